This is an optimization exercise on Yosys and OpenROAD, whose aim is small area, not a production implementation. Function was checked by simulation only, so behaviour that the tests miss may differ from the original. Order is by start time. A run may have started before the one above it ended, and the first run may already hold edits. The series may have gaps, and a smaller design here may also do less where the tests do not look. Power and IR drop assume default switching activity.

<file path="design.v">
package ndma_pkg;
    localparam int unsigned AID_W = 4;
    typedef struct packed {
        logic [31:0]      rdata;
        logic [AID_W-1:0] rid;
        logic             err;
    } ndma_resp_t;
    function automatic logic [31:0] ndma_be_merge(
        input logic [31:0] old,
        input logic [31:0] wdata,
        input logic [3:0]  be
    );
        ndma_be_merge = old;
        for (int i = 0; i < 4; i++) begin
            if (be[i]) ndma_be_merge[8*i +: 8] = wdata[8*i +: 8];
        end
    endfunction
endpackage
module ndma_resp_fifo #(
    parameter int unsigned DEPTH = 2,
    parameter int unsigned WIDTH = 1
) (
    input  logic clk_i,
    input  logic rst_i,
    input  logic push_i,
    input  logic [WIDTH-1:0] data_i,
    input  logic pop_i,
    output logic full_o,
    output logic empty_o,
    output logic [WIDTH-1:0] head_o
);
    localparam int unsigned PW = (DEPTH > 1) ? $clog2(DEPTH) : 1;
    localparam int unsigned CW = $clog2(DEPTH + 1);
    logic [WIDTH-1:0] store_q [DEPTH];
    logic [PW-1:0] rd_q, rd_d, wr_q, wr_d;
    logic [CW-1:0] cnt_q, cnt_d;
    logic          do_push, do_pop;
    function automatic logic [PW-1:0] ptr_inc(input logic [PW-1:0] p);
        ptr_inc = (p == PW'(DEPTH - 1)) ? '0 : p + PW'(1);
    endfunction
    always_comb begin
        full_o  = (cnt_q == CW'(DEPTH));
        empty_o = (cnt_q == '0);
        do_pop  = pop_i & ~empty_o;
        do_push = push_i & (~full_o | do_pop);
        rd_d    = do_pop  ? ptr_inc(rd_q) : rd_q;
        wr_d    = do_push ? ptr_inc(wr_q) : wr_q;
        cnt_d   = cnt_q;
        case ({do_push, do_pop})
            2'b10:   cnt_d = cnt_q + CW'(1);
            2'b01:   cnt_d = cnt_q - CW'(1);
            default: cnt_d = cnt_q;
        endcase
        head_o  = store_q[rd_q];
    end
    always_ff @(posedge clk_i) begin
        if (rst_i) begin
            rd_q  <= '0;
            wr_q  <= '0;
            cnt_q <= '0;
        end else begin
            rd_q  <= rd_d;
            wr_q  <= wr_d;
            cnt_q <= cnt_d;
        end
    end
    always_ff @(posedge clk_i) begin
        if (do_push) store_q[wr_q] <= data_i;
    end
endmodule
module ndma_obi_mem_sub #(
    parameter logic [31:0] BASE_ADDR   = 32'h0000_0000,
    parameter int unsigned DEPTH       = 64,
    parameter int unsigned GNT_WAIT    = 0,
    parameter int unsigned RVALID_WAIT = 0,
    parameter int unsigned MAX_OUTST   = 2
) (
    input  logic             clk_i,
    input  logic             rst_i,
    input  logic             obi_req_i,
    output logic             obi_gnt_o,
    input  logic [31:0]      obi_addr_i,
    input  logic             obi_we_i,
    input  logic [3:0]       obi_be_i,
    input  logic [31:0]      obi_wdata_i,
    input  logic [ndma_pkg::AID_W-1:0] obi_aid_i,
    output logic             obi_rvalid_o,
    output logic [31:0]      obi_rdata_o,
    output logic [ndma_pkg::AID_W-1:0] obi_rid_o,
    output logic             obi_err_o,
    input  logic             stall_i
);
    localparam int unsigned AW = $clog2(DEPTH);
    localparam int unsigned GW = $clog2(GNT_WAIT + 2);
    localparam int unsigned RW = $clog2(RVALID_WAIT + 2);
    localparam int unsigned OW = $clog2(MAX_OUTST + 1);
    logic [31:0]   mem_q [DEPTH];
    logic [GW-1:0] wait_q, wait_d;
    logic [RW-1:0] head_q, head_d;
    logic [OW-1:0] outst_q, outst_d;
    logic [32:0]   diff;
    logic [31:0]   off;
    logic [AW-1:0] idx;
    logic          err_a, accept, pop, fifo_full, fifo_empty, unused_off;
    ndma_pkg::ndma_resp_t push_entry, head_entry;
    always_comb begin
        diff       = {1'b0, obi_addr_i} - {1'b0, BASE_ADDR};
        off        = diff[31:0];
        idx        = off[AW+1:2];
        unused_off = ^off[1:0];
        err_a      = (|obi_addr_i[1:0]) | diff[32] | (off >= 32'(4 * DEPTH));
        obi_gnt_o  = ~rst_i & obi_req_i & ~stall_i
                   & (wait_q == GW'(GNT_WAIT)) & (outst_q < OW'(MAX_OUTST));
        accept     = obi_gnt_o;
        push_entry.rdata = (obi_we_i | err_a) ? '0 : mem_q[idx];
        push_entry.rid   = obi_aid_i;
        push_entry.err   = err_a;
        obi_rvalid_o = ~rst_i & ~fifo_empty & (head_q == RW'(RVALID_WAIT));
        pop          = obi_rvalid_o;
        obi_rdata_o  = obi_rvalid_o ? head_entry.rdata : '0;
        obi_rid_o    = obi_rvalid_o ? head_entry.rid   : '0;
        obi_err_o    = obi_rvalid_o ? head_entry.err   : 1'b0;
        if (!obi_req_i || obi_gnt_o)        wait_d = '0;
        else if (wait_q != GW'(GNT_WAIT))   wait_d = wait_q + GW'(1);
        else                                wait_d = wait_q;
        if (pop || fifo_empty)              head_d = '0;
        else if (head_q != RW'(RVALID_WAIT)) head_d = head_q + RW'(1);
        else                                head_d = head_q;
        case ({accept, pop})
            2'b10:   outst_d = outst_q + OW'(1);
            2'b01:   outst_d = outst_q - OW'(1);
            default: outst_d = outst_q;
        endcase
    end
    always_ff @(posedge clk_i) begin
        if (rst_i) begin
            wait_q  <= '0;
            head_q  <= '0;
            outst_q <= '0;
            for (int unsigned i = 0; i < DEPTH; i++) mem_q[i] <= '0;
        end else begin
            wait_q  <= wait_d;
            head_q  <= head_d;
            outst_q <= outst_d;
            if (accept && obi_we_i && !err_a)
                mem_q[idx] <= ndma_pkg::ndma_be_merge(mem_q[idx], obi_wdata_i, obi_be_i);
        end
    end
    ndma_resp_fifo #(
        .DEPTH (MAX_OUTST),
        .WIDTH ($bits(push_entry))
    ) u_resp_fifo (
        .clk_i   (clk_i),
        .rst_i   (rst_i),
        .push_i  (accept),
        .data_i  (push_entry),
        .pop_i   (pop),
        .full_o  (fifo_full),
        .empty_o (fifo_empty),
        .head_o  (head_entry)
    );
    logic unused_full;
    assign unused_full = fifo_full;
endmodule
</file>
<file path="constraint.sdc">
create_clock -name core_clock -period 5.0 [get_ports {clk_i}]
set_input_delay 1.0000 -clock core_clock [delete_from_list [all_inputs] [get_ports {clk_i}]]
set_output_delay 1.0000 -clock core_clock [all_outputs]
set_load 0.01 [all_outputs]
</file>
<file path="run.sh">
#!/bin/bash
# synth_recipe.tcl (not shown) runs the flow's synth.tcl, then flattens the netlist and writes it again
# the make line also repeats each setting of config.mk as NAME=value (left out here)
make -C /OpenROAD-flow-scripts/flow DESIGN_CONFIG=/design/flow/config.mk WORK_HOME=/design/flow/orfs CLKGATE_MAP_FILE= SYNTH_SCRIPT=/design/flow/synth_recipe.tcl finish
</file>
<file path="config.mk">
export PLATFORM = sky130hd
export DESIGN_NAME = ndma_obi_mem_sub
export DESIGN_NICKNAME = ndma_obi_mem_sub
export VERILOG_FILES = /design/flow/design.v
export SDC_FILE = /design/flow/constraint.sdc
export NUM_CORES = 4
export LEC_CHECK = 0
export CAP_MARGIN = 20
export CORE_MARGIN = 2
export CORE_UTILIZATION = 40
export SLEW_MARGIN = 20
</file>
==> metrics.md, run 1 <==
| Metric | Value |
|---|---|
| Num CTS Buffers | 222 |
| Slew HR | 0.197 |
| Die W | 501 um |
| Synth top cells by count | 2,122 x edfxtp_1, 1,966 x nor3_1, 567 x clkbuf_1 |
| Total power | 41.5 mW |
| Fin crit period | 4.61 ns |
| Root Buffer | clkbuf_16 |
| Pin slew with the least headroom to its limit | 1.20 ns |
| I/O Buffers | 115 |
| Cell taking the most area after synthesis | edfxtp_1 |
| Register area share after synthesis | 0.648 |
| Critical path class | in2reg |
| Height of the die | 501 um |
| Initial antenna violation count | 29 |
| Syn Std Cell Area | 98,600 sq um |
| WL/cell | 38.1 um |
| Detailed router's first-iteration violation count | 12,700 |
| Avg Cell Area, Syn | 13.1 sq um |
| Pwr Density | 360 nW/um^2 |
| Lkg Pwr | 39.3 nW |
| Syn-to-layout area delta | 16.9% |
| Post-DP Area | 108,000 sq um |
| GRT Util Overall | 0.330 |
| Vias in the first global route | 70,900 |
| Worst VDD drop | 0.400 mV |
| Worst EP required | 5.63 ns |
| Vias per std cell | 6.79 |
| CP Launch Type | primary input |
| Hold wc startpoint | u_resp_fifo.rd_q |
| # DRC | 0 |
| EDFF count, synth | 2,122 |
| Async SR Flop Fraction | 0 |
| Core area | 245,000 sq um |
| Total Routed Length | 422 mm |
| Worst-skew pair later-pin latency | 0.92 ns |
| CP Max Fanout | 23 |
| Class of the worst hold path | reg2reg |
| Finished Cell Area | 115,000 sq um |
| Largest net degree at the start of global routing | 65 |
| Period utilization | 0.923 |
| Post-layout util | 0.470 |
| RSZ-0062 raised after global routing | no |
| Number of vias in the routed layout | 75,300 |
| Hold_buf cts | 0 |
| Maxcap violations | 0 |
| First-pass GRT wire length | 578 mm |
| Final hold vios | 0 |
| Cell variety after synth | 75 |
| Initial core utilization | 0.402 |
| Longest Clk Path Bufs | 3 |
| Nets | 7,732 |
| Placed Cells | 10,600 |
| Crit end category | register |
| CP startpoint | obi_addr_i[7] |
| Share of layout cells above drive strength 1 | 0.197 |
| Die area | 251,000 sq um |
| Count leader, synth | edfxtp_1 |
| Post-route ant nets | 0 |
| Cell Rows | 182 |
| Setup violators final | 0 |
| Setup bufs post-CTS | 0 |
| Critical R2R Launch | mem_q[42][29] |
| Global placer's final weighted congestion | 0.993 |
| Ys flop type | edfxtp_1 |
| CTS tree | built |
| H-tree lvl count | 4 |
| Final non-filler cell total | 11,100 |
| Setup Skew | 0.0647 ns |
| Worst Path Arrival | 5.24 ns |
| Count of pins over their slew limit | 0 |
| Synth warn | 2 |
| CTS clock-pin slew for the worst setup and hold paths | 0.06 ns |
| DP Wirelength | 269 mm |
| DRT Pass-1 Iters | 6 |
| Resized Gates After CTS | 0 |
| Highest clock rate | 0.217 GHz |
| CTS sink cnt | 2,131 |
| Ranking of synthesized cells by area | edfxtp_1 65%, nor3_1 10%, mux4_2 4.0% |
| Yosys reg bits | 2,131 |
| Total gr overflow | 0 |
| Syn Inst Count | 7,524 |
| Status | complete, no violations |
| Top-area cell type share of the netlist area | 0.646 |
| Top Ports | 116 |
-- cells in the final DEF, fill, tap and decap left out, types with 98 or more instances in the layout --
| cell type | Yosys | layout |
|---|---|---|
| nand2_1 | 158 | 158 |
| buf_12 | 0 | 193 |
| and3b_1 | 134 | 134 |
| a21oi_1 | 185 | 182 |
| mux2i_1 | 229 | 229 |
| edfxtp_1 | 2122 | 2122 |
| nor3_1 | 1966 | 1962 |
| buf_4 | 23 | 577 |
| clkdlybuf4s50_1 | 0 | 108 |
| nand2b_1 | 163 | 98 |
| a221oi_1 | 142 | 142 |
| a22oi_1 | 221 | 221 |
| mux4_2 | 174 | 174 |
| clkbuf_16 | 0 | 223 |
-- routing by layer --
metal,share of wire,global-route usage,vias up
li1,-,-,29800
met1,0.35,0.424,38100
met3,0.15,0.128,1254
met2,0.42,0.465,6009
met4,0.075,0.206,32
met5,0.00060,0.00193,-
-- power breakdown --
part	internal, mW	switching (mW)
Sequential	20.1	0.161
Clock	8.81	7.38
Combinational	1.43	3.55
Total	30.4	11.1
-- path summary, 6_finish.rpt --
path                            slack, ns       endpoint  depth (start not counted)
worst max-delay path                 0.39  mem_q[38][29]                          8
worst min-delay path                 0.48       register                          1
worst max register to register       1.28  mem_q[38][29]                          7
worst min register to register       0.48       register                          1
-- cell families after synthesis --
group / Yosys count / synth area share
AO/OA/AOI/OAI: 996 / 0.0717
XOR/XNOR: 5 / 0.000444
adder cells (fa/ha/maj): 2 / 0.000254
buffers and inverters: 995 / 0.0451
flip-flops: 2131 / 0.648
multiplexers: 506 / 0.0747
other: 1 / 0.0000380
AND/OR/NAND/NOR: 2888 / 0.160
-- stage by stage --
| step | setup WS [ns] | hold slack, ns | setup TNS [ns] |
|---|---|---|---|
| after CTS | 0.826 | 0.482 | 0 |
| after detailed placement | -0.0829 | 0.463 | -3.00 |
| after global routing | 0.585 | 0.496 | 0 |
| after global placement | -0.0679 | 0.448 | -2.37 |
| final | 0.386 | 0.480 | 0 |
| after floorplan | 0.707 | 0.444 | 0 |
-- layout make-up --
class	instances	area, sq um
Antenna cell	15	37.5
Clock buffer	272	5800
Clock inverter	143	1110
Fill cell	21700	130000
Inverter	10	47.5
Multi-Input combinational cell	4399	30900
Sequential cell	2131	63900
Tap cell	3220	4030
Timing Repair Buffer	889	9420
-- worst max-delay path, stage by stage --
cell and delay (ns):
buf_2 0.74, or4b_2 0.57, a21oi_1 0.33, nand4b_1 0.58, or4_1 0.94, nor3_4 0.52, buf_4 0.37, nor3_1 0.10
-- flip-flops by register name (all words and copies together), names as in the netlist, named ones only --
| name | cells |
|---|---|
| u_resp_fifo.wr_q | 1 |
| head_q | 1 |
| u_resp_fifo.cnt_q | 2 |
| u_resp_fifo.rd_q | 1 |
| wait_q | 1 |
| mem_q | 2048 |
| u_resp_fifo.store_q | 74 |
| outst_q | 2 |
==> run 2, diff against run 1 <==
--- a/design.v
+++ b/design.v
@@ -91,74 +91,126 @@
     input  logic             stall_i
 );
     localparam int unsigned AW = $clog2(DEPTH);
-    localparam int unsigned GW = $clog2(GNT_WAIT + 2);
-    localparam int unsigned RW = $clog2(RVALID_WAIT + 2);
-    localparam int unsigned OW = $clog2(MAX_OUTST + 1);
-    logic [31:0]   mem_q [DEPTH];
-    logic [GW-1:0] wait_q, wait_d;
-    logic [RW-1:0] head_q, head_d;
-    logic [OW-1:0] outst_q, outst_d;
     logic [32:0]   diff;
     logic [31:0]   off;
     logic [AW-1:0] idx;
-    logic          err_a, accept, pop, fifo_full, fifo_empty, unused_off;
-    ndma_pkg::ndma_resp_t push_entry, head_entry;
+    logic          err_a, unused_off;
     always_comb begin
         diff       = {1'b0, obi_addr_i} - {1'b0, BASE_ADDR};
         off        = diff[31:0];
         idx        = off[AW+1:2];
         unused_off = ^off[1:0];
         err_a      = (|obi_addr_i[1:0]) | diff[32] | (off >= 32'(4 * DEPTH));
-        obi_gnt_o  = ~rst_i & obi_req_i & ~stall_i
-                   & (wait_q == GW'(GNT_WAIT)) & (outst_q < OW'(MAX_OUTST));
-        accept     = obi_gnt_o;
-        push_entry.rdata = (obi_we_i | err_a) ? '0 : mem_q[idx];
-        push_entry.rid   = obi_aid_i;
-        push_entry.err   = err_a;
-        obi_rvalid_o = ~rst_i & ~fifo_empty & (head_q == RW'(RVALID_WAIT));
-        pop          = obi_rvalid_o;
-        obi_rdata_o  = obi_rvalid_o ? head_entry.rdata : '0;
-        obi_rid_o    = obi_rvalid_o ? head_entry.rid   : '0;
-        obi_err_o    = obi_rvalid_o ? head_entry.err   : 1'b0;
-        if (!obi_req_i || obi_gnt_o)        wait_d = '0;
-        else if (wait_q != GW'(GNT_WAIT))   wait_d = wait_q + GW'(1);
-        else                                wait_d = wait_q;
-        if (pop || fifo_empty)              head_d = '0;
-        else if (head_q != RW'(RVALID_WAIT)) head_d = head_q + RW'(1);
-        else                                head_d = head_q;
-        case ({accept, pop})
-            2'b10:   outst_d = outst_q + OW'(1);
-            2'b01:   outst_d = outst_q - OW'(1);
-            default: outst_d = outst_q;
-        endcase
-    end
-    always_ff @(posedge clk_i) begin
-        if (rst_i) begin
-            wait_q  <= '0;
-            head_q  <= '0;
-            outst_q <= '0;
-            for (int unsigned i = 0; i < DEPTH; i++) mem_q[i] <= '0;
-        end else begin
-            wait_q  <= wait_d;
-            head_q  <= head_d;
-            outst_q <= outst_d;
-            if (accept && obi_we_i && !err_a)
-                mem_q[idx] <= ndma_pkg::ndma_be_merge(mem_q[idx], obi_wdata_i, obi_be_i);
-        end
-    end
-    ndma_resp_fifo #(
-        .DEPTH (MAX_OUTST),
-        .WIDTH ($bits(push_entry))
-    ) u_resp_fifo (
-        .clk_i   (clk_i),
-        .rst_i   (rst_i),
-        .push_i  (accept),
-        .data_i  (push_entry),
-        .pop_i   (pop),
-        .full_o  (fifo_full),
-        .empty_o (fifo_empty),
-        .head_o  (head_entry)
-    );
-    logic unused_full;
-    assign unused_full = fifo_full;
+    end
+    if (GNT_WAIT == 0 && RVALID_WAIT == 0 && MAX_OUTST >= 1) begin : g_direct
+        logic          gnt, wen;
+        logic          rv_q, err_q, rok_q;
+        logic [ndma_pkg::AID_W-1:0] rid_q;
+        logic [AW-1:0] ra_q;
+        logic [31:0]   wd;
+        logic [31:0]   mem_q [DEPTH];
+        logic [DEPTH-1:0] rsel;
+        logic [31:0]   rd;
+        always_comb begin
+            gnt       = ~rst_i & obi_req_i & ~stall_i;
+            obi_gnt_o = gnt;
+            wen       = gnt & obi_we_i & ~err_a;
+            wd        = obi_wdata_i & {32{~rst_i}};
+        end
+        logic [DEPTH-1:0] row;
+        logic [3:0]       lane;
+        always_comb begin
+            for (int unsigned w = 0; w < DEPTH; w++)
+                row[w] = rst_i | (wen & (idx == AW'(w)));
+            lane = obi_be_i | {4{rst_i}};
+        end
+        for (genvar w = 0; w < DEPTH; w++) begin : g_word
+            for (genvar b = 0; b < 4; b++) begin : g_lane
+                logic en;
+                assign en = row[w] & lane[b];
+                always_ff @(posedge clk_i) begin
+                    if (en) mem_q[w][8*b +: 8] <= wd[8*b +: 8];
+                end
+            end
+        end
+        always_ff @(posedge clk_i) begin
+            rv_q  <= gnt;
+            err_q <= gnt & err_a;
+            rok_q <= gnt & ~obi_we_i & ~err_a;
+            rid_q <= gnt ? obi_aid_i : '0;
+            ra_q  <= idx;
+        end
+        always_comb begin
+            for (int unsigned w = 0; w < DEPTH; w++)
+                rsel[w] = rok_q & ~rst_i & (ra_q == AW'(w));
+            rd = '0;
+            for (int unsigned w = 0; w < DEPTH; w++)
+                rd = rd | (mem_q[w] & {32{rsel[w]}});
+            obi_rvalid_o = rv_q & ~rst_i;
+            obi_err_o    = err_q & ~rst_i;
+            obi_rid_o    = rid_q & {ndma_pkg::AID_W{~rst_i}};
+            obi_rdata_o  = rd;
+        end
+    end else begin : g_queued
+        localparam int unsigned GW = $clog2(GNT_WAIT + 2);
+        localparam int unsigned RW = $clog2(RVALID_WAIT + 2);
+        localparam int unsigned OW = $clog2(MAX_OUTST + 1);
+        logic [31:0]   mem_q [DEPTH];
+        logic [GW-1:0] wait_q, wait_d;
+        logic [RW-1:0] head_q, head_d;
+        logic [OW-1:0] outst_q, outst_d;
+        logic          accept, pop, fifo_full, fifo_empty;
+        ndma_pkg::ndma_resp_t push_entry, head_entry;
+        always_comb begin
+            obi_gnt_o  = ~rst_i & obi_req_i & ~stall_i
+                       & (wait_q == GW'(GNT_WAIT)) & (outst_q < OW'(MAX_OUTST));
+            accept     = obi_gnt_o;
+            push_entry.rdata = (obi_we_i | err_a) ? '0 : mem_q[idx];
+            push_entry.rid   = obi_aid_i;
+            push_entry.err   = err_a;
+            obi_rvalid_o = ~rst_i & ~fifo_empty & (head_q == RW'(RVALID_WAIT));
+            pop          = obi_rvalid_o;
+            obi_rdata_o  = obi_rvalid_o ? head_entry.rdata : '0;
+            obi_rid_o    = obi_rvalid_o ? head_entry.rid   : '0;
+            obi_err_o    = obi_rvalid_o ? head_entry.err   : 1'b0;
+            if (!obi_req_i || obi_gnt_o)        wait_d = '0;
+            else if (wait_q != GW'(GNT_WAIT))   wait_d = wait_q + GW'(1);
+            else                                wait_d = wait_q;
+            if (pop || fifo_empty)              head_d = '0;
+            else if (head_q != RW'(RVALID_WAIT)) head_d = head_q + RW'(1);
+            else                                head_d = head_q;
+            case ({accept, pop})
+                2'b10:   outst_d = outst_q + OW'(1);
+                2'b01:   outst_d = outst_q - OW'(1);
+                default: outst_d = outst_q;
+            endcase
+        end
+        always_ff @(posedge clk_i) begin
+            if (rst_i) begin
+                wait_q  <= '0;
+                head_q  <= '0;
+                outst_q <= '0;
+                for (int unsigned i = 0; i < DEPTH; i++) mem_q[i] <= '0;
+            end else begin
+                wait_q  <= wait_d;
+                head_q  <= head_d;
+                outst_q <= outst_d;
+                if (accept && obi_we_i && !err_a)
+                    mem_q[idx] <= ndma_pkg::ndma_be_merge(mem_q[idx], obi_wdata_i, obi_be_i);
+            end
+        end
+        ndma_resp_fifo #(
+            .DEPTH (MAX_OUTST),
+            .WIDTH ($bits(push_entry))
+        ) u_resp_fifo (
+            .clk_i   (clk_i),
+            .rst_i   (rst_i),
+            .push_i  (accept),
+            .data_i  (push_entry),
+            .pop_i   (pop),
+            .full_o  (fifo_full),
+            .empty_o (fifo_empty),
+            .head_o  (head_entry)
+        );
+    end
 endmodule
==> metrics.md, run 2 <==
| Metric | Value |
|---|---|
| Clock power share | 0.399 |
| Status | finished with violations |
| Slowest stage delay, CP | 0.38 ns |
| Pwr Density | 385 nW/um^2 |
| Num CTS Buffers | 201 |
| Worst VDD drop | 0.366 mV |
| Reg with most FFs | g_direct.mem_q |
| Ranking of synthesized cells by area | edfxtp_1 79%, a22oi_1 5.8%, o21bai_1 2.5% |
| Area of the multi-input gates | 17,000 sq um |
| Number of vias in the routed layout | 51,000 |
| Share of layout cells above drive strength 1 | 0.256 |
| Worst Path Arrival | 4.01 ns |
| Period utilization | 1.00 |
| # DRC | 0 |
| Largest net degree at the start of global routing | 78 |
| Register area share after synthesis | 0.789 |
| Count of pins over their slew limit | 0 |
| Commonest non-fill, non-tap cell in the layout | edfxtp_1 |
| First-pass GRT wire length | 389 mm |
| Syn Inst Count | 4,558 |
| Yosys reg bits | 2,061 |
| Detailed router's first-iteration violation count | 8,511 |
| CTS clock-pin slew for the worst setup and hold paths | 0.07 ns |
| GRT Util Overall | 0.283 |
| Total Routed Length | 288 mm |
| Crit end category | primary output |
| Core area | 195,000 sq um |
| Logic pwr share | 0.043 |
| Top Ports | 116 |
| Biggest registers after layout | g_direct.mem_q x2048, g_direct.ra_q x6, g_direct.rid_q x4 |
| Fin crit period | 5.01 ns |
| Class of the worst hold path | in2reg |
| Cell variety after synth | 60 |
| Initial core utilization | 0.402 |
| DRT Pass-1 Iters | 8 |
| Finished Cell Area | 97,300 sq um |
| Synth warn | 2 |
| Count leader, synth | edfxtp_1 |
| Maxcap violations | 0 |
| Most frequent cells in the layout | 2,048 x edfxtp_1, 663 x buf_4, 586 x a22oi_1 |
| Ys flop type | edfxtp_1 |
| H-tree lvl count | 4 |
| Vias per std cell | 6.25 |
| Crit-path leading delay family | buffers and inverters |
| Pint | 29.3 mW |
| WL/cell | 35.2 um |
| RSZ-0062 raised after global routing | yes |
| Lkg Pwr | 33.9 nW |
| I/O Buffers | 115 |
| Slew HR | 0.203 |
| Async SR Flop Fraction | 0 |
| Setup violators final | 2 |
| Critical path class | reg2out |
| Nets | 5,439 |
| CP Max Fanout | 8 |
| Pin slew with the least headroom to its limit | 1.19 ns |
| PnR worst setup slack | -0.0125 ns |
| CTS sink cnt | 2,061 |
| Total gr overflow | 0 |
| CP Launch Type | register |
| Worst EP required | 4.00 ns |
| Sequential share of power | 0.558 |
| Longest Clk Path Bufs | 3 |
| Sw Share | 0.217 |
| Avg Cell Area, Syn | 17.2 sq um |
| Global placer's final weighted congestion | 0.946 |
| CTS tree | built |
| Height of the die | 447 um |
| Blocking Checks | negative setup slack |
| Highest clock rate | 0.200 GHz |
| Post-DP Area | 88,800 sq um |
| DP Wirelength | 192 mm |
| Post-route ant nets | 0 |
| Vias in the first global route | 48,200 |
| Syn Std Cell Area | 78,300 sq um |
| Sequential cell area | 61,800 sq um |
| Largest register FFs | 2,048 |
| Die W | 447 um |
| CP max stage cell | dfxtp_2 |
| CP cell instances | buf_6, buf_6, and4b_4, buf_4, buf_4, buf_4, a22o_1, a222oi_1, buf_4, nand3_2, a211oi_2, nand4_1, buf_12, clkdlybuf4s15_2 |
| Crit path buffers/inverters | 8 |
| Hold_buf cts | 0 |
| Initial antenna violation count | 16 |
| Syn-to-layout area delta | 24.3% |
| Synth top cells by count | 2,048 x edfxtp_1, 608 x a22oi_1, 256 x o21bai_1 |
| Cell Rows | 162 |
| Top-area cell type share of the netlist area | 0.785 |
| Hold_ws | 0.698 ns |
| Die area | 199,000 sq um |
| Switching power | 8.14 mW |
| Cell mode on critical path | buf_4 |
| Cell taking the most area after synthesis | edfxtp_1 |
| EDFF count, synth | 2,048 |
| Fillcell total | 16,000 |
| Final hold vios | 0 |
| Root Buffer | clkbuf_16 |
## run 2: changes by cell type after synthesis, sizes merged, moves of 214 or more
cell / delta
clkbuf: -355
nor3: -1955
buf: -305
a22oi: +387
and3: +214
o21bai: +255
## run 2: what timing repair did
item | CTS | global route
endpoints found under the setup margin | 32 | 30
gates cloned | 4 | 2
resized for setup | 338 | 66
setup buffers | 54 | 9
pin swaps | 72 | 33
## run 2: path summary, 6_finish.rpt
check                         from           endpoint  slack (ns)  depth (start not counted)
hold / removal        obi_aid_i[2]  g_direct.rid_q[2]        0.70                          2
setup / recovery  g_direct.ra_q[3]    obi_rdata_o[12]       -0.01                         14
## run 2: cell type report
cell class	instances	share of cell area
Tap cell	2624	0.0337
Clock buffer	246	0.0539
Multi-Input combinational cell	2172	0.174
Antenna cell	10	0.000257
Inverter	2	0.0000771
Sequential cell	2061	0.635
Clock inverter	127	0.0120
Timing Repair Buffer	924	0.0910
## run 2: logic make-up (layout without fill, tap and decap cells)
group | Yosys count | in the layout | synth area share
AND/OR/NAND/NOR | 851 | 853 | 0.0612
multiplexers | 64 | 64 | 0.00818
flip-flops | 2061 | 2061 | 0.789
AO/OA/AOI/OAI | 1255 | 1255 | 0.124
other | 0 | 10 | 0
buffers and inverters | 327 | 1299 | 0.0186
## run 2: power groups by stage
stage | combinational, mW | sequential [mW] | clock [mW]
after floorplan | 0.635 | 21.1 | 0
after global placement | 1.49 | 21.2 | 0
after detailed placement | 1.52 | 21.2 | 0
after CTS | 1.57 | 20.9 | 15.0
after global routing | 1.65 | 21.0 | 15.7
final | 1.60 | 20.9 | 15.0
## run 2: per-stage QoR
stage | utilization | setup WS, ns | TNS, ns | cells | power (mW)
finish | 0.500 | -0.0125 | -0.0181 | 8166 | 37.5
global route | 0.500 | -0.0315 | -0.104 | 8160 | 38.3
CTS | 0.497 | -0.0761 | -0.215 | 8144 | 37.5
detailed placement | 0.456 | -0.714 | -7.33 | 7713 | 22.8
global placement | 0.456 | -0.673 | -7.17 | 7711 | 22.7
floorplan | - | 1.04 | 0 | 4558 | 21.8
## run 2: layer usage
layer,up-vias,share of wire,track usage
li1,20500,-,-
met1,26000,0.37,0.380
met2,3799,0.44,0.426
met3,702,0.12,0.0630
met4,10,0.065,0.159
met5,-,0.00026,0
==> run 3, diff against run 2 <==
--- a/design.v
+++ b/design.v
@@ -106,50 +106,59 @@
         logic          gnt, wen;
         logic          rv_q, err_q, rok_q;
         logic [ndma_pkg::AID_W-1:0] rid_q;
-        logic [AW-1:0] ra_q;
+        logic [31:0]   rd, rdata_q;
         logic [31:0]   wd;
         logic [31:0]   mem_q [DEPTH];
         logic [DEPTH-1:0] rsel;
-        logic [31:0]   rd;
         always_comb begin
             gnt       = ~rst_i & obi_req_i & ~stall_i;
             obi_gnt_o = gnt;
             wen       = gnt & obi_we_i & ~err_a;
             wd        = obi_wdata_i & {32{~rst_i}};
         end
-        logic [DEPTH-1:0] row;
-        logic [3:0]       lane;
+        logic [DEPTH-1:0] row_n;
+        logic [3:0]       lane_n;
         always_comb begin
             for (int unsigned w = 0; w < DEPTH; w++)
-                row[w] = rst_i | (wen & (idx == AW'(w)));
-            lane = obi_be_i | {4{rst_i}};
+                row_n[w] = ~(rst_i | (wen & (idx == AW'(w))));
+            lane_n = ~(obi_be_i | {4{rst_i}});
         end
         for (genvar w = 0; w < DEPTH; w++) begin : g_word
             for (genvar b = 0; b < 4; b++) begin : g_lane
                 logic en;
-                assign en = row[w] & lane[b];
+                ndma_nor2 u_en (.a(row_n[w]), .b(lane_n[b]), .y(en));
                 always_ff @(posedge clk_i) begin
                     if (en) mem_q[w][8*b +: 8] <= wd[8*b +: 8];
                 end
             end
         end
+        always_comb begin
+            for (int unsigned w = 0; w < DEPTH; w++)
+                rsel[w] = (idx == AW'(w));
+        end
+        for (genvar i = 0; i < 32; i++) begin : g_bit
+            logic [DEPTH-1:0] col;
+            for (genvar w = 0; w < DEPTH; w++) begin : g_col
+                assign col[w] = mem_q[w][i];
+            end
+            ndma_sel_or #(.N(DEPTH)) u_rd (
+                .sel (rsel),
+                .d   (col),
+                .y   (rd[i])
+            );
+        end
         always_ff @(posedge clk_i) begin
-            rv_q  <= gnt;
-            err_q <= gnt & err_a;
-            rok_q <= gnt & ~obi_we_i & ~err_a;
-            rid_q <= gnt ? obi_aid_i : '0;
-            ra_q  <= idx;
-        end
-        always_comb begin
-            for (int unsigned w = 0; w < DEPTH; w++)
-                rsel[w] = rok_q & ~rst_i & (ra_q == AW'(w));
-            rd = '0;
-            for (int unsigned w = 0; w < DEPTH; w++)
-                rd = rd | (mem_q[w] & {32{rsel[w]}});
+            rv_q    <= gnt;
+            err_q   <= gnt & err_a;
+            rok_q   <= gnt & ~obi_we_i & ~err_a;
+            rid_q   <= gnt ? obi_aid_i : '0;
+            rdata_q <= rd;
+        end
+        always_comb begin
             obi_rvalid_o = rv_q & ~rst_i;
             obi_err_o    = err_q & ~rst_i;
             obi_rid_o    = rid_q & {ndma_pkg::AID_W{~rst_i}};
-            obi_rdata_o  = rd;
+            obi_rdata_o  = rdata_q & {32{rok_q & ~rst_i}};
         end
     end else begin : g_queued
         localparam int unsigned GW = $clog2(GNT_WAIT + 2);
@@ -214,3 +223,104 @@
         );
     end
 endmodule
+module ndma_sel_or #(
+    parameter int unsigned N = 64
+) (
+    input  logic [N-1:0] sel,
+    input  logic [N-1:0] d,
+    output logic         y
+);
+    localparam int unsigned G = (N + 2) / 3;    
+    logic [G-1:0] g_n;                           
+    for (genvar k = 0; k < G; k++) begin : g_grp
+        if (3 * k + 2 < N) begin : g_3
+            ndma_aoi222 u_aoi (
+                .s (sel[3*k +: 3]),
+                .d (d[3*k +: 3]),
+                .y (g_n[k])
+            );
+        end else if (3 * k + 1 < N) begin : g_2
+            ndma_aoi22 u_aoi (
+                .s (sel[3*k +: 2]),
+                .d (d[3*k +: 2]),
+                .y (g_n[k])
+            );
+        end else begin : g_1
+            ndma_nand2 u_nand (.a(sel[3*k]), .b(d[3*k]), .y(g_n[k]));
+        end
+    end
+    ndma_nand_or_tree #(.N(G)) u_tree (.x_n(g_n), .y(y));
+endmodule
+module ndma_nand_or_tree #(
+    parameter int unsigned N = 22
+) (
+    input  logic [N-1:0] x_n,
+    output logic         y
+);
+    localparam int unsigned M = (N + 3) / 4;
+    logic [M-1:0] p;                             
+    for (genvar k = 0; k < M; k++) begin : g_p
+        localparam int unsigned W = (4 * k + 4 <= N) ? 4 : N - 4 * k;
+        ndma_nand #(.N(W)) u_nand (.a(x_n[4*k +: W]), .y(p[k]));
+    end
+    if (M == 1) begin : g_done
+        assign y = p[0];
+    end else begin : g_more
+        localparam int unsigned L = (M + 1) / 2;
+        logic [L-1:0] q_n;                       
+        for (genvar k = 0; k < L; k++) begin : g_q
+            if (2 * k + 1 < M) begin : g_2
+                ndma_nor2 u_nor (.a(p[2*k]), .b(p[2*k+1]), .y(q_n[k]));
+            end else begin : g_1
+                ndma_inv u_inv (.a(p[2*k]), .y(q_n[k]));
+            end
+        end
+        if (L == 1) begin : g_inv
+            ndma_inv u_inv (.a(q_n[0]), .y(y));
+        end else begin : g_rec
+            ndma_nand_or_tree #(.N(L)) u_tree (.x_n(q_n), .y(y));
+        end
+    end
+endmodule
+module ndma_aoi222 (
+    input  logic [2:0] s,
+    input  logic [2:0] d,
+    output logic       y
+);
+    assign y = ~|(s & d);
+endmodule
+module ndma_aoi22 (
+    input  logic [1:0] s,
+    input  logic [1:0] d,
+    output logic       y
+);
+    assign y = ~|(s & d);
+endmodule
+module ndma_nand2 (
+    input  logic a,
+    input  logic b,
+    output logic y
+);
+    assign y = ~(a & b);
+endmodule
+module ndma_nor2 (
+    input  logic a,
+    input  logic b,
+    output logic y
+);
+    assign y = ~(a | b);
+endmodule
+module ndma_nand #(
+    parameter int unsigned N = 4
+) (
+    input  logic [N-1:0] a,
+    output logic         y
+);
+    assign y = ~&a;
+endmodule
+module ndma_inv (
+    input  logic a,
+    output logic y
+);
+    assign y = ~a;
+endmodule
--- a/config.mk
+++ b/config.mk
@@ -5,7 +5,12 @@
 export SDC_FILE = /design/flow/constraint.sdc
 export NUM_CORES = 4
 export LEC_CHECK = 0
-export CAP_MARGIN = 20
+export CAP_MARGIN = 0
 export CORE_MARGIN = 2
-export CORE_UTILIZATION = 40
-export SLEW_MARGIN = 20
+export CORE_UTILIZATION = 60
+export CTS_BUF_LIST = sky130_fd_sc_hd__clkbuf_8
+export CTS_CLUSTER_DIAMETER = 100
+export CTS_CLUSTER_SIZE = 16
+export PLACE_DENSITY = 0.7
+export SLEW_MARGIN = 0
+export SYNTH_HIERARCHICAL = 1
==> metrics.md, run 3 <==
| Metric | Value |
|---|---|
| Status | complete, no violations |
| Num CTS Buffers | 148 |
| Compound-Gate Fraction of Synth Area | 0.0973 |
| Adder-cell share of the synthesized area | 0 |
| Yosys reg bits | 2,087 |
| Avg Cell Area, Syn | 20.1 sq um |
| Root Buffer | clkbuf_8 |
| Setup Skew | 0.0446 ns |
| Pin slew with the least headroom to its limit | 1.45 ns |
| CTS tree | built |
| Initial antenna violation count | 14 |
| Cell variety after synth | 26 |
| Slowest stage delay, CP | 0.80 ns |
| Nets | 4,352 |
| Syn Inst Count | 3,647 |
| Core area | 122,000 sq um |
| WL/cell | 34.2 um |
| Die W | 354 um |
| Multiplexer area fraction after synthesis | 0 |
| Worst R2R Path Depth | 4 |
| Class of the worst hold path | reg2reg |
| Largest register FFs | 2,048 |
| Synth top cells by count | 2,048 x edfxtp_1, 672 x a222oi_1, 421 x nor2_1 |
| Total Routed Length | 205 mm |
| Ranking of synthesized cells by area | edfxtp_1 84%, a222oi_1 9.2%, nor2_1 2.2% |
| CTS clock-pin slew for the worst setup and hold paths | 0.10 ns |
| Post-synthesis xor/xnor area fraction | 0 |
| Fillcell total | 7,847 |
| Initial core utilization | 0.603 |
| Cell taking the most area after synthesis | edfxtp_1 |
| Setup bufs post-CTS | 0 |
| Async SR Flop Fraction | 0 |
| Detailed router's first-iteration violation count | 9,559 |
| Met3 WL post-DR | 27.1 mm |
| Worst slack at placement | 0.305 ns |
| RSZ-0062 raised after global routing | no |
| Most frequent cells in the layout | 2,048 x edfxtp_1, 672 x a222oi_1, 393 x buf_4 |
| Lkg Pwr | 26.5 nW |
| EDFF count, synth | 2,048 |
| Largest net degree at the start of global routing | 71 |
| Resized Gates After CTS | 0 |
| Crit-path leading delay family | simple AND/OR/NAND/NOR gates |
| Simple-gate share of the synthesized area | 0.0510 |
| Biggest registers after layout | g_direct.mem_q x2048, g_direct.rdata_q x32, g_direct.rid_q x4 |
| Hold depth | 4 |
| Met1 Wirelength | 71.7 mm |
| Commonest non-fill, non-tap cell in the layout | edfxtp_1 |
| Vias per std cell | 7.17 |
| Worst Path Arrival | 4.75 ns |
| Area of the multi-input gates | 11,300 sq um |
| Hold_buf cts | 0 |
| Worst-skew pair later-pin latency | 0.90 ns |
| Count leader, synth | edfxtp_1 |
| Syn Std Cell Area | 73,300 sq um |
| Sequential cell area | 62,300 sq um |
| R2R Setup Slk | 2.90 ns |
| Critical path depth | 8 |
| Total gr overflow | 0 |
| Count of pins over their slew limit | 0 |
| Reg with most FFs | g_direct.mem_q |
| Crit end category | register |
| Share of layout cells above drive strength 1 | 0.156 |
| DRT Pass-1 Iters | 13 |
| Die area | 125,000 sq um |
| CP max stage cell | nand2b_1 |
| Worst VDD drop | 0.275 mV |
| CP Launch Type | primary input |
| Setup violators final | 0 |
| Pwr Density | 380 nW/um^2 |
| Crit path buffers/inverters | 2 |
| I/O Buffers | 115 |
| PnR worst setup slack | 1.00 ns |
| Top layer used by detailed routing | met5 |
| Global placer's final weighted congestion | 0.953 |
| Slew HR | 0.0315 |
| CP cell instances | clkdlybuf4s50_1, nand2b_1, nor2_2, buf_4, a222oi_1, nand4_1, nor2_1, nand3_1 |
| Number of vias in the routed layout | 42,900 |
| TNS Setup | 0 ns |
| Top-area cell type share of the netlist area | 0.838 |
| Longest Clk Path Bufs | 3 |
| Height of the die | 354 um |
| Maxcap violations | 0 |
| H-tree lvl count | 4 |
| Post-route ant nets | 0 |
| Top Ports | 116 |
| First-pass GRT wire length | 288 mm |
| Critical path class | in2reg |
| CTS sink cnt | 2,087 |
| Final hold vios | 0 |
| Hold_ws | 0.573 ns |
| Fin crit period | 4.00 ns |
| Highest clock rate | 0.250 GHz |
| Worst EP required | 5.75 ns |
| Vias in the first global route | 40,900 |
| # DRC | 0 |
| GRT Util Overall | 0.325 |
| Ys flop type | edfxtp_1 |
| Syn-to-layout area delta | 12.3% |
| DP Wirelength | 135 mm |
| Register area share after synthesis | 0.849 |
| Largest family of logic cells by synthesized area | compound AO/OA/AOI/OAI gates |
| Cell Rows | 128 |
| Period utilization | 0.800 |
| CP Max Fanout | 21 |
| Metal2 WL | 96.0 mm |
| Synth warn | 8 |
## run 3: worst paths after layout
path / start / endpoint
setup reg to reg: g_direct.mem_q[57][3] / g_direct.rdata_q[3]
hold / removal: g_direct.mem_q[63][13] / g_direct.rdata_q[13]
hold reg to reg: g_direct.mem_q[63][13] / g_direct.rdata_q[13]
setup / recovery: obi_addr_i[7] / g_direct.rdata_q[3]
## run 3: layout make-up
class                   instances  share of cell area
clock buffers                 151              0.0252
clock inverters                77             0.00416
repair buffers                517              0.0520
multi-input cells            1521               0.137
flip-flops and latches       2087               0.756
well taps                    1625              0.0247
diodes                          7            0.000213
## run 3: report_power, final
| part | internal [mW] | switching [mW] | total, mW | leakage, nW |
|---|---|---|---|---|
| Clock | 2.81 | 5.14 | 7.96 | 1.46 |
| Sequential | 20.9 | 0.486 | 21.4 | 19.1 |
| Combinational | 0.496 | 1.42 | 1.91 | 5.93 |
| Total | 24.2 | 7.05 | 31.3 | 26.5 |
## run 3: logic make-up after synthesis
family	Yosys count
AOI/OAI and AO/OA	737
buffers and inverters	39
DFF	2087
and+or+nand+nor	784
## run 3: metrics by stage
stage | instances | total power, mW | util | area (sq um)
2_1_floorplan | 3647 | 22.4 | - | 73300
3_3_place_gp | 5750 | 23.6 | 0.657 | 79900
3_5_place_dp | 5750 | 23.7 | 0.657 | 79900
4_1_cts | 5978 | 31.3 | 0.677 | 82300
5_1_grt | 5980 | 32.1 | 0.677 | 82300
6_report | 5985 | 31.3 | 0.677 | 82400
## run 3: worst register-to-register path: cells and delay by family, from the launching register on
kind             cells  cell delay [ns]
flip-flops           1             0.37
AO/OA/AOI/OAI        1             0.59
AND/OR/NAND/NOR      3             1.04
## run 3: per-layer routing
metal,global-route usage,vias up
li1,-,17600
met1,0.445,21700
met2,0.506,3236
met3,0.0739,421
met4,0.144,6
met5,0.00340,-
## run 3: Yosys stat by module (local to each module, per instance), excerpt
module / copies in the design / cell area (sq um)
ndma_nand2: 32 / 3.75
ndma_aoi222: 672 / 10.0
ndma_obi_mem_sub: 1 / 63900
ndma_nor2: 352 / 3.75
==> run 4, diff against run 3 <==
==> flow/run.sh (new file) <==
#!/bin/bash
# Standard ORFS layout (standard.sh, standard synthesis unchanged) with
# three layout settings added to the config:
#   - port buffers are buf_1 instead of the default delay-cell buffer,
#   - clock tree synthesis without dummy loads,
#   - power recovery (downsizing of cells with positive slack) after global routing.
set -euo pipefail
cat >> config.mk <<'EOF'
export BUFFER_PORTS_ARGS = -buffer_cell sky130_fd_sc_hd__buf_1
export CTS_ARGS = -sink_clustering_enable -repair_clock_nets -dont_use_dummy_load -buf_list sky130_fd_sc_hd__clkbuf_8 -sink_clustering_size 16 -sink_clustering_max_diameter 100
export RECOVER_POWER = 100
EOF
bash standard.sh > standard.log 2>&1
==> standard.sh (new file) <==
#!/bin/bash
# synth_recipe.tcl (not shown) runs the flow's synth.tcl, then flattens the netlist and writes it again
# the make line also repeats each setting of config.mk as NAME=value (left out here)
make -C /OpenROAD-flow-scripts/flow DESIGN_CONFIG=/design/flow/config.mk WORK_HOME=/design/flow/orfs CLKGATE_MAP_FILE= SYNTH_SCRIPT=/design/flow/synth_recipe.tcl "${@:-finish}"
--- a/config.mk
+++ b/config.mk
@@ -11,6 +11,10 @@
 export CTS_BUF_LIST = sky130_fd_sc_hd__clkbuf_8
 export CTS_CLUSTER_DIAMETER = 100
 export CTS_CLUSTER_SIZE = 16
+export GPL_TIMING_DRIVEN = 0
 export PLACE_DENSITY = 0.7
 export SLEW_MARGIN = 0
 export SYNTH_HIERARCHICAL = 1
+export BUFFER_PORTS_ARGS = -buffer_cell sky130_fd_sc_hd__buf_1
+export CTS_ARGS = -sink_clustering_enable -repair_clock_nets -dont_use_dummy_load -buf_list sky130_fd_sc_hd__clkbuf_8 -sink_clustering_size 16 -sink_clustering_max_diameter 100
+export RECOVER_POWER = 100
removed: run.sh
==> metrics.md, run 4 <==
| Metric | Value |
|---|---|
| PnR worst setup slack | 0.218 ns |
| Class of the worst hold path | in2reg |
| Total Routed Length | 199 mm |
| Total gr overflow | 0 |
| RSZ-0062 raised after global routing | no |
| Count of pins over their slew limit | 1,650 |
| Switching power | 6.72 mW |
| Cell variety after synth | 26 |
| WL/cell | 35.5 um |
| Setup violators final | 0 |
| Maxcap violations | 55 |
| Fillcell total | 7,987 |
| Vias per std cell | 7.38 |
| Num CTS Buffers | 148 |
| Grt peak-use layer | met2 |
| CTS tree | built |
| H-tree lvl count | 4 |
| Height of the die | 354 um |
| Period utilization | 0.956 |
| Cell Rows | 128 |
| Avg Cell Area, Syn | 20.1 sq um |
| Grt met3 use | 0.0714 |
| Logic pwr share | 0.056 |
| CTS clock-pin slew for the worst setup and hold paths | 0.10 ns |
| Nets | 4,060 |
| I/O Buffers | 114 |
| CP Launch Type | primary input |
| Count leader, synth | edfxtp_1 |
| GR Util met1 | 0.449 |
| Largest register FFs | 2,048 |
| Resized Gates After CTS | 0 |
| Sw Share | 0.220 |
| Highest clock rate | 0.209 GHz |
| Reg with most FFs | g_direct.mem_q |
| DP Wirelength | 131 mm |
| Syn-to-layout area delta | 8.50% |
| Core area | 122,000 sq um |
| Yosys reg bits | 2,087 |
| Top-area cell type share of the netlist area | 0.838 |
| First-pass GRT wire length | 280 mm |
| Cell taking the most area after synthesis | edfxtp_1 |
| Ys flop type | edfxtp_1 |
| Pwr Density | 385 nW/um^2 |
| Crit end category | register |
| Lkg Pwr | 24.3 nW |
| DRT Pass-1 Iters | 13 |
| CTS sink cnt | 2,087 |
| Die area | 125,000 sq um |
| Hold_buf cts | 0 |
| Worst VDD drop | 0.310 mV |
| Longest Clk Path Bufs | 3 |
| Die W | 354 um |
| Largest net degree at the start of global routing | 41 |
| Worst slack at placement | -0.269 ns |
| # DRC | 0 |
| Syn Std Cell Area | 73,300 sq um |
| Initial antenna violation count | 13 |
| Biggest registers after layout | g_direct.mem_q x2048, g_direct.rdata_q x32, g_direct.rid_q x4 |
| Pint | 23.9 mW |
| Detailed router's first-iteration violation count | 8,957 |
| Async SR Flop Fraction | 0 |
| Share of layout cells above drive strength 1 | 0.0711 |
| Blocking Checks | max-capacitance violations, max-slew violations |
| Sequential share of power | 0.697 |
| Most frequent cells in the layout | 2,048 x edfxtp_1, 672 x a222oi_1, 361 x nor2_1 |
| Setup bufs post-CTS | 0 |
| Synth warn | 8 |
| Register area share after synthesis | 0.849 |
| Hold_ws | 0.309 ns |
| Fin crit period | 4.78 ns |
| Status | finished with violations |
| Placed Cells | 5,458 |
| CP Max Fanout | 36 |
| Post-route ant nets | 0 |
| Critical path class | in2reg |
| Top Ports | 116 |
| Ranking of synthesized cells by area | edfxtp_1 84%, a222oi_1 9.2%, nor2_1 2.2% |
| Syn Inst Count | 3,647 |
| GRT Util Overall | 0.317 |
| Synth top cells by count | 2,048 x edfxtp_1, 672 x a222oi_1, 421 x nor2_1 |
| Number of vias in the routed layout | 41,400 |
| Worst EP required | 5.42 ns |
| Worst Path Arrival | 5.20 ns |
| Initial core utilization | 0.603 |
| Global placer's final weighted congestion | 0.918 |
| Root Buffer | clkbuf_8 |
| Vias in the first global route | 39,100 |
| Worst-skew pair later-pin latency | 0.90 ns |
| EDFF count, synth | 2,048 |
| Clock power share | 0.247 |
| Slew HR | -1.00 |
| Pin slew with the least headroom to its limit | 3.00 ns |
| M2 GR Usage | 0.490 |
| Final hold vios | 0 |
| Setup Skew | 0.0737 ns |
| Commonest non-fill, non-tap cell in the layout | edfxtp_1 |
| Final non-filler cell total | 5,614 |
==> run 4: changes by cell type in the layout (fill, tap and decap cells not counted), moves of 33 or more <==
cell	change
buf_1	+111
buf_4	-393
clkbuf_1	+40
clkdlybuf4s50_1	-114
inv_1	-65
nor2_2	-55
nor2_4	+47
nor2b_1	+33
==> run 4: cells by family after synthesis <==
logic type	share of synthesized area
DFF	0.849
and+or+nand+nor	0.0510
AOI/OAI and AO/OA	0.0973
buffers and inverters	0.00261
==> run 4: area by class of cell <==
cell class	instances	area (sq um)	share of cell area
sequential	2087	62300	0.783
multi-input combinational	1521	11300	0.142
clock buffer	148	2040	0.0256
tap	1625	2030	0.0255
timing repair buffer	186	1740	0.0218
buffer	39	191	0.00241
antenna	8	20.0	0.000252
==> run 4: critical path: stages <==
cell and delay [ns]:
clkbuf_1 0.48, clkbuf_1 0.38, nor2b_1 1.84, clkbuf_1 1.45
==> run 4: Yosys stat by module (local to each module, per instance), excerpt <==
module / cells / times used / cell area [sq um]
ndma_nand2: 1 / 32 / 3.75
ndma_nor2: 1 / 352 / 3.75
ndma_aoi222: 1 / 672 / 10.0
ndma_obi_mem_sub: 2367 / 1 / 63900
==> run 4: worst paths after layout <==
| kind | slack (ns) | to | startpoint | cells after the start |
|---|---|---|---|---|
| setup / recovery | 0.22 | g_direct.mem_q[42][17] | rst_i | 4 |
| hold / removal | 0.31 | g_direct.rid_q[3] | obi_aid_i[3] | 2 |
| setup reg to reg | 2.53 | g_direct.rdata_q[24] | g_direct.mem_q[45][24] | 4 |
| hold reg to reg | 0.57 | g_direct.rdata_q[28] | g_direct.mem_q[63][28] | 4 |
==> run 4: through the flow <==
| step | utilization | total power, mW | instance area, sq um | TNS (ns) |
|---|---|---|---|---|
| floorplan | - | 22.4 | 73300 | 0 |
| global placement | 0.624 | 23.3 | 75800 | -9255.62 |
| detailed placement | 0.642 | 23.4 | 78100 | -3.81 |
| CTS | 0.659 | 30.7 | 80100 | 0 |
| global route | 0.655 | 31.5 | 79600 | 0 |
| finish | 0.655 | 30.6 | 79600 | 0 |
==> run 4: power by group through the flow <==
stage	clock network (mW)	registers (mW)	logic (mW)
after floorplan	0	21.6	0.791
after global placement	0	21.7	1.56
after detailed placement	0	21.7	1.72
after CTS	7.63	21.3	1.72
after global routing	8.24	21.5	1.78
final	7.55	21.3	1.72
==> run 4: per-layer routing <==
metal | share of wire | vias up
li1 | - | 16900
met1 | 0.35 | 20800
met2 | 0.47 | 3235
met3 | 0.14 | 431
met4 | 0.046 | 6
met5 | 0.00017 | -
==> run 5, diff against run 4 <==
==> run.sh (new file) <==
#!/bin/bash
# synth_recipe.tcl (not shown) runs the flow's synth.tcl, then flattens the netlist and writes it again
# the make line also repeats each setting of config.mk as NAME=value (left out here)
make -C /OpenROAD-flow-scripts/flow DESIGN_CONFIG=/design/flow/config.mk WORK_HOME=/design/flow/orfs CLKGATE_MAP_FILE= SYNTH_SCRIPT=/design/flow/synth_recipe.tcl finish
==> config.mk (replaced) <==
export PLATFORM = sky130hd
export DESIGN_NAME = ndma_obi_mem_sub
export DESIGN_NICKNAME = ndma_obi_mem_sub
export VERILOG_FILES = /design/flow/design.v
export SDC_FILE = /design/flow/constraint.sdc
export NUM_CORES = 4
export LEC_CHECK = 0
export CAP_MARGIN = 10
export CORE_MARGIN = 2
export CORE_UTILIZATION = 60
export CTS_BUF_LIST = sky130_fd_sc_hd__clkbuf_8
export CTS_CLUSTER_DIAMETER = 100
export CTS_CLUSTER_SIZE = 16
export GPL_TIMING_DRIVEN = 0
export PLACE_DENSITY = 0.7
export SLEW_MARGIN = 10
export SYNTH_HIERARCHICAL = 1
removed: flow/run.sh
removed: standard.sh
==> metrics.md, run 5 <==
| Metric | Value |
|---|---|
| Die area | 125,000 sq um |
| Syn-to-layout area delta | 12.4% |
| Ys flop type | edfxtp_1 |
| Largest net degree at the start of global routing | 38 |
| Count leader, synth | edfxtp_1 |
| CTS sink cnt | 2,087 |
| Initial antenna violation count | 8 |
| Vias per std cell | 7.31 |
| Maxcap violations | 0 |
| Slew HR | 0.174 |
| DP Wirelength | 136 mm |
| Top Ports | 116 |
| Number of vias in the routed layout | 41,800 |
| CP Max Fanout | 18 |
| CTS clock-pin slew for the worst setup and hold paths | 0.10 ns |
| Biggest registers after layout | g_direct.mem_q x2048, g_direct.rdata_q x32, g_direct.rid_q x4 |
| Syn Inst Count | 3,647 |
| First-pass GRT wire length | 281 mm |
| Setup bufs post-CTS | 0 |
| Critical path class | in2reg |
| DRT Pass-1 Iters | 14 |
| Placed Cells | 5,510 |
| Yosys reg bits | 2,087 |
| Pwr Density | 377 nW/um^2 |
| Top-area cell type share of the netlist area | 0.838 |
| Worst-skew pair later-pin latency | 0.88 ns |
| CP max stage cell | clkdlybuf4s50_1 |
| Avg Cell Area, Syn | 20.1 sq um |
| Die W | 354 um |
| Crit end category | register |
| Most frequent cells in the layout | 2,048 x edfxtp_1, 672 x a222oi_1, 353 x nor2_1 |
| Synth top cells by count | 2,048 x edfxtp_1, 672 x a222oi_1, 421 x nor2_1 |
| Core area | 122,000 sq um |
| Highest clock rate | 0.206 GHz |
| Hold_buf cts | 0 |
| Critical R2R Launch | g_direct.mem_q[45][31] |
| Pin slew with the least headroom to its limit | 1.24 ns |
| PnR worst setup slack | 0.150 ns |
| Syn Std Cell Area | 73,300 sq um |
| # DRC | 0 |
| Post-route ant nets | 0 |
| Commonest non-fill, non-tap cell in the layout | edfxtp_1 |
| Count of pins over their slew limit | 0 |
| Register area share after synthesis | 0.849 |
| Worst EP required | 5.63 ns |
| Met3 WL post-DR | 26.5 mm |
| I/O Buffers | 114 |
| Total power | 31.1 mW |
| RSZ-0062 raised after global routing | no |
| Root Buffer | clkbuf_8 |
| Synth warn | 8 |
| Fillcell total | 7,579 |
| Detailed router's first-iteration violation count | 9,309 |
| Class of the worst hold path | reg2reg |
| Slowest stage delay, CP | 0.73 ns |
| CTS tree | built |
| Largest register FFs | 2,048 |
| Initial core utilization | 0.603 |
| Period utilization | 0.970 |
| Cell taking the most area after synthesis | edfxtp_1 |
| Share of layout cells above drive strength 1 | 0.0995 |
| Nets | 4,112 |
| Vias in the first global route | 39,400 |
| Async SR Flop Fraction | 0 |
| Final non-filler cell total | 5,721 |
| Cell variety after synth | 26 |
| Hold wc startpoint | g_direct.mem_q[63][10] |
| Reg with most FFs | g_direct.mem_q |
| Cell Rows | 128 |
| Setup violators final | 0 |
| Ranking of synthesized cells by area | edfxtp_1 84%, a222oi_1 9.2%, nor2_1 2.2% |
| Worst slack at placement | -0.889 ns |
| CP cell instances | clkdlybuf4s50_1, or2_2, clkbuf_1, clkbuf_2, nor2_4, buf_16, a222oi_1, nand4_1, nor2_1, nand3_1 |
| Setup Skew | 0.0405 ns |
| CP startpoint | obi_addr_i[7] |
| Total Routed Length | 200 mm |
| Final hold vios | 0 |
| H-tree lvl count | 4 |
| Top layer used by detailed routing | met5 |
| Met1 Wirelength | 71.1 mm |
| Worst VDD drop | 0.239 mV |
| Worst Path Arrival | 5.48 ns |
| Metal2 WL | 93.8 mm |
| Longest Clk Path Bufs | 3 |
| GRT Util Overall | 0.317 |
| Status | complete, no violations |
| Lkg Pwr | 25.6 nW |
| Global placer's final weighted congestion | 0.892 |
| Resized Gates After CTS | 0 |
| CP Launch Type | primary input |
| EDFF count, synth | 2,048 |
| WL/cell | 35.0 um |
| Fin crit period | 4.85 ns |
| Height of the die | 354 um |
| Num CTS Buffers | 148 |
| Total gr overflow | 0 |
run 5: cell counts after synthesis:
Identical to the previous run, type by type.
run 5: path summary, 6_finish.rpt:
| path | endpoint | slack [ns] | cells after the start |
|---|---|---|---|
| hold reg to reg | g_direct.rdata_q[10] | 0.58 | 4 |
| setup reg to reg | g_direct.rdata_q[31] | 2.56 | 4 |
| hold / removal | g_direct.rdata_q[10] | 0.58 | 4 |
| setup / recovery | g_direct.rdata_q[30] | 0.15 | 10 |
run 5: routing by layer:
metal  GRT usage  up-vias
li1            -    17100
met1       0.451    21100
met2       0.489     3189
met3      0.0660      393
met4       0.128        6
met5           0        -
run 5: layout make-up:
class | instances | area [sq um] | area share
sequential | 2087 | 62300 | 0.755
clock buffer | 153 | 2110 | 0.0255
timing repair buffer | 238 | 3950 | 0.0479
antenna | 4 | 10.0 | 0.000121
multi-input combinational | 1521 | 11600 | 0.141
clock inverter | 54 | 253 | 0.00306
tap | 1625 | 2030 | 0.0247
buffer | 39 | 196 | 0.00238
run 5: cell families after synthesis:
kind of cell / after synthesis / synth area share
flip-flops: 2087 / 0.849
AND/OR/NAND/NOR: 784 / 0.0510
AO/OA/AOI/OAI: 737 / 0.0973
buffers and inverters: 39 / 0.00261
run 5: worst max-delay path: cells and delay by family:
family                 cells  cell delay [ns]
buffers and inverters      4             2.17
AOI/OAI and AO/OA          1             0.54
and+or+nand+nor            5             1.76
run 5: metrics by stage:
stage	util	hold slack, ns	area (sq um)	setup TNS [ns]
6_report	0.678	0.576	82500	0
5_1_grt	0.678	0.614	82500	0
4_1_cts	0.678	0.580	82400	0
3_5_place_dp	0.659	0.561	80100	-103.26
3_3_place_gp	0.630	0.533	76500	-9083.50
2_1_floorplan	-	0.507	73300	0
run 5: power breakdown:
part / leakage (nW) / internal (mW) / switching [mW]
logic: 5.16 / 0.411 / 1.46
registers: 19.1 / 20.9 / 0.405
clock network: 1.35 / 2.82 / 5.09
run 5: per-module statistics from Yosys, one instance, submodules excluded, excerpt:
module | times used | cells | flops+latches
ndma_obi_mem_sub | 1 | 2367 | 2087
ndma_nor2 | 352 | 1 | 0
ndma_aoi222 | 672 | 1 | 0
ndma_nand2 | 32 | 1 | 0
==> run 6, diff against run 5 <==
==> flow/run.sh (new file) <==
#!/bin/bash
# Standard ORFS layout (standard.sh, standard synthesis unchanged) with
# two layout settings added to the config:
#   - port buffers are buf_1 instead of the default delay-cell buffer,
#   - clock tree synthesis without dummy loads.
# Each tool's output stays in the ORFS logs under orfs/logs; make's output goes
# to standard.log.
set -euo pipefail
cat >> config.mk <<'EOF'
export BUFFER_PORTS_ARGS = -buffer_cell sky130_fd_sc_hd__buf_1
export CTS_ARGS = -sink_clustering_enable -repair_clock_nets -dont_use_dummy_load -buf_list sky130_fd_sc_hd__clkbuf_8 -sink_clustering_size 16 -sink_clustering_max_diameter 100
EOF
bash standard.sh > standard.log 2>&1
==> standard.sh (new file) <==
#!/bin/bash
# synth_recipe.tcl (not shown) runs the flow's synth.tcl, then flattens the netlist and writes it again
# the make line also repeats each setting of config.mk as NAME=value (left out here)
make -C /OpenROAD-flow-scripts/flow DESIGN_CONFIG=/design/flow/config.mk WORK_HOME=/design/flow/orfs CLKGATE_MAP_FILE= SYNTH_SCRIPT=/design/flow/synth_recipe.tcl "${@:-finish}"
--- a/config.mk
+++ b/config.mk
@@ -15,3 +15,5 @@
 export PLACE_DENSITY = 0.7
 export SLEW_MARGIN = 10
 export SYNTH_HIERARCHICAL = 1
+export BUFFER_PORTS_ARGS = -buffer_cell sky130_fd_sc_hd__buf_1
+export CTS_ARGS = -sink_clustering_enable -repair_clock_nets -dont_use_dummy_load -buf_list sky130_fd_sc_hd__clkbuf_8 -sink_clustering_size 16 -sink_clustering_max_diameter 100
removed: run.sh
==> metrics.md, run 6 <==
| Metric | Value |
|---|---|
| Status | complete, no violations |
| Setup bufs post-CTS | 0 |
| Largest net degree at the start of global routing | 40 |
| Nets | 4,114 |
| Height of the die | 354 um |
| Count leader, synth | edfxtp_1 |
| Reg with most FFs | g_direct.mem_q |
| Highest clock rate | 0.221 GHz |
| Total Routed Length | 200 mm |
| Final hold vios | 0 |
| Synth top cells by count | 2,048 x edfxtp_1, 672 x a222oi_1, 421 x nor2_1 |
| Slew HR | 0.157 |
| Crit end category | register |
| Syn Inst Count | 3,647 |
| Slowest stage delay, CP | 0.94 ns |
| Die W | 354 um |
| Num CTS Buffers | 148 |
| Cell Rows | 128 |
| Async SR Flop Fraction | 0 |
| DRT Pass-1 Iters | 9 |
| CTS clock-pin slew for the worst setup and hold paths | 0.10 ns |
| Pin slew with the least headroom to its limit | 1.27 ns |
| Critical path class | in2reg |
| Initial antenna violation count | 13 |
| Pwr Density | 377 nW/um^2 |
| Yosys reg bits | 2,087 |
| TNS Setup | 0 ns |
| Total power | 30.7 mW |
| Finished Cell Area | 81,400 sq um |
| PnR worst setup slack | 0.477 ns |
| Core area | 122,000 sq um |
| Post-DP Area | 79,400 sq um |
| Vias per std cell | 7.31 |
| Number of vias in the routed layout | 41,400 |
| Share of layout cells above drive strength 1 | 0.0969 |
| CTS sink cnt | 2,087 |
| Critical R2R Launch | g_direct.mem_q[45][24] |
| Count of pins over their slew limit | 0 |
| Lkg Pwr | 25.0 nW |
| EDFF count, synth | 2,048 |
| Sequential cell area | 62,300 sq um |
| Total gr overflow | 0 |
| Largest register FFs | 2,048 |
| I/O Buffers | 114 |
| Hold_ws | 0.294 ns |
| Worst EP required | 5.72 ns |
| Ys flop type | edfxtp_1 |
| Top-area cell type share of the netlist area | 0.838 |
| Initial core utilization | 0.603 |
| CTS tree | built |
| H-tree lvl count | 4 |
| CP startpoint | obi_addr_i[7] |
| Hold_buf cts | 0 |
| Ranking of synthesized cells by area | edfxtp_1 84%, a222oi_1 9.2%, nor2_1 2.2% |
| Detailed router's first-iteration violation count | 9,088 |
| Area of the multi-input gates | 11,600 sq um |
| Cell variety after synth | 26 |
| Worst R2R Path Depth | 4 |
| Vias in the first global route | 39,200 |
| Setup violators final | 0 |
| Final non-filler cell total | 5,670 |
| Worst-skew pair later-pin latency | 0.91 ns |
| Root Buffer | clkbuf_8 |
| Fin crit period | 4.52 ns |
| Maxcap violations | 0 |
| CP Max Fanout | 18 |
| CP cell instances | buf_1, or2_2, clkbuf_1, clkbuf_1, nor2_4, buf_16, a222oi_1, nand4_1, nor2_1, nand3_1 |
| Biggest registers after layout | g_direct.mem_q x2048, g_direct.rdata_q x32, g_direct.rid_q x4 |
| Commonest non-fill, non-tap cell in the layout | edfxtp_1 |
| GRT Util Overall | 0.318 |
| Most frequent cells in the layout | 2,048 x edfxtp_1, 672 x a222oi_1, 353 x nor2_1 |
| Placed Cells | 5,512 |
| Longest Clk Path Bufs | 3 |
| Top Ports | 116 |
| Worst R2R End | g_direct.rdata_q[24] |
| Worst Path Arrival | 5.25 ns |
| # DRC | 0 |
| DP Wirelength | 135 mm |
| Crit path to | g_direct.rdata_q[25] |
| Worst slack at placement | -0.298 ns |
| CP Launch Type | primary input |
| Period utilization | 0.905 |
| Register area share after synthesis | 0.849 |
| RSZ-0062 raised after global routing | no |
| Syn-to-layout area delta | 11.0% |
| Cell taking the most area after synthesis | edfxtp_1 |
| Syn Std Cell Area | 73,300 sq um |
| WL/cell | 35.2 um |
| Synth warn | 8 |
| Post-layout util | 0.670 |
| Avg Cell Area, Syn | 20.1 sq um |
| Class of the worst hold path | in2reg |
| Post-route ant nets | 0 |
| First-pass GRT wire length | 280 mm |
| CP max stage cell | clkbuf_1 |
| Worst VDD drop | 0.308 mV |
| Setup Skew | 0.0682 ns |
| R2R Setup Slk | 2.62 ns |
| Fillcell total | 7,709 |
| Die area | 125,000 sq um |
| Cell mode on critical path | clkbuf_1 |
| Global placer's final weighted congestion | 0.918 |
| Resized Gates After CTS | 0 |
==> run 6: cell types whose count changed in the layout (fill, tap and decap cells not counted), sizes merged <==
cell,before,now
clkbuf,186,181
clkinvlp,6,0
buf,130,246
inv,48,0
diode,4,10
clkdlybuf4s50,114,0
==> run 6: worst min path at each step <==
stage,startpoint,to,cells past startpoint
floorplan,g_direct.mem_q[63][0],g_direct.rdata_q[0],4
global placement,g_direct.mem_q[63][10],g_direct.rdata_q[10],4
detailed placement,g_direct.mem_q[63][10],g_direct.rdata_q[10],4
CTS,obi_aid_i[2],g_direct.rid_q[2],2
global route,obi_aid_i[2],g_direct.rid_q[2],2
finish,obi_aid_i[2],g_direct.rid_q[2],2
==> run 6: critical path: cells and delay by family <==
family          cells  cell delay (ns)
compound gates      1             0.51
buf+inv             4             2.06
simple gates        5             1.66
==> run 6: cell type report <==
class / instances / share of cell area
flip-flops and latches: 2087 / 0.765
multi-input cells: 1521 / 0.143
repair buffers: 240 / 0.0398
clock buffers: 148 / 0.0250
well taps: 1625 / 0.0250
plain buffers: 39 / 0.00238
diodes: 10 / 0.000307
==> run 6: routing by layer <==
metal | part of all wire | track usage | up-vias
met5 | 0.00011 | 0 | -
met4 | 0.044 | 0.127 | 4
met3 | 0.14 | 0.0760 | 364
met2 | 0.47 | 0.490 | 3191
met1 | 0.35 | 0.446 | 20800
li1 | - | - | 17000
==> run 6: kinds of logic (layout without fill, tap and decap cells) <==
logic type | count (synthesis) | in the layout | share of synthesized area
compound gates | 737 | 737 | 0.0973
buf+inv | 39 | 427 | 0.00261
flops | 2087 | 2087 | 0.849
other cells | 0 | 10 | 0
simple gates | 784 | 784 | 0.0510
==> run 6: per-module statistics from Yosys, one instance, submodules excluded, a selection <==
module            cells inside  flops+latches
ndma_aoi222                  1              0
ndma_nand2                   1              0
ndma_nor2                    1              0
ndma_obi_mem_sub          2367           2087
==> run 6: power by group <==
group | total, mW | internal [mW] | switching [mW] | leakage, nW
logic | 1.82 | 0.372 | 1.45 | 4.86
clock network | 7.55 | 2.66 | 4.89 | 1.06
registers | 21.3 | 20.9 | 0.399 | 19.1
==> run 7, diff against run 6 <==
--- a/design.v
+++ b/design.v
@@ -102,19 +102,24 @@
         unused_off = ^off[1:0];
         err_a      = (|obi_addr_i[1:0]) | diff[32] | (off >= 32'(4 * DEPTH));
     end
-    if (GNT_WAIT == 0 && RVALID_WAIT == 0 && MAX_OUTST >= 1) begin : g_direct
+    if (GNT_WAIT == 0 && RVALID_WAIT == 0 && MAX_OUTST >= 2) begin : g_direct
         logic          gnt, wen;
         logic          rv_q, err_q, rok_q;
         logic [ndma_pkg::AID_W-1:0] rid_q;
         logic [31:0]   rd, rdata_q;
-        logic [31:0]   wd;
         logic [31:0]   mem_q [DEPTH];
-        logic [DEPTH-1:0] rsel;
         always_comb begin
             gnt       = ~rst_i & obi_req_i & ~stall_i;
             obi_gnt_o = gnt;
             wen       = gnt & obi_we_i & ~err_a;
-            wd        = obi_wdata_i & {32{~rst_i}};
+        end
+        localparam int unsigned WG = 16;
+        localparam int unsigned NG = (DEPTH + WG - 1) / WG;
+        logic [31:0] wd [NG];
+        for (genvar g = 0; g < NG; g++) begin : g_wd
+            for (genvar i = 0; i < 32; i++) begin : g_bit
+                ndma_and2 u_wd (.a(obi_wdata_i[i]), .b(~rst_i), .y(wd[g][i]));
+            end
         end
         logic [DEPTH-1:0] row_n;
         logic [3:0]       lane_n;
@@ -128,13 +133,29 @@
                 logic en;
                 ndma_nor2 u_en (.a(row_n[w]), .b(lane_n[b]), .y(en));
                 always_ff @(posedge clk_i) begin
-                    if (en) mem_q[w][8*b +: 8] <= wd[8*b +: 8];
+                    if (en) mem_q[w][8*b +: 8] <= wd[w / WG][8*b +: 8];
                 end
             end
         end
+        localparam int unsigned LW = AW / 2;
+        localparam int unsigned HW = AW - LW;
+        logic [(1 << HW)-1:0] hi_n;
+        logic [(1 << LW)-1:0] lo_n;
+        logic [DEPTH-1:0]     rsel [4];
         always_comb begin
-            for (int unsigned w = 0; w < DEPTH; w++)
-                rsel[w] = (idx == AW'(w));
+            for (int unsigned j = 0; j < (1 << HW); j++)
+                hi_n[j] = ~(idx[AW-1:LW] == HW'(j));
+            for (int unsigned k = 0; k < (1 << LW); k++)
+                lo_n[k] = ~(idx[LW-1:0] == LW'(k));
+        end
+        for (genvar b = 0; b < 4; b++) begin : g_rlane
+            for (genvar w = 0; w < DEPTH; w++) begin : g_word
+                ndma_nor2 u_rs (
+                    .a (hi_n[w >> LW]),
+                    .b (lo_n[w & ((1 << LW) - 1)]),
+                    .y (rsel[b][w])
+                );
+            end
         end
         for (genvar i = 0; i < 32; i++) begin : g_bit
             logic [DEPTH-1:0] col;
@@ -142,7 +163,7 @@
                 assign col[w] = mem_q[w][i];
             end
             ndma_sel_or #(.N(DEPTH)) u_rd (
-                .sel (rsel),
+                .sel (rsel[i / 8]),
                 .d   (col),
                 .y   (rd[i])
             );
@@ -303,6 +324,13 @@
 );
     assign y = ~(a & b);
 endmodule
+module ndma_and2 (
+    input  logic a,
+    input  logic b,
+    output logic y
+);
+    assign y = a & b;
+endmodule
 module ndma_nor2 (
     input  logic a,
     input  logic b,
==> metrics.md, run 7 <==
| Metric | Value |
|---|---|
| Status | finished with violations |
| Blocking Checks | max-capacitance violations, max-slew violations |
| Worst VDD drop | 0.302 mV |
| WL/cell | 35.1 um |
| Pint | 23.9 mW |
| Cell Rows | 129 |
| Switching power | 6.77 mW |
| Worst EP required | 4.00 ns |
| CP Launch Type | primary input |
| Detailed router's first-iteration violation count | 8,793 |
| DP Wirelength | 140 mm |
| Clock power share | 0.246 |
| Pwr Density | 381 nW/um^2 |
| Height of the die | 357 um |
| Top-area cell type share of the netlist area | 0.824 |
| Worst-skew pair later-pin latency | 0.88 ns |
| Resized Gates After CTS | 0 |
| RSZ-0062 raised after global routing | no |
| # DRC | 0 |
| Async SR Flop Fraction | 0 |
| Setup bufs post-CTS | 0 |
| Initial core utilization | 0.604 |
| Synth warn | 11 |
| Reg with most FFs | g_direct.mem_q |
| Biggest registers after layout | g_direct.mem_q x2048, g_direct.rdata_q x32, g_direct.rid_q x4 |
| Post-route ant nets | 0 |
| Cell variety after synth | 34 |
| Class of the worst hold path | in2reg |
| Met1 Wirelength | 71.9 mm |
| I/O Buffers | 110 |
| Largest register FFs | 2,048 |
| Pin slew with the least headroom to its limit | 1.58 ns |
| Root Buffer | clkbuf_8 |
| Ranking of synthesized cells by area | edfxtp_1 82%, a222oi_1 9.0%, nor2_1 3.2% |
| Top Ports | 116 |
| Critical R2R Launch | g_direct.mem_q[36][31] |
| DRT Pass-1 Iters | 12 |
| Hold_buf cts | 0 |
| CTS tree | built |
| PnR worst setup slack | 0.0465 ns |
| Longest Clk Path Bufs | 3 |
| Die area | 127,000 sq um |
| Crit end category | primary output |
| Avg Cell Area, Syn | 18.9 sq um |
| Count leader, synth | edfxtp_1 |
| Highest clock rate | 0.202 GHz |
| H-tree lvl count | 4 |
| Total Routed Length | 208 mm |
| Sw Share | 0.221 |
| Nets | 4,356 |
| Post-DP Area | 78,400 sq um |
| Sequential share of power | 0.695 |
| Syn Std Cell Area | 74,700 sq um |
| Yosys reg bits | 2,087 |
| Final hold vios | 0 |
| Setup Skew | 0.0791 ns |
| Hold_ws | 0.283 ns |
| Slew HR | -0.0531 |
| Num CTS Buffers | 148 |
| Top layer used by detailed routing | met5 |
| CTS clock-pin slew for the worst setup and hold paths | 0.09 ns |
| Syn Inst Count | 3,948 |
| Vias in the first global route | 41,100 |
| Core area | 124,000 sq um |
| Most frequent cells in the layout | 2,048 x edfxtp_1, 672 x a222oi_1, 627 x nor2_1 |
| Number of vias in the routed layout | 43,500 |
| CTS sink cnt | 2,087 |
| Initial antenna violation count | 17 |
| CP cell instances | buf_1, nor2b_1, clkbuf_1, and2_1, buf_1 |
| Vias per std cell | 7.33 |
| Maxcap violations | 2 |
| Total gr overflow | 0 |
| Critical path class | in2out |
| First-pass GRT wire length | 287 mm |
| Fillcell total | 8,350 |
| Hold wc startpoint | obi_aid_i[3] |
| Global placer's final weighted congestion | 0.880 |
| Metal2 WL | 95.5 mm |
| Syn-to-layout area delta | 7.89% |
| Logic pwr share | 0.059 |
| Cell mode on critical path | buf_1 |
| Worst Path Arrival | 3.95 ns |
| Cell taking the most area after synthesis | edfxtp_1 |
| Lkg Pwr | 24.8 nW |
| Worst slack at placement | -0.368 ns |
| Fin crit period | 4.95 ns |
| Commonest non-fill, non-tap cell in the layout | edfxtp_1 |
| Synth top cells by count | 2,048 x edfxtp_1, 672 x a222oi_1, 631 x nor2_1 |
| Setup violators final | 0 |
| Finished Cell Area | 80,600 sq um |
| Period utilization | 0.991 |
| GRT Util Overall | 0.323 |
| Count of pins over their slew limit | 10 |
| CP max stage cell | clkbuf_1 |
| Register area share after synthesis | 0.834 |
| EDFF count, synth | 2,048 |
| Largest net degree at the start of global routing | 66 |
| CP startpoint | rst_i |
| CP Max Fanout | 10 |
| Ys flop type | edfxtp_1 |
| Met3 WL post-DR | 28.5 mm |
| Slowest stage delay, CP | 1.07 ns |
| Share of layout cells above drive strength 1 | 0.0680 |
| Die W | 357 um |
run 7: metal layers:
metal / up-vias / global-route usage
li1: 17800 / -
met1: 22000 / 0.432
met2: 3155 / 0.489
met3: 512 / 0.0910
met4: 23 / 0.166
met5: - / 0.00667
run 7: stage by stage:
stage / instances / util / setup TNS [ns] / power (mW)
after global placement: 5695 / 0.624 / -4086.85 / 23.3
after CTS: 5913 / 0.651 / 0 / 30.7
after detailed placement: 5765 / 0.634 / -25.33 / 23.5
after global routing: 5919 / 0.651 / 0 / 31.5
final: 5933 / 0.652 / 0 / 30.7
after floorplan: 3948 / - / 0 / 22.4
run 7: critical path: cells and delay by family:
family	cells	cell delay [ns]
buf+inv	3	1.56
simple gates	2	1.37
run 7: final timing paths:
check             cells after the start              endpoint  slack, ns
setup / recovery                      5       obi_rdata_o[17]       0.05
hold / removal                        2     g_direct.rid_q[3]       0.28
setup reg to reg                      4  g_direct.rdata_q[31]       3.08
hold reg to reg                       4   g_direct.rdata_q[7]       0.52
run 7: cells by family (layout without fill, tap and decap cells):
group,count (synthesis),count (layout),synth area share
DFF,2087,2087,0.834
buffers and inverters,30,359,0.00176
other,0,19,0
AOI/OAI and AO/OA,737,737,0.0946
and+or+nand+nor,1094,1094,0.0695
run 7: final cells by class:
cell class,instances,area [sq um],area share
repair buffers,181,1520,0.0188
inverters,9,38.8,0.000482
multi-input cells,1831,12500,0.155
clock buffers,148,2040,0.0253
plain buffers,21,97.6,0.00121
flip-flops and latches,2087,62300,0.773
diodes,19,47.5,0.000590
well taps,1637,2050,0.0254
run 7: power by group through the flow:
| stage | logic (mW) | clock network (mW) | registers, mW |
|---|---|---|---|
| final | 1.81 | 7.55 | 21.3 |
| after global routing | 1.86 | 8.23 | 21.5 |
| after CTS | 1.76 | 7.62 | 21.3 |
| after detailed placement | 1.76 | 0 | 21.7 |
| after global placement | 1.63 | 0 | 21.7 |
| after floorplan | 0.843 | 0 | 21.6 |
run 7: per-module statistics from Yosys (local to each module, per instance), a selection:
module | times used | cell area (sq um) | flops+latches | cells
ndma_obi_mem_sub | 1 | 63500 | 2087 | 2284
ndma_aoi222 | 672 | 10.0 | 0 | 1
ndma_and2 | 128 | 6.26 | 0 | 1
ndma_nand2 | 32 | 3.75 | 0 | 1
ndma_nor2 | 608 | 3.75 | 0 | 1
==> run 8, diff against run 7 <==
--- a/design.v
+++ b/design.v
@@ -121,42 +121,31 @@
                 ndma_and2 u_wd (.a(obi_wdata_i[i]), .b(~rst_i), .y(wd[g][i]));
             end
         end
-        logic [DEPTH-1:0] row_n;
-        logic [3:0]       lane_n;
-        always_comb begin
-            for (int unsigned w = 0; w < DEPTH; w++)
-                row_n[w] = ~(rst_i | (wen & (idx == AW'(w))));
-            lane_n = ~(obi_be_i | {4{rst_i}});
-        end
-        for (genvar w = 0; w < DEPTH; w++) begin : g_word
-            for (genvar b = 0; b < 4; b++) begin : g_lane
+        localparam int unsigned LW = AW / 2;
+        localparam int unsigned HW = AW - LW;
+        localparam int unsigned LM = (1 << LW) - 1;
+        logic [DEPTH-1:0] rsel [4];
+        for (genvar b = 0; b < 4; b++) begin : g_lane_dec
+            logic [(1 << HW)-1:0] whi_n, rhi_n;
+            logic [(1 << LW)-1:0] wlo_n, rlo_n;
+            ndma_dec_ef_n #(.W(HW)) u_whi (
+                .a (idx[AW-1:LW]), .a_n (~idx[AW-1:LW]), .e (wen & obi_be_i[b]), .f (rst_i),
+                .y_n (whi_n)
+            );
+            ndma_dec_f_n #(.W(LW)) u_wlo (
+                .a (idx[LW-1:0]), .a_n (~idx[LW-1:0]), .f (rst_i), .y_n (wlo_n)
+            );
+            ndma_dec_n #(.W(HW)) u_rhi (.a (idx[AW-1:LW]), .a_n (~idx[AW-1:LW]), .y_n (rhi_n));
+            ndma_dec_n #(.W(LW)) u_rlo (.a (idx[LW-1:0]),  .a_n (~idx[LW-1:0]),  .y_n (rlo_n));
+            for (genvar w = 0; w < DEPTH; w++) begin : g_word
                 logic en;
-                ndma_nor2 u_en (.a(row_n[w]), .b(lane_n[b]), .y(en));
+                ndma_nor2 u_en (.a(whi_n[w >> LW]), .b(wlo_n[w & LM]), .y(en));
+                ndma_nor2 u_rs (.a(rhi_n[w >> LW]), .b(rlo_n[w & LM]), .y(rsel[b][w]));
                 always_ff @(posedge clk_i) begin
                     if (en) mem_q[w][8*b +: 8] <= wd[w / WG][8*b +: 8];
                 end
             end
         end
-        localparam int unsigned LW = AW / 2;
-        localparam int unsigned HW = AW - LW;
-        logic [(1 << HW)-1:0] hi_n;
-        logic [(1 << LW)-1:0] lo_n;
-        logic [DEPTH-1:0]     rsel [4];
-        always_comb begin
-            for (int unsigned j = 0; j < (1 << HW); j++)
-                hi_n[j] = ~(idx[AW-1:LW] == HW'(j));
-            for (int unsigned k = 0; k < (1 << LW); k++)
-                lo_n[k] = ~(idx[LW-1:0] == LW'(k));
-        end
-        for (genvar b = 0; b < 4; b++) begin : g_rlane
-            for (genvar w = 0; w < DEPTH; w++) begin : g_word
-                ndma_nor2 u_rs (
-                    .a (hi_n[w >> LW]),
-                    .b (lo_n[w & ((1 << LW) - 1)]),
-                    .y (rsel[b][w])
-                );
-            end
-        end
         for (genvar i = 0; i < 32; i++) begin : g_bit
             logic [DEPTH-1:0] col;
             for (genvar w = 0; w < DEPTH; w++) begin : g_col
@@ -352,3 +341,49 @@
 );
     assign y = ~a;
 endmodule
+function automatic logic ndma_dec_hit(
+    input logic [7:0] a,
+    input logic [7:0] a_n,
+    input int unsigned w,
+    input int unsigned j
+);
+    ndma_dec_hit = 1'b1;
+    for (int unsigned k = 0; k < w; k++)
+        ndma_dec_hit = ndma_dec_hit & (j[k] ? a[k] : a_n[k]);
+endfunction
+module ndma_dec_n #(
+    parameter int unsigned W = 3
+) (
+    input  logic [W-1:0]        a,
+    input  logic [W-1:0]        a_n,
+    output logic [(1 << W)-1:0] y_n
+);
+    always_comb
+        for (int unsigned j = 0; j < (1 << W); j++)
+            y_n[j] = ~ndma_dec_hit(8'(a), 8'(a_n), W, j);
+endmodule
+module ndma_dec_f_n #(
+    parameter int unsigned W = 3
+) (
+    input  logic [W-1:0]        a,
+    input  logic [W-1:0]        a_n,
+    input  logic                f,
+    output logic [(1 << W)-1:0] y_n
+);
+    always_comb
+        for (int unsigned j = 0; j < (1 << W); j++)
+            y_n[j] = ~(f | ndma_dec_hit(8'(a), 8'(a_n), W, j));
+endmodule
+module ndma_dec_ef_n #(
+    parameter int unsigned W = 3
+) (
+    input  logic [W-1:0]        a,
+    input  logic [W-1:0]        a_n,
+    input  logic                e,
+    input  logic                f,
+    output logic [(1 << W)-1:0] y_n
+);
+    always_comb
+        for (int unsigned j = 0; j < (1 << W); j++)
+            y_n[j] = ~(f | (e & ndma_dec_hit(8'(a), 8'(a_n), W, j)));
+endmodule
==> metrics.md, run 8 <==
| Metric | Value |
|---|---|
| GRT Util Overall | 0.298 |
| CP max stage cell | nor2b_1 |
| Post-DP Area | 77,800 sq um |
| CP Launch Type | primary input |
| Setup Skew | 0.0459 ns |
| Reg with most FFs | g_direct.mem_q |
| CP cell instances | buf_2, nor2b_1, clkbuf_1, and2_1, buf_1 |
| Top-area cell type share of the netlist area | 0.822 |
| Async SR Flop Fraction | 0 |
| Ys flop type | edfxtp_1 |
| Period utilization | 0.956 |
| CTS clock-pin slew for the worst setup and hold paths | 0.10 ns |
| Vias per std cell | 7.32 |
| Worst VDD drop | 0.248 mV |
| Die area | 128,000 sq um |
| Yosys reg bits | 2,087 |
| Class of the worst hold path | in2reg |
| Avg Cell Area, Syn | 18.9 sq um |
| CP Max Fanout | 17 |
| Total Routed Length | 191 mm |
| Sequential share of power | 0.695 |
| Final hold vios | 0 |
| Vias in the first global route | 41,200 |
| Top Ports | 116 |
| Fin crit period | 4.78 ns |
| Pint | 23.7 mW |
| Finished Cell Area | 79,900 sq um |
| Num CTS Buffers | 148 |
| Number of vias in the routed layout | 43,200 |
| Detailed router's first-iteration violation count | 8,169 |
| Pwr Density | 381 nW/um^2 |
| Sw Share | 0.220 |
| Syn-to-layout area delta | 6.73% |
| Longest Clk Path Bufs | 3 |
| Pin slew with the least headroom to its limit | 1.29 ns |
| Highest clock rate | 0.209 GHz |
| Largest net degree at the start of global routing | 66 |
| Most frequent cells in the layout | 2,048 x edfxtp_1, 672 x a222oi_1, 610 x nor2_1 |
| Count of pins over their slew limit | 0 |
| Switching power | 6.69 mW |
| Cell variety after synth | 24 |
| Root Buffer | clkbuf_8 |
| Initial antenna violation count | 6 |
| I/O Buffers | 115 |
| Worst R2R Path Depth | 4 |
| Height of the die | 357 um |
| Syn Std Cell Area | 74,900 sq um |
| Resized Gates After CTS | 0 |
| Count leader, synth | edfxtp_1 |
| Global placer's final weighted congestion | 0.879 |
| Biggest registers after layout | g_direct.mem_q x2048, g_direct.rdata_q x32, g_direct.rid_q x4 |
| Status | complete, no violations |
| Setup bufs post-CTS | 0 |
| CTS tree | built |
| Slew HR | 0.138 |
| R2R Setup Slk | 2.96 ns |
| Clock power share | 0.249 |
| RSZ-0062 raised after global routing | no |
| Post-route ant nets | 0 |
| Hold depth | 2 |
| Ranking of synthesized cells by area | edfxtp_1 82%, a222oi_1 9.0%, nor2_1 3.1% |
| Lkg Pwr | 23.6 nW |
| Syn Inst Count | 3,970 |
| Crit end category | primary output |
| EDFF count, synth | 2,048 |
| Total gr overflow | 0 |
| Worst-skew pair later-pin latency | 0.91 ns |
| Synth top cells by count | 2,048 x edfxtp_1, 672 x a222oi_1, 610 x nor2_1 |
| Worst Path Arrival | 3.78 ns |
| Cell taking the most area after synthesis | edfxtp_1 |
| Logic pwr share | 0.056 |
| # DRC | 0 |
| Worst EP required | 4.00 ns |
| Maxcap violations | 0 |
| Initial core utilization | 0.605 |
| Core area | 124,000 sq um |
| H-tree lvl count | 4 |
| DRT Pass-1 Iters | 24 |
| Commonest non-fill, non-tap cell in the layout | edfxtp_1 |
| CTS sink cnt | 2,087 |
| First-pass GRT wire length | 273 mm |
| DP Wirelength | 124 mm |
| Setup violators final | 0 |
| Register area share after synthesis | 0.832 |
| Synth warn | 14 |
| Slowest stage delay, CP | 1.07 ns |
| Nets | 4,331 |
| Critical path class | in2out |
| Share of layout cells above drive strength 1 | 0.0534 |
| Largest register FFs | 2,048 |
| Cell Rows | 129 |
| WL/cell | 32.5 um |
| Hold_buf cts | 0 |
| Die W | 357 um |
| Post-layout util | 0.645 |
[run 8: cells by family (layout without fill, tap and decap cells)]
family	count (synthesis)	count (layout)	synth area share
compound gates	737	737	0.0964
buf+inv	24	306	0.00140
flops	2087	2087	0.832
other cells	0	9	0
simple gates	1122	1122	0.0701
[run 8: cell type report]
| type | count | area [sq um] |
|---|---|---|
| fillers | 8353 | 43900 |
| plain buffers | 17 | 78.8 |
| diodes | 9 | 22.5 |
| well taps | 1637 | 2050 |
| flip-flops and latches | 2087 | 62300 |
| clock buffers | 148 | 2040 |
| repair buffers | 134 | 731 |
| inverters | 7 | 28.8 |
| multi-input cells | 1859 | 12700 |
[run 8: per-layer routing]
metal / GRT usage / wire [um] / part of all wire / vias up
met1: 0.423 / 70600 / 0.37 / 21700
met3: 0.0661 / 23800 / 0.12 / 425
met2: 0.458 / 89300 / 0.47 / 3151
li1: - / - / - / 17900
met4: 0.114 / 7420 / 0.039 / 10
met5: 0.0152 / 312 / 0.0016 / -
[run 8: worst paths after layout]
check,startpoint,to
setup / recovery,rst_i,obi_rdata_o[3]
hold / removal,obi_aid_i[1],g_direct.rid_q[1]
setup reg to reg,g_direct.mem_q[45][10],g_direct.rdata_q[10]
hold reg to reg,g_direct.mem_q[63][4],g_direct.rdata_q[4]
[run 8: power by group through the flow]
stage	registers [mW]	logic, mW	clock network, mW
after CTS	21.1	1.67	7.69
after global routing	21.3	1.77	8.27
after global placement	21.5	1.59	0
after floorplan	21.4	0.850	0
final	21.1	1.70	7.58
after detailed placement	21.6	1.67	0
[run 8: stage by stage]
| step | setup WS [ns] | TNS, ns | total power, mW | cells | hold slack (ns) |
|---|---|---|---|---|---|
| after floorplan | 1.96 | 0 | 22.2 | 3970 | 0.507 |
| after global placement | -3.11 | -6106.34 | 23.1 | 5722 | 0.534 |
| after detailed placement | 0.0235 | 0 | 23.2 | 5741 | 0.534 |
| after CTS | 0.304 | 0 | 30.5 | 5889 | 0.228 |
| after global routing | 0.288 | 0 | 31.3 | 5896 | 0.266 |
| final | 0.220 | 0 | 30.4 | 5898 | 0.310 |
[run 8: modules after synthesis, one instance, submodules excluded, excerpt]
module | area [sq um] | flops+latches | times used | cells
ndma_obi_mem_sub | 62800 | 2087 | 1 | 2166
ndma_aoi222 | 10.0 | 0 | 672 | 1
ndma_and2 | 6.26 | 0 | 128 | 1
ndma_nand2 | 3.75 | 0 | 32 | 1
ndma_nor2 | 3.75 | 0 | 608 | 1
[run 8: critical path: cells and delay by family]
kind	cells	cell delay [ns]
buffers and inverters	3	1.34
and+or+nand+nor	2	1.40
==> run 9, diff against run 8 <==
--- a/config.mk
+++ b/config.mk
@@ -5,7 +5,7 @@
 export SDC_FILE = /design/flow/constraint.sdc
 export NUM_CORES = 4
 export LEC_CHECK = 0
-export CAP_MARGIN = 10
+export CAP_MARGIN = 20
 export CORE_MARGIN = 2
 export CORE_UTILIZATION = 60
 export CTS_BUF_LIST = sky130_fd_sc_hd__clkbuf_8
@@ -13,7 +13,7 @@
 export CTS_CLUSTER_SIZE = 16
 export GPL_TIMING_DRIVEN = 0
 export PLACE_DENSITY = 0.7
-export SLEW_MARGIN = 10
+export SLEW_MARGIN = 20
 export SYNTH_HIERARCHICAL = 1
 export BUFFER_PORTS_ARGS = -buffer_cell sky130_fd_sc_hd__buf_1
 export CTS_ARGS = -sink_clustering_enable -repair_clock_nets -dont_use_dummy_load -buf_list sky130_fd_sc_hd__clkbuf_8 -sink_clustering_size 16 -sink_clustering_max_diameter 100
==> metrics.md, run 9 <==
| Metric | Value |
|---|---|
| CP Max Fanout | 16 |
| Number of vias in the routed layout | 43,200 |
| Total Routed Length | 191 mm |
| Most frequent cells in the layout | 2,048 x edfxtp_1, 672 x a222oi_1, 610 x nor2_1 |
| Worst-skew pair later-pin latency | 0.91 ns |
| Initial antenna violation count | 6 |
| Yosys reg bits | 2,087 |
| CTS tree | built |
| Pwr Density | 380 nW/um^2 |
| Core area | 124,000 sq um |
| Die W | 357 um |
| Vias in the first global route | 41,300 |
| Die area | 128,000 sq um |
| Hold Path End | g_direct.rid_q[0] |
| Final hold vios | 0 |
| Avg Cell Area, Syn | 18.9 sq um |
| DRT Pass-1 Iters | 24 |
| Longest Clk Path Bufs | 3 |
| Hold_ws | 0.319 ns |
| Pin slew with the least headroom to its limit | 1.24 ns |
| Post-route ant nets | 0 |
| Reg with most FFs | g_direct.mem_q |
| Highest clock rate | 0.218 GHz |
| CTS sink cnt | 2,087 |
| TNS Setup | 0 ns |
| Top Ports | 116 |
| Worst EP required | 4.00 ns |
| R2R Setup Slk | 3.03 ns |
| Ranking of synthesized cells by area | edfxtp_1 82%, a222oi_1 9.0%, nor2_1 3.1% |
| Largest register FFs | 2,048 |
| Global placer's final weighted congestion | 0.879 |
| EDFF count, synth | 2,048 |
| Finished Cell Area | 80,100 sq um |
| Setup bufs post-CTS | 0 |
| Worst R2R Path Depth | 4 |
| Syn Std Cell Area | 74,900 sq um |
| # DRC | 0 |
| CTS clock-pin slew for the worst setup and hold paths | 0.10 ns |
| Synth top cells by count | 2,048 x edfxtp_1, 672 x a222oi_1, 610 x nor2_1 |
| Register area share after synthesis | 0.832 |
| Lkg Pwr | 23.7 nW |
| Height of the die | 357 um |
| Detailed router's first-iteration violation count | 8,183 |
| Slew HR | 0.175 |
| Total gr overflow | 0 |
| Period utilization | 0.918 |
| Commonest non-fill, non-tap cell in the layout | edfxtp_1 |
| Setup violators final | 0 |
| Cell Rows | 129 |
| RSZ-0062 raised after global routing | no |
| Hold depth | 2 |
| Cell variety after synth | 24 |
| Largest net degree at the start of global routing | 66 |
| Worst Path Arrival | 3.59 ns |
| Critical path class | in2out |
| Syn-to-layout area delta | 6.95% |
| Post-DP Area | 78,000 sq um |
| Slowest stage delay, CP | 0.96 ns |
| Count of pins over their slew limit | 0 |
| Syn Inst Count | 3,970 |
| Count leader, synth | edfxtp_1 |
| Crit end category | primary output |
| CP Launch Type | primary input |
| Nets | 4,342 |
| Initial core utilization | 0.605 |
| First-pass GRT wire length | 272 mm |
| DP Wirelength | 124 mm |
| Root Buffer | clkbuf_8 |
| Maxcap violations | 0 |
| PnR worst setup slack | 0.411 ns |
| WL/cell | 32.4 um |
| Worst VDD drop | 0.244 mV |
| CP max stage cell | nor2b_1 |
| I/O Buffers | 115 |
| Setup Skew | 0.0482 ns |
| Cell taking the most area after synthesis | edfxtp_1 |
| Critical R2R Launch | g_direct.mem_q[45][10] |
| Resized Gates After CTS | 0 |
| Synth warn | 14 |
| GRT Util Overall | 0.297 |
| Num CTS Buffers | 148 |
| Class of the worst hold path | in2reg |
| Hold wc startpoint | obi_aid_i[0] |
| Fin crit period | 4.59 ns |
| Async SR Flop Fraction | 0 |
| H-tree lvl count | 4 |
| Biggest registers after layout | g_direct.mem_q x2048, g_direct.rdata_q x32, g_direct.rid_q x4 |
| Worst slack at placement | 0.126 ns |
| Share of layout cells above drive strength 1 | 0.0561 |
| Ys flop type | edfxtp_1 |
| Hold_buf cts | 0 |
| Top-area cell type share of the netlist area | 0.822 |
| Status | complete, no violations |
| CP cell instances | buf_2, buf_12, nor2b_1, clkbuf_1, and2_1, buf_1 |
| Vias per std cell | 7.31 |
| Worst R2R End | g_direct.rdata_q[10] |
-- run 9: cell counts after synthesis --
Identical to the previous run, type by type.
-- run 9: cells by family after synthesis --
kind of cell | Yosys count | synth area share
compound gates | 737 | 0.0964
simple gates | 1122 | 0.0701
flops | 2087 | 0.832
buf+inv | 24 | 0.00140
-- run 9: layer usage --
metal	part of all wire	GRT usage
met5	0.00013	0
met4	0.043	0.118
met3	0.13	0.0735
met2	0.47	0.459
met1	0.37	0.412
-- run 9: stage by stage --
step	std cells	utilization	total power, mW
2_1_floorplan	3970	-	22.2
4_1_cts	5900	0.647	30.5
3_5_place_dp	5752	0.630	23.2
6_report	5907	0.647	30.4
3_3_place_gp	5722	0.625	23.1
5_1_grt	5904	0.647	31.3
-- run 9: modules after synthesis, one instance, submodules excluded, a selection --
module / cells / copies in the design
ndma_aoi222: 1 / 672
ndma_nor2: 1 / 608
ndma_obi_mem_sub: 2166 / 1
ndma_nand2: 1 / 32
ndma_and2: 1 / 128
-- run 9: how the worst max path moves through the flow --
| stage | slack, ns | from | cells past startpoint | to |
|---|---|---|---|---|
| after detailed placement | 0.13 | obi_addr_i[5] | 9 | g_direct.mem_q[37][21] |
| final | 0.41 | rst_i | 6 | obi_rdata_o[3] |
| after global routing | 0.44 | rst_i | 6 | obi_rdata_o[5] |
| after floorplan | 1.96 | obi_addr_i[22] | 6 | g_direct.mem_q[0][0] |
| after CTS | 0.45 | rst_i | 6 | obi_rdata_o[22] |
| after global placement | -3.11 | obi_addr_i[5] | 8 | g_direct.rdata_q[2] |
-- run 9: cell type report --
cell class | instances | area (sq um)
Inverter | 7 | 28.8
Tap cell | 1637 | 2050
Multi-Input combinational cell | 1859 | 12700
Clock buffer | 148 | 2040
Fill cell | 8313 | 43700
Sequential cell | 2087 | 62300
Timing Repair Buffer | 145 | 897
Buffer | 17 | 78.8
Antenna cell | 7 | 17.5
-- run 9: worst max-delay path, delay by kind of cell --
kind                   cells  cell delay, ns
and+or+nand+nor            2            1.29
buffers and inverters      4            1.25
-- run 9: power by group --
group          internal, mW  leakage [nW]  switching [mW]  total (mW)
Sequential             20.8          18.4           0.365        21.1
Clock                  2.66          1.06            4.89        7.55
Combinational         0.307          4.24            1.42        1.72
==> run 10, diff against run 9 <==
--- a/design.v
+++ b/design.v
@@ -104,9 +104,9 @@
     end
     if (GNT_WAIT == 0 && RVALID_WAIT == 0 && MAX_OUTST >= 2) begin : g_direct
         logic          gnt, wen;
-        logic          rv_q, err_q, rok_q;
+        logic          rv_q, err_q;
         logic [ndma_pkg::AID_W-1:0] rid_q;
-        logic [31:0]   rd, rdata_q;
+        logic [31:0]   rd;
         logic [31:0]   mem_q [DEPTH];
         always_comb begin
             gnt       = ~rst_i & obi_req_i & ~stall_i;
@@ -125,9 +125,17 @@
         localparam int unsigned HW = AW - LW;
         localparam int unsigned LM = (1 << LW) - 1;
         logic [DEPTH-1:0] rsel [4];
+        logic [(1 << HW)-1:0] rhi_nq;
+        logic [(1 << LW)-1:0] rlo_nq;
+        always_ff @(posedge clk_i) begin
+            for (int unsigned j = 0; j < (1 << HW); j++)
+                rhi_nq[j] <= ~(gnt & ~obi_we_i & ~err_a & (idx[AW-1:LW] == HW'(j)));
+            for (int unsigned k = 0; k < (1 << LW); k++)
+                rlo_nq[k] <= ~(idx[LW-1:0] == LW'(k));
+        end
         for (genvar b = 0; b < 4; b++) begin : g_lane_dec
-            logic [(1 << HW)-1:0] whi_n, rhi_n;
-            logic [(1 << LW)-1:0] wlo_n, rlo_n;
+            logic [(1 << HW)-1:0] whi_n;
+            logic [(1 << LW)-1:0] wlo_n;
             ndma_dec_ef_n #(.W(HW)) u_whi (
                 .a (idx[AW-1:LW]), .a_n (~idx[AW-1:LW]), .e (wen & obi_be_i[b]), .f (rst_i),
                 .y_n (whi_n)
@@ -135,12 +143,10 @@
             ndma_dec_f_n #(.W(LW)) u_wlo (
                 .a (idx[LW-1:0]), .a_n (~idx[LW-1:0]), .f (rst_i), .y_n (wlo_n)
             );
-            ndma_dec_n #(.W(HW)) u_rhi (.a (idx[AW-1:LW]), .a_n (~idx[AW-1:LW]), .y_n (rhi_n));
-            ndma_dec_n #(.W(LW)) u_rlo (.a (idx[LW-1:0]),  .a_n (~idx[LW-1:0]),  .y_n (rlo_n));
             for (genvar w = 0; w < DEPTH; w++) begin : g_word
                 logic en;
                 ndma_nor2 u_en (.a(whi_n[w >> LW]), .b(wlo_n[w & LM]), .y(en));
-                ndma_nor2 u_rs (.a(rhi_n[w >> LW]), .b(rlo_n[w & LM]), .y(rsel[b][w]));
+                ndma_nor2 u_rs (.a(rhi_nq[w >> LW]), .b(rlo_nq[w & LM]), .y(rsel[b][w]));
                 always_ff @(posedge clk_i) begin
                     if (en) mem_q[w][8*b +: 8] <= wd[w / WG][8*b +: 8];
                 end
@@ -160,15 +166,13 @@
         always_ff @(posedge clk_i) begin
             rv_q    <= gnt;
             err_q   <= gnt & err_a;
-            rok_q   <= gnt & ~obi_we_i & ~err_a;
             rid_q   <= gnt ? obi_aid_i : '0;
-            rdata_q <= rd;
         end
         always_comb begin
             obi_rvalid_o = rv_q & ~rst_i;
             obi_err_o    = err_q & ~rst_i;
             obi_rid_o    = rid_q & {ndma_pkg::AID_W{~rst_i}};
-            obi_rdata_o  = rdata_q & {32{rok_q & ~rst_i}};
+            obi_rdata_o  = rd & {32{~rst_i}};
         end
     end else begin : g_queued
         localparam int unsigned GW = $clog2(GNT_WAIT + 2);
--- a/config.mk
+++ b/config.mk
@@ -5,7 +5,7 @@
 export SDC_FILE = /design/flow/constraint.sdc
 export NUM_CORES = 4
 export LEC_CHECK = 0
-export CAP_MARGIN = 20
+export CAP_MARGIN = 10
 export CORE_MARGIN = 2
 export CORE_UTILIZATION = 60
 export CTS_BUF_LIST = sky130_fd_sc_hd__clkbuf_8
@@ -13,7 +13,7 @@
 export CTS_CLUSTER_SIZE = 16
 export GPL_TIMING_DRIVEN = 0
 export PLACE_DENSITY = 0.7
-export SLEW_MARGIN = 20
+export SLEW_MARGIN = 10
 export SYNTH_HIERARCHICAL = 1
 export BUFFER_PORTS_ARGS = -buffer_cell sky130_fd_sc_hd__buf_1
 export CTS_ARGS = -sink_clustering_enable -repair_clock_nets -dont_use_dummy_load -buf_list sky130_fd_sc_hd__clkbuf_8 -sink_clustering_size 16 -sink_clustering_max_diameter 100
==> metrics.md, run 10 <==
| Metric | Value |
|---|---|
| Resized Gates After CTS | 0 |
| Hold_buf cts | 0 |
| Largest register FFs | 2,048 |
| Height of the die | 356 um |
| Most frequent cells in the layout | 2,048 x edfxtp_1, 672 x a222oi_1, 610 x nor2_1 |
| Total gr overflow | 0 |
| CTS clock-pin slew for the worst setup and hold paths | 0.10 ns |
| Status | complete, no violations |
| Vias in the first global route | 41,100 |
| Top-area cell type share of the netlist area | 0.828 |
| Initial core utilization | 0.602 |
| Setup bufs post-CTS | 0 |
| Compound-Gate Fraction of Synth Area | 0.0972 |
| CTS tree | built |
| Syn Std Cell Area | 74,300 sq um |
| Pwr Density | 372 nW/um^2 |
| Post-route ant nets | 0 |
| Core area | 123,000 sq um |
| RSZ-0062 raised after global routing | no |
| Worst EP required | 4.00 ns |
| Hold_ws | 0.295 ns |
| Total Routed Length | 196 mm |
| Crit end category | primary output |
| WL/cell | 33.5 um |
| Hold Path End | g_direct.rid_q[3] |
| Maxcap violations | 0 |
| Detailed router's first-iteration violation count | 8,901 |
| Global placer's final weighted congestion | 0.862 |
| Lkg Pwr | 23.7 nW |
| Critical path class | reg2out |
| Synth top cells by count | 2,048 x edfxtp_1, 672 x a222oi_1, 610 x nor2_1 |
| Post-synthesis xor/xnor area fraction | 0 |
| Biggest registers after layout | g_direct.mem_q x2048, g_direct.rhi_nq x8, g_direct.rlo_nq x8 |
| Async SR Flop Fraction | 0 |
| CP Launch Type | register |
| Root Buffer | clkbuf_8 |
| Worst Path Arrival | 3.77 ns |
| Class of the worst hold path | in2reg |
| Setup violators final | 0 |
| TNS Setup | 0 ns |
| Die W | 356 um |
| Simple-gate share of the synthesized area | 0.0674 |
| DP Wirelength | 125 mm |
| Post-layout util | 0.647 |
| DRT Pass-1 Iters | 9 |
| Vias per std cell | 7.33 |
| Slowest stage delay, CP | 0.65 ns |
| Hold depth | 2 |
| # DRC | 0 |
| EDFF count, synth | 2,048 |
| Adder-cell share of the synthesized area | 0 |
| Number of vias in the routed layout | 42,900 |
| Slew HR | 0.123 |
| Crit path buffers/inverters | 2 |
| Synth warn | 13 |
| Count of pins over their slew limit | 0 |
| Sequential share of power | 0.706 |
| Logic pwr share | 0.041 |
| Syn-to-layout area delta | 7.40% |
| Die area | 127,000 sq um |
| CP Max Fanout | 18 |
| Syn Inst Count | 3,910 |
| I/O Buffers | 115 |
| Cell taking the most area after synthesis | edfxtp_1 |
| H-tree lvl count | 4 |
| Ranking of synthesized cells by area | edfxtp_1 83%, a222oi_1 9.1%, nor2_1 3.1% |
| Avg Cell Area, Syn | 19.0 sq um |
| GRT Util Overall | 0.306 |
| Fin crit period | 4.77 ns |
| Top Ports | 116 |
| Share of layout cells above drive strength 1 | 0.0626 |
| Crit-path leading delay family | simple AND/OR/NAND/NOR gates |
| Largest net degree at the start of global routing | 66 |
| CTS sink cnt | 2,070 |
| Cell Rows | 129 |
| Longest Clk Path Bufs | 3 |
| Ys flop type | edfxtp_1 |
| CP max stage cell | dfxtp_4 |
| Count leader, synth | edfxtp_1 |
| CP cell instances | buf_12, nor2_1, a222oi_1, nand4_1, nor2_1, nand3_1, nor2b_1, buf_1 |
| Pint | 23.4 mW |
| Commonest non-fill, non-tap cell in the layout | edfxtp_1 |
| Worst VDD drop | 0.328 mV |
| Clock power share | 0.254 |
| Pin slew with the least headroom to its limit | 1.30 ns |
| Highest clock rate | 0.210 GHz |
| Nets | 4,295 |
| Hold wc startpoint | obi_aid_i[3] |
| Cell mode on critical path | nor2_1 |
| Num CTS Buffers | 147 |
| First-pass GRT wire length | 277 mm |
| Switching power | 6.32 mW |
| Register area share after synthesis | 0.834 |
| Period utilization | 0.954 |
| Reg with most FFs | g_direct.mem_q |
| Sw Share | 0.213 |
| Yosys reg bits | 2,070 |
| Initial antenna violation count | 7 |
| Cell variety after synth | 23 |
| Final hold vios | 0 |
| Largest family of logic cells by synthesized area | compound AO/OA/AOI/OAI gates |
| Multiplexer area fraction after synthesis | 0 |
## run 10: changes by cell type in the layout (fill, tap and decap cells not counted), sizes merged, moves of 4 or more
cell | previous run | this run
nand3 | 101 | 46
nor2b | 7 | 38
dfxtp | 39 | 22
nor4 | 12 | 5
buf | 147 | 159
and2 | 164 | 132
inv | 7 | 11
or4 | 0 | 4
nor3 | 0 | 8
## run 10: how the worst max path moves through the flow
stage / to / slack, ns / start / cells after the start
6_report: obi_rdata_o[23] / 0.23 / g_direct.rlo_nq[1] / 8
5_1_grt: obi_rdata_o[23] / 0.18 / g_direct.rlo_nq[1] / 8
4_1_cts: obi_rdata_o[23] / 0.23 / g_direct.rlo_nq[1] / 8
3_5_place_dp: g_direct.mem_q[6][7] / -0.19 / rst_i / 7
3_3_place_gp: obi_rdata_o[23] / -1.17 / g_direct.rlo_nq[0] / 7
2_1_floorplan: g_direct.mem_q[0][0] / 1.50 / obi_addr_i[14] / 6
## run 10: cells by family (layout without fill, tap and decap cells)
family,Yosys count,in the layout
other,0,6
and+or+nand+nor,1075,1075
DFF,2070,2070
AOI/OAI and AO/OA,737,737
buffers and inverters,28,334
## run 10: area by class of cell
type / count / area (sq um)
Tap cell: 1637 / 2050
Inverter: 11 / 43.8
Timing Repair Buffer: 159 / 1160
Multi-Input combinational cell: 1812 / 12400
Fill cell: 8434 / 43500
Buffer: 17 / 75.1
Clock buffer: 147 / 2020
Antenna cell: 6 / 15.0
Sequential cell: 2070 / 62000
## run 10: per-module statistics from Yosys, one instance, submodules excluded, a selection
module / copies in the design / cells inside / cell area (sq um) / flops+latches
ndma_obi_mem_sub: 1 / 2170 / 62500 / 2070
ndma_aoi222: 672 / 1 / 10.0 / 0
ndma_and2: 128 / 1 / 6.26 / 0
ndma_nand2: 32 / 1 / 3.75 / 0
ndma_nor2: 608 / 1 / 3.75 / 0
## run 10: through the flow
stage                     cell area [sq um]  power (mW)  std cells  setup WS [ns]
after floorplan                       74300        21.8       3910           1.50
after global placement                76800        22.4       5662          -1.17
after detailed placement              77700        22.5       5705         -0.192
after CTS                             79700        29.8       5852          0.232
after global routing                  79800        30.5       5857          0.179
final                                 79800        29.7       5859          0.228
## run 10: layer usage
layer	share of wire	GRT usage	vias up	wire [um]
met5	0.00072	0.00717	-	141
met1	0.36	0.429	21800	71400
li1	-	-	17700	-
met3	0.12	0.0645	428	24100
met4	0.036	0.107	4	7010
met2	0.48	0.483	3008	93600
## run 10: power groups by stage
stage               logic [mW]  registers [mW]  clock network, mW
finish                    1.21            21.0               7.53
global route              1.26            21.1               8.20
CTS                       1.18            21.0               7.62
detailed placement        1.18            21.4                  0
global placement          1.04            21.3                  0
floorplan                0.568            21.2                  0
==> run 11, diff against run 10 <==
--- a/flow/run.sh
+++ b/flow/run.sh
@@ -8,6 +8,6 @@
 set -euo pipefail
 cat >> config.mk <<'EOF'
 export BUFFER_PORTS_ARGS = -buffer_cell sky130_fd_sc_hd__buf_1
-export CTS_ARGS = -sink_clustering_enable -repair_clock_nets -dont_use_dummy_load -buf_list sky130_fd_sc_hd__clkbuf_8 -sink_clustering_size 16 -sink_clustering_max_diameter 100
+export CTS_ARGS = -sink_clustering_enable -repair_clock_nets -dont_use_dummy_load -buf_list sky130_fd_sc_hd__clkbuf_8 -sink_clustering_size 18 -sink_clustering_max_diameter 100
 EOF
 bash standard.sh > standard.log 2>&1
--- a/config.mk
+++ b/config.mk
@@ -10,10 +10,10 @@
 export CORE_UTILIZATION = 60
 export CTS_BUF_LIST = sky130_fd_sc_hd__clkbuf_8
 export CTS_CLUSTER_DIAMETER = 100
-export CTS_CLUSTER_SIZE = 16
+export CTS_CLUSTER_SIZE = 18
 export GPL_TIMING_DRIVEN = 0
 export PLACE_DENSITY = 0.7
 export SLEW_MARGIN = 10
 export SYNTH_HIERARCHICAL = 1
 export BUFFER_PORTS_ARGS = -buffer_cell sky130_fd_sc_hd__buf_1
-export CTS_ARGS = -sink_clustering_enable -repair_clock_nets -dont_use_dummy_load -buf_list sky130_fd_sc_hd__clkbuf_8 -sink_clustering_size 16 -sink_clustering_max_diameter 100
+export CTS_ARGS = -sink_clustering_enable -repair_clock_nets -dont_use_dummy_load -buf_list sky130_fd_sc_hd__clkbuf_8 -sink_clustering_size 18 -sink_clustering_max_diameter 100
==> metrics.md, run 11 <==
| Metric | Value |
|---|---|
| Status | complete, no violations |
| Hold depth | 2 |
| Lkg Pwr | 23.6 nW |
| Total gr overflow | 0 |
| I/O Buffers | 115 |
| Top-area cell type share of the netlist area | 0.828 |
| Critical path class | reg2out |
| Cell mode on critical path | nor2_1 |
| Async SR Flop Fraction | 0 |
| First-pass GRT wire length | 276 mm |
| Largest net degree at the start of global routing | 66 |
| Syn Inst Count | 3,910 |
| Nets | 4,280 |
| Worst EP required | 4.00 ns |
| GRT Util Overall | 0.305 |
| Synth warn | 13 |
| Initial antenna violation count | 8 |
| Detailed router's first-iteration violation count | 9,227 |
| Die area | 127,000 sq um |
| Final non-filler cell total | 5,844 |
| WL/cell | 33.5 um |
| Syn Std Cell Area | 74,300 sq um |
| Biggest registers after layout | g_direct.mem_q x2048, g_direct.rhi_nq x8, g_direct.rlo_nq x8 |
| Ys flop type | edfxtp_1 |
| CTS tree | built |
| Hold_ws | 0.320 ns |
| Hold Path End | g_direct.rid_q[1] |
| Initial core utilization | 0.602 |
| Crit end category | primary output |
| Yosys reg bits | 2,070 |
| Number of vias in the routed layout | 42,800 |
| CP max stage cell | dfxtp_4 |
| Hold_buf cts | 0 |
| Slew HR | 0.136 |
| Reg with most FFs | g_direct.mem_q |
| CP Max Fanout | 18 |
| Most frequent cells in the layout | 2,048 x edfxtp_1, 672 x a222oi_1, 610 x nor2_1 |
| CTS clock-pin slew for the worst setup and hold paths | 0.11 ns |
| Class of the worst hold path | in2reg |
| EDFF count, synth | 2,048 |
| Post-route ant nets | 0 |
| Commonest non-fill, non-tap cell in the layout | edfxtp_1 |
| Cell variety after synth | 23 |
| DRT Pass-1 Iters | 8 |
| CP cell instances | buf_12, nor2_1, a222oi_1, nand4_1, nor2_1, nand3_1, nor2b_1, buf_1 |
| Top Ports | 116 |
| Fillcell total | 8,445 |
| Highest clock rate | 0.208 GHz |
| Vias in the first global route | 40,900 |
| CTS sink cnt | 2,070 |
| Fin crit period | 4.81 ns |
| Longest Clk Path Bufs | 3 |
| Maxcap violations | 0 |
| # DRC | 0 |
| Total Routed Length | 196 mm |
| Synth top cells by count | 2,048 x edfxtp_1, 672 x a222oi_1, 610 x nor2_1 |
| Setup violators final | 0 |
| Cell taking the most area after synthesis | edfxtp_1 |
| Register area share after synthesis | 0.834 |
| Largest register FFs | 2,048 |
| H-tree lvl count | 4 |
| Core area | 123,000 sq um |
| Hold wc startpoint | obi_aid_i[1] |
| Die W | 356 um |
| Pwr Density | 369 nW/um^2 |
| DP Wirelength | 125 mm |
| Final hold vios | 0 |
| Slowest stage delay, CP | 0.66 ns |
| Resized Gates After CTS | 0 |
| Syn-to-layout area delta | 7.12% |
| Avg Cell Area, Syn | 19.0 sq um |
| Root Buffer | clkbuf_8 |
| Placed Cells | 5,705 |
| Pin slew with the least headroom to its limit | 1.28 ns |
| Count of pins over their slew limit | 0 |
| RSZ-0062 raised after global routing | no |
| Vias per std cell | 7.33 |
| Period utilization | 0.962 |
| Ranking of synthesized cells by area | edfxtp_1 83%, a222oi_1 9.1%, nor2_1 3.1% |
| Count leader, synth | edfxtp_1 |
| Num CTS Buffers | 132 |
| Worst VDD drop | 0.310 mV |
| Setup bufs post-CTS | 0 |
| Global placer's final weighted congestion | 0.862 |
| Cell Rows | 129 |
| Worst Path Arrival | 3.81 ns |
| Height of the die | 356 um |
| CP Launch Type | register |
| Share of layout cells above drive strength 1 | 0.0593 |
-- run 11: cells by family (layout without fill, tap and decap cells) --
| group | count (synthesis) | after routing | share of synthesized area |
|---|---|---|---|
| buffers and inverters | 28 | 319 | 0.00155 |
| AND/OR/NAND/NOR | 1075 | 1075 | 0.0674 |
| flip-flops | 2070 | 2070 | 0.834 |
| AO/OA/AOI/OAI | 737 | 737 | 0.0972 |
| other | 0 | 6 | 0 |
-- run 11: how the worst max path moves through the flow --
stage / start / end / slack (ns)
final: g_direct.rlo_nq[1] / obi_rdata_o[23] / 0.19
after global routing: g_direct.rlo_nq[1] / obi_rdata_o[23] / 0.18
after CTS: g_direct.rlo_nq[1] / obi_rdata_o[23] / 0.23
after detailed placement: rst_i / g_direct.mem_q[6][7] / -0.19
after global placement: g_direct.rlo_nq[0] / obi_rdata_o[23] / -1.17
after floorplan: obi_addr_i[14] / g_direct.mem_q[0][0] / 1.50
-- run 11: Yosys stat by module, one instance, submodules excluded, a selection --
module | flip-flops and latches | copies in the design
ndma_obi_mem_sub | 2070 | 1
ndma_aoi222 | 0 | 672
ndma_and2 | 0 | 128
ndma_nand2 | 0 | 32
ndma_nor2 | 0 | 608
-- run 11: cell type report --
class,instances,area [sq um],share of cell area
sequential,2070,62000,0.779
multi-input combinational,1812,12400,0.156
tap,1637,2050,0.0257
clock buffer,132,1820,0.0228
timing repair buffer,159,1160,0.0146
buffer,17,75.1,0.000943
inverter,11,43.8,0.000550
antenna,6,15.0,0.000189
-- run 11: report_power, final --
part / leakage [nW] / total (mW) / switching [mW] / internal (mW)
Sequential: 18.3 / 21.0 / 0.377 / 20.6
Clock: 0.949 / 7.21 / 4.82 / 2.39
Combinational: 4.38 / 1.21 / 1.05 / 0.158
-- run 11: metal layers --
metal | routed length, um | vias to the layer above | global-route usage
met5 | 0 | - | 0
met4 | 7220 | 0 | 0.103
met3 | 25100 | 419 | 0.0630
met2 | 93000 | 3107 | 0.482
met1 | 70300 | 21600 | 0.431
li1 | - | 17700 | -
-- run 11: stage by stage --
step	cell area [sq um]	worst slack (ns)	total power, mW	utilization	setup TNS [ns]
floorplan	74300	1.50	21.8	-	0
global placement	76800	-1.17	22.4	0.623	-1839.97
detailed placement	77700	-0.192	22.5	0.630	-44.76
CTS	79500	0.230	29.4	0.645	0
global route	79600	0.185	30.2	0.645	0
finish	79600	0.192	29.4	0.645	0
-- run 11: critical path, delay by kind of cell, from the launching register on --
| family | cells | cell delay (ns) |
|---|---|---|
| DFF | 1 | 0.66 |
| and+or+nand+nor | 5 | 1.21 |
| AOI/OAI and AO/OA | 1 | 0.55 |
| buffers and inverters | 2 | 0.49 |
==> run 12, diff against run 11 <==
--- a/design.v
+++ b/design.v
@@ -135,17 +135,19 @@
         end
         for (genvar b = 0; b < 4; b++) begin : g_lane_dec
             logic [(1 << HW)-1:0] whi_n;
-            logic [(1 << LW)-1:0] wlo_n;
+            logic [(1 << LW)-1:0] wlo_n [2];
             ndma_dec_ef_n #(.W(HW)) u_whi (
                 .a (idx[AW-1:LW]), .a_n (~idx[AW-1:LW]), .e (wen & obi_be_i[b]), .f (rst_i),
                 .y_n (whi_n)
             );
-            ndma_dec_f_n #(.W(LW)) u_wlo (
-                .a (idx[LW-1:0]), .a_n (~idx[LW-1:0]), .f (rst_i), .y_n (wlo_n)
-            );
+            for (genvar h = 0; h < 2; h++) begin : g_wlo
+                ndma_dec_f_n #(.W(LW)) u_wlo (
+                    .a (idx[LW-1:0]), .a_n (~idx[LW-1:0]), .f (rst_i), .y_n (wlo_n[h])
+                );
+            end
             for (genvar w = 0; w < DEPTH; w++) begin : g_word
                 logic en;
-                ndma_nor2 u_en (.a(whi_n[w >> LW]), .b(wlo_n[w & LM]), .y(en));
+                ndma_nor2 u_en (.a(whi_n[w >> LW]), .b(wlo_n[(w >> (AW - 1)) & 1][w & LM]), .y(en));
                 ndma_nor2 u_rs (.a(rhi_nq[w >> LW]), .b(rlo_nq[w & LM]), .y(rsel[b][w]));
                 always_ff @(posedge clk_i) begin
                     if (en) mem_q[w][8*b +: 8] <= wd[w / WG][8*b +: 8];
==> metrics.md, run 12 <==
| Metric | Value |
|---|---|
| Post-route ant nets | 0 |
| Period utilization | 0.984 |
| Setup bufs post-CTS | 0 |
| Cell variety after synth | 23 |
| Resized Gates After CTS | 0 |
| Vias per std cell | 7.26 |
| Lkg Pwr | 23.5 nW |
| GRT Util Overall | 0.297 |
| Top Ports | 116 |
| Syn-to-layout area delta | 6.46% |
| Syn Inst Count | 3,946 |
| Pwr Density | 369 nW/um^2 |
| Commonest non-fill, non-tap cell in the layout | edfxtp_1 |
| Hold wc startpoint | obi_aid_i[1] |
| Root Buffer | clkbuf_8 |
| Height of the die | 356 um |
| Status | complete, no violations |
| Hold depth | 2 |
| Nets | 4,291 |
| Critical path class | reg2out |
| Count of pins over their slew limit | 0 |
| Top-area cell type share of the netlist area | 0.825 |
| Cell taking the most area after synthesis | edfxtp_1 |
| Die W | 356 um |
| Num CTS Buffers | 132 |
| Detailed router's first-iteration violation count | 8,437 |
| CP Launch Type | register |
| Fillcell total | 8,403 |
| Yosys reg bits | 2,070 |
| Reg with most FFs | g_direct.mem_q |
| # DRC | 0 |
| Area of the multi-input gates | 12,400 sq um |
| Initial antenna violation count | 5 |
| Largest register FFs | 2,048 |
| RSZ-0062 raised after global routing | no |
| Worst EP required | 4.00 ns |
| Hold_ws | 0.327 ns |
| Async SR Flop Fraction | 0 |
| H-tree lvl count | 4 |
| Global placer's final weighted congestion | 0.870 |
| Syn Std Cell Area | 74,500 sq um |
| CP Max Fanout | 32 |
| Number of vias in the routed layout | 42,500 |
| Core area | 123,000 sq um |
| Initial core utilization | 0.603 |
| CP startpoint | g_direct.rhi_nq[2] |
| Fin crit period | 4.92 ns |
| Worst VDD drop | 0.293 mV |
| CTS sink cnt | 2,070 |
| Total gr overflow | 0 |
| Final hold vios | 0 |
| Sequential cell area | 62,000 sq um |
| Highest clock rate | 0.203 GHz |
| I/O Buffers | 115 |
| Worst Path Arrival | 3.92 ns |
| Hold_buf cts | 0 |
| Slew HR | 0.113 |
| Synth top cells by count | 2,048 x edfxtp_1, 672 x a222oi_1, 610 x nor2_1 |
| Synth warn | 17 |
| Die area | 127,000 sq um |
| CTS clock-pin slew for the worst setup and hold paths | 0.10 ns |
| Ys flop type | edfxtp_1 |
| DRT Pass-1 Iters | 9 |
| EDFF count, synth | 2,048 |
| Final non-filler cell total | 5,854 |
| Longest Clk Path Bufs | 3 |
| Register area share after synthesis | 0.831 |
| Ranking of synthesized cells by area | edfxtp_1 83%, a222oi_1 9.0%, nor2_1 3.1% |
| Count leader, synth | edfxtp_1 |
| Total Routed Length | 190 mm |
| Vias in the first global route | 40,700 |
| Hold Path End | g_direct.rid_q[1] |
| Most frequent cells in the layout | 2,048 x edfxtp_1, 672 x a222oi_1, 610 x nor2_1 |
| Biggest registers after layout | g_direct.mem_q x2048, g_direct.rhi_nq x8, g_direct.rlo_nq x8 |
| Maxcap violations | 0 |
| First-pass GRT wire length | 271 mm |
| Class of the worst hold path | in2reg |
| Crit end category | primary output |
| Setup violators final | 0 |
| DP Wirelength | 122 mm |
| CTS tree | built |
| Cell Rows | 129 |
| Share of layout cells above drive strength 1 | 0.0470 |
| Placed Cells | 5,717 |
| WL/cell | 32.5 um |
| Pin slew with the least headroom to its limit | 1.32 ns |
| Avg Cell Area, Syn | 18.9 sq um |
| Largest net degree at the start of global routing | 66 |
## run 12: kinds of logic after synthesis
| family | count (synthesis) | synth area share |
|---|---|---|
| DFF | 2070 | 0.831 |
| AOI/OAI and AO/OA | 769 | 0.0996 |
| and+or+nand+nor | 1075 | 0.0672 |
| buffers and inverters | 32 | 0.00181 |
## run 12: metrics by stage
| stage | util | area, sq um | TNS [ns] | power [mW] | setup WS [ns] |
|---|---|---|---|---|---|
| 2_1_floorplan | - | 74500 | 0 | 21.8 | 1.50 |
| 3_3_place_gp | 0.623 | 77000 | -4794.89 | 22.4 | -1.56 |
| 3_5_place_dp | 0.628 | 77500 | -2.07 | 22.5 | -0.0591 |
| 4_1_cts | 0.642 | 79300 | 0 | 29.3 | 0.0545 |
| 5_1_grt | 0.642 | 79300 | 0 | 30.1 | 0.0180 |
| 6_report | 0.642 | 79300 | 0 | 29.3 | 0.0776 |
## run 12: area by class of cell
type                       instances  share of cell area
antenna                            5            0.000158
tap                             1637              0.0258
timing repair buffer             134              0.0111
multi-input combinational       1844               0.157
inverter                          11            0.000552
clock buffer                     132              0.0229
sequential                      2070               0.781
buffer                            21             0.00118
## run 12: worst max-delay path by stage
stage / end / cells after the start
3_3_place_gp: g_direct.mem_q[41][11] / 4
2_1_floorplan: g_direct.mem_q[0][0] / 6
4_1_cts: obi_rdata_o[22] / 8
6_report: obi_rdata_o[22] / 7
3_5_place_dp: g_direct.mem_q[56][13] / 8
5_1_grt: obi_rdata_o[20] / 7
## run 12: per-layer routing
metal | vias to the layer above | GRT usage | wire length, um
met2 | 2877 | 0.457 | 88600
li1 | 17800 | - | -
met1 | 21500 | 0.429 | 72000
met4 | 4 | 0.0986 | 6220
met5 | - | 0 | 32
met3 | 350 | 0.0656 | 23500
## run 12: critical path: stages, from the launching register on
cell and delay, ns:
dfxtp_2 0.86, nor2_1 0.34, a222oi_1 0.74, nand4_1 0.27, nor2_1 0.29, nand3_1 0.20, nor2b_1 0.18, buf_1 0.17
## run 12: report_power, final
part	leakage, nW	total, mW	switching (mW)	internal, mW
combinational	4.26	1.15	1.01	0.138
sequential	18.3	21.0	0.379	20.6
clock	0.949	7.15	4.76	2.39
## run 12: per-module statistics from Yosys (local to each module, per instance), a selection
module	cells	flops+latches	times used
ndma_and2	1	0	128
ndma_aoi222	1	0	672
ndma_nand2	1	0	32
ndma_nor2	1	0	608
ndma_obi_mem_sub	2170	2070	1
==> run 13, diff against run 12 <==
--- a/design.v
+++ b/design.v
@@ -125,13 +125,19 @@
         localparam int unsigned HW = AW - LW;
         localparam int unsigned LM = (1 << LW) - 1;
         logic [DEPTH-1:0] rsel [4];
-        logic [(1 << HW)-1:0] rhi_nq;
-        logic [(1 << LW)-1:0] rlo_nq;
+        logic rok;
+        logic [(1 << HW)-1:0] rhi_nq [2];
+        logic [(1 << LW)-1:0] rlo_nq [2];
+        always_comb rok = gnt & ~obi_we_i & ~err_a;
         always_ff @(posedge clk_i) begin
-            for (int unsigned j = 0; j < (1 << HW); j++)
-                rhi_nq[j] <= ~(gnt & ~obi_we_i & ~err_a & (idx[AW-1:LW] == HW'(j)));
-            for (int unsigned k = 0; k < (1 << LW); k++)
-                rlo_nq[k] <= ~(idx[LW-1:0] == LW'(k));
+            for (int unsigned j = 0; j < (1 << HW); j++) begin
+                rhi_nq[0][j] <= ~(rok & (idx[AW-1:LW] == HW'(j)));
+                rhi_nq[1][j] <= ~(idx[AW-1:LW] == HW'(j));
+            end
+            for (int unsigned k = 0; k < (1 << LW); k++) begin
+                rlo_nq[0][k] <= ~(idx[LW-1:0] == LW'(k));
+                rlo_nq[1][k] <= ~(rok & (idx[LW-1:0] == LW'(k)));
+            end
         end
         for (genvar b = 0; b < 4; b++) begin : g_lane_dec
             logic [(1 << HW)-1:0] whi_n;
@@ -148,7 +154,7 @@
             for (genvar w = 0; w < DEPTH; w++) begin : g_word
                 logic en;
                 ndma_nor2 u_en (.a(whi_n[w >> LW]), .b(wlo_n[(w >> (AW - 1)) & 1][w & LM]), .y(en));
-                ndma_nor2 u_rs (.a(rhi_nq[w >> LW]), .b(rlo_nq[w & LM]), .y(rsel[b][w]));
+                ndma_nor2 u_rs (.a(rhi_nq[b / 2][w >> LW]), .b(rlo_nq[b / 2][w & LM]), .y(rsel[b][w]));
                 always_ff @(posedge clk_i) begin
                     if (en) mem_q[w][8*b +: 8] <= wd[w / WG][8*b +: 8];
                 end
==> metrics.md, run 13 <==
| Metric | Value |
|---|---|
| Class of the worst hold path | in2reg |
| Critical path class | reg2out |
| DRT Pass-1 Iters | 9 |
| Fillcell total | 8,454 |
| Height of the die | 357 um |
| TNS Setup | 0 ns |
| Count of pins over their slew limit | 0 |
| Pwr Density | 371 nW/um^2 |
| Top-area cell type share of the netlist area | 0.821 |
| Pin slew with the least headroom to its limit | 1.22 ns |
| Reg with most FFs | g_direct.mem_q |
| EDFF count, synth | 2,048 |
| Status | complete, no violations |
| CTS tree | built |
| Crit end category | primary output |
| Top Ports | 116 |
| Worst VDD drop | 0.298 mV |
| Biggest registers after layout | g_direct.mem_q x2048, g_direct.rhi_nq x16, g_direct.rlo_nq x16 |
| Syn Std Cell Area | 74,900 sq um |
| Cell variety after synth | 25 |
| Count leader, synth | edfxtp_1 |
| Yosys reg bits | 2,086 |
| Hold_ws | 0.326 ns |
| Fin crit period | 4.98 ns |
| # DRC | 0 |
| Total gr overflow | 0 |
| Final hold vios | 0 |
| I/O Buffers | 115 |
| Initial core utilization | 0.605 |
| Maxcap violations | 0 |
| Worst EP required | 4.00 ns |
| Avg Cell Area, Syn | 18.8 sq um |
| Setup violators final | 0 |
| CP Max Fanout | 16 |
| Nets | 4,327 |
| Most frequent cells in the layout | 2,048 x edfxtp_1, 672 x a222oi_1, 620 x nor2_1 |
| Synth warn | 21 |
| Total Routed Length | 191 mm |
| Die W | 357 um |
| Syn-to-layout area delta | 6.04% |
| Cell Rows | 129 |
| Register area share after synthesis | 0.831 |
| CP Launch Type | register |
| GRT Util Overall | 0.297 |
| Global placer's final weighted congestion | 0.879 |
| Number of vias in the routed layout | 42,800 |
| PnR worst setup slack | 0.0154 ns |
| CP startpoint | g_direct.rlo_nq[1][5] |
| Synth top cells by count | 2,048 x edfxtp_1, 672 x a222oi_1, 620 x nor2_1 |
| Setup bufs post-CTS | 0 |
| Syn Inst Count | 3,992 |
| Largest net degree at the start of global routing | 66 |
| Async SR Flop Fraction | 0 |
| CTS clock-pin slew for the worst setup and hold paths | 0.11 ns |
| DP Wirelength | 125 mm |
| Post-route ant nets | 0 |
| Period utilization | 0.997 |
| Die area | 128,000 sq um |
| Slew HR | 0.185 |
| RSZ-0062 raised after global routing | no |
| Share of layout cells above drive strength 1 | 0.0440 |
| H-tree lvl count | 4 |
| WL/cell | 32.5 um |
| Total power | 29.5 mW |
| Largest register FFs | 2,048 |
| Core area | 124,000 sq um |
| Worst slack at placement | -0.190 ns |
| Detailed router's first-iteration violation count | 8,991 |
| Final non-filler cell total | 5,889 |
| Vias in the first global route | 40,800 |
| Initial antenna violation count | 11 |
| Num CTS Buffers | 134 |
| Worst Path Arrival | 3.98 ns |
| Longest Clk Path Bufs | 3 |
| Hold wc startpoint | obi_aid_i[2] |
| Commonest non-fill, non-tap cell in the layout | edfxtp_1 |
| Ranking of synthesized cells by area | edfxtp_1 82%, a222oi_1 9.0%, nor2_1 3.1% |
| Vias per std cell | 7.26 |
| Root Buffer | clkbuf_8 |
| First-pass GRT wire length | 272 mm |
| Cell taking the most area after synthesis | edfxtp_1 |
| Ys flop type | edfxtp_1 |
| Placed Cells | 5,751 |
| Lkg Pwr | 23.5 nW |
| CTS sink cnt | 2,086 |
| Highest clock rate | 0.201 GHz |
[run 13: cell types whose count changed in the layout (fill, tap and decap cells not counted), moves of 3 or more]
cell,before,now
dfxtp_1,6,19
nand2_1,66,78
nor2_1,610,620
buf_16,10,1
dfxtp_2,7,16
dfxtp_4,9,3
clkbuf_1,9,14
nand4_1,161,166
and4_1,1,5
or4_4,4,1
[run 13: worst max-delay path: stages, from the launching register on]
cell,delay (ns)
dfxtp_2,0.91
nor2_1,0.35
a222oi_1,0.58
nand4_1,0.27
nor2_1,0.40
nand3_1,0.24
nor2b_1,0.19
buf_1,0.16
[run 13: final timing paths]
path | end | slack, ns | cells after the start
hold / removal | g_direct.rid_q[2] | 0.33 | 2
setup / recovery | obi_rdata_o[18] | 0.02 | 7
[run 13: Yosys stat by module, one instance, submodules excluded, excerpt]
| module | times used | area (sq um) | flops+latches |
|---|---|---|---|
| ndma_and2 | 128 | 6.26 | 0 |
| ndma_obi_mem_sub | 1 | 63000 | 2086 |
| ndma_aoi222 | 672 | 10.0 | 0 |
| ndma_nand2 | 32 | 3.75 | 0 |
| ndma_nor2 | 608 | 3.75 | 0 |
[run 13: routing by layer]
layer  track usage  routed length [um]
met1         0.420               71200
met2         0.470               91900
met3        0.0566               21700
met4         0.101                6620
met5             0                  96
[run 13: final cells by class]
type / instances / area, sq um / area share
Inverter: 8 / 32.5 / 0.000409
Buffer: 28 / 125 / 0.00157
Tap cell: 1637 / 2050 / 0.0258
Multi-Input combinational cell: 1870 / 12500 / 0.158
Sequential cell: 2086 / 62300 / 0.784
Antenna cell: 4 / 10.0 / 0.000126
Clock buffer: 134 / 1840 / 0.0232
Timing Repair Buffer: 122 / 588 / 0.00740
[run 13: through the flow]
stage	utilization	instance area (sq um)
after floorplan	-	74900
after global routing	0.642	79500
final	0.642	79500
after global placement	0.625	77400
after detailed placement	0.627	77600
after CTS	0.642	79500
[run 13: timing repair]
action	CTS	global route
gates resized for setup	3	3
endpoints found under the setup margin	2	3
hold buffers	0	0
[run 13: logic make-up after synthesis]
kind of cell / after synthesis / synth area share
AO/OA/AOI/OAI: 769 / 0.0989
buffers and inverters: 36 / 0.00207
flip-flops: 2086 / 0.831
AND/OR/NAND/NOR: 1101 / 0.0682
[run 13: power by group]
| part | internal (mW) | switching, mW |
|---|---|---|
| Sequential | 20.7 | 0.398 |
| Clock | 2.42 | 4.83 |
| Combinational | 0.133 | 0.992 |
==> run 14, diff against run 13 <==
--- a/design.v
+++ b/design.v
@@ -125,19 +125,13 @@
         localparam int unsigned HW = AW - LW;
         localparam int unsigned LM = (1 << LW) - 1;
         logic [DEPTH-1:0] rsel [4];
-        logic rok;
-        logic [(1 << HW)-1:0] rhi_nq [2];
-        logic [(1 << LW)-1:0] rlo_nq [2];
-        always_comb rok = gnt & ~obi_we_i & ~err_a;
+        logic [(1 << HW)-1:0] rhi_nq;
+        logic [(1 << LW)-1:0] rlo_nq;
         always_ff @(posedge clk_i) begin
-            for (int unsigned j = 0; j < (1 << HW); j++) begin
-                rhi_nq[0][j] <= ~(rok & (idx[AW-1:LW] == HW'(j)));
-                rhi_nq[1][j] <= ~(idx[AW-1:LW] == HW'(j));
-            end
-            for (int unsigned k = 0; k < (1 << LW); k++) begin
-                rlo_nq[0][k] <= ~(idx[LW-1:0] == LW'(k));
-                rlo_nq[1][k] <= ~(rok & (idx[LW-1:0] == LW'(k)));
-            end
+            for (int unsigned j = 0; j < (1 << HW); j++)
+                rhi_nq[j] <= ~(gnt & ~obi_we_i & ~err_a & (idx[AW-1:LW] == HW'(j)));
+            for (int unsigned k = 0; k < (1 << LW); k++)
+                rlo_nq[k] <= ~(idx[LW-1:0] == LW'(k));
         end
         for (genvar b = 0; b < 4; b++) begin : g_lane_dec
             logic [(1 << HW)-1:0] whi_n;
@@ -154,7 +148,7 @@
             for (genvar w = 0; w < DEPTH; w++) begin : g_word
                 logic en;
                 ndma_nor2 u_en (.a(whi_n[w >> LW]), .b(wlo_n[(w >> (AW - 1)) & 1][w & LM]), .y(en));
-                ndma_nor2 u_rs (.a(rhi_nq[b / 2][w >> LW]), .b(rlo_nq[b / 2][w & LM]), .y(rsel[b][w]));
+                ndma_nor2 u_rs (.a(rhi_nq[w >> LW]), .b(rlo_nq[w & LM]), .y(rsel[b][w]));
                 always_ff @(posedge clk_i) begin
                     if (en) mem_q[w][8*b +: 8] <= wd[w / WG][8*b +: 8];
                 end
--- a/config.mk
+++ b/config.mk
@@ -13,6 +13,7 @@
 export CTS_CLUSTER_SIZE = 18
 export GPL_TIMING_DRIVEN = 0
 export PLACE_DENSITY = 0.7
+export SETUP_SLACK_MARGIN = 0.1
 export SLEW_MARGIN = 10
 export SYNTH_HIERARCHICAL = 1
 export BUFFER_PORTS_ARGS = -buffer_cell sky130_fd_sc_hd__buf_1
==> metrics.md, run 14 <==
| Metric | Value |
|---|---|
| Status | complete, no violations |
| Die W | 356 um |
| TNS Setup | 0 ns |
| Biggest registers after layout | g_direct.mem_q x2048, g_direct.rhi_nq x8, g_direct.rlo_nq x8 |
| Number of vias in the routed layout | 42,400 |
| GRT Util Overall | 0.298 |
| Syn Std Cell Area | 74,500 sq um |
| Class of the worst hold path | in2reg |
| Root Buffer | clkbuf_8 |
| First-pass GRT wire length | 271 mm |
| Count leader, synth | edfxtp_1 |
| H-tree lvl count | 4 |
| Lkg Pwr | 23.5 nW |
| Maxcap violations | 0 |
| Total Routed Length | 191 mm |
| Final hold vios | 0 |
| Count of pins over their slew limit | 0 |
| Critical path class | reg2out |
| Initial antenna violation count | 6 |
| Post-route ant nets | 0 |
| Detailed router's first-iteration violation count | 8,531 |
| Share of layout cells above drive strength 1 | 0.0477 |
| Metal2 WL | 88.7 mm |
| CTS clock-pin slew for the worst setup and hold paths | 0.10 ns |
| Ys flop type | edfxtp_1 |
| Avg Cell Area, Syn | 18.9 sq um |
| Worst VDD drop | 0.294 mV |
| Hold depth | 2 |
| Die area | 127,000 sq um |
| Slew HR | 0.104 |
| Vias per std cell | 7.24 |
| Syn-to-layout area delta | 6.52% |
| Worst slack at placement | -0.0591 ns |
| Sequential cell area | 62,000 sq um |
| Cell taking the most area after synthesis | edfxtp_1 |
| WL/cell | 32.6 um |
| CP Max Fanout | 17 |
| I/O Buffers | 115 |
| PnR worst setup slack | 0.179 ns |
| Cell Rows | 129 |
| Highest clock rate | 0.207 GHz |
| Most frequent cells in the layout | 2,048 x edfxtp_1, 672 x a222oi_1, 610 x nor2_1 |
| Fillcell total | 8,399 |
| Pin slew with the least headroom to its limit | 1.34 ns |
| Yosys reg bits | 2,070 |
| Hold_buf cts | 0 |
| # DRC | 0 |
| Largest register FFs | 2,048 |
| Period utilization | 0.964 |
| Syn Inst Count | 3,946 |
| CTS tree | built |
| Reg with most FFs | g_direct.mem_q |
| RSZ-0062 raised after global routing | no |
| Worst EP required | 4.00 ns |
| Top layer used by detailed routing | met5 |
| Height of the die | 356 um |
| Vias in the first global route | 40,700 |
| Ranking of synthesized cells by area | edfxtp_1 83%, a222oi_1 9.0%, nor2_1 3.1% |
| Area of the multi-input gates | 12,400 sq um |
| Global placer's final weighted congestion | 0.870 |
| Synth warn | 17 |
| CTS sink cnt | 2,070 |
| Crit end category | primary output |
| Total gr overflow | 0 |
| Commonest non-fill, non-tap cell in the layout | edfxtp_1 |
| Async SR Flop Fraction | 0 |
| Met3 WL post-DR | 24.5 mm |
| Synth top cells by count | 2,048 x edfxtp_1, 672 x a222oi_1, 610 x nor2_1 |
| Top-area cell type share of the netlist area | 0.825 |
| Setup violators final | 0 |
| Initial core utilization | 0.603 |
| Core area | 123,000 sq um |
| Fin crit period | 4.82 ns |
| DRT Pass-1 Iters | 10 |
| Largest net degree at the start of global routing | 66 |
| Nets | 4,294 |
| Num CTS Buffers | 132 |
| Longest Clk Path Bufs | 3 |
| Pwr Density | 369 nW/um^2 |
| Cell variety after synth | 23 |
| CP Launch Type | register |
| Top Ports | 116 |
| Worst Path Arrival | 3.82 ns |
| Register area share after synthesis | 0.831 |
| EDFF count, synth | 2,048 |
| Post-layout util | 0.643 |
| DP Wirelength | 122 mm |
| Met1 Wirelength | 71.1 mm |
## run 14: cell families (layout without fill, tap and decap cells)
family / count (synthesis) / after routing / synth area share
compound gates: 769 / 769 / 0.0996
buf+inv: 32 / 301 / 0.00181
flops: 2070 / 2070 / 0.831
other cells: 0 / 4 / 0
simple gates: 1075 / 1075 / 0.0672
## run 14: critical path, cell delays in order, from the launching register on
cell and delay, ns:
dfxtp_4 0.67, buf_12 0.30, nor2_1 0.20, a222oi_1 0.68
nand4_1 0.30, nor2_1 0.25, nand3_1 0.20, nor2b_1 0.18
buf_1 0.16
## run 14: metrics by stage
stage | area (sq um) | hold slack [ns] | total power, mW | cells
floorplan | 74500 | 1.06 | 21.8 | 3946
global placement | 77000 | 1.20 | 22.4 | 5698
detailed placement | 77500 | 1.20 | 22.5 | 5717
CTS | 79300 | 0.261 | 29.3 | 5852
global route | 79400 | 0.309 | 30.1 | 5855
finish | 79400 | 0.324 | 29.3 | 5856
## run 14: layout make-up
type | instances | share of cell area
repair buffers | 137 | 0.0117
well taps | 1637 | 0.0258
plain buffers | 21 | 0.00118
diodes | 4 | 0.000126
flip-flops and latches | 2070 | 0.781
inverters | 11 | 0.000552
clock buffers | 132 | 0.0229
multi-input cells | 1844 | 0.157
## run 14: metal layers
metal,vias up,track usage
li1,17800,-
met1,21300,0.429
met2,2903,0.457
met3,353,0.0669
met4,4,0.102
met5,-,0
## run 14: final timing paths
| path | to | slack (ns) | startpoint |
|---|---|---|---|
| worst min-delay path | g_direct.rid_q[1] | 0.32 | obi_aid_i[1] |
| worst max-delay path | obi_rdata_o[20] | 0.18 | g_direct.rlo_nq[7] |
## run 14: per-module statistics from Yosys, one instance, submodules excluded, excerpt
module            cells inside  flip-flops and latches  copies in the design  cell area, sq um
ndma_nor2                    1                       0                   608              3.75
ndma_and2                    1                       0                   128              6.26
ndma_nand2                   1                       0                    32              3.75
ndma_aoi222                  1                       0                   672              10.0
ndma_obi_mem_sub          2170                    2070                     1             62500
## run 14: power breakdown
group / switching, mW / total (mW) / internal (mW)
Combinational: 1.03 / 1.17 / 0.140
Sequential: 0.372 / 21.0 / 20.6
Clock: 4.76 / 7.15 / 2.39
## run 14: timing repair
| action | in CTS | in global routing |
|---|---|---|
| resized for setup | 1 | 1 |
| setup buffers | 3 | 0 |
| pin swaps | 1 | 0 |
| endpoints found under the setup margin | 2 | 5 |
==> run 15, diff against run 14 <==
--- a/design.v
+++ b/design.v
@@ -106,7 +106,6 @@
         logic          gnt, wen;
         logic          rv_q, err_q;
         logic [ndma_pkg::AID_W-1:0] rid_q;
-        logic [31:0]   rd;
         logic [31:0]   mem_q [DEPTH];
         always_comb begin
             gnt       = ~rst_i & obi_req_i & ~stall_i;
@@ -162,7 +161,8 @@
             ndma_sel_or #(.N(DEPTH)) u_rd (
                 .sel (rsel[i / 8]),
                 .d   (col),
-                .y   (rd[i])
+                .kill(rst_i),
+                .y   (obi_rdata_o[i])
             );
         end
         always_ff @(posedge clk_i) begin
@@ -174,7 +174,6 @@
             obi_rvalid_o = rv_q & ~rst_i;
             obi_err_o    = err_q & ~rst_i;
             obi_rid_o    = rid_q & {ndma_pkg::AID_W{~rst_i}};
-            obi_rdata_o  = rd & {32{~rst_i}};
         end
     end else begin : g_queued
         localparam int unsigned GW = $clog2(GNT_WAIT + 2);
@@ -244,6 +243,7 @@
 ) (
     input  logic [N-1:0] sel,
     input  logic [N-1:0] d,
+    input  logic         kill,
     output logic         y
 );
     localparam int unsigned G = (N + 2) / 3;    
@@ -265,23 +265,24 @@
             ndma_nand2 u_nand (.a(sel[3*k]), .b(d[3*k]), .y(g_n[k]));
         end
     end
-    ndma_nand_or_tree #(.N(G)) u_tree (.x_n(g_n), .y(y));
+    ndma_nand_or_tree #(.N(G)) u_tree (.x_n(g_n), .kill(kill), .y(y));
 endmodule
 module ndma_nand_or_tree #(
     parameter int unsigned N = 22
 ) (
     input  logic [N-1:0] x_n,
+    input  logic         kill,
     output logic         y
 );
     localparam int unsigned M = (N + 3) / 4;
-    logic [M-1:0] p;                             
-    for (genvar k = 0; k < M; k++) begin : g_p
-        localparam int unsigned W = (4 * k + 4 <= N) ? 4 : N - 4 * k;
-        ndma_nand #(.N(W)) u_nand (.a(x_n[4*k +: W]), .y(p[k]));
-    end
     if (M == 1) begin : g_done
-        assign y = p[0];
+        ndma_aoi_k #(.N(N)) u_last (.a(x_n), .k(kill), .y(y));
     end else begin : g_more
+        logic [M-1:0] p;                         
+        for (genvar k = 0; k < M; k++) begin : g_p
+            localparam int unsigned W = (4 * k + 4 <= N) ? 4 : N - 4 * k;
+            ndma_nand #(.N(W)) u_nand (.a(x_n[4*k +: W]), .y(p[k]));
+        end
         localparam int unsigned L = (M + 1) / 2;
         logic [L-1:0] q_n;                       
         for (genvar k = 0; k < L; k++) begin : g_q
@@ -291,13 +292,22 @@
                 ndma_inv u_inv (.a(p[2*k]), .y(q_n[k]));
             end
         end
-        if (L == 1) begin : g_inv
-            ndma_inv u_inv (.a(q_n[0]), .y(y));
+        if (L == 1) begin : g_last
+            ndma_nor2 u_last (.a(q_n[0]), .b(kill), .y(y));
         end else begin : g_rec
-            ndma_nand_or_tree #(.N(L)) u_tree (.x_n(q_n), .y(y));
+            ndma_nand_or_tree #(.N(L)) u_tree (.x_n(q_n), .kill(kill), .y(y));
         end
     end
 endmodule
+module ndma_aoi_k #(
+    parameter int unsigned N = 3
+) (
+    input  logic [N-1:0] a,
+    input  logic         k,
+    output logic         y
+);
+    assign y = ~(&a | k);
+endmodule
 module ndma_aoi222 (
     input  logic [2:0] s,
     input  logic [2:0] d,
--- a/config.mk
+++ b/config.mk
@@ -13,7 +13,6 @@
 export CTS_CLUSTER_SIZE = 18
 export GPL_TIMING_DRIVEN = 0
 export PLACE_DENSITY = 0.7
-export SETUP_SLACK_MARGIN = 0.1
 export SLEW_MARGIN = 10
 export SYNTH_HIERARCHICAL = 1
 export BUFFER_PORTS_ARGS = -buffer_cell sky130_fd_sc_hd__buf_1
==> metrics.md, run 15 <==
| Metric | Value |
|---|---|
| Top-area cell type share of the netlist area | 0.827 |
| Biggest registers after layout | g_direct.mem_q x2048, g_direct.rhi_nq x8, g_direct.rlo_nq x8 |
| Detailed router's first-iteration violation count | 8,492 |
| Fin crit period | 4.84 ns |
| Hold_ws | 0.306 ns |
| Longest Clk Path Bufs | 3 |
| Hold_buf cts | 0 |
| Die area | 127,000 sq um |
| Cell Rows | 129 |
| CP max stage cell | dfxtp_2 |
| Synth top cells by count | 2,048 x edfxtp_1, 672 x a222oi_1, 610 x nor2_1 |
| Ys flop type | edfxtp_1 |
| CP startpoint | g_direct.rhi_nq[2] |
| Highest clock rate | 0.207 GHz |
| Setup violators final | 0 |
| Height of the die | 356 um |
| Crit end category | primary output |
| Pwr Density | 370 nW/um^2 |
| I/O Buffers | 115 |
| Hold wc startpoint | obi_aid_i[3] |
| CP cell instances | nor2_1, a222oi_1, nand4_1, nor2_1, a31oi_1, buf_1 |
| Pin slew with the least headroom to its limit | 1.24 ns |
| Async SR Flop Fraction | 0 |
| TNS Setup | 0 ns |
| Initial antenna violation count | 10 |
| Avg Cell Area, Syn | 19.0 sq um |
| Number of vias in the routed layout | 42,500 |
| Worst EP required | 4.00 ns |
| Largest net degree at the start of global routing | 66 |
| PnR worst setup slack | 0.159 ns |
| DP Wirelength | 124 mm |
| Synth warn | 17 |
| Crit-path leading delay family | simple AND/OR/NAND/NOR gates |
| Lkg Pwr | 23.3 nW |
| Most frequent cells in the layout | 2,048 x edfxtp_1, 672 x a222oi_1, 610 x nor2_1 |
| CTS sink cnt | 2,070 |
| Post-route ant nets | 0 |
| Ranking of synthesized cells by area | edfxtp_1 83%, a222oi_1 9.0%, nor2_1 3.1% |
| Worst VDD drop | 0.309 mV |
| Count of pins over their slew limit | 0 |
| H-tree lvl count | 4 |
| Nets | 4,259 |
| Status | complete, no violations |
| First-pass GRT wire length | 272 mm |
| RSZ-0062 raised after global routing | no |
| Total Routed Length | 192 mm |
| CP Launch Type | register |
| Num CTS Buffers | 132 |
| Commonest non-fill, non-tap cell in the layout | edfxtp_1 |
| Root Buffer | clkbuf_8 |
| Switching power | 6.19 mW |
| Syn Inst Count | 3,911 |
| Crit path buffers/inverters | 1 |
| Global placer's final weighted congestion | 0.925 |
| GRT Util Overall | 0.300 |
| Syn-to-layout area delta | 6.57% |
| Worst slack at placement | 0.152 ns |
| DRT Pass-1 Iters | 11 |
| Logic pwr share | 0.040 |
| Setup bufs post-CTS | 0 |
| EDFF count, synth | 2,048 |
| Top Ports | 116 |
| Finished Cell Area | 79,200 sq um |
| # DRC | 0 |
| Clock power share | 0.245 |
| Class of the worst hold path | in2reg |
| Critical path class | reg2out |
| Period utilization | 0.968 |
| Slowest stage delay, CP | 0.93 ns |
| Cell taking the most area after synthesis | edfxtp_1 |
| Vias per std cell | 7.30 |
| Post-DP Area | 77,400 sq um |
| Yosys reg bits | 2,070 |
| Cell variety after synth | 26 |
| Pint | 23.1 mW |
| CP Max Fanout | 32 |
| Maxcap violations | 0 |
| Vias in the first global route | 40,500 |
| Share of layout cells above drive strength 1 | 0.0476 |
| Final hold vios | 0 |
| CTS tree | built |
| Syn Std Cell Area | 74,300 sq um |
| Initial core utilization | 0.603 |
| Sequential share of power | 0.715 |
| Register area share after synthesis | 0.833 |
| Die W | 356 um |
| Largest register FFs | 2,048 |
| WL/cell | 32.9 um |
| Worst Path Arrival | 3.84 ns |
| Reg with most FFs | g_direct.mem_q |
| Total gr overflow | 0 |
| Slew HR | 0.170 |
| Count leader, synth | edfxtp_1 |
| Cell mode on critical path | nor2_1 |
| Sw Share | 0.211 |
| Resized Gates After CTS | 0 |
| CTS clock-pin slew for the worst setup and hold paths | 0.10 ns |
| Core area | 123,000 sq um |
-- run 15: cell count changes in the layout (fill, tap and decap cells not counted), sizes merged, moves of 3 or more --
cell / delta
nor2b: -32
clkbuf: -4
diode: +3
a31oi: +32
nand3: -32
-- run 15: final timing paths --
check | endpoint | depth (start not counted)
max | obi_rdata_o[4] | 6
min | g_direct.rid_q[3] | 2
-- run 15: logic make-up (layout without fill, tap and decap cells) --
family          Yosys count  count (layout)  synth area share
simple gates           1011            1011            0.0625
flops                  2070            2070             0.833
buf+inv                  29             298           0.00167
compound gates          801             801             0.102
other cells               0               7                 0
-- run 15: metal layers --
metal	up-vias	part of all wire	wire (um)	global-route usage
met3	358	0.13	24100	0.0588
li1	17800	-	-	-
met1	21500	0.37	70800	0.434
met2	2960	0.47	89700	0.461
met5	-	0	0	0
met4	0	0.037	7070	0.109
-- run 15: Yosys stat by module, one instance, submodules excluded, a selection --
module	flip-flops and latches	cells	times used
ndma_and2	0	1	128
ndma_nand2	0	1	32
ndma_obi_mem_sub	2070	2135	1
ndma_nor2	0	1	608
ndma_aoi222	0	1	672
-- run 15: power by group through the flow --
stage / registers [mW] / clock network [mW] / logic, mW
finish: 21.0 / 7.17 / 1.16
global route: 21.1 / 7.83 / 1.22
CTS: 21.0 / 7.25 / 1.15
detailed placement: 21.4 / 0 / 1.14
global placement: 21.3 / 0 / 1.05
floorplan: 21.2 / 0 / 0.579
-- run 15: layout make-up --
cell class | count | area (sq um)
sequential | 2070 | 62000
timing repair buffer | 137 | 955
inverter | 11 | 43.8
buffer | 18 | 82.6
multi-input combinational | 1812 | 12300
clock buffer | 132 | 1820
antenna | 7 | 17.5
tap | 1637 | 2050
fill | 8439 | 44100
-- run 15: metrics by stage --
stage	std cells	power [mW]	utilization
after CTS	5817	29.4	0.642
after global routing	5823	30.1	0.642
after global placement	5663	22.4	0.623
final	5824	29.3	0.642
after detailed placement	5685	22.5	0.627
after floorplan	3911	21.8	-
==> run 16, diff against run 15 <==
--- a/design.v
+++ b/design.v
@@ -112,7 +112,7 @@
             obi_gnt_o = gnt;
             wen       = gnt & obi_we_i & ~err_a;
         end
-        localparam int unsigned WG = 16;
+        localparam int unsigned WG = 32;
         localparam int unsigned NG = (DEPTH + WG - 1) / WG;
         logic [31:0] wd [NG];
         for (genvar g = 0; g < NG; g++) begin : g_wd
==> metrics.md, run 16 <==
| Metric | Value |
|---|---|
| Cell taking the most area after synthesis | edfxtp_1 |
| Crit path buffers/inverters | 2 |
| Status | complete, no violations |
| Register area share after synthesis | 0.838 |
| Switching power | 6.13 mW |
| Critical path class | reg2out |
| H-tree lvl count | 4 |
| # DRC | 0 |
| Worst EP required | 4.00 ns |
| Count leader, synth | edfxtp_1 |
| Setup violators final | 0 |
| Ys flop type | edfxtp_1 |
| Area of the multi-input gates | 11,900 sq um |
| Largest net degree at the start of global routing | 38 |
| Reg with most FFs | g_direct.mem_q |
| CTS sink cnt | 2,070 |
| Final hold vios | 0 |
| Setup bufs post-CTS | 0 |
| Cell variety after synth | 26 |
| Highest clock rate | 0.216 GHz |
| Vias per std cell | 7.30 |
| First-pass GRT wire length | 268 mm |
| Worst Path Arrival | 3.64 ns |
| DP Wirelength | 119 mm |
| CP max stage cell | dfxtp_4 |
| CP Max Fanout | 20 |
| Biggest registers after layout | g_direct.mem_q x2048, g_direct.rhi_nq x8, g_direct.rlo_nq x8 |
| Sequential cell area | 62,000 sq um |
| Initial core utilization | 0.606 |
| Slowest stage delay, CP | 0.65 ns |
| Clock power share | 0.245 |
| Core area | 122,000 sq um |
| Grt met3 use | 0.0544 |
| Total Routed Length | 188 mm |
| Post-DP Area | 77,000 sq um |
| Synth warn | 17 |
| CTS clock-pin slew for the worst setup and hold paths | 0.11 ns |
| Die W | 355 um |
| Initial antenna violation count | 5 |
| Hold_ws | 0.325 ns |
| RSZ-0062 raised after global routing | no |
| Cell mode on critical path | nor2_1 |
| M2 GR Usage | 0.464 |
| Top-area cell type share of the netlist area | 0.832 |
| Total gr overflow | 0 |
| Post-route ant nets | 0 |
| Finished Cell Area | 79,000 sq um |
| Worst VDD drop | 0.275 mV |
| Die area | 126,000 sq um |
| Longest Clk Path Bufs | 3 |
| Yosys reg bits | 2,070 |
| Share of layout cells above drive strength 1 | 0.0597 |
| CP Launch Type | register |
| Commonest non-fill, non-tap cell in the layout | edfxtp_1 |
| Fin crit period | 4.64 ns |
| Resized Gates After CTS | 0 |
| Global placer's final weighted congestion | 0.855 |
| CTS tree | built |
| Vias in the first global route | 40,200 |
| CP cell instances | buf_12, nor2_1, a222oi_1, nand4_1, nor2_1, a31oi_1, buf_1 |
| Largest register FFs | 2,048 |
| Lkg Pwr | 23.2 nW |
| Synth top cells by count | 2,048 x edfxtp_1, 672 x a222oi_1, 610 x nor2_1 |
| Async SR Flop Fraction | 0 |
| DRT Pass-1 Iters | 8 |
| Crit-path leading delay family | compound AO/OA/AOI/OAI gates |
| Syn Std Cell Area | 73,900 sq um |
| Num CTS Buffers | 132 |
| Root Buffer | clkbuf_8 |
| Pin slew with the least headroom to its limit | 1.36 ns |
| Most frequent cells in the layout | 2,048 x edfxtp_1, 672 x a222oi_1, 610 x nor2_1 |
| Pint | 23.1 mW |
| Sw Share | 0.210 |
| EDFF count, synth | 2,048 |
| Top Ports | 116 |
| Syn Inst Count | 3,847 |
| Syn-to-layout area delta | 6.81% |
| WL/cell | 32.7 um |
| Sequential share of power | 0.717 |
| Logic pwr share | 0.039 |
| Number of vias in the routed layout | 42,000 |
| Maxcap violations | 0 |
| Post-layout util | 0.647 |
| Period utilization | 0.927 |
| Fillcell total | 8,237 |
| GR Util met1 | 0.415 |
| Pwr Density | 370 nW/um^2 |
| Grt peak-use layer | met2 |
| GRT Util Overall | 0.294 |
| Avg Cell Area, Syn | 19.2 sq um |
| I/O Buffers | 115 |
| Nets | 4,203 |
| Hold_buf cts | 0 |
| Ranking of synthesized cells by area | edfxtp_1 83%, a222oi_1 9.1%, nor2_1 3.1% |
| Crit end category | primary output |
| Count of pins over their slew limit | 0 |
| Class of the worst hold path | in2reg |
| Slew HR | 0.0918 |
| Cell Rows | 128 |
| Detailed router's first-iteration violation count | 8,151 |
| Height of the die | 355 um |
-- run 16: cell type report --
class | instances | share of cell area
plain buffers | 18 | 0.00105
inverters | 11 | 0.000523
multi-input cells | 1748 | 0.151
clock buffers | 132 | 0.0230
well taps | 1625 | 0.0257
diodes | 4 | 0.000127
repair buffers | 145 | 0.0137
flip-flops and latches | 2070 | 0.785
-- run 16: cell families (layout without fill, tap and decap cells) --
group                  after synthesis  count (layout)  synth area share
other                                0               4                 0
buffers and inverters               29             306           0.00168
DFF                               2070            2070             0.838
AOI/OAI and AO/OA                  801             801             0.103
and+or+nand+nor                    947             947            0.0574
-- run 16: per-stage QoR --
step	cells	setup slack [ns]	total power [mW]	setup TNS, ns
4_1_cts	5747	0.387	29.3	0
3_5_place_dp	5615	-0.408	22.5	-123.39
6_report	5753	0.363	29.2	0
3_3_place_gp	5587	-1.40	22.3	-4727.84
5_1_grt	5751	0.319	30.1	0
2_1_floorplan	3847	1.50	21.8	0
-- run 16: path summary, 6_finish.rpt --
path                           start                 to  slack [ns]  depth (start not counted)
hold / removal          obi_aid_i[0]  g_direct.rid_q[0]        0.32                          2
setup / recovery  g_direct.rlo_nq[2]     obi_rdata_o[4]        0.36                          7
-- run 16: routing by layer --
metal / up-vias / part of all wire
met1: 21200 / 0.37
met2: 2837 / 0.48
met3: 377 / 0.12
met4: 8 / 0.038
met5: - / 0.00027
li1: 17600 / -
-- run 16: power groups by stage --
stage	logic [mW]	registers, mW	clock network [mW]
after floorplan	0.562	21.2	0
after global placement	1.01	21.3	0
after detailed placement	1.12	21.4	0
after CTS	1.12	21.0	7.26
after global routing	1.19	21.1	7.83
final	1.14	21.0	7.15
-- run 16: modules after synthesis (local to each module, per instance), a selection --
module,times used,cells,flip-flops and latches
ndma_and2,64,1,0
ndma_nor2,608,1,0
ndma_aoi222,672,1,0
ndma_nand2,32,1,0
ndma_obi_mem_sub,1,2135,2070
==> run 17, diff against run 16 <==
--- a/design.v
+++ b/design.v
@@ -112,7 +112,7 @@
             obi_gnt_o = gnt;
             wen       = gnt & obi_we_i & ~err_a;
         end
-        localparam int unsigned WG = 32;
+        localparam int unsigned WG = 16;
         localparam int unsigned NG = (DEPTH + WG - 1) / WG;
         logic [31:0] wd [NG];
         for (genvar g = 0; g < NG; g++) begin : g_wd
--- a/config.mk
+++ b/config.mk
@@ -7,12 +7,12 @@
 export LEC_CHECK = 0
 export CAP_MARGIN = 10
 export CORE_MARGIN = 2
-export CORE_UTILIZATION = 60
+export CORE_UTILIZATION = 65
 export CTS_BUF_LIST = sky130_fd_sc_hd__clkbuf_8
 export CTS_CLUSTER_DIAMETER = 100
 export CTS_CLUSTER_SIZE = 18
 export GPL_TIMING_DRIVEN = 0
-export PLACE_DENSITY = 0.7
+export PLACE_DENSITY = 0.75
 export SLEW_MARGIN = 10
 export SYNTH_HIERARCHICAL = 1
 export BUFFER_PORTS_ARGS = -buffer_cell sky130_fd_sc_hd__buf_1
==> metrics.md, run 17 <==
| Metric | Value |
|---|---|
| WL/cell | 33.5 um |
| Nets | 4,253 |
| Reg with most FFs | g_direct.mem_q |
| Total gr overflow | 0 |
| Largest net degree at the start of global routing | 66 |
| Number of vias in the routed layout | 43,200 |
| Num CTS Buffers | 132 |
| Cell Rows | 124 |
| Count leader, synth | edfxtp_1 |
| CP Max Fanout | 32 |
| Share of layout cells above drive strength 1 | 0.0460 |
| Top layer used by detailed routing | met5 |
| Worst VDD drop | 0.273 mV |
| CTS tree | built |
| Critical path class | reg2out |
| CTS sink cnt | 2,070 |
| Register area share after synthesis | 0.833 |
| Total power | 29.3 mW |
| Top Ports | 116 |
| Slew HR | 0.231 |
| Clock power share | 0.244 |
| Async SR Flop Fraction | 0 |
| Syn-to-layout area delta | 6.19% |
| Class of the worst hold path | in2reg |
| Worst Path Arrival | 3.92 ns |
| Setup bufs post-CTS | 0 |
| Met1 Wirelength | 65.4 mm |
| Commonest non-fill, non-tap cell in the layout | edfxtp_1 |
| EDFF count, synth | 2,048 |
| Global placer's final weighted congestion | 0.902 |
| Height of the die | 342 um |
| Avg Cell Area, Syn | 19.0 sq um |
| Syn Inst Count | 3,911 |
| # DRC | 0 |
| Cell taking the most area after synthesis | edfxtp_1 |
| Largest register FFs | 2,048 |
| CP Launch Type | register |
| I/O Buffers | 115 |
| Maxcap violations | 0 |
| H-tree lvl count | 4 |
| Crit end category | primary output |
| CP startpoint | g_direct.rhi_nq[0] |
| Hold_buf cts | 0 |
| Initial core utilization | 0.653 |
| Worst EP required | 4.00 ns |
| Vias per std cell | 7.59 |
| Fin crit period | 4.92 ns |
| Crit path to | obi_rdata_o[2] |
| Pint | 23.1 mW |
| CTS clock-pin slew for the worst setup and hold paths | 0.11 ns |
| TNS Setup | 0 ns |
| Metal2 WL | 88.1 mm |
| Post-route ant nets | 0 |
| Pin slew with the least headroom to its limit | 1.15 ns |
| Cell variety after synth | 26 |
| Synth top cells by count | 2,048 x edfxtp_1, 672 x a222oi_1, 610 x nor2_1 |
| Most frequent cells in the layout | 2,048 x edfxtp_1, 672 x a222oi_1, 610 x nor2_1 |
| Pwr Density | 371 nW/um^2 |
| Switching power | 6.17 mW |
| Die W | 342 um |
| Setup violators final | 0 |
| Logic pwr share | 0.040 |
| RSZ-0062 raised after global routing | no |
| Resized Gates After CTS | 0 |
| Period utilization | 0.983 |
| Root Buffer | clkbuf_8 |
| Detailed router's first-iteration violation count | 9,445 |
| Biggest registers after layout | g_direct.mem_q x2048, g_direct.rhi_nq x8, g_direct.rlo_nq x8 |
| Core area | 114,000 sq um |
| Lkg Pwr | 23.2 nW |
| GRT Util Overall | 0.323 |
| Hold wc startpoint | obi_aid_i[3] |
| First-pass GRT wire length | 272 mm |
| Sequential share of power | 0.717 |
| DP Wirelength | 124 mm |
| Initial antenna violation count | 10 |
| Synth warn | 17 |
| Count of pins over their slew limit | 0 |
| Total Routed Length | 190 mm |
| Top-area cell type share of the netlist area | 0.827 |
| Met3 WL post-DR | 27.5 mm |
| Die area | 117,000 sq um |
| Sw Share | 0.211 |
| Ranking of synthesized cells by area | edfxtp_1 83%, a222oi_1 9.0%, nor2_1 3.1% |
| Vias in the first global route | 41,700 |
| Longest Clk Path Bufs | 3 |
| Syn Std Cell Area | 74,300 sq um |
| DRT Pass-1 Iters | 11 |
| Ys flop type | edfxtp_1 |
| Final hold vios | 0 |
| Highest clock rate | 0.203 GHz |
| Yosys reg bits | 2,070 |
| Status | complete, no violations |
-- run 17: cell types whose count changed in the layout (fill, tap and decap cells not counted), sizes merged --
cell,before,now
diode,4,6
and2,68,132
buf,146,132
-- run 17: logic make-up after synthesis --
group,Yosys count,share of synthesized area
AO/OA/AOI/OAI,801,0.102
buffers and inverters,29,0.00167
flip-flops,2070,0.833
AND/OR/NAND/NOR,1011,0.0625
-- run 17: layer usage --
layer | GRT usage | vias to the layer above
met5 | 0 | -
met4 | 0.148 | 10
met3 | 0.0839 | 531
met2 | 0.488 | 3478
met1 | 0.449 | 21400
li1 | - | 17800
-- run 17: power groups by stage --
| stage | Sequential (mW) | Combinational [mW] | Clock [mW] |
|---|---|---|---|
| 2_1_floorplan | 21.2 | 0.579 | 0 |
| 3_3_place_gp | 21.3 | 1.04 | 0 |
| 3_5_place_dp | 21.4 | 1.13 | 0 |
| 4_1_cts | 21.0 | 1.14 | 7.18 |
| 5_1_grt | 21.1 | 1.21 | 7.74 |
| 6_report | 21.0 | 1.16 | 7.13 |
-- run 17: metrics by stage --
step	util	std cells	area, sq um	hold WS (ns)	setup WS, ns
finish	0.693	5692	78900	0.326	0.0836
global route	0.693	5691	78900	0.313	0.0604
CTS	0.693	5686	78900	0.274	0.205
detailed placement	0.677	5554	77100	1.19	0.147
global placement	0.673	5538	76700	1.19	-1.43
floorplan	-	3911	74300	1.06	1.50
-- run 17: worst max-delay path: stages (launching register included) --
cell and delay [ns]:
dfxtp_2 0.95, nor2_1 0.34, a222oi_1 0.60, nand4_1 0.31, nor2_1 0.41, a31oi_1 0.23, buf_1 0.18
-- run 17: worst min path at each step --
stage	slack [ns]	endpoint	depth (start not counted)
CTS	0.27	g_direct.rid_q[1]	2
global placement	1.19	g_direct.rid_q[0]	2
detailed placement	1.19	g_direct.rid_q[3]	2
finish	0.33	g_direct.rid_q[3]	2
global route	0.31	g_direct.rid_q[3]	2
floorplan	1.06	g_direct.rlo_nq[4]	1
-- run 17: final cells by class --
cell class	instances	area, sq um
sequential	2070	62000
fill	7112	34900
multi-input combinational	1812	12300
tap	1512	1890
clock buffer	132	1820
timing repair buffer	131	836
buffer	18	82.6
inverter	11	43.8
antenna	6	15.0
-- run 17: modules after synthesis (local to each module, per instance), excerpt --
module / area [sq um] / flops+latches / times used / cells
ndma_nor2: 3.75 / 0 / 608 / 1
ndma_and2: 6.26 / 0 / 128 / 1
ndma_aoi222: 10.0 / 0 / 672 / 1
ndma_obi_mem_sub: 62300 / 2070 / 1 / 2135
ndma_nand2: 3.75 / 0 / 32 / 1
==> run 18, diff against run 17 <==
--- a/design.v
+++ b/design.v
@@ -112,7 +112,7 @@
             obi_gnt_o = gnt;
             wen       = gnt & obi_we_i & ~err_a;
         end
-        localparam int unsigned WG = 16;
+        localparam int unsigned WG = 64;
         localparam int unsigned NG = (DEPTH + WG - 1) / WG;
         logic [31:0] wd [NG];
         for (genvar g = 0; g < NG; g++) begin : g_wd
--- a/config.mk
+++ b/config.mk
@@ -7,12 +7,12 @@
 export LEC_CHECK = 0
 export CAP_MARGIN = 10
 export CORE_MARGIN = 2
-export CORE_UTILIZATION = 65
+export CORE_UTILIZATION = 60
 export CTS_BUF_LIST = sky130_fd_sc_hd__clkbuf_8
 export CTS_CLUSTER_DIAMETER = 100
 export CTS_CLUSTER_SIZE = 18
 export GPL_TIMING_DRIVEN = 0
-export PLACE_DENSITY = 0.75
+export PLACE_DENSITY = 0.7
 export SLEW_MARGIN = 10
 export SYNTH_HIERARCHICAL = 1
 export BUFFER_PORTS_ARGS = -buffer_cell sky130_fd_sc_hd__buf_1
==> metrics.md, run 18 <==
| Metric | Value |
|---|---|
| Count of pins over their slew limit | 0 |
| CTS clock-pin slew for the worst setup and hold paths | 0.10 ns |
| Root Buffer | clkbuf_8 |
| Post-layout util | 0.651 |
| CTS sink cnt | 2,070 |
| Async SR Flop Fraction | 0 |
| Initial core utilization | 0.605 |
| Hold_buf cts | 0 |
| Register area share after synthesis | 0.840 |
| Synth top cells by count | 2,048 x edfxtp_1, 672 x a222oi_1, 610 x nor2_1 |
| Syn-to-layout area delta | 7.56% |
| Ranking of synthesized cells by area | edfxtp_1 83%, a222oi_1 9.1%, nor2_1 3.1% |
| Avg Cell Area, Syn | 19.3 sq um |
| Hold depth | 2 |
| Initial antenna violation count | 3 |
| Crit path buffers/inverters | 1 |
| CP Max Fanout | 32 |
| Biggest registers after layout | g_direct.mem_q x2048, g_direct.rhi_nq x8, g_direct.rlo_nq x8 |
| RSZ-0062 raised after global routing | no |
| Period utilization | 0.958 |
| Nets | 4,196 |
| Number of vias in the routed layout | 42,000 |
| Synth warn | 17 |
| H-tree lvl count | 4 |
| Die W | 355 um |
| Critical path class | reg2out |
| Most frequent cells in the layout | 2,048 x edfxtp_1, 672 x a222oi_1, 610 x nor2_1 |
| First-pass GRT wire length | 267 mm |
| CP max stage cell | dfxtp_2 |
| # DRC | 0 |
| Lkg Pwr | 23.3 nW |
| Syn Std Cell Area | 73,700 sq um |
| CTS tree | built |
| Setup violators final | 0 |
| Cell mode on critical path | nor2_1 |
| Yosys reg bits | 2,070 |
| Vias per std cell | 7.30 |
| Cell Rows | 128 |
| Fin crit period | 4.79 ns |
| Vias in the first global route | 40,500 |
| Pwr Density | 370 nW/um^2 |
| CP Launch Type | register |
| Longest Clk Path Bufs | 3 |
| Total gr overflow | 0 |
| Syn Inst Count | 3,815 |
| GRT Util Overall | 0.292 |
| Post-route ant nets | 0 |
| Num CTS Buffers | 132 |
| Top Ports | 116 |
| Setup bufs post-CTS | 0 |
| Crit-path leading delay family | simple AND/OR/NAND/NOR gates |
| Worst EP required | 4.00 ns |
| Hold wc startpoint | obi_aid_i[2] |
| Final hold vios | 0 |
| CP cell instances | nor2_1, a222oi_1, nand4_1, nor2_1, a31oi_1, buf_1 |
| Largest register FFs | 2,048 |
| Class of the worst hold path | in2reg |
| Maxcap violations | 0 |
| Slowest stage delay, CP | 0.92 ns |
| WL/cell | 32.0 um |
| Cell variety after synth | 26 |
| DP Wirelength | 118 mm |
| Detailed router's first-iteration violation count | 9,395 |
| Slew HR | 0.178 |
| Hold Path End | g_direct.rid_q[2] |
| Hold_ws | 0.296 ns |
| Largest net degree at the start of global routing | 45 |
| Pin slew with the least headroom to its limit | 1.22 ns |
| Fillcell total | 8,021 |
| I/O Buffers | 115 |
| Resized Gates After CTS | 0 |
| Top-area cell type share of the netlist area | 0.834 |
| Worst Path Arrival | 3.79 ns |
| Count leader, synth | edfxtp_1 |
| Highest clock rate | 0.209 GHz |
| Commonest non-fill, non-tap cell in the layout | edfxtp_1 |
| Status | complete, no violations |
| Height of the die | 355 um |
| Die area | 126,000 sq um |
| Core area | 122,000 sq um |
| DRT Pass-1 Iters | 8 |
| Cell taking the most area after synthesis | edfxtp_1 |
| Total Routed Length | 184 mm |
| Reg with most FFs | g_direct.mem_q |
| Share of layout cells above drive strength 1 | 0.0636 |
| Global placer's final weighted congestion | 0.859 |
| Worst VDD drop | 0.267 mV |
| EDFF count, synth | 2,048 |
| Crit end category | primary output |
| Ys flop type | edfxtp_1 |
run 18: changes by cell type in the layout (fill, tap and decap cells not counted), sizes merged:
cell	previous run	this run
diode	6	1
and2	132	36
buf	132	171
run 18: cell families (layout without fill, tap and decap cells):
group,Yosys count,after routing,share of synthesized area
flip-flops,2070,2070,0.840
buffers and inverters,29,331,0.00168
other,0,1,0
AND/OR/NAND/NOR,915,915,0.0549
AO/OA/AOI/OAI,801,801,0.103
run 18: how the worst max path moves through the flow:
stage / cells past startpoint / slack, ns / start / to
CTS: 6 / 0.23 / g_direct.rhi_nq[2] / obi_rdata_o[15]
detailed placement: 7 / -0.19 / obi_addr_i[19] / g_direct.mem_q[39][22]
floorplan: 6 / 1.50 / obi_addr_i[19] / g_direct.mem_q[0][0]
global route: 6 / 0.16 / g_direct.rhi_nq[2] / obi_rdata_o[15]
finish: 6 / 0.21 / g_direct.rhi_nq[2] / obi_rdata_o[5]
global placement: 4 / -1.36 / obi_addr_i[3] / g_direct.mem_q[40][1]
run 18: Yosys stat by module (local to each module, per instance), excerpt:
module            cell area [sq um]  flops+latches
ndma_and2                      6.26              0
ndma_aoi222                    10.0              0
ndma_nand2                     3.75              0
ndma_nor2                      3.75              0
ndma_obi_mem_sub              62300           2070
run 18: layout make-up:
cell class | instances | area, sq um | share of cell area
buffer | 18 | 82.6 | 0.00104
multi-input combinational | 1716 | 11700 | 0.148
timing repair buffer | 170 | 1640 | 0.0207
clock buffer | 132 | 1820 | 0.0229
inverter | 11 | 41.3 | 0.000521
tap | 1625 | 2030 | 0.0256
antenna | 1 | 2.50 | 0.0000316
sequential | 2070 | 62000 | 0.782
run 18: through the flow:
step	power [mW]	area (sq um)	worst slack (ns)	TNS, ns	instances
after global routing	30.2	79300	0.162	0	5743
after floorplan	21.8	73700	1.50	0	3815
after detailed placement	22.5	77500	-0.192	-33.21	5610
final	29.3	79300	0.209	0	5743
after global placement	22.3	76200	-1.36	-4657.40	5555
after CTS	29.4	79300	0.230	0	5742
run 18: per-layer routing:
metal	vias up	share of wire	wire [um]	track usage
met4	0	0.034	6280	0.0985
met5	-	0	0	0
met2	2978	0.47	86000	0.450
li1	17500	-	-	-
met1	21100	0.38	69300	0.427
met3	370	0.12	22400	0.0541
run 18: power by group:
| part | internal, mW | switching (mW) | total (mW) |
|---|---|---|---|
| clock network | 2.39 | 4.80 | 7.19 |
| registers | 20.6 | 0.380 | 21.0 |
| logic | 0.181 | 0.987 | 1.17 |
| total | 23.1 | 6.17 | 29.3 |
==> run 19, diff against run 18 <==
--- a/design.v
+++ b/design.v
@@ -112,7 +112,7 @@
             obi_gnt_o = gnt;
             wen       = gnt & obi_we_i & ~err_a;
         end
-        localparam int unsigned WG = 64;
+        localparam int unsigned WG = 32;
         localparam int unsigned NG = (DEPTH + WG - 1) / WG;
         logic [31:0] wd [NG];
         for (genvar g = 0; g < NG; g++) begin : g_wd
--- a/config.mk
+++ b/config.mk
@@ -7,12 +7,12 @@
 export LEC_CHECK = 0
 export CAP_MARGIN = 10
 export CORE_MARGIN = 2
-export CORE_UTILIZATION = 60
+export CORE_UTILIZATION = 65
 export CTS_BUF_LIST = sky130_fd_sc_hd__clkbuf_8
 export CTS_CLUSTER_DIAMETER = 100
 export CTS_CLUSTER_SIZE = 18
 export GPL_TIMING_DRIVEN = 0
-export PLACE_DENSITY = 0.7
+export PLACE_DENSITY = 0.75
 export SLEW_MARGIN = 10
 export SYNTH_HIERARCHICAL = 1
 export BUFFER_PORTS_ARGS = -buffer_cell sky130_fd_sc_hd__buf_1
==> metrics.md, run 19 <==
| Metric | Value |
|---|---|
| Vias in the first global route | 40,800 |
| Status | complete, no violations |
| Hold_buf cts | 0 |
| CP cell instances | buf_12, nor2_1, a222oi_1, nand4_1, nor2_1, a31oi_1, buf_1 |
| Crit path to | obi_rdata_o[22] |
| Cell mode on critical path | nor2_1 |
| Initial antenna violation count | 3 |
| CP startpoint | g_direct.rlo_nq[4] |
| Ranking of synthesized cells by area | edfxtp_1 83%, a222oi_1 9.1%, nor2_1 3.1% |
| Reg with most FFs | g_direct.mem_q |
| Synth top cells by count | 2,048 x edfxtp_1, 672 x a222oi_1, 610 x nor2_1 |
| Lkg Pwr | 23.1 nW |
| Largest register FFs | 2,048 |
| Async SR Flop Fraction | 0 |
| Met1 Wirelength | 65.5 mm |
| Crit end category | primary output |
| Syn-to-layout area delta | 6.51% |
| Total Routed Length | 185 mm |
| PnR worst setup slack | 0.183 ns |
| Clock power share | 0.244 |
| Avg Cell Area, Syn | 19.2 sq um |
| Count leader, synth | edfxtp_1 |
| Initial core utilization | 0.656 |
| Core area | 113,000 sq um |
| Nets | 4,198 |
| Top layer used by detailed routing | met5 |
| Most frequent cells in the layout | 2,048 x edfxtp_1, 672 x a222oi_1, 610 x nor2_1 |
| CTS clock-pin slew for the worst setup and hold paths | 0.11 ns |
| Pin slew with the least headroom to its limit | 1.30 ns |
| Number of vias in the routed layout | 42,500 |
| First-pass GRT wire length | 265 mm |
| Switching power | 6.13 mW |
| Logic pwr share | 0.039 |
| Top Ports | 116 |
| Period utilization | 0.963 |
| Metal2 WL | 87.5 mm |
| WL/cell | 32.9 um |
| Critical path depth | 7 |
| Crit path buffers/inverters | 2 |
| Fin crit period | 4.82 ns |
| H-tree lvl count | 4 |
| Sequential share of power | 0.717 |
| Count of pins over their slew limit | 0 |
| # DRC | 0 |
| I/O Buffers | 115 |
| Class of the worst hold path | in2reg |
| Root Buffer | clkbuf_8 |
| Die W | 341 um |
| Biggest registers after layout | g_direct.mem_q x2048, g_direct.rhi_nq x8, g_direct.rlo_nq x8 |
| Syn Std Cell Area | 73,900 sq um |
| GRT Util Overall | 0.314 |
| Cell variety after synth | 26 |
| Sw Share | 0.210 |
| Synth warn | 17 |
| Syn Inst Count | 3,847 |
| Die area | 116,000 sq um |
| Final hold vios | 0 |
| DP Wirelength | 117 mm |
| Largest net degree at the start of global routing | 34 |
| RSZ-0062 raised after global routing | no |
| Slowest stage delay, CP | 0.69 ns |
| Met3 WL post-DR | 24.1 mm |
| CP Launch Type | register |
| Yosys reg bits | 2,070 |
| Top-area cell type share of the netlist area | 0.832 |
| Cell Rows | 123 |
| Total gr overflow | 0 |
| Share of layout cells above drive strength 1 | 0.0605 |
| Global placer's final weighted congestion | 0.844 |
| Hold_ws | 0.327 ns |
| Longest Clk Path Bufs | 3 |
| Setup violators final | 0 |
| Post-DP Area | 76,800 sq um |
| Maxcap violations | 0 |
| Register area share after synthesis | 0.838 |
| Worst slack at placement | -0.147 ns |
| EDFF count, synth | 2,048 |
| Worst VDD drop | 0.284 mV |
| Critical path class | reg2out |
| Ys flop type | edfxtp_1 |
| DRT Pass-1 Iters | 10 |
| Commonest non-fill, non-tap cell in the layout | edfxtp_1 |
| Worst Path Arrival | 3.82 ns |
| Resized Gates After CTS | 0 |
| Total power | 29.2 mW |
| Vias per std cell | 7.56 |
| CTS sink cnt | 2,070 |
| Highest clock rate | 0.208 GHz |
| Worst EP required | 4.00 ns |
| Height of the die | 341 um |
| Crit-path leading delay family | compound AO/OA/AOI/OAI gates |
| CP Max Fanout | 18 |
| Finished Cell Area | 78,700 sq um |
| Pwr Density | 371 nW/um^2 |
| Num CTS Buffers | 132 |
| Setup bufs post-CTS | 0 |
| Slew HR | 0.131 |
| Post-route ant nets | 0 |
| Cell taking the most area after synthesis | edfxtp_1 |
| CP max stage cell | a222oi_1 |
| Pint | 23.1 mW |
| CTS tree | built |
| Detailed router's first-iteration violation count | 9,198 |
| Hold depth | 2 |
-- run 19: power by group through the flow --
stage          logic (mW)  clock network (mW)  registers (mW)
2_1_floorplan       0.562                   0            21.2
3_5_place_dp         1.10                   0            21.4
4_1_cts              1.10                7.20            21.0
3_3_place_gp        0.998                   0            21.3
5_1_grt              1.18                7.75            21.1
6_report             1.13                7.14            21.0
-- run 19: layout make-up --
| cell class | instances | area [sq um] |
|---|---|---|
| inverters | 11 | 41.3 |
| repair buffers | 140 | 1020 |
| fillers | 6935 | 33900 |
| plain buffers | 18 | 82.6 |
| multi-input cells | 1748 | 11900 |
| clock buffers | 132 | 1820 |
| diodes | 1 | 2.50 |
| flip-flops and latches | 2070 | 62000 |
| well taps | 1500 | 1880 |
-- run 19: Yosys stat by module (local to each module, per instance), excerpt --
module,times used,cells,cell area [sq um],flops+latches
ndma_obi_mem_sub,1,2135,62300,2070
ndma_nand2,32,1,3.75,0
ndma_and2,64,1,6.26,0
ndma_nor2,608,1,3.75,0
ndma_aoi222,672,1,10.0,0
-- run 19: kinds of logic (layout without fill, tap and decap cells) --
group                  after synthesis  after routing  synth area share
AO/OA/AOI/OAI                      801            801             0.103
AND/OR/NAND/NOR                    947            947            0.0574
other                                0              1                 0
flip-flops                        2070           2070             0.838
buffers and inverters               29            301           0.00168
-- run 19: routing by layer --
layer | track usage | vias up
met3 | 0.0611 | 414
li1 | - | 17600
met4 | 0.122 | 2
met2 | 0.494 | 3271
met5 | 0 | -
met1 | 0.445 | 21300
-- run 19: stage by stage --
step | TNS [ns] | utilization | std cells
final | 0 | 0.699 | 5620
after global routing | 0 | 0.699 | 5620
after CTS | 0 | 0.698 | 5617
after detailed placement | -11.26 | 0.682 | 5485
after global placement | -4772.73 | 0.677 | 5462
after floorplan | 0 | - | 3847
-- run 19: how the worst min path moves through the flow --
stage / startpoint / to / slack, ns
after detailed placement: obi_aid_i[3] / g_direct.rid_q[3] / 1.20
after floorplan: obi_addr_i[4] / g_direct.rlo_nq[4] / 1.06
after global routing: obi_aid_i[0] / g_direct.rid_q[0] / 0.31
after global placement: obi_aid_i[0] / g_direct.rid_q[0] / 1.19
final: obi_aid_i[3] / g_direct.rid_q[3] / 0.33
after CTS: obi_aid_i[3] / g_direct.rid_q[3] / 0.27

-- port drivers added, routing unchanged --
Ports are ideal in the flow. The routed layouts listed here were re-timed in OpenROAD.
Step 1 (the two cells are an assumption about what drives the block):
set clk [get_ports {clk_i}]
set_driving_cell -lib_cell sky130_fd_sc_hd__clkbuf_16 $clk
set_driving_cell -lib_cell sky130_fd_sc_hd__buf_2 [delete_from_list [all_inputs] $clk]
Step 2 also shifts input and output timing later by t, the mid clock arrival at the registers, as if the neighbouring blocks saw the same clock.
Three values: no drivers, after step 1, after step 2; two values: the first two.
run	shift t [ns]	setup slack, ns	worst setup path after step 2	clock arrival spread, ns
run 1	0.979	0.386 / 0.421 / -0.558	input to register	0.065 / 0.066
run 2	0.958	-0.012 / -0.111 / 0.062	input to output	0.057 / 0.057
run 3	0.960	1.002 / 1.059 / 0.099	input to register	0.047 / 0.046
run 4	0.945	0.218 / 0.152 / -0.793	input to register	0.092 / 0.092
run 5	0.928	0.150 / 0.186 / -0.742	input to register	0.045 / 0.045
run 6	0.956	0.477 / 0.408 / -0.548	input to register	0.069 / 0.070
run 7	0.926	0.046 / 0.027 / -0.624	input to register	0.105 / 0.105
run 8	0.960	0.220 / 0.201 / -0.387	input to register	0.050 / 0.049
run 9	0.956	0.411 / 0.392 / -0.037	input to register	0.063 / 0.063
run 10	0.964	0.228 / 0.155 / -0.438	input to register	0.080 / 0.081
run 11	0.938	0.192 / 0.119 / -0.287	input to register	0.092 / 0.092
run 12	0.929	0.078 / 0.003 / -0.184	input to register	0.049 / 0.050
run 13	0.927	0.015 / -0.063 / -0.292	input to register	0.066 / 0.067
run 14	0.928	0.179 / 0.095 / -0.215	input to register	0.048 / 0.048
run 15	0.954	0.159 / 0.083 / 0.062	input to register	0.059 / 0.059
run 16	0.927	0.363 / 0.294 / -0.345	input to register	0.050 / 0.050
run 17	0.931	0.084 / 0.012 / -0.097	input to register	0.056 / 0.056
run 18	0.971	0.209 / 0.136 / -0.298	input to register	0.050 / 0.050
run 19	0.932	0.183 / 0.109 / -0.255	input to register	0.059 / 0.059
For run 6, which loses most, drivers alone change the setup slack by -0.069 ns; drivers and shift together by -1.025 ns.
